From an optimization exercise on the open Yosys and OpenROAD flow, aimed at small area; shortcuts taken in it are not production practice. RTL that was checked went through simulation tests only; none was proved equivalent to the original. The runs stand in the order in which they began. Some may have run side by side, so a run need not build on the results above it, and the first need not be the original design. Not every run is shown, and edits may drop behaviour that the tests do not exercise. For runs 2 to 8, 10, 11, 25 and 26, only the layout was checked, not whether the RTL still works. Power figures rest on the tool's default switching activity, not on a simulated workload.

### flow/run.sh
#!/bin/bash
# synth_recipe.tcl (not shown) runs the flow's synth.tcl, then flattens the netlist and writes it again
# the make line also repeats each setting of config.mk as NAME=value (left out here)
make -C /OpenROAD-flow-scripts/flow DESIGN_CONFIG=/design/flow/config.mk WORK_HOME=/design/flow/orfs CLKGATE_MAP_FILE= SYNTH_SCRIPT=/design/flow/synth_recipe.tcl finish
### flow/config.mk
export PLATFORM = sky130hd
export DESIGN_NAME = ofm_maxpool_rx
export DESIGN_NICKNAME = ofm_maxpool_rx
export VERILOG_FILES = /design/flow/design.v
export SDC_FILE = /design/flow/constraint.sdc
export NUM_CORES = 4
export LEC_CHECK = 0
export CAP_MARGIN = 20
export CORE_MARGIN = 2
export CORE_UTILIZATION = 40
export SLEW_MARGIN = 20
### flow/constraint.sdc
create_clock -name core_clock -period 10.0 [get_ports {clk}]
set_input_delay 2.0000 -clock core_clock [delete_from_list [all_inputs] [get_ports {clk}]]
set_output_delay 2.0000 -clock core_clock [all_outputs]
set_load 0.01 [all_outputs]
### flow/design.v
package ofm_maxpool_rx_pkg;
    localparam int unsigned OFM_DW   = 36;
    localparam int unsigned OFM_N    = 5;
    localparam int unsigned NSQ      = OFM_N * OFM_N;
    localparam int unsigned PN       = OFM_N - 1;
    localparam int unsigned PNSQ     = PN * PN;
    localparam int unsigned WR_CNT_W = $clog2(NSQ);
    typedef enum logic [1:0] {
        S_IDLE    = 2'd0,
        S_CAPTURE = 2'd1,
        S_POOL    = 2'd2
    } state_t;
endpackage
module ofm_maxpool_rx_max4 #(
    parameter int unsigned DW = 36
) (
    input  logic [DW-1:0] i_a,
    input  logic [DW-1:0] i_b,
    input  logic [DW-1:0] i_c,
    input  logic [DW-1:0] i_d,
    output logic [DW-1:0] o_max
);
    logic [DW-1:0] w_ab;
    logic [DW-1:0] w_cd;
    always_comb begin
        w_ab  = (i_a >= i_b) ? i_a : i_b;
        w_cd  = (i_c >= i_d) ? i_c : i_d;
        o_max = (w_ab >= w_cd) ? w_ab : w_cd;
    end
endmodule
module ofm_maxpool_rx #(
    parameter int unsigned DW = ofm_maxpool_rx_pkg::OFM_DW,
    parameter int unsigned N  = ofm_maxpool_rx_pkg::OFM_N
) (
    input  logic          clk,
    input  logic          rst,
    input  logic          in_valid,
    input  logic [DW-1:0] In_OFM,
    output logic          busy,
    output logic          overrun,
    output logic          out_valid,
    output logic [DW-1:0] Out_Pool
);
    localparam int unsigned PN    = N - 1;
    localparam int unsigned NS    = PN * PN;
    localparam int unsigned IDX_W = $clog2(N);
    logic               r_pool;
    logic [IDX_W-1:0]   r_row, r_col;
    logic               r_busy, r_overrun, r_out_valid;
    logic [DW-1:0]      r_out_pool;
    logic [DW-1:0]      q [NS];
    logic w_pool_last, w_col0, w_col_end, w_row_end;
    logic w_shift, w_rot, w_fold_end, w_fold_prev;
    logic w_s_gt_q0, w_s_gt_qt, w_h_gt_qp;
    logic [DW-1:0] w_h;
    assign w_col0      = (r_col == '0);
    assign w_col_end   = (r_col == IDX_W'(PN));
    assign w_row_end   = (r_row == IDX_W'(PN));
    assign w_pool_last = r_pool && (r_row == '0) && w_col0;
    assign w_shift     = r_pool || (in_valid && !w_col_end && !w_row_end);
    assign w_rot       = in_valid && w_row_end && !w_col_end;
    assign w_fold_end  = in_valid && w_col_end;
    assign w_fold_prev = !r_pool && !w_col0;
    assign w_s_gt_q0 = (In_OFM > q[0]);
    assign w_s_gt_qt = (In_OFM > q[PN-1]);
    assign w_h       = w_s_gt_q0 ? In_OFM : q[0];
    assign w_h_gt_qp = (w_h > q[PN]);
    always_ff @(posedge clk) begin
        if (w_shift)
            q[0] <= In_OFM;
        else if (w_rot)
            q[0] <= w_s_gt_qt ? In_OFM : q[PN-1];
        else if (w_fold_end)
            q[0] <= w_h;
        if (w_shift || w_rot)
            q[1] <= (w_fold_prev && w_s_gt_q0) ? In_OFM : q[0];
        for (int i = 2; i < PN; i++)
            if (w_shift || w_rot)
                q[i] <= q[i-1];
        if (w_shift)
            q[PN] <= q[PN-1];
        else if (w_fold_end && !w_row_end && w_h_gt_qp)
            q[PN] <= w_h;
        if (w_shift)
            q[PN+1] <= (w_fold_prev && w_h_gt_qp) ? w_h : q[PN];
        for (int i = PN + 2; i < NS; i++)
            if (w_shift)
                q[i] <= q[i-1];
    end
    always_ff @(posedge clk) begin
        if (rst) begin
            r_pool      <= 1'b0;
            r_row       <= '0;
            r_col       <= '0;
            r_busy      <= 1'b0;
            r_overrun   <= 1'b0;
            r_out_valid <= 1'b0;
            r_out_pool  <= '0;
        end else begin
            if (r_pool) begin
                if (w_pool_last) begin
                    r_pool <= 1'b0;
                    if (in_valid) r_col <= IDX_W'(1);
                end else if (r_col == IDX_W'(PN - 1)) begin
                    r_col <= '0;
                    r_row <= (r_row == IDX_W'(PN - 1)) ? '0 : r_row + 1'b1;
                end else begin
                    r_col <= r_col + 1'b1;
                end
            end else if (in_valid) begin
                if (w_col_end) begin
                    r_col <= '0;
                    if (w_row_end) begin
                        r_row  <= '0;
                        r_col  <= IDX_W'(1);
                        r_pool <= 1'b1;
                    end else begin
                        r_row <= r_row + 1'b1;
                    end
                end else begin
                    r_col <= r_col + 1'b1;
                end
            end
            r_busy      <= r_pool && !w_pool_last;
            r_overrun   <= r_pool && !w_pool_last && in_valid;
            r_out_valid <= r_pool;
            r_out_pool  <= r_pool ? q[NS-1] : '0;
        end
    end
    assign busy      = r_busy;
    assign overrun   = r_overrun;
    assign out_valid = r_out_valid;
    assign Out_Pool  = r_out_pool;
endmodule
==> impl_metrics.env, run 1 <==
export IMPL_coreArea_um2=60400
export IMPL_drt_iter0_drc=873
export IMPL_post_cts_buffers=0
export IMPL_startpoint_type="input pin"
export IMPL_pwr_density_cell_nw_per_um2=219
export IMPL_fillers=5184
export IMPL_placementRows=90
export IMPL_num_vias=12354
export IMPL_hold_buffers=0
export IMPL_cts_sinks=622
export IMPL_start_util=0.404
export IMPL_worstSetupPathType="in -> reg"
export IMPL_synthesis_nets=1700
export IMPL_max_cap_violations=0
export IMPL_p_sw_frac=0.222
export IMPL_p_clk_frac=0.396
export IMPL_synthToLayoutAreaGrowth_pct=15.9
export IMPL_outcome="timing/DRC/antenna clean"
export IMPL_grt_overflow=0
export IMPL_ys_seq_area_frac=0.746
export IMPL_crit_top_cell="nand4_1"
export IMPL_hold_class="reg -> reg"
export IMPL_crit_slowest_cell="a31o_2"
export IMPL_maxSlewHeadroom=0.264
export IMPL_cp_cell_sequence="clkdlybuf4s50_1, ha_1, nand4_1, nor4_2, nand4_1, nand2_1, o41ai_2, buf_4, mux2i_1, inv_1, ha_1, nand4_1, a211o_1, a311oi_1, o21ai_0, nand3_1, a31o_2"
export IMPL_path_buf_inv=3
export IMPL_ant_nets=0
export IMPL_vias_per_cell=4.97
export IMPL_ir_drop_v=0.000134
export IMPL_grt_usage=0.134
export IMPL_place_hpwl_um=25200
export IMPL_drc=0
export IMPL_post_synth_instance_area_um2=24400
export IMPL_die_area_um2=63000
export IMPL_synth_distinct_cells=49
export IMPL_timing_final_ws_setup_ps=2460
export IMPL_crit_required_ps=10190
export IMPL_reg2reg_depth=17
export IMPL_cp_max_fo=36
export IMPL_wl_um=41000
export IMPL_crit_family="simple AND/OR/NAND/NOR gates"
export IMPL_setup_tns_final_ps=0
export IMPL_max_freq_mhz=133
export IMPL_grt_pass1_vias=12451
export IMPL_drive_above_1_share=0.0975
export IMPL_drt_pass1_iter_count=5
export IMPL_ioPinCount=78
export IMPL_die_h_um=251
export IMPL_combPwrFrac=0.088
export IMPL_grt_pass1_wl_um=66700
export IMPL_netlist_instances=1545
export IMPL_slew_viol_final=0
export IMPL_antenna_cells=0
export IMPL_setup_viol=0
export IMPL_final_nets=1810
export IMPL_worstPathArrival_ps=7730
export IMPL_endpoint_kind="flip-flop"
export IMPL_grt_start_max_net_pins=204
export IMPL_clockRootBuffer="clkbuf_16"
export IMPL_cts_max_level=3
export IMPL_fin_crit_sh=0.754
export IMPL_cts_resized=0
export IMPL_path_clk_slew_ps=60
export IMPL_hold_depth=0
export IMPL_p_leak_uw=0.0108
export IMPL_dp_slack_ps=1910
export IMPL_hold_viol=0
export IMPL_cts_tree="built"
export IMPL_pwr_share_seq=0.516
export IMPL_yosys_warnings=2
export IMPL_rsz0062_at_grt="no"
export IMPL_slowest_delay_ps=890
export IMPL_die_w_um=251
export IMPL_avgRoutedWirePerCell_um=16.5
export IMPL_cts_buffer_depth=3
export IMPL_worstMarginPinSlew_ps=1100
export IMPL_cell_internal_pwr_uw=4820
export IMPL_numCtsBuffers=67
export IMPL_place_gp_congestion=0.884
export IMPL_period_needed_ps=7540
export IMPL_ys_seq_elements=622
export IMPL_syn_area_per_cell_um2=15.8
export IMPL_antenna_found_initial=1
export IMPL_path_depth=17
export IMPL_skew_ps=17.6
export IMPL_io_buffers=77
export IMPL_clock_latency_ps=590
export IMPL_switchingPower_uw=1380
-- final timing paths --
check / startpoint / slack, ps / to
min: q[5][24] / 400 / q[6][24]
max reg2reg: q[0][34] / 4000 / q[4][28]
max: In_OFM[34] / 2460 / q[4][28]
min reg2reg: q[5][24] / 400 / q[6][24]
-- placed cells by master, fill, tap and decap left out, drive strengths merged, types with 3 or more instances in the layout --
master / instances
a211oi: 5
a21bo: 3
a21o: 5
a21oi: 43
a221o: 37
a221oi: 6
a22oi: 4
a31oi: 4
and2: 41
and3: 3
and4: 9
buf: 12
bufinv: 7
clkbuf: 88
clkdlybuf4s50: 77
clkinv: 21
dfxtp: 46
edfxtp: 576
ha: 116
inv: 153
mux2: 36
mux2i: 73
nand2: 166
nand3: 15
nand4: 17
nor2: 16
nor2b: 6
nor3: 3
nor4: 4
o211ai: 5
o21ai: 89
-- stage by stage --
step                cell area, um2  cells   util  hold slack, ps  total power (uW)
finish                       28300   2485  0.469             400              6190
global placement             26000   2366  0.431             400              3760
detailed placement           26000   2367  0.431             405              3790
CTS                          28300   2484  0.468             400              6280
floorplan                    24400   1545      -             400              3620
global route                 28300   2485  0.469             404              6470
-- cell families (layout without fill, tap and decap cells) --
kind of cell,count (synthesis),in the layout,synth area share
DFF,622,622,0.746
and+or+nand+nor,286,286,0.0546
AOI/OAI and AO/OA,211,211,0.0580
buffers and inverters,201,359,0.0350
adders and majority gates,116,116,0.0595
muxes,109,109,0.0465
-- registers in the layout (all words and copies together) (netlist names) --
signal and count:
r_pool 1, r_overrun 1, r_row 3, r_col 3, r_out_valid 1, r_busy 1, q 576, r_out_pool 36
-- power groups by stage --
stage / combinational [uW] / sequential (uW) / clock [uW]
final: 543 / 3200 / 2450
after global routing: 615 / 3220 / 2640
after CTS: 545 / 3200 / 2540
after detailed placement: 541 / 3250 / 0
after global placement: 515 / 3240 / 0
after floorplan: 385 / 3240 / 0
-- cells in the mapped netlist, drive strengths merged --
| library cell | number | area (um2) |
|---|---|---|
| a211o | 1 | 8.76 |
| a211oi | 5 | 37.5 |
| a21bo | 3 | 30.0 |
| a21boi | 2 | 15.0 |
| a21o | 5 | 37.5 |
| a21oi | 43 | 223 |
| a221o | 37 | 375 |
| a221oi | 6 | 58.8 |
| a22oi | 4 | 30.0 |
| a311oi | 2 | 17.5 |
| a31o | 1 | 8.76 |
| a31oi | 4 | 25.0 |
| and2 | 41 | 256 |
| and3 | 3 | 18.8 |
| and4 | 9 | 78.8 |
| buf | 19 | 170 |
| clkbuf | 29 | 109 |
| dfxtp | 46 | 921 |
| edfxtp | 576 | 17300 |
| ha | 116 | 1450 |
| inv | 153 | 574 |
| mux2 | 36 | 405 |
| mux2i | 73 | 731 |
| nand2 | 166 | 623 |
| nand2b | 2 | 12.5 |
| nand3 | 15 | 75.1 |
| nand4 | 17 | 106 |
| nor2 | 16 | 60.1 |
| nor2b | 6 | 37.5 |
| nor3 | 3 | 15.0 |
| nor4 | 4 | 25.0 |
| o211ai | 5 | 37.5 |
| o21ai | 89 | 457 |
| o311a | 1 | 10.0 |
| o31a | 1 | 8.76 |
| o41ai | 2 | 36.3 |
| or2 | 2 | 12.5 |
| or3 | 2 | 12.5 |
-- routing by layer --
metal  share of wire  vias to the layer above  wire (um)  global-route usage
li1                -                     5970          -                   -
met1            0.45                     5968      18500               0.178
met2            0.46                      311      18800               0.210
met3           0.048                      103       1990              0.0305
met4           0.041                        2       1690              0.0624
met5         0.00024                        -         10                   0
-- cell type report --
cell class              count  area (um2)  share of cell area
multi-input cells         722        5370               0.190
inverters                 153         584              0.0206
clock buffers              88        1840              0.0650
repair buffers             89         933              0.0330
flip-flops and latches    622       18200               0.644
well taps                 782         978              0.0346
clock inverters            29         380              0.0134
==> inputs of run 2 (changes only) <==
--- a/flow/design.v
+++ b/flow/design.v
@@ -48,42 +48,38 @@
     logic [IDX_W-1:0]   r_row, r_col;
     logic               r_busy, r_overrun, r_out_valid;
     logic [DW-1:0]      r_out_pool;
-    logic [DW-1:0]      q [NS];
+    logic [DW-1:0]      q [NS+1];
     logic w_pool_last, w_col0, w_col_end, w_row_end;
-    logic w_shift, w_rot, w_fold_end, w_fold_prev;
-    logic w_s_gt_q0, w_s_gt_qt, w_h_gt_qp;
+    logic w_shift, w_rot;
+    logic w_s_gt_q0, w_h_gt_qp;
     logic [DW-1:0] w_h;
+    function automatic logic f_gt(input logic [DW-1:0] a, input logic [DW-1:0] b);
+        logic g;
+        g = 1'b0;
+        for (int i = 0; i < DW; i++)
+            g = (a[i] & ~b[i]) | (a[i] & g) | (~b[i] & g);
+        f_gt = g;
+    endfunction
     assign w_col0      = (r_col == '0);
     assign w_col_end   = (r_col == IDX_W'(PN));
     assign w_row_end   = (r_row == IDX_W'(PN));
     assign w_pool_last = r_pool && (r_row == '0) && w_col0;
-    assign w_shift     = r_pool || (in_valid && !w_col_end && !w_row_end);
-    assign w_rot       = in_valid && w_row_end && !w_col_end;
-    assign w_fold_end  = in_valid && w_col_end;
-    assign w_fold_prev = !r_pool && !w_col0;
-    assign w_s_gt_q0 = (In_OFM > q[0]);
-    assign w_s_gt_qt = (In_OFM > q[PN-1]);
+    assign w_shift = r_pool || (in_valid && !w_col0 && !w_row_end);
+    assign w_rot   = in_valid && !w_col0 && w_row_end;
+    assign w_s_gt_q0 = f_gt(In_OFM, q[0]);
     assign w_h       = w_s_gt_q0 ? In_OFM : q[0];
-    assign w_h_gt_qp = (w_h > q[PN]);
+    assign w_h_gt_qp = f_gt(w_h, q[PN]);
     always_ff @(posedge clk) begin
-        if (w_shift)
+        if (in_valid)
             q[0] <= In_OFM;
-        else if (w_rot)
-            q[0] <= w_s_gt_qt ? In_OFM : q[PN-1];
-        else if (w_fold_end)
-            q[0] <= w_h;
         if (w_shift || w_rot)
-            q[1] <= (w_fold_prev && w_s_gt_q0) ? In_OFM : q[0];
-        for (int i = 2; i < PN; i++)
+            q[1] <= (w_rot && !w_h_gt_qp) ? q[PN] : w_h;
+        for (int i = 2; i <= PN; i++)
             if (w_shift || w_rot)
                 q[i] <= q[i-1];
         if (w_shift)
-            q[PN] <= q[PN-1];
-        else if (w_fold_end && !w_row_end && w_h_gt_qp)
-            q[PN] <= w_h;
-        if (w_shift)
-            q[PN+1] <= (w_fold_prev && w_h_gt_qp) ? w_h : q[PN];
-        for (int i = PN + 2; i < NS; i++)
+            q[PN+1] <= (!r_pool && w_h_gt_qp) ? w_h : q[PN];
+        for (int i = PN + 2; i <= NS; i++)
             if (w_shift)
                 q[i] <= q[i-1];
     end
@@ -124,7 +120,7 @@
             r_busy      <= r_pool && !w_pool_last;
             r_overrun   <= r_pool && !w_pool_last && in_valid;
             r_out_valid <= r_pool;
-            r_out_pool  <= r_pool ? q[NS-1] : '0;
+            r_out_pool  <= r_pool ? q[NS] : '0;
         end
     end
     assign busy      = r_busy;
==> run 2 against run 1 <==
Effect of this change: cell count is 14% lower; area after synthesis is 5.5% lower; maximum frequency is 7.1% lower; via count is 16% lower; critical path type unchanged; register-to-register slack worse by 580 ps; clock skew is 0.83 ps lower; largest cell class unchanged; non-clock buffer count is 3 lower.
==> impl_metrics.env, run 2 <==
export IMPL_outcome="timing/DRC/antenna clean"
export IMPL_yosys_warnings=2
export IMPL_min_to="q[11][8]"
export IMPL_worstPathArrival_ps=8450
export IMPL_ys_seq_elements=658
export IMPL_r2r_start="q[0][7]"
export IMPL_clock_latency_ps=590
export IMPL_antenna_found_initial=0
export IMPL_cts_resized=0
export IMPL_synth_ff_type="edfxtp_1"
export IMPL_vias_per_cell=4.86
export IMPL_ant_nets=0
export IMPL_die_area_um2=59600
export IMPL_startpoint_type="input pin"
export IMPL_setup_viol=0
export IMPL_max_cap_violations=0
export IMPL_ys_seq_area_frac=0.837
export IMPL_numCtsBuffers=70
export IMPL_fin_crit_sh=0.812
export IMPL_post_synth_instance_area_um2=23100
export IMPL_num_vias=10396
export IMPL_drive_above_1_share=0.139
export IMPL_switchingPower_uw=1290
export IMPL_avgRoutedWirePerCell_um=16.7
export IMPL_p_leak_uw=0.00912
export IMPL_synthesis_nets=1235
export IMPL_ir_drop_v=0.000126
export IMPL_grt_pass1_wl_um=55800
export IMPL_postLayoutCoreUtil=0.469
export IMPL_cts_tree="built"
export IMPL_period_needed_ps=8120
export IMPL_power_uw=6140
export IMPL_max_freq_mhz=123
export IMPL_regMostFlops="q"
export IMPL_maxSlewHeadroom=0.227
export IMPL_drc=0
export IMPL_post_synth_top_count_cell="edfxtp_1"
export IMPL_pwr_share_seq=0.537
export IMPL_cts_sinks=658
export IMPL_hold_viol=0
export IMPL_cp_max_fo=26
export IMPL_mostFrequentLayoutCells="612 x edfxtp_1, 76 x clkdlybuf4s50_1, 71 x clkbuf_16, 51 x inv_1, 46 x dfxtp_1"
export IMPL_post_cts_buffers=0
export IMPL_rsz0062_at_grt="no"
export IMPL_cts_max_level=3
export IMPL_grt_overflow=0
export IMPL_synth_top_area_share=0.797
export IMPL_hp_start="q[10][8]"
export IMPL_setup_tns_final_ps=0
export IMPL_slowest_delay_ps=970
export IMPL_place_hpwl_um=20800
export IMPL_place_area_um2=24700
export IMPL_p_clk_frac=0.401
export IMPL_wl_um=35600
export IMPL_die_w_um=244
export IMPL_yosys_area_top_type="edfxtp_1"
export IMPL_io_buffers=77
export IMPL_grt_usage=0.120
export IMPL_skew_ps=16.8
export IMPL_worstMarginPinSlew_ps=1150
export IMPL_combPwrFrac=0.062
export IMPL_crit_family="compound AO/OA/AOI/OAI gates"
export IMPL_p_sw_frac=0.211
export IMPL_cell_internal_pwr_uw=4840
export IMPL_largest_reg_flops=612
export IMPL_hold_buffers=0
export IMPL_worstSetupPathType="in -> reg"
export IMPL_ys_top_cells_by_area="edfxtp_1 80%, dfxtp_1 4.0%, mux2_4 2.0%"
export IMPL_place_gp_congestion=0.829
export IMPL_crit_required_ps=10330
export IMPL_synth_edff_count=612
export IMPL_cp_cell_sequence="clkdlybuf4s50_1, nor2b_1, maj3_2, a211o_1, a311o_1, a31o_2, a21oi_4, nand2_4, a21oi_1, o22ai_1, or3_1, a2111oi_2, o211ai_1, o2111ai_1, a21oi_1, or4_2, buf_4, mux2_4"
export IMPL_dpl_cell_count=2012
export IMPL_antenna_cells=0
export IMPL_path_buf_inv=2
export IMPL_worst_r2r_endpoint="q[1][9]"
export IMPL_slew_viol_final=0
export IMPL_synth_common_cells="612 x edfxtp_1, 51 x inv_1, 46 x dfxtp_1"
export IMPL_synthToLayoutAreaGrowth_pct=16.8
export IMPL_synth_distinct_cells=70
export IMPL_coreArea_um2=57400
export IMPL_reg_top3="q: 612 flops, r_out_pool: 36 flops"
export IMPL_hold_depth=0
export IMPL_final_nets=1366
export IMPL_layout_cells_non_filler=2137
export IMPL_endpoint_kind="flip-flop"
export IMPL_grt_pass1_vias=10146
export IMPL_hold_class="reg -> reg"
export IMPL_design_area_um2=26900
export IMPL_ff2ff_setup_slack_ps=3420
export IMPL_postSynth_asyncResetShare=0
export IMPL_path_clk_slew_ps=60
export IMPL_drt_iter0_drc=1131
export IMPL_ioPinCount=78
export IMPL_placementRows=88
export IMPL_netlist_instances=1188
export IMPL_clockRootBuffer="clkbuf_16"
export IMPL_cts_buffer_depth=3
export IMPL_pwr_density_cell_nw_per_um2=228
export IMPL_syn_area_per_cell_um2=19.4
export IMPL_drt_pass1_iter_count=8
export IMPL_reg2reg_depth=17
export IMPL_start_util=0.402
export IMPL_die_h_um=244
export IMPL_crit_top_cell="a21oi_1"
export IMPL_grt_start_max_net_pins=205
export IMPL_final_common_cell="edfxtp_1"
export IMPL_crit_slowest_cell="or4_2"
==> run 2: area by class of cell <==
class / count / area, um2
flip-flops and latches: 658 / 19300
fillers: 4755 / 30400
clock buffers: 91 / 1890
well taps: 765 / 957
inverters: 51 / 191
multi-input cells: 452 / 3420
clock inverters: 34 / 315
repair buffers: 86 / 858
==> run 2: power by group through the flow <==
stage,registers [uW],logic (uW),clock network (uW)
final,3290,379,2460
after floorplan,3370,269,0
after global placement,3340,374,0
after detailed placement,3350,379,0
after CTS,3290,382,2560
after global routing,3310,416,2660
==> run 2: cell families (layout without fill, tap and decap cells) <==
logic type               Yosys count  count (layout)  share of synthesized area
flip-flops                       658             658                      0.837
AND/OR/NAND/NOR                  184             184                     0.0430
AO/OA/AOI/OAI                    172             172                     0.0527
buffers and inverters             78             262                     0.0162
multiplexers                      77              77                     0.0420
adder cells (fa/ha/maj)           19              19                    0.00922
==> run 2: worst max-delay path by stage <==
stage | slack, ps | start | depth (start not counted) | end
6_report | 1880 | In_OFM[0] | 18 | q[1][9]
5_1_grt | 1570 | In_OFM[0] | 18 | q[1][9]
4_1_cts | 1890 | In_OFM[0] | 18 | q[1][9]
3_5_place_dp | 1280 | In_OFM[0] | 18 | q[1][12]
3_3_place_gp | 1360 | In_OFM[0] | 18 | q[1][4]
2_1_floorplan | 340 | in_valid | 2 | q[10][0]
==> run 2: routing by layer <==
layer	vias up	GRT usage	part of all wire
met2	265	0.174	0.45
li1	4897	-	-
met4	0	0.0477	0.028
met3	75	0.0320	0.057
met1	5159	0.172	0.47
met5	-	0	0
==> run 2: metrics by stage <==
stage          worst slack (ps)  hold WS, ps
3_3_place_gp               1360          400
2_1_floorplan               339          400
5_1_grt                    1570          419
3_5_place_dp               1280          405
6_report                   1880          406
4_1_cts                    1890          407
==> inputs of run 3 (changes only) <==
--- a/flow/config.mk
+++ b/flow/config.mk
@@ -7,5 +7,8 @@
 export LEC_CHECK = 0
 export CAP_MARGIN = 20
 export CORE_MARGIN = 2
-export CORE_UTILIZATION = 40
+export CORE_UTILIZATION = 60
+export CTS_BUF_LIST = sky130_fd_sc_hd__clkbuf_8
+export CTS_CLUSTER_DIAMETER = 50
+export CTS_CLUSTER_SIZE = 20
 export SLEW_MARGIN = 20
==> run 3 against run 2 <==
Effect of this change: non-clock buffer count decreased by 2; core utilization rose by 21 points; global-route usage rose by 4.8 points; maximum frequency rose by 8.7%; combinational power down 2%; synthesized cell count did not move; first-iteration DRC count is 31% lower; die area fell by 33%; clock power fell by 41%; clock-buffer cell count fell by 41; largest cell class unchanged; highest routed layer unchanged.
==> impl_metrics.env, run 3 <==
export IMPL_outcome="timing/DRC/antenna clean"
export IMPL_synth_top_area_share=0.797
export IMPL_setup_viol=0
export IMPL_fin_crit_sh=0.747
export IMPL_path_clk_slew_ps=110
export IMPL_reg_top3="q: 612 flops, r_out_pool: 36 flops"
export IMPL_r2r_start="q[0][7]"
export IMPL_netlist_instances=1188
export IMPL_hold_viol=0
export IMPL_hold_buffers=0
export IMPL_busiest_layer="met1"
export IMPL_pwr_density_cell_nw_per_um2=200
export IMPL_max_cap_violations=0
export IMPL_crit_required_ps=10410
export IMPL_hp_start="q[3][2]"
export IMPL_grt_use_met1=0.259
export IMPL_place_hpwl_um=20100
export IMPL_post_cts_buffers=0
export IMPL_coreArea_um2=37800
export IMPL_yosys_area_top_type="edfxtp_1"
export IMPL_endpoint_kind="flip-flop"
export IMPL_syn_area_per_cell_um2=19.4
export IMPL_cts_tree="built"
export IMPL_place_gp_congestion=0.845
export IMPL_postLayoutCoreUtil=0.674
export IMPL_wl_um=32900
export IMPL_ioPinCount=78
export IMPL_drive_above_1_share=0.132
export IMPL_synth_distinct_cells=70
export IMPL_cts_sinks=658
export IMPL_grt_overflow=0
export IMPL_largest_reg_flops=612
export IMPL_post_synth_instance_area_um2=23100
export IMPL_ys_seq_elements=658
export IMPL_io_buffers=77
export IMPL_avgRoutedWirePerCell_um=17.8
export IMPL_grt_usage=0.168
export IMPL_ant_nets=0
export IMPL_die_h_um=200
export IMPL_num_vias=10027
export IMPL_postSynth_asyncResetShare=0
export IMPL_ir_drop_v=0.000105
export IMPL_critPathLaunch="In_OFM[28]"
export IMPL_placementRows=71
export IMPL_mostFrequentLayoutCells="612 x edfxtp_1, 76 x clkdlybuf4s50_1, 57 x inv_1, 50 x clkbuf_8, 46 x dfxtp_1"
export IMPL_skew_ps=42.0
export IMPL_grt_pass1_wl_um=50800
export IMPL_grtUsageMet3=0.0381
export IMPL_cts_resized=0
export IMPL_grt_start_max_net_pins=232
export IMPL_grt_pass1_vias=9435
export IMPL_ys_seq_area_frac=0.837
export IMPL_max_freq_mhz=134
export IMPL_gr_usage_met2=0.241
export IMPL_die_w_um=200
export IMPL_worstMarginPinSlew_ps=1080
export IMPL_startpoint_type="input pin"
export IMPL_maxSlewHeadroom=0.281
export IMPL_reg2reg_depth=16
export IMPL_cp_max_fo=34
export IMPL_synth_common_cells="612 x edfxtp_1, 51 x inv_1, 46 x dfxtp_1"
export IMPL_hold_depth=0
export IMPL_period_needed_ps=7470
export IMPL_synthesis_nets=1235
export IMPL_rsz0062_at_grt="no"
export IMPL_slew_viol_final=0
export IMPL_clockRootBuffer="clkbuf_8"
export IMPL_antenna_found_initial=0
export IMPL_ys_top_cells_by_area="edfxtp_1 80%, dfxtp_1 4.0%, mux2_4 2.0%"
export IMPL_worst_r2r_endpoint="q[1][10]"
export IMPL_final_common_cell="edfxtp_1"
export IMPL_drt_pass1_iter_count=5
export IMPL_setup_tns_final_ps=0
export IMPL_clock_latency_ps=660
export IMPL_holdWs_ps=416
export IMPL_start_util=0.611
export IMPL_synth_ff_type="edfxtp_1"
export IMPL_post_synth_top_count_cell="edfxtp_1"
export IMPL_hold_class="reg -> reg"
export IMPL_ff2ff_setup_slack_ps=3980
export IMPL_drt_iter0_drc=780
export IMPL_worstSetupPathType="in -> reg"
export IMPL_final_nets=1342
export IMPL_min_to="q[4][2]"
export IMPL_vias_per_cell=5.44
export IMPL_synthToLayoutAreaGrowth_pct=10.4
export IMPL_worstPathArrival_ps=7870
export IMPL_cts_max_level=2
export IMPL_regMostFlops="q"
export IMPL_drc=0
export IMPL_yosys_warnings=2
export IMPL_cts_buffer_depth=3
export IMPL_numCtsBuffers=48
export IMPL_antenna_cells=0
export IMPL_synth_edff_count=612
export IMPL_p_leak_uw=0.00858
export IMPL_die_area_um2=40000
## run 3: cell counts after synthesis
No cell type changed its count.
## run 3: worst max path at each step
stage / end / cells past startpoint
after floorplan: q[10][0] / 2
after global placement: q[1][9] / 17
after detailed placement: q[1][6] / 17
after CTS: q[1][24] / 17
after global routing: q[1][6] / 17
final: q[1][10] / 17
## run 3: logic make-up after synthesis
family,count (synthesis),synth area share
mux,77,0.0420
compound gates,172,0.0527
fa+ha+maj,19,0.00922
flops,658,0.837
buf+inv,78,0.0162
simple gates,184,0.0430
## run 3: layout make-up
class,count,area (um2)
clock buffer,50,688
tap,511,639
timing repair buffer,84,863
multi-input combinational,452,3420
clock inverter,38,360
inverter,51,191
sequential,658,19300
fill,2490,12300
## run 3: per-stage QoR
stage	cell area (um2)	total power (uW)	instances	worst slack, ps
4_1_cts	25400	5170	1843	2560
3_3_place_gp	24400	3710	1755	1560
6_report	25500	5100	1844	2530
3_5_place_dp	24400	3720	1755	1850
2_1_floorplan	23100	3640	1188	339
5_1_grt	25500	5310	1844	2210
## run 3: routing by layer
metal | share of wire | vias to the layer above | wire length, um
met4 | 0.021 | 0 | 704
met2 | 0.43 | 217 | 14100
met5 | 0 | - | 0
li1 | - | 4832 | -
met3 | 0.049 | 49 | 1630
met1 | 0.50 | 4929 | 16400
## run 3: worst max-delay path: stages
cell and delay (ps):
clkdlybuf4s50_1 460, nor2b_1 160, maj3_1 380, a211oi_1 350
o2111ai_1 160, a31o_2 280, and2_1 410, nor2_4 660
o22ai_1 230, o21ai_0 310, a221oi_1 130, o32ai_1 510
o211ai_1 190, o2111ai_1 160, a31oi_1 160, or4_4 880
mux2_4 400
## run 3: report_power, final
| part | switching (uW) | internal, uW | leakage, uW |
|---|---|---|---|
| Combinational | 233 | 140 | 0.00198 |
| Clock | 871 | 565 | 0.000535 |
| Sequential | 56.2 | 3230 | 0.00607 |
==> inputs of run 4 (changes only) <==
--- a/flow/config.mk
+++ b/flow/config.mk
@@ -8,7 +8,7 @@
 export CAP_MARGIN = 20
 export CORE_MARGIN = 2
 export CORE_UTILIZATION = 60
-export CTS_BUF_LIST = sky130_fd_sc_hd__clkbuf_8
-export CTS_CLUSTER_DIAMETER = 50
-export CTS_CLUSTER_SIZE = 20
+export CTS_BUF_LIST = sky130_fd_sc_hd__clkbuf_16
+export CTS_CLUSTER_DIAMETER = 60
+export CTS_CLUSTER_SIZE = 30
 export SLEW_MARGIN = 20
==> run 4 against run 3 <==
Effect of this change: still clean on timing, DRC and antenna; flip-flop and latch count unchanged; non-clock buffer count unchanged; hold slack worse by 20 ps; critical path depth unchanged; worst setup slack worse by 170 ps; clock-buffer cell count down 9; sequential share of layout area down 0.75 points; routed wire length about the same; combinational power about the same; maximum frequency down 2.3%; die area unchanged; highest routed layer unchanged.
==> impl_metrics.env, run 4 <==
export IMPL_grt_pass1_wl_um=50800
export IMPL_post_synth_instance_area_um2=23100
export IMPL_avgRoutedWirePerCell_um=18.0
export IMPL_startpoint_type="input pin"
export IMPL_coreArea_um2=37800
export IMPL_grt_start_max_net_pins=232
export IMPL_numCtsBuffers=38
export IMPL_ir_drop_v=0.000176
export IMPL_synthesis_nets=1235
export IMPL_largest_reg_flops=612
export IMPL_max_freq_mhz=131
export IMPL_yosys_area_top_type="edfxtp_1"
export IMPL_hold_viol=0
export IMPL_crit_end="q[1][6]"
export IMPL_final_common_cell="edfxtp_1"
export IMPL_start_util=0.611
export IMPL_path_clk_slew_ps=100
export IMPL_die_h_um=200
export IMPL_reg2reg_depth=16
export IMPL_antenna_cells=0
export IMPL_drive_above_1_share=0.123
export IMPL_reg_top3="q: 612 flops, r_out_pool: 36 flops"
export IMPL_drt_iter0_drc=738
export IMPL_die_w_um=200
export IMPL_cts_tree="built"
export IMPL_die_area_um2=40000
export IMPL_worstSetupPathType="in -> reg"
export IMPL_postSynth_asyncResetShare=0
export IMPL_cts_max_level=2
export IMPL_ioPinCount=78
export IMPL_final_nets=1332
export IMPL_mostFrequentLayoutCells="612 x edfxtp_1, 76 x clkdlybuf4s50_1, 53 x inv_1, 46 x dfxtp_1, 44 x and2_1"
export IMPL_worst_r2r_endpoint="q[1][6]"
export IMPL_outcome="timing/DRC/antenna clean"
export IMPL_regMostFlops="q"
export IMPL_r2r_start="q[0][28]"
export IMPL_setup_tns_final_ps=0
export IMPL_setup_viol=0
export IMPL_postLayoutCoreUtil=0.681
export IMPL_slew_viol_final=0
export IMPL_synthToLayoutAreaGrowth_pct=11.5
export IMPL_ant_nets=0
export IMPL_maxSlewHeadroom=0.278
export IMPL_wl_um=32900
export IMPL_place_gp_congestion=0.845
export IMPL_grt_overflow=0
export IMPL_layout_cells_non_filler=1825
export IMPL_hold_buffers=0
export IMPL_antenna_found_initial=0
export IMPL_grt_usage=0.168
export IMPL_ys_top_cells_by_area="edfxtp_1 80%, dfxtp_1 4.0%, mux2_4 2.0%"
export IMPL_clockRootBuffer="clkbuf_16"
export IMPL_crit_required_ps=10310
export IMPL_synth_top_area_share=0.797
export IMPL_timing_final_ws_setup_ps=2360
export IMPL_yosys_warnings=2
export IMPL_post_synth_top_count_cell="edfxtp_1"
export IMPL_netlist_instances=1188
export IMPL_p_leak_uw=0.00869
export IMPL_ff2ff_setup_slack_ps=3910
export IMPL_io_buffers=77
export IMPL_worstPathArrival_ps=7950
export IMPL_clock_latency_ps=580
export IMPL_design_area_um2=25700
export IMPL_synth_distinct_cells=70
export IMPL_dp_slack_ps=1850
export IMPL_place_hpwl_um=20100
export IMPL_dpl_cell_count=1755
export IMPL_cts_buffer_depth=3
export IMPL_worstMarginPinSlew_ps=1080
export IMPL_endpoint_kind="flip-flop"
export IMPL_ys_seq_elements=658
export IMPL_critPathLaunch="In_OFM[28]"
export IMPL_cts_sinks=658
export IMPL_placementRows=71
export IMPL_ys_seq_area_frac=0.837
export IMPL_syn_area_per_cell_um2=19.4
export IMPL_max_cap_violations=0
export IMPL_skew_ps=29.0
export IMPL_synth_ff_type="edfxtp_1"
export IMPL_drc=0
export IMPL_synth_edff_count=612
export IMPL_pwr_density_cell_nw_per_um2=208
export IMPL_grt_pass1_vias=9351
export IMPL_cp_max_fo=34
export IMPL_num_vias=10084
export IMPL_vias_per_cell=5.53
export IMPL_synth_common_cells="612 x edfxtp_1, 51 x inv_1, 46 x dfxtp_1"
export IMPL_hold_class="reg -> reg"
export IMPL_period_needed_ps=7640
export IMPL_cts_resized=0
export IMPL_place_area_um2=24400
export IMPL_fin_crit_sh=0.764
export IMPL_post_cts_buffers=0
export IMPL_drt_pass1_iter_count=7
export IMPL_rsz0062_at_grt="no"
[run 4: area by class of cell]
| cell class | count | area [um2] |
|---|---|---|
| Clock buffer | 41 | 1030 |
| Clock inverter | 28 | 277 |
| Fill cell | 2455 | 12000 |
| Inverter | 51 | 191 |
| Multi-Input combinational cell | 452 | 3420 |
| Sequential cell | 658 | 19300 |
| Tap cell | 511 | 639 |
| Timing Repair Buffer | 84 | 863 |
[run 4: stage by stage]
stage,hold slack [ps],total power (uW)
final,396,5360
after global routing,394,5570
after CTS,396,5420
after detailed placement,405,3720
after global placement,400,3710
after floorplan,400,3640
[run 4: worst min-delay path by stage]
stage / startpoint / to / cells past startpoint / slack (ps)
floorplan: q[9][0] / q[10][0] / 0 / 400
global placement: q[3][33] / q[4][33] / 0 / 400
detailed placement: q[9][13] / q[10][13] / 0 / 400
CTS: q[3][5] / q[4][5] / 0 / 400
global route: q[3][6] / q[4][6] / 0 / 390
finish: q[3][6] / q[4][6] / 0 / 400
[run 4: logic make-up after synthesis]
group           share of synthesized area
flops                               0.837
simple gates                       0.0430
compound gates                     0.0527
buf+inv                            0.0162
mux                                0.0420
fa+ha+maj                         0.00922
[run 4: critical path, cell delays in order]
cell and delay [ps]:
clkdlybuf4s50_1 460, nor2b_1 160, maj3_1 380, a211oi_1 360, o2111ai_1 160, a31o_2 280, and2_1 400, nor2_4 660
o22ai_1 230, o21ai_0 320, a221oi_1 130, o32ai_1 560, o211ai_1 210, o2111ai_1 160, a21oi_1 140, or4_4 910
mux2_4 400
[run 4: power breakdown]
group | internal (uW) | switching, uW | total [uW]
combinational | 140 | 233 | 373
clock | 795 | 902 | 1700
sequential | 3230 | 56.7 | 3290
total | 4170 | 1190 | 5360
[run 4: per-layer routing]
| layer | part of all wire | vias to the layer above | global-route usage |
|---|---|---|---|
| li1 | - | 4814 | - |
| met1 | 0.49 | 4969 | 0.261 |
| met2 | 0.43 | 252 | 0.240 |
| met3 | 0.057 | 49 | 0.0386 |
| met4 | 0.021 | 0 | 0.0505 |
| met5 | 0 | - | 0 |
==> inputs of run 5 (changes only) <==
==> flow/config.mk (replaced) <==
export PLATFORM = sky130hd
export DESIGN_NAME = ofm_maxpool_rx
export DESIGN_NICKNAME = ofm_maxpool_rx
export VERILOG_FILES = /design/flow/design.v
export SDC_FILE = /design/flow/constraint.sdc
export NUM_CORES = 4
export LEC_CHECK = 0
export ABC_AREA = 1
export CAP_MARGIN = 20
export CORE_MARGIN = 2
export CORE_UTILIZATION = 60
export CTS_BUF_LIST = sky130_fd_sc_hd__clkbuf_8
export CTS_CLUSTER_DIAMETER = 80
export CTS_CLUSTER_SIZE = 20
export SLEW_MARGIN = 20
==> run 5 against run 4 <==
Effect of this change: combinational power down 3%; hold slack better by 17 ps; register-to-register slack improved by 270 ps; cell count rose by 14%; via count up 3.7%; die area is 0.94% lower; clock skew grew 4.6 ps; clock power down 34%; sequential share of layout area rose by 2.7 points; still clean.
==> impl_metrics.env, run 5 <==
export IMPL_outcome="timing/DRC/antenna clean"
export IMPL_hold_class="reg -> reg"
export IMPL_num_vias=10454
export IMPL_synth_distinct_cells=34
export IMPL_placementRows=71
export IMPL_worstSetupPathType="in -> reg"
export IMPL_synth_top_area_share=0.805
export IMPL_startpoint_type="input pin"
export IMPL_final_common_cell="edfxtp_1"
export IMPL_max_freq_mhz=136
export IMPL_antenna_found_initial=0
export IMPL_timing_final_ws_setup_ps=2660
export IMPL_grt_pass1_vias=9674
export IMPL_antenna_cells=0
export IMPL_regMostFlops="q"
export IMPL_netlist_instances=1449
export IMPL_hold_depth=0
export IMPL_rsz0062_at_grt="no"
export IMPL_holdWs_ps=413
export IMPL_setup_tns_final_ps=0
export IMPL_worstMarginPinSlew_ps=1160
export IMPL_start_util=0.608
export IMPL_r2r_start="q[0][1]"
export IMPL_drive_above_1_share=0.0453
export IMPL_combPwrFrac=0.075
export IMPL_post_synth_top_count_cell="edfxtp_1"
export IMPL_mostFrequentLayoutCells="612 x edfxtp_1, 314 x nand2_1, 207 x inv_1, 76 x clkdlybuf4s50_1, 51 x nor2_1"
export IMPL_fin_crit_sh=0.734
export IMPL_ff2ff_setup_slack_ps=4180
export IMPL_synth_edff_count=612
export IMPL_clock_latency_ps=620
export IMPL_yosys_area_top_type="edfxtp_1"
export IMPL_drc=0
export IMPL_numCtsBuffers=39
export IMPL_worst_r2r_endpoint="q[1][3]"
export IMPL_endpoint_kind="flip-flop"
export IMPL_period_needed_ps=7340
export IMPL_dp_slack_ps=1940
export IMPL_final_nets=1592
export IMPL_maxSlewHeadroom=0.228
export IMPL_ys_seq_elements=658
export IMPL_cell_internal_pwr_uw=3750
export IMPL_synth_ff_type="edfxtp_1"
export IMPL_cts_sinks=658
export IMPL_power_uw=4820
export IMPL_largest_reg_flops=612
export IMPL_die_h_um=199
export IMPL_slowest_delay_ps=500
export IMPL_pwr_density_cell_nw_per_um2=194
export IMPL_min_to="q[6][11]"
export IMPL_vias_per_cell=5.03
export IMPL_worstPathArrival_ps=7700
export IMPL_postSynth_asyncResetShare=0
export IMPL_wl_um=30700
export IMPL_grt_usage=0.156
export IMPL_die_area_um2=39600
export IMPL_p_sw_frac=0.222
export IMPL_place_gp_congestion=0.805
export IMPL_cts_max_level=2
export IMPL_ys_seq_area_frac=0.845
export IMPL_p_leak_uw=0.00925
export IMPL_drt_iter0_drc=743
export IMPL_grt_pass1_wl_um=48400
export IMPL_max_cap_violations=0
export IMPL_drt_pass1_iter_count=4
export IMPL_crit_top_cell="nand2_1"
export IMPL_reg_top3="q: 612 flops, r_out_pool: 36 flops"
export IMPL_ioPinCount=78
export IMPL_io_buffers=77
export IMPL_synth_common_cells="612 x edfxtp_1, 315 x nand2_1, 189 x inv_1"
export IMPL_coreArea_um2=37600
export IMPL_syn_area_per_cell_um2=15.8
export IMPL_ant_nets=0
export IMPL_pwr_share_seq=0.691
export IMPL_hold_buffers=0
export IMPL_synthesis_nets=1496
export IMPL_die_w_um=199
export IMPL_grt_overflow=0
export IMPL_post_cts_buffers=0
export IMPL_ys_top_cells_by_area="edfxtp_1 80%, nand2_1 5.2%, dfxtp_1 4.0%"
export IMPL_crit_required_ps=10360
export IMPL_hold_viol=0
export IMPL_avgRoutedWirePerCell_um=14.8
export IMPL_cts_tree="built"
export IMPL_grt_start_max_net_pins=209
export IMPL_cp_max_fo=35
export IMPL_place_hpwl_um=18400
export IMPL_switchingPower_uw=1070
export IMPL_path_clk_slew_ps=110
export IMPL_cts_resized=0
export IMPL_yosys_warnings=2
export IMPL_fillers=2648
export IMPL_crit_slowest_cell="clkdlybuf4s50_1"
export IMPL_ir_drop_v=0.000132
export IMPL_p_clk_frac=0.234
export IMPL_post_synth_instance_area_um2=22800
export IMPL_slew_viol_final=0
export IMPL_hp_start="q[5][11]"
export IMPL_cts_buffer_depth=3
export IMPL_reg2reg_depth=78
export IMPL_clockRootBuffer="clkbuf_8"
export IMPL_synthToLayoutAreaGrowth_pct=8.72
export IMPL_setup_viol=0
export IMPL_skew_ps=33.6
run 5: cell count changes after synthesis, moves of 25 or more:
| cell | change |
|---|---|
| mux2_4 | -30 |
| and2_1 | -44 |
| nor2_1 | +26 |
| a21oi_1 | -30 |
| nand3_1 | +25 |
| nand4_1 | +32 |
| nand2_1 | +277 |
| mux2_2 | -38 |
| inv_1 | +138 |
run 5: cells by family after synthesis:
group	after synthesis	share of synthesized area
DFF	658	0.845
and+or+nand+nor	453	0.0826
buffers and inverters	227	0.0400
AOI/OAI and AO/OA	103	0.0280
adders and majority gates	8	0.00438
run 5: layout make-up:
| cell class | count | area [um2] | area share |
|---|---|---|---|
| clock buffers | 39 | 537 | 0.0216 |
| clock inverters | 23 | 115 | 0.00464 |
| inverters | 193 | 724 | 0.0292 |
| multi-input cells | 564 | 2650 | 0.107 |
| flip-flops and latches | 658 | 19300 | 0.777 |
| well taps | 511 | 639 | 0.0257 |
| repair buffers | 89 | 868 | 0.0350 |
run 5: power by group through the flow:
stage | Clock (uW) | Combinational (uW) | Sequential, uW
after detailed placement | 0 | 369 | 3390
after global placement | 0 | 362 | 3380
final | 1130 | 363 | 3320
after global routing | 1280 | 420 | 3340
after floorplan | 0 | 270 | 3410
after CTS | 1190 | 369 | 3330
run 5: through the flow:
step                cell area, um2  utilization  cells
detailed placement           24200        0.643   2015
global route                 24800        0.661   2077
CTS                          24800        0.661   2077
floorplan                    22900            -   1449
global placement             24200        0.643   2015
finish                       24800        0.661   2077
run 5: how the worst max path moves through the flow:
stage,start,to,slack [ps],depth (start not counted)
CTS,In_OFM[1],q[1][4],2590,80
global placement,In_OFM[1],q[1][4],1980,80
detailed placement,In_OFM[1],q[1][20],1940,80
floorplan,in_valid,q[10][0],470,2
global route,In_OFM[1],q[5][25],1730,81
finish,In_OFM[1],q[1][3],2660,80
run 5: critical path: cells and delay by family:
kind	cells	cell delay, ps
buffers and inverters	2	580
AO/OA/AOI/OAI	1	150
AND/OR/NAND/NOR	77	4910
run 5: layer usage:
layer  global-route usage  wire [um]  vias to the layer above
met5                    0          0                        -
met4               0.0464        531                        0
met3               0.0290       1490                       38
met2                0.239      13900                      198
met1                0.234      14700                     4975
li1                     -          -                     5243
==> inputs of run 6 (changes only) <==
--- a/flow/config.mk
+++ b/flow/config.mk
@@ -10,6 +10,6 @@
 export CORE_MARGIN = 2
 export CORE_UTILIZATION = 60
 export CTS_BUF_LIST = sky130_fd_sc_hd__clkbuf_8
-export CTS_CLUSTER_DIAMETER = 80
+export CTS_CLUSTER_DIAMETER = 50
 export CTS_CLUSTER_SIZE = 20
 export SLEW_MARGIN = 20
==> run 6 against run 5 <==
Effect of this change: still clean; hold slack improved by 0.88 ps; worst setup slack got worse by 6.9 ps; register-to-register slack got worse by 40 ps; largest cell class unchanged; sequential share of layout area fell by 1.8 points; global-route usage rose by 0.42 points; cell count rose by 1.2%; first-iteration DRC count fell by 4.4%; power rose by 11%; maximum frequency barely moved.
==> impl_metrics.env, run 6 <==
export IMPL_outcome="timing/DRC/antenna clean"
export IMPL_synth_edff_count=612
export IMPL_antenna_found_initial=0
export IMPL_ioPinCount=78
export IMPL_post_cts_buffers=0
export IMPL_crit_required_ps=10390
export IMPL_fillers=2565
export IMPL_hold_viol=0
export IMPL_slew_viol_final=0
export IMPL_grt_pass1_vias=9840
export IMPL_synthesis_nets=1496
export IMPL_synth_top_area_share=0.805
export IMPL_wl_um=31200
export IMPL_skew_ps=35.3
export IMPL_die_w_um=199
export IMPL_ys_seq_elements=658
export IMPL_die_area_um2=39600
export IMPL_r2r_start="q[0][1]"
export IMPL_avgRoutedWirePerCell_um=14.8
export IMPL_coreArea_um2=37600
export IMPL_grt_pass1_wl_um=49400
export IMPL_drc=0
export IMPL_period_needed_ps=7350
export IMPL_grt_start_max_net_pins=209
export IMPL_syn_area_per_cell_um2=15.8
export IMPL_cp_max_fo=35
export IMPL_synthToLayoutAreaGrowth_pct=11.2
export IMPL_synthSimpleGateAreaFrac=0.0826
export IMPL_ir_drop_v=0.000231
export IMPL_drt_iter0_drc=710
export IMPL_drt_pass1_iter_count=5
export IMPL_clockRootBuffer="clkbuf_8"
export IMPL_endpoint_kind="flip-flop"
export IMPL_fin_crit_sh=0.735
export IMPL_ant_nets=0
export IMPL_max_freq_mhz=136
export IMPL_mostFrequentLayoutCells="612 x edfxtp_1, 314 x nand2_1, 189 x inv_1, 76 x clkdlybuf4s50_1, 53 x clkbuf_8"
export IMPL_synth_area_mux_share=0
export IMPL_yosys_area_share_xor_xnor=0
export IMPL_yosys_warnings=2
export IMPL_io_buffers=77
export IMPL_ys_top_cells_by_area="edfxtp_1 80%, nand2_1 5.2%, dfxtp_1 4.0%"
export IMPL_grt_overflow=0
export IMPL_pwr_density_cell_nw_per_um2=210
export IMPL_hp_start="q[10][21]"
export IMPL_cts_tree="built"
export IMPL_place_gp_congestion=0.805
export IMPL_post_synth_instance_area_um2=22800
export IMPL_numCtsBuffers=50
export IMPL_reg_top3="q: 612 flops, r_out_pool: 36 flops"
export IMPL_maxSlewHeadroom=0.289
export IMPL_crit_top_cell="nand2_1"
export IMPL_crit_slowest_cell="clkdlybuf4s50_1"
export IMPL_yosys_area_top_type="edfxtp_1"
export IMPL_hold_class="reg -> reg"
export IMPL_grt_usage=0.161
export IMPL_hold_buffers=0
export IMPL_final_nets=1603
export IMPL_place_hpwl_um=18400
export IMPL_vias_per_cell=5.04
export IMPL_drive_above_1_share=0.0704
export IMPL_largest_reg_flops=612
export IMPL_num_vias=10600
export IMPL_netlist_instances=1449
export IMPL_synth_common_cells="612 x edfxtp_1, 315 x nand2_1, 189 x inv_1"
export IMPL_p_leak_uw=0.00947
export IMPL_slowest_delay_ps=510
export IMPL_die_h_um=199
export IMPL_max_cap_violations=0
export IMPL_critPathLaunch="In_OFM[1]"
export IMPL_startpoint_type="input pin"
export IMPL_postSynth_asyncResetShare=0
export IMPL_clock_latency_ps=660
export IMPL_placementRows=71
export IMPL_dp_slack_ps=1940
export IMPL_cts_buffer_depth=3
export IMPL_cts_max_level=2
export IMPL_setup_viol=0
export IMPL_design_area_um2=25400
export IMPL_synth_compound_area_frac=0.0280
export IMPL_worstSetupPathType="in -> reg"
export IMPL_synth_comb_area_leader="simple AND/OR/NAND/NOR gates"
export IMPL_worstMarginPinSlew_ps=1070
export IMPL_synth_distinct_cells=34
export IMPL_timing_final_ws_setup_ps=2650
export IMPL_antenna_cells=0
export IMPL_path_clk_slew_ps=110
export IMPL_setup_tns_final_ps=0
export IMPL_cts_sinks=658
export IMPL_rsz0062_at_grt="no"
export IMPL_worstPathArrival_ps=7740
export IMPL_final_common_cell="edfxtp_1"
export IMPL_start_util=0.608
export IMPL_regMostFlops="q"
export IMPL_synth_fa_ha_area_frac=0.00438
export IMPL_synth_ff_type="edfxtp_1"
export IMPL_cts_resized=0
export IMPL_post_synth_top_count_cell="edfxtp_1"
export IMPL_ys_seq_area_frac=0.845
export IMPL_place_area_um2=24200
-- run 6: critical path: cells and delay by family --
family | cells | cell delay [ps]
AOI/OAI and AO/OA | 1 | 150
buffers and inverters | 2 | 590
and+or+nand+nor | 77 | 4960
-- run 6: layer usage --
layer | up-vias | global-route usage | part of all wire
met5 | - | 0 | 0
met4 | 0 | 0.0580 | 0.023
met3 | 52 | 0.0326 | 0.054
met2 | 226 | 0.242 | 0.45
met1 | 5032 | 0.237 | 0.47
li1 | 5290 | - | -
-- run 6: where the power goes --
group / internal (uW) / switching, uW
registers: 3270 / 56.2
logic: 102 / 262
clock network: 747 / 893
total: 4120 / 1210
-- run 6: area by class of cell --
class,count,area (um2),area share
sequential,658,19300,0.760
clock buffer,53,729,0.0287
clock inverter,34,498,0.0196
timing repair buffer,89,868,0.0342
tap,511,639,0.0252
inverter,193,724,0.0285
multi-input combinational,564,2650,0.104
-- run 6: final timing paths --
kind                                  end  slack [ps]  cells past startpoint
worst max-delay path             q[1][20]        2650                     80
worst min-delay path            q[11][21]         410                      0
worst max register to register   q[1][20]        4140                     78
worst min register to register  q[11][21]         410                      0
-- run 6: logic make-up after synthesis --
logic type,count (synthesis)
flip-flops,658
AND/OR/NAND/NOR,453
buffers and inverters,227
AO/OA/AOI/OAI,103
adder cells (fa/ha/maj),8
-- run 6: metrics by stage --
step | total power, uW | cells | util | hold slack (ps)
after floorplan | 3680 | 1449 | - | 400
after global placement | 3740 | 2015 | 0.643 | 400
after detailed placement | 3760 | 2015 | 0.643 | 405
after CTS | 5410 | 2102 | 0.676 | 416
after global routing | 5570 | 2102 | 0.676 | 413
final | 5330 | 2102 | 0.676 | 414
==> inputs of run 7 (changes only) <==
--- a/flow/design.v
+++ b/flow/design.v
@@ -68,17 +68,17 @@
     assign w_rot   = in_valid && !w_col0 && w_row_end;
     assign w_s_gt_q0 = f_gt(In_OFM, q[0]);
     assign w_h       = w_s_gt_q0 ? In_OFM : q[0];
-    assign w_h_gt_qp = f_gt(w_h, q[PN]);
+    assign w_h_gt_qp = f_gt(w_h, ~q[PN]);
     always_ff @(posedge clk) begin
         if (in_valid)
             q[0] <= In_OFM;
         if (w_shift || w_rot)
-            q[1] <= (w_rot && !w_h_gt_qp) ? q[PN] : w_h;
+            q[1] <= (w_rot && !w_h_gt_qp) ? q[PN] : ~w_h;
         for (int i = 2; i <= PN; i++)
             if (w_shift || w_rot)
                 q[i] <= q[i-1];
         if (w_shift)
-            q[PN+1] <= (!r_pool && w_h_gt_qp) ? w_h : q[PN];
+            q[PN+1] <= (!r_pool && w_h_gt_qp) ? ~w_h : q[PN];
         for (int i = PN + 2; i <= NS; i++)
             if (w_shift)
                 q[i] <= q[i-1];
@@ -120,7 +120,7 @@
             r_busy      <= r_pool && !w_pool_last;
             r_overrun   <= r_pool && !w_pool_last && in_valid;
             r_out_valid <= r_pool;
-            r_out_pool  <= r_pool ? q[NS] : '0;
+            r_out_pool  <= r_pool ? ~q[NS] : '0;
         end
     end
     assign busy      = r_busy;
--- a/flow/config.mk
+++ b/flow/config.mk
@@ -10,6 +10,6 @@
 export CORE_MARGIN = 2
 export CORE_UTILIZATION = 60
 export CTS_BUF_LIST = sky130_fd_sc_hd__clkbuf_8
-export CTS_CLUSTER_DIAMETER = 50
+export CTS_CLUSTER_DIAMETER = 80
 export CTS_CLUSTER_SIZE = 20
 export SLEW_MARGIN = 20
==> run 7 against run 6 <==
Effect of this change: routed wire length fell by 1.7%; synthesized cell count fell by 4.3%; largest cell class unchanged; largest power group unchanged; worst setup slack got worse by 390 ps; combinational power fell by 2%; power fell by 8.9%; first-iteration DRC count rose by 1.7%; maximum frequency fell by 5.0%; critical path depth fell by 2; flip-flop and latch count did not move; global-route usage fell by 0.34 points; clock power fell by 29%; critical path type unchanged.
==> impl_metrics.env, run 7 <==
export IMPL_endpoint_kind="flip-flop"
export IMPL_grt_pass1_vias=9635
export IMPL_yosys_area_top_type="edfxtp_1"
export IMPL_post_synth_top_count_cell="edfxtp_1"
export IMPL_synthesis_nets=1433
export IMPL_layout_cells_non_filler=2014
export IMPL_synthToLayoutAreaGrowth_pct=8.94
export IMPL_placementRows=71
export IMPL_design_area_um2=24700
export IMPL_period_needed_ps=7740
export IMPL_drive_above_1_share=0.0446
export IMPL_regMostFlops="q"
export IMPL_synth_fa_ha_area_frac=0.00441
export IMPL_netlist_instances=1386
export IMPL_reg_top3="q: 612 flops, r_out_pool: 36 flops"
export IMPL_dpl_cell_count=1951
export IMPL_skew_ps=25.8
export IMPL_slowest_delay_ps=510
export IMPL_p_leak_uw=0.00903
export IMPL_vias_per_cell=5.14
export IMPL_crit_top_cell="nand2_1"
export IMPL_crit_required_ps=10380
export IMPL_grt_overflow=0
export IMPL_final_common_cell="edfxtp_1"
export IMPL_max_freq_mhz=129
export IMPL_hold_buffers=0
export IMPL_post_cts_buffers=0
export IMPL_path_clk_slew_ps=110
export IMPL_synth_compound_area_frac=0.0337
export IMPL_avgRoutedWirePerCell_um=15.2
export IMPL_synth_comb_area_leader="simple AND/OR/NAND/NOR gates"
export IMPL_place_hpwl_um=18200
export IMPL_synth_edff_count=612
export IMPL_ioPinCount=78
export IMPL_ff2ff_setup_slack_ps=3720
export IMPL_clock_latency_ps=630
export IMPL_yosys_warnings=2
export IMPL_cts_max_level=2
export IMPL_hold_viol=0
export IMPL_grt_usage=0.157
export IMPL_worstMarginPinSlew_ps=1080
export IMPL_post_synth_instance_area_um2=22700
export IMPL_clockRootBuffer="clkbuf_8"
export IMPL_coreArea_um2=37500
export IMPL_ys_seq_elements=658
export IMPL_startpoint_type="input pin"
export IMPL_place_gp_congestion=0.800
export IMPL_pwr_density_cell_nw_per_um2=196
export IMPL_die_area_um2=39400
export IMPL_die_h_um=198
export IMPL_syn_area_per_cell_um2=16.4
export IMPL_drt_iter0_drc=722
export IMPL_postLayoutCoreUtil=0.659
export IMPL_worstSetupPathType="in -> reg"
export IMPL_numCtsBuffers=39
export IMPL_cts_sinks=658
export IMPL_synth_ff_type="edfxtp_1"
export IMPL_outcome="timing/DRC/antenna clean"
export IMPL_drt_pass1_iter_count=5
export IMPL_cp_max_fo=68
export IMPL_drc=0
export IMPL_reg2reg_depth=76
export IMPL_grt_start_max_net_pins=200
export IMPL_cts_tree="built"
export IMPL_ys_seq_area_frac=0.850
export IMPL_die_w_um=198
export IMPL_ys_top_cells_by_area="edfxtp_1 81%, nand2_1 4.5%, dfxtp_1 4.1%"
export IMPL_final_nets=1529
export IMPL_antenna_found_initial=0
export IMPL_postSynth_asyncResetShare=0
export IMPL_antenna_cells=0
export IMPL_num_vias=10351
export IMPL_slew_viol_final=0
export IMPL_timing_final_ws_setup_ps=2260
export IMPL_wl_um=30700
export IMPL_worstPathArrival_ps=8120
export IMPL_cts_resized=0
export IMPL_rsz0062_at_grt="no"
export IMPL_ant_nets=0
export IMPL_io_buffers=77
export IMPL_r2r_start="q[0][1]"
export IMPL_synth_distinct_cells=33
export IMPL_crit_end="q[5][28]"
export IMPL_cts_buffer_depth=3
export IMPL_yosys_area_share_xor_xnor=0
export IMPL_mostFrequentLayoutCells="612 x edfxtp_1, 270 x nand2_1, 175 x inv_1, 76 x clkdlybuf4s50_1, 49 x nor2_1"
export IMPL_synthSimpleGateAreaFrac=0.0761
export IMPL_maxSlewHeadroom=0.281
export IMPL_setup_viol=0
export IMPL_synth_top_area_share=0.810
export IMPL_dp_slack_ps=1560
export IMPL_largest_reg_flops=612
export IMPL_grt_pass1_wl_um=48500
export IMPL_synth_common_cells="612 x edfxtp_1, 271 x nand2_1, 157 x inv_1"
export IMPL_hold_class="reg -> reg"
export IMPL_synth_area_mux_share=0
export IMPL_worst_r2r_endpoint="q[5][28]"
export IMPL_ir_drop_v=0.000133
export IMPL_place_area_um2=24000
export IMPL_crit_slowest_cell="clkdlybuf4s50_1"
export IMPL_critPathLaunch="In_OFM[1]"
export IMPL_fin_crit_sh=0.774
export IMPL_max_cap_violations=0
export IMPL_setup_tns_final_ps=0
export IMPL_start_util=0.605
-- run 7: cell types whose count changed after synthesis, moves of 2 or more --
cell / delta
buf_6: +2
nand2_2: -2
a22o_1: +15
inv_1: -32
nand3_1: +3
nand2_1: -44
nor2_1: -2
buf_2: -3
inv_2: -2
-- run 7: metrics by stage --
| stage | power (uW) | hold slack, ps |
|---|---|---|
| finish | 4850 | 405 |
| global route | 5080 | 411 |
| CTS | 4920 | 408 |
| detailed placement | 3750 | 389 |
| global placement | 3740 | 386 |
| floorplan | 3680 | 385 |
-- run 7: layout make-up --
type,instances,area (um2)
clock inverters,22,134
multi-input cells,535,2610
fillers,2643,12800
inverters,159,597
repair buffers,89,888
well taps,511,639
clock buffers,40,551
flip-flops and latches,658,19300
-- run 7: report_power, final --
| part | switching (uW) | leakage [uW] | internal (uW) |
|---|---|---|---|
| combinational | 254 | 0.00252 | 104 |
| sequential | 61.7 | 0.00610 | 3270 |
| clock | 757 | 0.000412 | 407 |
-- run 7: kinds of logic (layout without fill, tap and decap cells) --
kind of cell	after synthesis	in the layout
buf+inv	193	310
flops	658	658
compound gates	118	118
fa+ha+maj	8	8
simple gates	409	409
-- run 7: worst min-delay path by stage --
stage / from / endpoint / slack, ps / depth (start not counted)
after floorplan: q[16][0] / r_out_pool[0] / 390 / 1
after global placement: q[16][5] / r_out_pool[5] / 390 / 1
after detailed placement: q[16][14] / r_out_pool[14] / 390 / 1
after CTS: q[16][19] / r_out_pool[19] / 410 / 1
after global routing: q[16][7] / r_out_pool[7] / 410 / 1
final: q[16][34] / r_out_pool[34] / 410 / 1
-- run 7: worst max-delay path: cells and delay by family --
kind / cells / cell delay, ps
AOI/OAI and AO/OA: 2 / 310
buffers and inverters: 3 / 640
and+or+nand+nor: 73 / 5140
-- run 7: routing by layer --
metal  GRT usage  up-vias  share of wire
li1            -     5122              -
met2       0.239      221           0.45
met5           0        -              0
met1       0.235     4958           0.48
met3      0.0334       50          0.050
met4      0.0445        0          0.020
==> inputs of run 8 (changes only) <==
==> flow/flow/run.sh (new file) <==
#!/bin/bash
# Standard ORFS layout, with the port buffers made from the smallest buffer
# cell (buf_1) instead of the resizer's default choice.
set -euo pipefail
bash standard.sh "BUFFER_PORTS_ARGS=-buffer_cell sky130_fd_sc_hd__buf_1" finish > standard.log 2>&1
==> flow/standard.sh (new file) <==
#!/bin/bash
# synth_recipe.tcl (not shown) runs the flow's synth.tcl, then flattens the netlist and writes it again
# the make line also repeats each setting of config.mk as NAME=value (left out here)
make -C /OpenROAD-flow-scripts/flow DESIGN_CONFIG=/design/flow/config.mk WORK_HOME=/design/flow/orfs CLKGATE_MAP_FILE= SYNTH_SCRIPT=/design/flow/synth_recipe.tcl "${@:-finish}"
removed: flow/run.sh
==> run 8 against run 7 <==
Effect of this change: hold slack got worse by 6.4 ps; maximum frequency increased by 4.7%; non-clock buffer count decreased by 1; cell count increased by 0.35%; global-route usage decreased by 0.11 points; die area unchanged; via count decreased by 0.20%; sequential share of layout area increased by 1.3 points; design area decreased by 1.6%; critical path type unchanged; critical endpoint is now q[5][32]; largest cell class unchanged; largest power group unchanged.
==> impl_metrics.env, run 8 <==
export IMPL_outcome="timing/DRC/antenna clean"
export IMPL_path_clk_slew_ps=120
export IMPL_p_leak_uw=0.00889
export IMPL_p_sw_frac=0.224
export IMPL_clockRootBuffer="clkbuf_8"
export IMPL_num_vias=10330
export IMPL_dpl_cell_count=1949
export IMPL_max_cap_violations=0
export IMPL_place_gp_congestion=0.797
export IMPL_cts_buffer_depth=3
export IMPL_max_freq_mhz=135
export IMPL_final_nets=1529
export IMPL_wl_um=30100
export IMPL_netlist_instances=1386
export IMPL_antenna_cells=0
export IMPL_postLayoutCoreUtil=0.649
export IMPL_hold_viol=0
export IMPL_place_hpwl_um=17700
export IMPL_timing_final_ws_setup_ps=2610
export IMPL_switchingPower_uw=1090
export IMPL_drc=0
export IMPL_synth_ff_type="edfxtp_1"
export IMPL_synth_top_area_share=0.810
export IMPL_io_buffers=77
export IMPL_endpoint_kind="flip-flop"
export IMPL_fillers=2716
export IMPL_start_util=0.605
export IMPL_setup_tns_final_ps=0
export IMPL_die_area_um2=39400
export IMPL_worstSetupPathType="in -> reg"
export IMPL_skew_ps=28.0
export IMPL_vias_per_cell=5.11
export IMPL_post_cts_buffers=0
export IMPL_drt_iter0_drc=721
export IMPL_fin_crit_sh=0.739
export IMPL_ys_seq_elements=658
export IMPL_worstPathArrival_ps=7780
export IMPL_ant_nets=0
export IMPL_cell_internal_pwr_uw=3780
export IMPL_ioPinCount=78
export IMPL_grt_pass1_wl_um=48200
export IMPL_synth_distinct_cells=33
export IMPL_cp_max_fo=68
export IMPL_slowest_delay_ps=500
export IMPL_avgRoutedWirePerCell_um=14.9
export IMPL_startpoint_type="input pin"
export IMPL_antenna_found_initial=0
export IMPL_ys_top_cells_by_area="edfxtp_1 81%, nand2_1 4.5%, dfxtp_1 4.1%"
export IMPL_drive_above_1_share=0.0470
export IMPL_crit_top_cell="nand2_1"
export IMPL_rsz0062_at_grt="no"
export IMPL_cts_tree="built"
export IMPL_dp_slack_ps=1860
export IMPL_synthesis_nets=1433
export IMPL_ir_drop_v=0.000119
export IMPL_post_synth_top_count_cell="edfxtp_1"
export IMPL_post_synth_instance_area_um2=22700
export IMPL_drt_pass1_iter_count=5
export IMPL_layout_cells_non_filler=2021
export IMPL_cts_sinks=658
export IMPL_cts_resized=0
export IMPL_pwr_density_cell_nw_per_um2=200
export IMPL_regMostFlops="q"
export IMPL_postSynth_asyncResetShare=0
export IMPL_cts_max_level=2
export IMPL_p_clk_frac=0.245
export IMPL_synth_edff_count=612
export IMPL_pwr_share_seq=0.683
export IMPL_maxSlewHeadroom=0.453
export IMPL_yosys_warnings=2
export IMPL_crit_slowest_cell="nand3_4"
export IMPL_final_common_cell="edfxtp_1"
export IMPL_clock_latency_ps=640
export IMPL_numCtsBuffers=40
export IMPL_grt_start_max_net_pins=220
export IMPL_reg_top3="q: 612 flops, r_out_pool: 36 flops"
export IMPL_worstMarginPinSlew_ps=820
export IMPL_die_h_um=198
export IMPL_mostFrequentLayoutCells="612 x edfxtp_1, 270 x nand2_1, 178 x inv_1, 76 x buf_1, 49 x nor2_1"
export IMPL_period_needed_ps=7390
export IMPL_hold_buffers=0
export IMPL_largest_reg_flops=612
export IMPL_setup_viol=0
export IMPL_synthToLayoutAreaGrowth_pct=7.18
export IMPL_synth_common_cells="612 x edfxtp_1, 271 x nand2_1, 157 x inv_1"
export IMPL_crit_required_ps=10390
export IMPL_power_uw=4870
export IMPL_slew_viol_final=0
export IMPL_grt_pass1_vias=9677
export IMPL_placementRows=71
export IMPL_hold_class="reg -> reg"
export IMPL_coreArea_um2=37500
export IMPL_die_w_um=198
export IMPL_grt_usage=0.156
export IMPL_grt_overflow=0
export IMPL_yosys_area_top_type="edfxtp_1"
export IMPL_syn_area_per_cell_um2=16.4
export IMPL_ys_seq_area_frac=0.850
export IMPL_combPwrFrac=0.072
-- run 8: per-stage QoR --
stage / hold WS, ps / area, um2
after floorplan: 385 / 22700
after global placement: 387 / 23500
after detailed placement: 389 / 23500
after CTS: 397 / 24300
after global routing: 390 / 24300
final: 399 / 24300
-- run 8: logic make-up after synthesis --
family	synth area share
fa+ha+maj	0.00441
buf+inv	0.0353
flops	0.850
compound gates	0.0337
simple gates	0.0761
-- run 8: per-layer routing --
layer	vias to the layer above	share of wire	GRT usage
met1	4969	0.49	0.234
met4	0	0.020	0.0456
met5	-	0	0
met2	187	0.44	0.234
li1	5130	-	-
met3	44	0.042	0.0344
-- run 8: final cells by class --
type,count,area [um2],area share
multi-input cells,535,2610,0.107
repair buffers,88,442,0.0182
clock inverters,30,183,0.00751
flip-flops and latches,658,19300,0.793
inverters,159,597,0.0245
clock buffers,40,551,0.0226
well taps,511,639,0.0263
-- run 8: power groups by stage --
stage / clock network (uW) / registers, uW / logic (uW)
finish: 1200 / 3330 / 351
global route: 1350 / 3350 / 405
floorplan: 0 / 3410 / 266
detailed placement: 0 / 3390 / 351
CTS: 1260 / 3330 / 351
global placement: 0 / 3380 / 344
-- run 8: worst paths after layout --
kind,slack [ps],cells past startpoint,end,start
setup / recovery,2610,78,q[5][32],In_OFM[2]
hold / removal,400,0,q[3][8],q[2][8]
hold reg to reg,400,0,q[3][8],q[2][8]
setup reg to reg,3710,76,q[5][32],q[0][2]
-- run 8: critical path, delay by kind of cell --
| family | cells | cell delay, ps |
|---|---|---|
| simple gates | 72 | 5080 |
| buf+inv | 4 | 330 |
| compound gates | 2 | 320 |
==> inputs of run 9 (changes only) <==
--- a/flow/design.v
+++ b/flow/design.v
@@ -57,7 +57,7 @@
         logic g;
         g = 1'b0;
         for (int i = 0; i < DW; i++)
-            g = (a[i] & ~b[i]) | (a[i] & g) | (~b[i] & g);
+            g = (a[i] & ~b[i]) | (~(~a[i] & b[i]) & g);
         f_gt = g;
     endfunction
     assign w_col0      = (r_col == '0);
==> flow/run.sh (new file) <==
#!/bin/bash
# synth_recipe.tcl (not shown) runs the flow's synth.tcl, then flattens the netlist and writes it again
# the make line also repeats each setting of config.mk as NAME=value (left out here)
make -C /OpenROAD-flow-scripts/flow DESIGN_CONFIG=/design/flow/config.mk WORK_HOME=/design/flow/orfs CLKGATE_MAP_FILE= SYNTH_SCRIPT=/design/flow/synth_recipe.tcl finish
removed: flow/flow/run.sh
removed: flow/standard.sh
==> run 9 against run 8 <==
Effect of this change: design area up 2.2%; die area grew 0.49%; global-route usage rose by 0.062 points; worst setup slack worse by 910 ps; area after synthesis is 0.50% higher; cell count grew 0.25%; largest power group unchanged; hold slack gained 4.5 ps; core utilization increased by 1.3 points; largest cell class unchanged; register-to-register slack got worse by 520 ps; combinational power is 12% higher; clock skew grew 2.6 ps; via count shrank 0.46%.
==> impl_metrics.env, run 9 <==
export IMPL_crit_top_cell="nand2_1"
export IMPL_die_w_um=199
export IMPL_crit_slowest_cell="clkdlybuf4s50_1"
export IMPL_setup_viol=0
export IMPL_setup_tns_final_ps=0
export IMPL_final_common_cell="edfxtp_1"
export IMPL_p_leak_uw=0.00902
export IMPL_ant_nets=0
export IMPL_regMostFlops="q"
export IMPL_start_util=0.607
export IMPL_hold_buffers=0
export IMPL_netlist_instances=1401
export IMPL_grt_pass1_vias=9708
export IMPL_ff_latch_area_um2=19300
export IMPL_post_synth_instance_area_um2=22800
export IMPL_cts_tree="built"
export IMPL_rsz0062_at_grt="no"
export IMPL_die_h_um=199
export IMPL_coreArea_um2=37600
export IMPL_cp_max_fo=69
export IMPL_clock_latency_ps=630
export IMPL_skew_ps=30.6
export IMPL_synth_ff_type="edfxtp_1"
export IMPL_ioPinCount=78
export IMPL_synth_distinct_cells=30
export IMPL_final_nets=1542
export IMPL_grt_start_max_net_pins=164
export IMPL_fin_crit_sh=0.830
export IMPL_hold_viol=0
export IMPL_numCtsBuffers=39
export IMPL_grt_pass1_wl_um=48800
export IMPL_drc=0
export IMPL_multiInputGateArea_um2=2880
export IMPL_drive_above_1_share=0.0785
export IMPL_wl_met2_um=13600
export IMPL_clockRootBuffer="clkbuf_8"
export IMPL_cts_max_level=2
export IMPL_place_hpwl_um=17400
export IMPL_placementRows=71
export IMPL_reg_top3="q: 612 flops, r_out_pool: 36 flops"
export IMPL_io_buffers=77
export IMPL_cts_resized=0
export IMPL_grt_overflow=0
export IMPL_post_cts_buffers=0
export IMPL_worstPathArrival_ps=8780
export IMPL_path_clk_slew_ps=110
export IMPL_drt_iter0_drc=694
export IMPL_period_needed_ps=8300
export IMPL_slowest_delay_ps=460
export IMPL_die_area_um2=39600
export IMPL_antenna_found_initial=0
export IMPL_avgRoutedWirePerCell_um=14.8
export IMPL_max_freq_mhz=121
export IMPL_slew_viol_final=0
export IMPL_max_cap_violations=0
export IMPL_antenna_cells=0
export IMPL_ir_drop_v=0.000135
export IMPL_fillers=2608
export IMPL_crit_required_ps=10490
export IMPL_place_gp_congestion=0.760
export IMPL_cts_buffer_depth=3
export IMPL_hold_class="reg -> reg"
export IMPL_grt_usage=0.157
export IMPL_synthToLayoutAreaGrowth_pct=9.04
export IMPL_synth_edff_count=612
export IMPL_ys_seq_elements=658
export IMPL_post_synth_top_count_cell="edfxtp_1"
export IMPL_largest_reg_flops=612
export IMPL_worstMarginPinSlew_ps=838
export IMPL_pwr_density_cell_nw_per_um2=199
export IMPL_mostFrequentLayoutCells="612 x edfxtp_1, 297 x nand2_1, 134 x inv_1, 76 x clkdlybuf4s50_1, 55 x nand3_1"
export IMPL_wl_um=30000
export IMPL_synth_top_area_share=0.806
export IMPL_vias_per_cell=5.08
export IMPL_maxUsedRoutingLayer="met4"
export IMPL_cts_sinks=658
export IMPL_wl_met1_um=14400
export IMPL_postSynth_asyncResetShare=0
export IMPL_synth_common_cells="612 x edfxtp_1, 298 x nand2_1, 119 x inv_1"
export IMPL_yosys_warnings=2
export IMPL_synthesis_nets=1448
export IMPL_maxSlewHeadroom=0.442
export IMPL_endpoint_kind="flip-flop"
export IMPL_yosys_area_top_type="edfxtp_1"
export IMPL_worstSetupPathType="in -> reg"
export IMPL_drt_pass1_iter_count=5
export IMPL_startpoint_type="input pin"
export IMPL_outcome="timing/DRC/antenna clean"
export IMPL_routed_wl_met3_um=1500
export IMPL_power_uw=4950
export IMPL_num_vias=10282
export IMPL_ys_seq_area_frac=0.846
export IMPL_holdWs_ps=403
export IMPL_ys_top_cells_by_area="edfxtp_1 81%, nand2_1 4.9%, dfxtp_1 4.0%"
export IMPL_syn_area_per_cell_um2=16.3
-- run 9: changes by cell type after synthesis, sizes merged, moves of 2 or more --
cell / previous run / this run
a211oi: 2 / 4
clkbuf: 11 / 19
o21ai: 45 / 40
buf: 23 / 16
or2: 0 / 30
inv: 158 / 125
o22ai: 31 / 14
a22o: 29 / 5
nor2: 50 / 52
nand2: 275 / 302
a21oi: 5 / 7
nand3: 45 / 80
nand3b: 2 / 0
-- run 9: final cells by class --
type / instances / area share
clock inverter: 20 / 0.00498
clock buffer: 41 / 0.0227
timing repair buffer: 88 / 0.0361
multi-input combinational: 583 / 0.116
sequential: 658 / 0.776
tap: 511 / 0.0257
inverter: 125 / 0.0189
-- run 9: worst max-delay path: cells and delay by family --
family / cells / cell delay, ps
AOI/OAI and AO/OA: 1 / 220
buffers and inverters: 4 / 990
and+or+nand+nor: 82 / 5490
-- run 9: power breakdown --
part | internal, uW | total (uW) | switching, uW
Clock | 414 | 1170 | 760
Combinational | 114 | 392 | 279
Sequential | 3310 | 3380 | 68.4
Total | 3840 | 4950 | 1110
-- run 9: through the flow --
stage          cell area [um2]   util  instances  setup WS, ps
6_report                 24900  0.662       2026          1700
5_1_grt                  24900  0.662       2026           625
4_1_cts                  24800  0.661       2025          1620
3_5_place_dp             24100  0.643       1964           958
3_3_place_gp             24100  0.643       1964          1050
2_1_floorplan            22800      -       1401           822
-- run 9: kinds of logic after synthesis --
logic type,Yosys count,synth area share
DFF,658,0.846
and+or+nand+nor,500,0.101
buffers and inverters,160,0.0289
AOI/OAI and AO/OA,75,0.0195
adders and majority gates,8,0.00439
-- run 9: routing by layer --
metal,GRT usage,vias to the layer above
li1,-,5148
met1,0.236,4894
met2,0.236,202
met3,0.0331,38
met4,0.0428,0
met5,0,-
-- run 9: worst paths after layout --
check | from | to | slack [ps] | depth (start not counted)
worst max-delay path | In_OFM[1] | q[1][25] | 1700 | 87
worst min-delay path | q[16][17] | r_out_pool[17] | 400 | 1
worst max register to register | q[0][1] | q[1][25] | 3190 | 85
worst min register to register | q[16][17] | r_out_pool[17] | 400 | 1
==> inputs of run 10 (changes only) <==
--- a/flow/design.v
+++ b/flow/design.v
@@ -48,40 +48,46 @@
     logic [IDX_W-1:0]   r_row, r_col;
     logic               r_busy, r_overrun, r_out_valid;
     logic [DW-1:0]      r_out_pool;
-    logic [DW-1:0]      q [NS+1];
+    logic [DW-1:0]      qn [NS];       
     logic w_pool_last, w_col0, w_col_end, w_row_end;
-    logic w_shift, w_rot;
-    logic w_s_gt_q0, w_h_gt_qp;
-    logic [DW-1:0] w_h;
-    function automatic logic f_gt(input logic [DW-1:0] a, input logic [DW-1:0] b);
+    logic w_shift, w_rot, w_fold_end, w_fold_prev;
+    logic w_s_gt_q0, w_s_gt_qt, w_h_gt_qp, w_take_s;
+    logic [DW-1:0] w_hn;
+    function automatic logic f_gt(input logic [DW-1:0] a, input logic [DW-1:0] bn);
         logic g;
         g = 1'b0;
         for (int i = 0; i < DW; i++)
-            g = (a[i] & ~b[i]) | (~(~a[i] & b[i]) & g);
+            g = (a[i] & bn[i]) | (~(~a[i] & ~bn[i]) & g);
         f_gt = g;
     endfunction
     assign w_col0      = (r_col == '0);
     assign w_col_end   = (r_col == IDX_W'(PN));
     assign w_row_end   = (r_row == IDX_W'(PN));
     assign w_pool_last = r_pool && (r_row == '0) && w_col0;
-    assign w_shift = r_pool || (in_valid && !w_col0 && !w_row_end);
-    assign w_rot   = in_valid && !w_col0 && w_row_end;
-    assign w_s_gt_q0 = f_gt(In_OFM, q[0]);
-    assign w_h       = w_s_gt_q0 ? In_OFM : q[0];
-    assign w_h_gt_qp = f_gt(w_h, ~q[PN]);
+    assign w_shift     = r_pool || (in_valid && !w_col_end && !w_row_end);
+    assign w_rot       = in_valid && w_row_end && !w_col_end;
+    assign w_fold_end  = in_valid && w_col_end;
+    assign w_fold_prev = !r_pool && !w_col0;
+    assign w_s_gt_q0 = f_gt(In_OFM, qn[0]);
+    assign w_s_gt_qt = f_gt(In_OFM, qn[PN-1]);
+    assign w_take_s  = w_fold_prev && w_s_gt_q0;
+    assign w_hn      = w_take_s ? ~In_OFM : qn[0];
+    assign w_h_gt_qp = f_gt(~w_hn, qn[PN]);
     always_ff @(posedge clk) begin
-        if (in_valid)
-            q[0] <= In_OFM;
+        if (w_shift || w_rot || (w_fold_end && w_s_gt_q0))
+            qn[0] <= (w_rot && !w_s_gt_qt) ? qn[PN-1] : ~In_OFM;
         if (w_shift || w_rot)
-            q[1] <= (w_rot && !w_h_gt_qp) ? q[PN] : ~w_h;
-        for (int i = 2; i <= PN; i++)
+            qn[1] <= w_hn;
+        for (int i = 2; i < PN; i++)
             if (w_shift || w_rot)
-                q[i] <= q[i-1];
+                qn[i] <= qn[i-1];
+        if (w_shift || (w_fold_end && !w_row_end && w_h_gt_qp))
+            qn[PN] <= w_shift ? qn[PN-1] : w_hn;
         if (w_shift)
-            q[PN+1] <= (!r_pool && w_h_gt_qp) ? ~w_h : q[PN];
-        for (int i = PN + 2; i <= NS; i++)
+            qn[PN+1] <= (w_fold_prev && w_h_gt_qp) ? w_hn : qn[PN];
+        for (int i = PN + 2; i < NS; i++)
             if (w_shift)
-                q[i] <= q[i-1];
+                qn[i] <= qn[i-1];
     end
     always_ff @(posedge clk) begin
         if (rst) begin
@@ -120,7 +126,7 @@
             r_busy      <= r_pool && !w_pool_last;
             r_overrun   <= r_pool && !w_pool_last && in_valid;
             r_out_valid <= r_pool;
-            r_out_pool  <= r_pool ? ~q[NS] : '0;
+            r_out_pool  <= r_pool ? ~qn[NS-1] : '0;
         end
     end
     assign busy      = r_busy;
==> flow/flow/run.sh (new file) <==
#!/bin/bash
# Own layout flow: the standard ORFS flow (standard.sh) with two changes.
#  - Synthesis is the standard flow's own script (synth_recipe.tcl), but the final ABC
#    technology mapping uses an area-oriented script (flow/area.abc) in
#    place of ORFS's abc_area.script. Registers are untouched (ABC maps
#    only the combinational logic).
#  - Port buffers are the smallest buffer cell (buf_1).
# Each tool's full output is in standard.log (make, yosys, openroad).
set -euo pipefail
W=$(pwd)
export FLOW_ABC_SCRIPT="$W/flow/area.abc"
export FLOW_SYNTH_TCL="$W/synth_recipe.tcl"
bash standard.sh "SYNTH_SCRIPT=$W/flow/synth.tcl" \
    "BUFFER_PORTS_ARGS=-buffer_cell sky130_fd_sc_hd__buf_1" finish > standard.log 2>&1
==> flow/flow/area.abc (new file) <==
&get -n
&st
&syn2
&dch -f
&nf -R 1000
&put
topo
==> flow/flow/synth.tcl (new file) <==
# synth_recipe.tcl with one change: the abc call that maps the logic to
# cells runs flow/area.abc instead of the script ORFS passes with -script.
proc abc {args} {
  set i [lsearch -exact $args -script]
  if { $i >= 0 } { lset args [expr { $i + 1 }] $::env(FLOW_ABC_SCRIPT) }
  puts "abc wrapper: [join $args { }]"
  yosys abc {*}$args
}
source $::env(FLOW_SYNTH_TCL)
==> flow/standard.sh (new file) <==
#!/bin/bash
# synth_recipe.tcl (not shown) runs the flow's synth.tcl, then flattens the netlist and writes it again
# the make line also repeats each setting of config.mk as NAME=value (left out here)
make -C /OpenROAD-flow-scripts/flow DESIGN_CONFIG=/design/flow/config.mk WORK_HOME=/design/flow/orfs CLKGATE_MAP_FILE= SYNTH_SCRIPT=/design/flow/synth_recipe.tcl "${@:-finish}"
--- a/flow/config.mk
+++ b/flow/config.mk
@@ -11,5 +11,5 @@
 export CORE_UTILIZATION = 60
 export CTS_BUF_LIST = sky130_fd_sc_hd__clkbuf_8
 export CTS_CLUSTER_DIAMETER = 80
-export CTS_CLUSTER_SIZE = 20
+export CTS_CLUSTER_SIZE = 16
 export SLEW_MARGIN = 20
removed: flow/run.sh
==> run 10 against run 9 <==
Effect of this change: the layout now fails its checks (setup timing); first-iteration DRC count grew 49%; clock skew grew 22 ps; core utilization grew 3.7 points; via count grew 1.7%; flip-flop and latch count shrank 36; critical endpoint is now qn[4][0]; largest power group unchanged; highest routed layer unchanged.
==> impl_metrics.env, run 10 <==
export IMPL_start_util=0.611
export IMPL_io_buffers=77
export IMPL_synthesis_nets=1252
export IMPL_mostFrequentLayoutCells="576 x edfxtp_1, 120 x nand2_1, 104 x buf_4, 92 x nor2_1, 74 x buf_1"
export IMPL_final_nets=1503
export IMPL_busiest_layer="met1"
export IMPL_worstPathArrival_ps=12020
export IMPL_grtUsageMet3=0.0378
export IMPL_synth_common_cells="576 x edfxtp_1, 128 x o21ai_0, 125 x nand2_1"
export IMPL_slowest_delay_ps=410
export IMPL_ioPinCount=78
export IMPL_timing_final_ws_setup_ps=-1650
export IMPL_p_clk_frac=0.250
export IMPL_cts_max_level=2
export IMPL_vias_per_cell=5.38
export IMPL_reg_top3="qn: 576 flops, r_out_pool: 36 flops"
export IMPL_rsz0062_at_grt="yes"
export IMPL_ys_top_cells_by_area="edfxtp_1 82%, dfxtp_1 4.4%, o21ai_0 3.0%"
export IMPL_place_gp_congestion=0.818
export IMPL_period_needed_ps=11650
export IMPL_cts_buffer_depth=3
export IMPL_p_sw_frac=0.222
export IMPL_grt_pass1_vias=9475
export IMPL_placementRows=68
export IMPL_grt_start_max_net_pins=207
export IMPL_place_hpwl_um=17600
export IMPL_drt_pass1_iter_count=7
export IMPL_die_area_um2=36800
export IMPL_path_buf_inv=2
export IMPL_ff_latch_area_um2=18200
export IMPL_slew_viol_final=0
export IMPL_yosys_area_top_type="edfxtp_1"
export IMPL_cell_internal_pwr_uw=3690
export IMPL_synth_distinct_cells=27
export IMPL_p_leak_uw=0.00843
export IMPL_crit_family="compound AO/OA/AOI/OAI gates"
export IMPL_num_vias=10452
export IMPL_worstSetupPathType="in -> reg"
export IMPL_drive_above_1_share=0.160
export IMPL_syn_area_per_cell_um2=17.6
export IMPL_antenna_cells=0
export IMPL_crit_required_ps=10370
export IMPL_dp_slack_ps=-2540
export IMPL_synth_ff_type="edfxtp_1"
export IMPL_synthToLayoutAreaGrowth_pct=14.4
export IMPL_drc=0
export IMPL_hold_viol=0
export IMPL_hold_class="reg -> reg"
export IMPL_grt_pass1_wl_um=48600
export IMPL_endpoint_kind="flip-flop"
export IMPL_layout_cells_non_filler=1943
export IMPL_crit_slowest_cell="maj3_4"
export IMPL_crit_top_cell="o21ai_1"
export IMPL_die_w_um=192
export IMPL_gr_usage_met2=0.243
export IMPL_failed_checks="setup timing"
export IMPL_fillers=2270
export IMPL_ys_seq_elements=622
export IMPL_worstMarginPinSlew_ps=1000
export IMPL_postSynth_asyncResetShare=0
export IMPL_max_freq_mhz=85.9
export IMPL_clock_latency_ps=660
export IMPL_numCtsBuffers=45
export IMPL_startpoint_type="input pin"
export IMPL_synth_top_area_share=0.817
export IMPL_largest_reg_flops=576
export IMPL_cts_tree="built"
export IMPL_drt_iter0_drc=1031
export IMPL_pwr_share_seq=0.668
export IMPL_grt_usage=0.170
export IMPL_maxSlewHeadroom=0.330
export IMPL_skew_ps=52.7
export IMPL_grt_use_met1=0.264
export IMPL_setup_viol=71
export IMPL_avgRoutedWirePerCell_um=15.7
export IMPL_hold_buffers=0
export IMPL_yosys_warnings=2
export IMPL_grt_overflow=0
export IMPL_post_synth_top_count_cell="edfxtp_1"
export IMPL_outcome="failed layout checks"
export IMPL_switchingPower_uw=1050
export IMPL_ant_nets=0
export IMPL_dpl_cell_count=1843
export IMPL_die_h_um=192
export IMPL_pwr_density_cell_nw_per_um2=196
export IMPL_antenna_found_initial=0
export IMPL_multiInputGateArea_um2=3110
export IMPL_coreArea_um2=34600
export IMPL_final_common_cell="edfxtp_1"
export IMPL_post_synth_instance_area_um2=21200
export IMPL_wl_um=30500
export IMPL_netlist_instances=1205
export IMPL_ys_seq_area_frac=0.861
export IMPL_clockRootBuffer="clkbuf_8"
export IMPL_synth_edff_count=576
export IMPL_cts_sinks=622
export IMPL_cp_max_fo=8
export IMPL_max_cap_violations=0
export IMPL_ir_drop_v=0.000138
export IMPL_combPwrFrac=0.081
export IMPL_path_clk_slew_ps=100
export IMPL_fin_crit_sh=1.16
export IMPL_regMostFlops="qn"
-- run 10: repair_timing --
item / in CTS / in global routing
cloned: 6 / 2
endpoints found under the setup margin: 71 / 71
pin swaps: 7 / 3
resized for setup: 48 / 21
setup buffers: 9 / 4
endpoints found under the hold margin: 0 / 0
-- run 10: final cells by class --
class,instances,share of cell area
Tap cell,455,0.0235
Clock buffer,45,0.0256
Inverter,48,0.00822
Clock inverter,34,0.00677
Multi-Input combinational cell,542,0.129
Sequential cell,622,0.753
Timing Repair Buffer,197,0.0546
-- run 10: final timing paths --
path | start | end | slack (ps) | depth (start not counted)
setup / recovery | In_OFM[2] | qn[4][0] | -1650 | 64
hold / removal | qn[15][22] | r_out_pool[22] | 390 | 1
setup reg to reg | qn[0][2] | qn[4][0] | -710 | 63
hold reg to reg | qn[15][22] | r_out_pool[22] | 390 | 1
-- run 10: cells by family (layout without fill, tap and decap cells) --
logic type / count (synthesis) / in the layout / share of synthesized area
flip-flops: 622 / 622 / 0.861
adder cells (fa/ha/maj): 19 / 19 / 0.00993
AND/OR/NAND/NOR: 230 / 237 / 0.0420
AO/OA/AOI/OAI: 286 / 286 / 0.0788
buffers and inverters: 48 / 324 / 0.00851
-- run 10: layer usage --
metal  vias up  wire (um)
met1      4993      14700
met4         0        793
met5         -          0
li1       5163          -
met2       242      13200
met3        54       1750
-- run 10: power by group through the flow --
stage,Clock (uW),Sequential [uW],Combinational (uW)
floorplan,0,3220,198
CTS,1240,3170,375
global placement,0,3220,330
global route,1330,3190,428
finish,1190,3170,385
detailed placement,0,3230,339
-- run 10: stage by stage --
| step | total power [uW] | utilization | cell area [um2] | hold WS [ps] | setup TNS, ps |
|---|---|---|---|---|---|
| finish | 4740 | 0.699 | 24200 | 394 | -113140 |
| global route | 4950 | 0.699 | 24200 | 395 | -154710 |
| CTS | 4790 | 0.694 | 24000 | 388 | -123410 |
| detailed placement | 3570 | 0.663 | 23000 | 389 | -178370 |
| global placement | 3550 | 0.663 | 23000 | 385 | -173990 |
| floorplan | 3420 | - | 21300 | 385 | -115570 |
==> inputs of run 11 (changes only) <==
==> flow/flow/area.abc (replaced) <==
strash
dch -f
map -D 5500
topo
stime -c
buffer -c
upsize -c -D 5500
dnsize -c -D 5500
==> run 11 against run 10 <==
Effect of this change: now clean on timing, DRC and antenna; via count is 5.2% higher; power shrank 1.7%; die area is 4.3% higher; worst setup slack gained 3100 ps; global-route usage up 0.54 points; combinational power fell by 8.6%; first-iteration DRC count fell by 11%; hold slack better by 8.5 ps.
==> impl_metrics.env, run 11 <==
export IMPL_place_gp_congestion=0.854
export IMPL_slowest_delay_ps=350
export IMPL_post_cts_buffers=0
export IMPL_postSynth_asyncResetShare=0
export IMPL_ff2ff_setup_slack_ps=2460
export IMPL_vias_per_cell=5.34
export IMPL_hold_depth=1
export IMPL_ys_seq_elements=622
export IMPL_slew_viol_final=0
export IMPL_synth_edff_count=576
export IMPL_reg_top3="qn: 576 flops, r_out_pool: 36 flops"
export IMPL_die_h_um=196
export IMPL_maxSlewHeadroom=0.370
export IMPL_crit_top_cell="nand3_1"
export IMPL_synth_ff_type="edfxtp_1"
export IMPL_die_area_um2=38400
export IMPL_p_leak_uw=0.00884
export IMPL_clock_latency_ps=640
export IMPL_dp_slack_ps=791
export IMPL_setup_viol=0
export IMPL_crit_slowest_cell="buf_4"
export IMPL_outcome="timing/DRC/antenna clean"
export IMPL_largest_reg_flops=576
export IMPL_path_clk_slew_ps=90
export IMPL_die_w_um=196
export IMPL_fin_crit_sh=0.859
export IMPL_timing_final_ws_setup_ps=1410
export IMPL_reg2reg_depth=62
export IMPL_grt_start_max_net_pins=184
export IMPL_drt_iter0_drc=922
export IMPL_wl_um=33500
export IMPL_worstPathArrival_ps=9070
export IMPL_cts_max_level=2
export IMPL_ys_seq_area_frac=0.824
export IMPL_drc=0
export IMPL_syn_area_per_cell_um2=15.2
export IMPL_final_nets=1615
export IMPL_post_synth_instance_area_um2=22100
export IMPL_grt_pass1_wl_um=52200
export IMPL_post_synth_top_count_cell="edfxtp_1"
export IMPL_num_vias=10995
export IMPL_max_cap_violations=0
export IMPL_grt_usage=0.176
export IMPL_ys_top_cells_by_area="edfxtp_1 78%, nand2_1 4.3%, dfxtp_1 4.2%"
export IMPL_setup_tns_final_ps=0
export IMPL_synth_top_area_share=0.783
export IMPL_start_util=0.607
export IMPL_grt_overflow=0
export IMPL_yosys_area_top_type="edfxtp_1"
export IMPL_worstMarginPinSlew_ps=935
export IMPL_cts_sinks=622
export IMPL_cts_tree="built"
export IMPL_clockRootBuffer="clkbuf_8"
export IMPL_antenna_cells=0
export IMPL_hold_class="reg -> reg"
export IMPL_hold_viol=0
export IMPL_regMostFlops="qn"
export IMPL_mostFrequentLayoutCells="576 x edfxtp_1, 250 x nand2_1, 146 x inv_1, 112 x o21ai_0, 77 x buf_1"
export IMPL_drive_above_1_share=0.0730
export IMPL_numCtsBuffers=44
export IMPL_period_needed_ps=8590
export IMPL_synth_distinct_cells=35
export IMPL_power_uw=4660
export IMPL_netlist_instances=1455
export IMPL_worstSetupPathType="in -> reg"
export IMPL_endpoint_kind="flip-flop"
export IMPL_io_buffers=77
export IMPL_final_common_cell="edfxtp_1"
export IMPL_max_freq_mhz=116
export IMPL_cts_buffer_depth=3
export IMPL_place_hpwl_um=20700
export IMPL_avgRoutedWirePerCell_um=16.3
export IMPL_drt_pass1_iter_count=6
export IMPL_crit_required_ps=10480
export IMPL_r2r_start="qn[0][1]"
export IMPL_holdWs_ps=403
export IMPL_synthesis_nets=1502
export IMPL_yosys_warnings=2
export IMPL_rsz0062_at_grt="no"
export IMPL_grt_pass1_vias=10051
export IMPL_synthToLayoutAreaGrowth_pct=7.61
export IMPL_hp_start="qn[15][28]"
export IMPL_ant_nets=0
export IMPL_cp_max_fo=35
export IMPL_postLayoutCoreUtil=0.653
export IMPL_cts_resized=0
export IMPL_placementRows=70
export IMPL_critPathLaunch="In_OFM[2]"
export IMPL_pwr_density_cell_nw_per_um2=196
export IMPL_synth_common_cells="576 x edfxtp_1, 251 x nand2_1, 126 x inv_1"
export IMPL_ioPinCount=78
export IMPL_ir_drop_v=0.000122
export IMPL_hold_buffers=0
export IMPL_antenna_found_initial=0
export IMPL_skew_ps=28.3
export IMPL_startpoint_type="input pin"
export IMPL_coreArea_um2=36400
==> run 11: per-layer routing <==
layer	vias up	GRT usage	wire [um]	part of all wire
li1	5451	-	-	-
met1	5220	0.269	15900	0.48
met2	269	0.256	14700	0.44
met3	55	0.0376	2120	0.063
met4	0	0.0606	752	0.022
met5	-	0	0	0
==> run 11: power breakdown <==
part / switching [uW] / internal [uW]
sequential: 63.9 / 3100
combinational: 246 / 105
clock: 735 / 412
==> run 11: kinds of logic (layout without fill, tap and decap cells) <==
family / Yosys count / in the layout / share of synthesized area
compound gates: 225 / 225 / 0.0566
buf+inv: 169 / 304 / 0.0302
fa+ha+maj: 8 / 8 / 0.00453
simple gates: 431 / 431 / 0.0844
flops: 622 / 622 / 0.824
==> run 11: worst max-delay path, delay by kind of cell <==
kind | cells | cell delay [ps]
buf+inv | 5 | 1020
simple gates | 37 | 3260
compound gates | 21 | 2790
==> run 11: final timing paths <==
check,end
min,r_out_pool[28]
min reg2reg,r_out_pool[28]
max,qn[5][13]
max reg2reg,qn[5][13]
==> run 11: per-stage QoR <==
step | area [um2] | cells
after floorplan | 22100 | 1455
after global placement | 23100 | 1990
after detailed placement | 23100 | 1990
after CTS | 23800 | 2058
after global routing | 23800 | 2058
final | 23800 | 2058
==> run 11: cell type report <==
type | count | area [um2]
Clock buffer | 44 | 606
Tap cell | 468 | 586
Fill cell | 2615 | 12700
Timing Repair Buffer | 106 | 532
Inverter | 130 | 488
Clock inverter | 24 | 106
Sequential cell | 622 | 18200
Multi-Input combinational cell | 664 | 3250
==> inputs of run 12 (changes only) <==
--- a/flow/design.v
+++ b/flow/design.v
@@ -72,7 +72,7 @@
     assign w_s_gt_qt = f_gt(In_OFM, qn[PN-1]);
     assign w_take_s  = w_fold_prev && w_s_gt_q0;
     assign w_hn      = w_take_s ? ~In_OFM : qn[0];
-    assign w_h_gt_qp = f_gt(~w_hn, qn[PN]);
+    assign w_h_gt_qp = w_take_s ? f_gt(In_OFM, qn[PN]) : f_gt(~qn[0], qn[PN]);
     always_ff @(posedge clk) begin
         if (w_shift || w_rot || (w_fold_end && w_s_gt_q0))
             qn[0] <= (w_rot && !w_s_gt_qt) ? qn[PN-1] : ~In_OFM;
==> flow/flow/area.abc (replaced) <==
strash
dch -f
map -D 5000
topo
stime -c
buffer -c
upsize -c -D 5000
dnsize -c -D 5000
==> run 12 against run 11 <==
Effect of this change: still clean; worst setup slack better by 680 ps; maximum frequency increased by 8.7%; synthesized cell count fell by 1.8%; core utilization fell by 0.43 points; critical path depth fell by 16; critical endpoint is now qn[5][19]; largest cell class unchanged; largest power group unchanged.
==> impl_metrics.env, run 12 <==
export IMPL_outcome="timing/DRC/antenna clean"
export IMPL_grt_start_max_net_pins=224
export IMPL_drt_pass1_iter_count=5
export IMPL_cts_tree="built"
export IMPL_place_hpwl_um=19000
export IMPL_clock_latency_ps=640
export IMPL_fin_crit_sh=0.791
export IMPL_ioPinCount=78
export IMPL_coreArea_um2=36300
export IMPL_ir_drop_v=0.000132
export IMPL_cp_max_fo=66
export IMPL_crit_top_cell="a21oi_1"
export IMPL_dp_slack_ps=1490
export IMPL_max_cap_violations=0
export IMPL_grt_pass1_vias=10285
export IMPL_reg_top3="qn: 576 flops, r_out_pool: 36 flops"
export IMPL_ant_nets=0
export IMPL_grt_usage=0.171
export IMPL_io_buffers=77
export IMPL_holdWs_ps=399
export IMPL_skew_ps=27.3
export IMPL_hold_buffers=0
export IMPL_regMostFlops="qn"
export IMPL_yosys_area_top_type="edfxtp_1"
export IMPL_cts_max_level=2
export IMPL_clockRootBuffer="clkbuf_8"
export IMPL_die_w_um=195
export IMPL_p_leak_uw=0.00832
export IMPL_slew_viol_final=0
export IMPL_startpoint_type="input pin"
export IMPL_design_area_um2=23600
export IMPL_crit_required_ps=10350
export IMPL_drt_iter0_drc=833
export IMPL_worstSetupPathType="in -> reg"
export IMPL_synth_ff_type="edfxtp_1"
export IMPL_grt_overflow=0
export IMPL_antenna_found_initial=5
export IMPL_rsz0062_at_grt="no"
export IMPL_syn_area_per_cell_um2=15.4
export IMPL_fillers=2652
export IMPL_post_synth_instance_area_um2=22000
export IMPL_final_nets=1567
export IMPL_largest_reg_flops=576
export IMPL_synth_common_cells="576 x edfxtp_1, 227 x nand2_1, 145 x o21ai_0"
export IMPL_final_common_cell="edfxtp_1"
export IMPL_die_h_um=195
export IMPL_wl_um=32200
export IMPL_setup_viol=0
export IMPL_drc=0
export IMPL_endpoint_kind="flip-flop"
export IMPL_place_gp_congestion=0.837
export IMPL_vias_per_cell=5.48
export IMPL_setup_tns_final_ps=0
export IMPL_die_area_um2=38200
export IMPL_yosys_warnings=2
export IMPL_synth_edff_count=576
export IMPL_cts_resized=0
export IMPL_worstMarginPinSlew_ps=942
export IMPL_timing_final_ws_setup_ps=2090
export IMPL_postSynth_asyncResetShare=0
export IMPL_ys_top_cells_by_area="edfxtp_1 79%, dfxtp_1 4.2%, nand2_1 3.9%"
export IMPL_grt_pass1_wl_um=51400
export IMPL_numCtsBuffers=44
export IMPL_placementRows=70
export IMPL_path_clk_slew_ps=100
export IMPL_period_needed_ps=7910
export IMPL_synthesis_nets=1476
export IMPL_maxSlewHeadroom=0.372
export IMPL_slowest_delay_ps=420
export IMPL_max_freq_mhz=126
export IMPL_ys_seq_elements=622
export IMPL_worstPathArrival_ps=8260
export IMPL_cts_buffer_depth=3
export IMPL_start_util=0.605
export IMPL_pwr_density_cell_nw_per_um2=207
export IMPL_crit_slowest_cell="nand2_2"
export IMPL_hold_viol=0
export IMPL_synth_distinct_cells=29
export IMPL_ys_seq_area_frac=0.828
export IMPL_mostFrequentLayoutCells="576 x edfxtp_1, 224 x nand2_1, 145 x o21ai_0, 140 x inv_1, 91 x o22ai_1"
export IMPL_avgRoutedWirePerCell_um=16.0
export IMPL_cts_sinks=622
export IMPL_place_area_um2=22800
export IMPL_netlist_instances=1429
export IMPL_hold_class="reg -> reg"
export IMPL_synth_top_area_share=0.787
export IMPL_num_vias=11005
export IMPL_postLayoutCoreUtil=0.648
export IMPL_drive_above_1_share=0.0428
export IMPL_post_cts_buffers=0
export IMPL_post_synth_top_count_cell="edfxtp_1"
export IMPL_synthToLayoutAreaGrowth_pct=7.18
run 12: cell types whose count changed in the layout (fill, tap and decap cells not counted), sizes merged, moves of 4 or more:
cell / delta
o22ai: +52
nand4: -38
o21ai: +37
nand3: -36
a21oi: +30
or2: -30
nand2: -24
buf: -18
nor2: -16
inv: -9
o211ai: -6
a221oi: +4
maj3: +4
o21bai: -4
run 12: logic make-up after synthesis:
group	Yosys count	synth area share
AOI/OAI and AO/OA	345	0.0872
buffers and inverters	164	0.0287
adders and majority gates	12	0.00637
and+or+nand+nor	286	0.0493
DFF	622	0.828
run 12: final cells by class:
class,count,area [um2],area share
clock inverter,23,95.1,0.00403
clock buffer,44,606,0.0257
tap,468,586,0.0248
multi-input combinational,643,3180,0.135
inverter,121,462,0.0196
sequential,622,18200,0.773
timing repair buffer,88,424,0.0180
antenna,1,2.50,0.000106
run 12: power by group:
group | total (uW) | internal (uW) | switching [uW] | leakage [uW]
combinational | 411 | 115 | 296 | 0.00193
sequential | 3320 | 3220 | 101 | 0.00597
clock | 1140 | 410 | 730 | 0.000429
run 12: critical path: cells and delay by family:
kind	cells	cell delay [ps]
compound gates	40	4780
buf+inv	4	860
simple gates	3	590
run 12: final timing paths:
check,start,cells after the start,to,slack (ps)
max reg2reg,qn[0][2],46,qn[5][19],3320
max,In_OFM[2],47,qn[5][19],2090
min reg2reg,qn[15][31],1,r_out_pool[31],400
min,qn[15][31],1,r_out_pool[31],400
run 12: metal layers:
metal | share of wire | GRT usage | routed length [um] | vias to the layer above
li1 | - | - | - | 5404
met1 | 0.46 | 0.238 | 14900 | 5283
met2 | 0.45 | 0.267 | 14600 | 241
met3 | 0.058 | 0.0437 | 1880 | 69
met4 | 0.023 | 0.0563 | 754 | 8
met5 | 0.0016 | 0 | 53 | -
run 12: through the flow:
stage	std cells	total power [uW]
finish	2010	4880
global route	2009	5100
CTS	2008	4940
detailed placement	1941	3800
global placement	1940	3770
floorplan	1429	3660
==> inputs of run 13 (changes only) <==
--- a/flow/flow/run.sh
+++ b/flow/flow/run.sh
@@ -10,5 +10,6 @@
 W=$(pwd)
 export FLOW_ABC_SCRIPT="$W/flow/area.abc"
 export FLOW_SYNTH_TCL="$W/synth_recipe.tcl"
-bash standard.sh "SYNTH_SCRIPT=$W/flow/synth.tcl" \
+CTS_ARGS="-sink_clustering_enable -repair_clock_nets -sink_clustering_size 16 -sink_clustering_max_diameter 80 -buf_list sky130_fd_sc_hd__clkbuf_8 -dont_use_dummy_load"
+bash standard.sh "SYNTH_SCRIPT=$W/flow/synth.tcl" "CTS_ARGS=$CTS_ARGS" \
     "BUFFER_PORTS_ARGS=-buffer_cell sky130_fd_sc_hd__buf_1" finish > standard.log 2>&1
==> run 13 against run 12 <==
Effect of this change: cell count fell by 1.1%; combinational power about the same; maximum frequency shrank 0.23%; clock-buffer cell count stayed put; critical endpoint unchanged; largest cell class unchanged.
==> impl_metrics.env, run 13 <==
export IMPL_path_clk_slew_ps=90
export IMPL_synth_edff_count=576
export IMPL_rsz0062_at_grt="no"
export IMPL_ant_nets=0
export IMPL_drt_iter0_drc=817
export IMPL_grt_pass1_vias=10300
export IMPL_synth_common_cells="576 x edfxtp_1, 227 x nand2_1, 145 x o21ai_0"
export IMPL_hold_viol=0
export IMPL_place_area_um2=22800
export IMPL_reg_top3="qn: 576 flops, r_out_pool: 36 flops"
export IMPL_postLayoutCoreUtil=0.646
export IMPL_outcome="timing/DRC/antenna clean"
export IMPL_skew_ps=31.9
export IMPL_final_common_cell="edfxtp_1"
export IMPL_drt_pass1_iter_count=6
export IMPL_reg2reg_depth=46
export IMPL_ioPinCount=78
export IMPL_power_uw=4830
export IMPL_setup_tns_final_ps=0
export IMPL_crit_family="compound AO/OA/AOI/OAI gates"
export IMPL_critPathLaunch="In_OFM[2]"
export IMPL_die_w_um=195
export IMPL_ir_drop_v=0.000132
export IMPL_drive_above_1_share=0.0422
export IMPL_cts_resized=0
export IMPL_num_vias=10977
export IMPL_slowest_delay_ps=410
export IMPL_ys_seq_area_frac=0.828
export IMPL_wl_um=32200
export IMPL_timing_final_ws_setup_ps=2080
export IMPL_grt_overflow=0
export IMPL_cts_max_level=2
export IMPL_worstMarginPinSlew_ps=945
export IMPL_synth_distinct_cells=29
export IMPL_ff2ff_setup_slack_ps=3300
export IMPL_ys_top_cells_by_area="edfxtp_1 79%, dfxtp_1 4.2%, nand2_1 3.9%"
export IMPL_syn_area_per_cell_um2=15.4
export IMPL_r2r_start="qn[0][2]"
export IMPL_avgRoutedWirePerCell_um=16.2
export IMPL_cts_tree="built"
export IMPL_max_cap_violations=0
export IMPL_ys_seq_elements=622
export IMPL_post_synth_top_count_cell="edfxtp_1"
export IMPL_regMostFlops="qn"
export IMPL_maxSlewHeadroom=0.370
export IMPL_crit_top_cell="a21oi_1"
export IMPL_worstPathArrival_ps=8250
export IMPL_die_h_um=195
export IMPL_synthesis_nets=1476
export IMPL_path_depth=47
export IMPL_post_synth_instance_area_um2=22000
export IMPL_vias_per_cell=5.52
export IMPL_dp_slack_ps=1490
export IMPL_pwr_density_cell_nw_per_um2=206
export IMPL_worstSetupPathType="in -> reg"
export IMPL_start_util=0.605
export IMPL_cts_sinks=622
export IMPL_fillers=2645
export IMPL_design_area_um2=23500
export IMPL_synth_ff_type="edfxtp_1"
export IMPL_placementRows=70
export IMPL_grt_start_max_net_pins=224
export IMPL_cts_buffer_depth=3
export IMPL_crit_required_ps=10320
export IMPL_period_needed_ps=7920
export IMPL_cp_max_fo=66
export IMPL_crit_slowest_cell="nand2_2"
export IMPL_yosys_warnings=2
export IMPL_mostFrequentLayoutCells="576 x edfxtp_1, 224 x nand2_1, 145 x o21ai_0, 120 x inv_1, 91 x o22ai_1"
export IMPL_drc=0
export IMPL_largest_reg_flops=576
export IMPL_die_area_um2=38200
export IMPL_fin_crit_sh=0.792
export IMPL_max_freq_mhz=126
export IMPL_setup_viol=0
export IMPL_worst_r2r_endpoint="qn[5][19]"
export IMPL_coreArea_um2=36300
export IMPL_post_cts_buffers=0
export IMPL_synth_top_area_share=0.787
export IMPL_yosys_area_top_type="edfxtp_1"
export IMPL_io_buffers=77
export IMPL_p_leak_uw=0.00821
export IMPL_slew_viol_final=0
export IMPL_crit_end="qn[5][19]"
export IMPL_hold_buffers=0
export IMPL_numCtsBuffers=44
export IMPL_postSynth_asyncResetShare=0
export IMPL_place_hpwl_um=19000
export IMPL_startpoint_type="input pin"
export IMPL_synthToLayoutAreaGrowth_pct=6.75
export IMPL_grt_usage=0.171
export IMPL_grt_pass1_wl_um=51400
export IMPL_endpoint_kind="flip-flop"
export IMPL_place_gp_congestion=0.837
export IMPL_clock_latency_ps=620
export IMPL_final_nets=1567
export IMPL_antenna_found_initial=5
export IMPL_path_buf_inv=4
export IMPL_hold_class="reg -> reg"
export IMPL_clockRootBuffer="clkbuf_8"
export IMPL_netlist_instances=1429
## run 13: layout make-up
class | instances | area, um2 | share of cell area
Antenna cell | 1 | 2.50 | 0.000107
Sequential cell | 622 | 18200 | 0.776
Multi-Input combinational cell | 643 | 3180 | 0.135
Inverter | 121 | 462 | 0.0197
Tap cell | 468 | 586 | 0.0249
Clock buffer | 44 | 606 | 0.0258
Timing Repair Buffer | 88 | 424 | 0.0181
## run 13: report_power, final
group,switching (uW),internal (uW)
Combinational,296,115
Sequential,100,3220
Clock,702,396
Total,1100,3730
## run 13: per-layer routing
metal	up-vias	wire (um)	share of wire	global-route usage
met5	-	50	0.0016	0
met4	8	730	0.023	0.0551
met3	66	1880	0.058	0.0447
met2	259	14700	0.46	0.268
met1	5260	14800	0.46	0.238
li1	5384	-	-	-
## run 13: kinds of logic after synthesis
family	Yosys count	synth area share
compound gates	345	0.0872
fa+ha+maj	12	0.00637
buf+inv	164	0.0287
flops	622	0.828
simple gates	286	0.0493
## run 13: worst min path at each step
stage | from | to | slack (ps) | depth (start not counted)
5_1_grt | qn[15][26] | r_out_pool[26] | 410 | 1
3_5_place_dp | qn[15][31] | r_out_pool[31] | 390 | 1
4_1_cts | qn[7][25] | qn[8][25] | 400 | 0
2_1_floorplan | qn[15][0] | r_out_pool[0] | 390 | 1
6_report | qn[15][31] | r_out_pool[31] | 400 | 1
3_3_place_gp | qn[15][8] | r_out_pool[8] | 390 | 1
## run 13: stage by stage
step / instances / hold WS, ps
final: 1987 / 397
after global routing: 1986 / 411
after CTS: 1985 / 396
after detailed placement: 1941 / 389
after global placement: 1940 / 385
after floorplan: 1429 / 385
==> inputs of run 14 (changes only) <==
--- a/flow/flow/run.sh
+++ b/flow/flow/run.sh
@@ -10,6 +10,6 @@
 W=$(pwd)
 export FLOW_ABC_SCRIPT="$W/flow/area.abc"
 export FLOW_SYNTH_TCL="$W/synth_recipe.tcl"
-CTS_ARGS="-sink_clustering_enable -repair_clock_nets -sink_clustering_size 16 -sink_clustering_max_diameter 80 -buf_list sky130_fd_sc_hd__clkbuf_8 -dont_use_dummy_load"
+CTS_ARGS="-sink_clustering_enable -repair_clock_nets -sink_clustering_size 18 -sink_clustering_max_diameter 80 -buf_list sky130_fd_sc_hd__clkbuf_8 -dont_use_dummy_load"
 bash standard.sh "SYNTH_SCRIPT=$W/flow/synth.tcl" "CTS_ARGS=$CTS_ARGS" \
     "BUFFER_PORTS_ARGS=-buffer_cell sky130_fd_sc_hd__buf_1" finish > standard.log 2>&1
==> run 14 against run 13 <==
Effect of this change: sequential power barely moved; sequential share of layout area increased by 0.18 points; synthesized cell count stayed put; combinational power barely moved; flip-flop and latch count unchanged; via count shrank 0.61%; design area decreased by 0.23%; global-route usage hardly changed; die area unchanged; register-to-register slack about the same; clock power hardly changed.
==> impl_metrics.env, run 14 <==
export IMPL_place_area_um2=22800
export IMPL_worst_r2r_endpoint="qn[5][19]"
export IMPL_wl_um=32000
export IMPL_drt_pass1_iter_count=5
export IMPL_yosys_area_top_type="edfxtp_1"
export IMPL_worstSetupPathType="in -> reg"
export IMPL_place_hpwl_um=19000
export IMPL_start_util=0.605
export IMPL_post_synth_top_count_cell="edfxtp_1"
export IMPL_synth_top_area_share=0.787
export IMPL_cts_resized=0
export IMPL_vias_per_cell=5.50
export IMPL_synth_comb_area_leader="compound AO/OA/AOI/OAI gates"
export IMPL_hold_buffers=0
export IMPL_grt_pass1_wl_um=51300
export IMPL_ys_seq_area_frac=0.828
export IMPL_period_needed_ps=7910
export IMPL_ys_seq_elements=622
export IMPL_reg_top3="qn: 576 flops, r_out_pool: 36 flops"
export IMPL_synth_common_cells="576 x edfxtp_1, 227 x nand2_1, 145 x o21ai_0"
export IMPL_cts_tree="built"
export IMPL_layout_cells_non_filler=1983
export IMPL_hold_class="reg -> reg"
export IMPL_r2r_start="qn[0][2]"
export IMPL_crit_required_ps=10350
export IMPL_synth_edff_count=576
export IMPL_final_nets=1563
export IMPL_hold_depth=1
export IMPL_drt_iter0_drc=830
export IMPL_cts_buffer_depth=3
export IMPL_reg2reg_depth=46
export IMPL_max_freq_mhz=126
export IMPL_die_area_um2=38200
export IMPL_holdWs_ps=397
export IMPL_synth_compound_area_frac=0.0872
export IMPL_grt_pass1_vias=10312
export IMPL_max_cap_violations=0
export IMPL_maxSlewHeadroom=0.374
export IMPL_largest_reg_flops=576
export IMPL_num_vias=10910
export IMPL_clockRootBuffer="clkbuf_8"
export IMPL_min_to="r_out_pool[31]"
export IMPL_synth_ff_type="edfxtp_1"
export IMPL_rsz0062_at_grt="no"
export IMPL_cts_sinks=622
export IMPL_outcome="timing/DRC/antenna clean"
export IMPL_grt_start_max_net_pins=224
export IMPL_grt_usage=0.171
export IMPL_placementRows=70
export IMPL_antenna_found_initial=5
export IMPL_crit_slowest_cell="nand2_2"
export IMPL_coreArea_um2=36300
export IMPL_syn_area_per_cell_um2=15.4
export IMPL_crit_top_cell="a21oi_1"
export IMPL_setup_viol=0
export IMPL_pwr_density_cell_nw_per_um2=205
export IMPL_clock_latency_ps=630
export IMPL_yosys_area_share_xor_xnor=0
export IMPL_hp_start="qn[15][31]"
export IMPL_p_leak_uw=0.00818
export IMPL_endpoint_kind="flip-flop"
export IMPL_io_buffers=77
export IMPL_netlist_instances=1429
export IMPL_avgRoutedWirePerCell_um=16.2
export IMPL_die_h_um=195
export IMPL_numCtsBuffers=40
export IMPL_postSynth_asyncResetShare=0
export IMPL_setup_tns_final_ps=0
export IMPL_synthToLayoutAreaGrowth_pct=6.50
export IMPL_design_area_um2=23400
export IMPL_path_clk_slew_ps=110
export IMPL_mostFrequentLayoutCells="576 x edfxtp_1, 224 x nand2_1, 145 x o21ai_0, 120 x inv_1, 91 x o22ai_1"
export IMPL_ioPinCount=78
export IMPL_cts_max_level=2
export IMPL_cp_max_fo=66
export IMPL_die_w_um=195
export IMPL_slew_viol_final=0
export IMPL_fin_crit_sh=0.791
export IMPL_synthSimpleGateAreaFrac=0.0493
export IMPL_ant_nets=0
export IMPL_worstMarginPinSlew_ps=939
export IMPL_grt_overflow=0
export IMPL_post_synth_instance_area_um2=22000
export IMPL_ff2ff_setup_slack_ps=3310
export IMPL_regMostFlops="qn"
export IMPL_post_cts_buffers=0
export IMPL_startpoint_type="input pin"
export IMPL_dpl_cell_count=1941
export IMPL_ys_top_cells_by_area="edfxtp_1 79%, dfxtp_1 4.2%, nand2_1 3.9%"
export IMPL_slowest_delay_ps=410
export IMPL_synth_fa_ha_area_frac=0.00637
export IMPL_skew_ps=35.7
export IMPL_yosys_warnings=2
export IMPL_drive_above_1_share=0.0396
export IMPL_synthesis_nets=1476
export IMPL_final_common_cell="edfxtp_1"
export IMPL_drc=0
export IMPL_postLayoutCoreUtil=0.644
export IMPL_synth_area_mux_share=0
export IMPL_place_gp_congestion=0.837
export IMPL_worstPathArrival_ps=8260
export IMPL_hold_viol=0
export IMPL_synth_distinct_cells=29
export IMPL_ir_drop_v=0.000125
[run 14: cell counts after synthesis]
No cell type changed its count.
[run 14: layout make-up]
class / count / area (um2)
fillers: 2648 / 12900
diodes: 1 / 2.50
flip-flops and latches: 622 / 18200
inverters: 121 / 462
repair buffers: 88 / 424
clock buffers: 40 / 551
well taps: 468 / 586
multi-input cells: 643 / 3180
[run 14: per-layer routing]
| metal | wire (um) | track usage | part of all wire | vias up |
|---|---|---|---|---|
| li1 | - | - | - | 5372 |
| met1 | 14700 | 0.239 | 0.46 | 5232 |
| met2 | 14600 | 0.266 | 0.46 | 238 |
| met3 | 1840 | 0.0447 | 0.057 | 60 |
| met4 | 795 | 0.0571 | 0.025 | 8 |
| met5 | 53 | 0 | 0.0017 | - |
[run 14: how the worst max path moves through the flow]
stage | startpoint | end | slack (ps) | depth (start not counted)
after floorplan | In_OFM[2] | qn[4][0] | 1130 | 42
after global placement | In_OFM[2] | qn[5][16] | 1800 | 47
after detailed placement | In_OFM[2] | qn[5][19] | 1490 | 47
after CTS | In_OFM[2] | qn[5][19] | 2160 | 47
after global routing | In_OFM[2] | qn[5][34] | 1460 | 47
final | In_OFM[2] | qn[5][19] | 2090 | 47
[run 14: kinds of logic (layout without fill, tap and decap cells)]
logic type	count (synthesis)	after routing
DFF	622	622
AOI/OAI and AO/OA	345	345
and+or+nand+nor	286	286
buffers and inverters	164	249
adders and majority gates	12	12
other	0	1
[run 14: critical path, delay by kind of cell]
family / cells / cell delay [ps]
compound gates: 40 / 4780
buf+inv: 4 / 860
simple gates: 3 / 580
[run 14: stage by stage]
step	total power, uW	setup slack, ps
floorplan	3660	1130
global placement	3770	1800
detailed placement	3800	1490
CTS	4860	2160
global route	5020	1460
finish	4800	2090
[run 14: power breakdown]
group | internal, uW | switching [uW] | leakage [uW] | total, uW
sequential | 3220 | 101 | 0.00597 | 3320
clock | 362 | 704 | 0.000288 | 1070
combinational | 115 | 295 | 0.00193 | 410
total | 3700 | 1100 | 0.00818 | 4800
==> inputs of run 15 (changes only) <==
--- a/flow/design.v
+++ b/flow/design.v
@@ -60,6 +60,15 @@
             g = (a[i] & bn[i]) | (~(~a[i] & ~bn[i]) & g);
         f_gt = g;
     endfunction
+    function automatic logic [IDX_W-1:0] f_inc(input logic [IDX_W-1:0] i);
+        f_inc = '0;
+        for (int k = 0; k < N - 1; k++)
+            if (i == IDX_W'(k))
+                f_inc = IDX_W'(k + 1);
+    endfunction
+    logic [IDX_W-1:0] w_row_inc, w_col_inc;
+    assign w_row_inc   = f_inc(r_row);
+    assign w_col_inc   = f_inc(r_col);
     assign w_col0      = (r_col == '0);
     assign w_col_end   = (r_col == IDX_W'(PN));
     assign w_row_end   = (r_row == IDX_W'(PN));
@@ -105,9 +114,9 @@
                     if (in_valid) r_col <= IDX_W'(1);
                 end else if (r_col == IDX_W'(PN - 1)) begin
                     r_col <= '0;
-                    r_row <= (r_row == IDX_W'(PN - 1)) ? '0 : r_row + 1'b1;
+                    r_row <= (r_row == IDX_W'(PN - 1)) ? '0 : w_row_inc;
                 end else begin
-                    r_col <= r_col + 1'b1;
+                    r_col <= w_col_inc;
                 end
             end else if (in_valid) begin
                 if (w_col_end) begin
@@ -117,10 +126,10 @@
                         r_col  <= IDX_W'(1);
                         r_pool <= 1'b1;
                     end else begin
-                        r_row <= r_row + 1'b1;
+                        r_row <= w_row_inc;
                     end
                 end else begin
-                    r_col <= r_col + 1'b1;
+                    r_col <= w_col_inc;
                 end
             end
             r_busy      <= r_pool && !w_pool_last;
--- a/flow/config.mk
+++ b/flow/config.mk
@@ -8,7 +8,7 @@
 export ABC_AREA = 1
 export CAP_MARGIN = 20
 export CORE_MARGIN = 2
-export CORE_UTILIZATION = 60
+export CORE_UTILIZATION = 75
 export CTS_BUF_LIST = sky130_fd_sc_hd__clkbuf_8
 export CTS_CLUSTER_DIAMETER = 80
 export CTS_CLUSTER_SIZE = 16
==> run 15 against run 14 <==
Effect of this change: combinational power is 28% lower; via count grew 4.3%; first-iteration DRC count increased by 66%; non-clock buffer count fell by 1; routed wire length increased by 10%; clock-buffer cell count stayed put.
==> impl_metrics.env, run 15 <==
export IMPL_cts_max_level=2
export IMPL_postSynth_asyncResetShare=0
export IMPL_ir_drop_v=0.000133
export IMPL_hold_viol=0
export IMPL_netlist_instances=1416
export IMPL_placementRows=62
export IMPL_hold_class="reg -> reg"
export IMPL_place_gp_congestion=0.881
export IMPL_setup_tns_final_ps=0
export IMPL_startpoint_type="input pin"
export IMPL_final_nets=1548
export IMPL_synth_distinct_cells=27
export IMPL_post_cts_buffers=0
export IMPL_ioPinCount=78
export IMPL_start_util=0.762
export IMPL_skew_ps=54.8
export IMPL_dpl_cell_count=1850
export IMPL_pwr_density_cell_nw_per_um2=194
export IMPL_p_leak_uw=0.00815
export IMPL_yosys_area_top_type="edfxtp_1"
export IMPL_worstSetupPathType="in -> reg"
export IMPL_grt_start_max_net_pins=161
export IMPL_crit_required_ps=10280
export IMPL_crit_top_cell="a21oi_1"
export IMPL_drt_iter0_drc=1379
export IMPL_path_clk_slew_ps=100
export IMPL_numCtsBuffers=40
export IMPL_setup_viol=0
export IMPL_regMostFlops="qn"
export IMPL_outcome="timing/DRC/antenna clean"
export IMPL_cts_sinks=622
export IMPL_cts_resized=0
export IMPL_ys_seq_area_frac=0.833
export IMPL_endpoint_kind="flip-flop"
export IMPL_reg_top3="qn: 576 flops, r_out_pool: 36 flops"
export IMPL_ant_nets=0
export IMPL_cp_max_fo=72
export IMPL_die_area_um2=30500
export IMPL_maxSlewHeadroom=0.310
export IMPL_clockRootBuffer="clkbuf_8"
export IMPL_die_w_um=175
export IMPL_final_common_cell="edfxtp_1"
export IMPL_hold_buffers=0
export IMPL_synthesis_nets=1455
export IMPL_num_vias=11383
export IMPL_antenna_found_initial=0
export IMPL_ys_seq_elements=622
export IMPL_max_freq_mhz=127
export IMPL_synthToLayoutAreaGrowth_pct=6.04
export IMPL_synth_ff_type="edfxtp_1"
export IMPL_synth_edff_count=576
export IMPL_io_buffers=77
export IMPL_rsz0062_at_grt="no"
export IMPL_largest_reg_flops=576
export IMPL_period_needed_ps=7900
export IMPL_ys_top_cells_by_area="edfxtp_1 79%, dfxtp_1 4.2%, o21ai_0 3.5%"
export IMPL_grt_usage=0.233
export IMPL_clock_latency_ps=580
export IMPL_synth_top_area_share=0.791
export IMPL_layout_cells_non_filler=1891
export IMPL_antenna_cells=0
export IMPL_slowest_delay_ps=550
export IMPL_grt_pass1_wl_um=55700
export IMPL_drive_above_1_share=0.0392
export IMPL_coreArea_um2=28700
export IMPL_slew_viol_final=0
export IMPL_die_h_um=175
export IMPL_place_hpwl_um=22300
export IMPL_drc=0
export IMPL_post_synth_instance_area_um2=21900
export IMPL_cts_tree="built"
export IMPL_synth_common_cells="576 x edfxtp_1, 196 x nand2_1, 153 x o21ai_0"
export IMPL_cts_buffer_depth=3
export IMPL_drt_pass1_iter_count=6
export IMPL_grt_pass1_vias=10981
export IMPL_yosys_warnings=2
export IMPL_grt_overflow=0
export IMPL_wl_um=35400
export IMPL_crit_slowest_cell="buf_4"
export IMPL_syn_area_per_cell_um2=15.4
export IMPL_avgRoutedWirePerCell_um=18.7
export IMPL_post_synth_top_count_cell="edfxtp_1"
export IMPL_worstPathArrival_ps=8180
export IMPL_mostFrequentLayoutCells="576 x edfxtp_1, 195 x nand2_1, 152 x o21ai_0, 141 x inv_1, 96 x o22ai_1"
export IMPL_vias_per_cell=6.02
export IMPL_worstMarginPinSlew_ps=1040
export IMPL_fin_crit_sh=0.790
export IMPL_max_cap_violations=0
## run 15: where the power goes
group	total [uW]	switching (uW)	internal, uW
Clock	1040	678	362
Sequential	3170	81.3	3090
Combinational	294	213	81.1
## run 15: kinds of logic after synthesis
kind of cell / synth area share
AND/OR/NAND/NOR: 0.0466
flip-flops: 0.833
AO/OA/AOI/OAI: 0.0894
buffers and inverters: 0.0308
## run 15: per-layer routing
layer | routed length, um | up-vias | track usage | part of all wire
met4 | 1010 | 0 | 0.0747 | 0.028
li1 | - | 5346 | - | -
met2 | 16600 | 587 | 0.373 | 0.47
met5 | 0 | - | 0 | 0
met1 | 14600 | 5338 | 0.334 | 0.41
met3 | 3210 | 112 | 0.0459 | 0.091
## run 15: path summary, 6_finish.rpt
check | from | to | slack, ps | cells past startpoint
max | In_OFM[1] | qn[5][15] | 2100 | 46
min | qn[15][18] | r_out_pool[18] | 400 | 1
max reg2reg | qn[0][1] | qn[5][15] | 3380 | 44
min reg2reg | qn[15][18] | r_out_pool[18] | 400 | 1
## run 15: cell type report
| type | count | area, um2 |
|---|---|---|
| clock buffers | 40 | 551 |
| repair buffers | 87 | 397 |
| fillers | 1478 | 5520 |
| flip-flops and latches | 622 | 18200 |
| multi-input cells | 616 | 3010 |
| well taps | 384 | 480 |
| inverters | 142 | 533 |
## run 15: metrics by stage
step | power [uW] | cell area (um2) | hold slack [ps] | utilization | setup WS [ps]
after floorplan | 3410 | 21900 | 385 | - | 1580
after global placement | 3480 | 22600 | 386 | 0.787 | 1810
after detailed placement | 3520 | 22600 | 396 | 0.787 | 1360
after CTS | 4530 | 23200 | 404 | 0.807 | 1970
after global routing | 4680 | 23200 | 401 | 0.808 | 1320
final | 4510 | 23200 | 402 | 0.808 | 2100
## run 15: worst max-delay path: cells and delay by family
family	cells	cell delay, ps
AO/OA/AOI/OAI	39	4490
buffers and inverters	3	880
AND/OR/NAND/NOR	4	760
==> inputs of run 16 (changes only) <==
--- a/flow/config.mk
+++ b/flow/config.mk
@@ -8,7 +8,7 @@
 export ABC_AREA = 1
 export CAP_MARGIN = 20
 export CORE_MARGIN = 2
-export CORE_UTILIZATION = 75
+export CORE_UTILIZATION = 60
 export CTS_BUF_LIST = sky130_fd_sc_hd__clkbuf_8
 export CTS_CLUSTER_DIAMETER = 80
 export CTS_CLUSTER_SIZE = 16
==> run 16 against run 15 <==
Effect of this change: power about the same; area after synthesis stayed put; via count shrank 3.5%; design area increased by 0.41%; worst setup slack gained 310 ps; critical endpoint is now qn[5][8]; largest cell class unchanged.
==> impl_metrics.env, run 16 <==
export IMPL_r2r_start="qn[0][1]"
export IMPL_clock_latency_ps=620
export IMPL_slew_viol_final=0
export IMPL_post_cts_buffers=0
export IMPL_drive_above_1_share=0.0385
export IMPL_cts_resized=0
export IMPL_vias_per_cell=5.58
export IMPL_mostFrequentLayoutCells="576 x edfxtp_1, 195 x nand2_1, 152 x o21ai_0, 142 x inv_1, 96 x o22ai_1"
export IMPL_final_common_cell="edfxtp_1"
export IMPL_ir_drop_v=0.000117
export IMPL_final_nets=1548
export IMPL_coreArea_um2=35700
export IMPL_postSynth_asyncResetShare=0
export IMPL_largest_reg_flops=576
export IMPL_crit_top_cell="a21oi_1"
export IMPL_place_hpwl_um=19800
export IMPL_max_freq_mhz=132
export IMPL_slowest_delay_ps=450
export IMPL_synth_edff_count=576
export IMPL_regMostFlops="qn"
export IMPL_avgRoutedWirePerCell_um=16.6
export IMPL_antenna_cells=0
export IMPL_postLayoutCoreUtil=0.651
export IMPL_hold_depth=1
export IMPL_ff2ff_setup_slack_ps=3540
export IMPL_reg_top3="qn: 576 flops, r_out_pool: 36 flops"
export IMPL_synthesis_nets=1455
export IMPL_cts_tree="built"
export IMPL_pwr_density_cell_nw_per_um2=194
export IMPL_grt_pass1_vias=9979
export IMPL_worstPathArrival_ps=7930
export IMPL_maxSlewHeadroom=0.373
export IMPL_die_h_um=195
export IMPL_crit_slowest_cell="buf_4"
export IMPL_clockRootBuffer="clkbuf_8"
export IMPL_die_w_um=195
export IMPL_die_area_um2=38000
export IMPL_post_synth_top_count_cell="edfxtp_1"
export IMPL_cts_sinks=622
export IMPL_placementRows=69
export IMPL_multiInputGateArea_um2=3010
export IMPL_synth_common_cells="576 x edfxtp_1, 196 x nand2_1, 153 x o21ai_0"
export IMPL_antenna_found_initial=0
export IMPL_path_clk_slew_ps=110
export IMPL_synth_top_area_share=0.791
export IMPL_drt_iter0_drc=895
export IMPL_place_gp_congestion=0.882
export IMPL_cp_max_fo=47
export IMPL_setup_viol=0
export IMPL_grt_pass1_wl_um=51400
export IMPL_syn_area_per_cell_um2=15.4
export IMPL_drc=0
export IMPL_startpoint_type="input pin"
export IMPL_endpoint_kind="flip-flop"
export IMPL_dp_slack_ps=1770
export IMPL_p_leak_uw=0.00814
export IMPL_rsz0062_at_grt="no"
export IMPL_grt_start_max_net_pins=181
export IMPL_period_needed_ps=7590
export IMPL_worstMarginPinSlew_ps=940
export IMPL_netlist_instances=1416
export IMPL_start_util=0.612
export IMPL_ys_seq_area_frac=0.833
export IMPL_ioPinCount=78
export IMPL_fin_crit_sh=0.759
export IMPL_synth_distinct_cells=27
export IMPL_min_to="r_out_pool[32]"
export IMPL_grt_overflow=0
export IMPL_hold_viol=0
export IMPL_synthToLayoutAreaGrowth_pct=6.48
export IMPL_ys_seq_elements=622
export IMPL_outcome="timing/DRC/antenna clean"
export IMPL_grt_usage=0.172
export IMPL_numCtsBuffers=40
export IMPL_hold_class="reg -> reg"
export IMPL_yosys_area_top_type="edfxtp_1"
export IMPL_cts_max_level=2
export IMPL_timing_final_ws_setup_ps=2410
export IMPL_max_cap_violations=0
export IMPL_io_buffers=77
export IMPL_worst_r2r_endpoint="qn[5][8]"
export IMPL_setup_tns_final_ps=0
export IMPL_ant_nets=0
export IMPL_num_vias=10990
export IMPL_skew_ps=33.6
export IMPL_reg2reg_depth=44
export IMPL_wl_um=32800
export IMPL_post_synth_instance_area_um2=21900
export IMPL_power_uw=4510
export IMPL_ys_top_cells_by_area="edfxtp_1 79%, dfxtp_1 4.2%, o21ai_0 3.5%"
export IMPL_synth_ff_type="edfxtp_1"
export IMPL_yosys_warnings=2
export IMPL_worstSetupPathType="in -> reg"
export IMPL_fillers=2537
export IMPL_ff_latch_area_um2=18200
export IMPL_cts_buffer_depth=3
export IMPL_hold_buffers=0
export IMPL_drt_pass1_iter_count=7
export IMPL_crit_required_ps=10340
export IMPL_hp_start="qn[15][32]"
## run 16: final cells by class
| class | instances | share of cell area |
|---|---|---|
| sequential | 622 | 0.783 |
| multi-input combinational | 616 | 0.129 |
| tap | 461 | 0.0248 |
| clock buffer | 40 | 0.0236 |
| inverter | 142 | 0.0229 |
| timing repair buffer | 87 | 0.0170 |
## run 16: power by group
group          leakage (uW)  switching, uW  internal, uW
registers           0.00602           70.7          3090
logic               0.00183            209          80.3
clock network      0.000288            697           362
total               0.00814            977          3530
## run 16: critical path: cells and delay by family
family / cells / cell delay (ps)
buf+inv: 3 / 760
compound gates: 40 / 4460
simple gates: 3 / 660
## run 16: worst max path at each step
stage                     cells after the start  startpoint  slack (ps)         to
after floorplan                              40   In_OFM[2]        1580   qn[0][0]
after global placement                       46   In_OFM[1]        2050   qn[5][6]
after detailed placement                     46   In_OFM[1]        1770  qn[5][10]
after CTS                                    46   In_OFM[1]        2420   qn[5][8]
after global routing                         46   In_OFM[1]        1630   qn[5][7]
final                                        46   In_OFM[1]        2410   qn[5][8]
## run 16: cell families (layout without fill, tap and decap cells)
group | count (synthesis) | count (layout) | synth area share
AO/OA/AOI/OAI | 353 | 353 | 0.0894
buffers and inverters | 178 | 269 | 0.0308
flip-flops | 622 | 622 | 0.833
AND/OR/NAND/NOR | 263 | 263 | 0.0466
## run 16: through the flow
| step | hold slack (ps) | area, um2 | instances |
|---|---|---|---|
| after floorplan | 385 | 21900 | 1416 |
| after global placement | 385 | 22700 | 1927 |
| after detailed placement | 393 | 22700 | 1928 |
| after CTS | 390 | 23300 | 1968 |
| after global routing | 386 | 23300 | 1968 |
| final | 398 | 23300 | 1968 |
## run 16: layer usage
layer  track usage  vias to the layer above  share of wire
met5             0                        -              0
met2         0.258                      305           0.44
li1              -                     5349              -
met4        0.0591                        0          0.022
met1         0.258                     5286           0.48
met3        0.0333                       50          0.061
==> inputs of run 17 (changes only) <==
--- a/flow/design.v
+++ b/flow/design.v
@@ -45,6 +45,7 @@
     localparam int unsigned NS    = PN * PN;
     localparam int unsigned IDX_W = $clog2(N);
     logic               r_pool;
+    logic               r_q0_gt_qp;    
     logic [IDX_W-1:0]   r_row, r_col;
     logic               r_busy, r_overrun, r_out_valid;
     logic [DW-1:0]      r_out_pool;
@@ -81,7 +82,7 @@
     assign w_s_gt_qt = f_gt(In_OFM, qn[PN-1]);
     assign w_take_s  = w_fold_prev && w_s_gt_q0;
     assign w_hn      = w_take_s ? ~In_OFM : qn[0];
-    assign w_h_gt_qp = w_take_s ? f_gt(In_OFM, qn[PN]) : f_gt(~qn[0], qn[PN]);
+    assign w_h_gt_qp = w_take_s ? f_gt(In_OFM, qn[PN]) : r_q0_gt_qp;
     always_ff @(posedge clk) begin
         if (w_shift || w_rot || (w_fold_end && w_s_gt_q0))
             qn[0] <= (w_rot && !w_s_gt_qt) ? qn[PN-1] : ~In_OFM;
@@ -97,6 +98,10 @@
         for (int i = PN + 2; i < NS; i++)
             if (w_shift)
                 qn[i] <= qn[i-1];
+    end
+    always_ff @(posedge clk) begin
+        if (in_valid)
+            r_q0_gt_qp <= w_s_gt_qt;
     end
     always_ff @(posedge clk) begin
         if (rst) begin
==> run 17 against run 16 <==
Effect of this change: still clean; combinational power down 15%; maximum frequency up 2.6%; first-iteration DRC count down 27%; critical path depth down 7; critical path type unchanged; largest cell class unchanged; highest routed layer is now met5.
==> impl_metrics.env, run 17 <==
export IMPL_outcome="timing/DRC/antenna clean"
export IMPL_grt_usage=0.163
export IMPL_synthToLayoutAreaGrowth_pct=6.67
export IMPL_path_buf_inv=2
export IMPL_startpoint_type="input pin"
export IMPL_ff2ff_setup_slack_ps=3730
export IMPL_numCtsBuffers=40
export IMPL_ir_drop_v=0.000135
export IMPL_multiInputGateArea_um2=2880
export IMPL_slowest_delay_ps=770
export IMPL_place_gp_congestion=0.808
export IMPL_grt_start_max_net_pins=202
export IMPL_final_nets=1383
export IMPL_reg_top3="qn: 576 flops, r_out_pool: 36 flops"
export IMPL_antenna_cells=0
export IMPL_wl_um=29900
export IMPL_hold_viol=0
export IMPL_synth_top_area_share=0.811
export IMPL_cts_max_level=2
export IMPL_drt_iter0_drc=649
export IMPL_hold_buffers=0
export IMPL_ioPinCount=78
export IMPL_setup_viol=0
export IMPL_place_hpwl_um=17400
export IMPL_synth_distinct_cells=32
export IMPL_max_freq_mhz=135
export IMPL_rsz0062_at_grt="no"
export IMPL_post_synth_instance_area_um2=21400
export IMPL_p_leak_uw=0.00777
export IMPL_antenna_found_initial=2
export IMPL_cts_resized=0
export IMPL_drc=0
export IMPL_synth_edff_count=577
export IMPL_worstPathArrival_ps=7700
export IMPL_yosys_warnings=2
export IMPL_cts_sinks=623
export IMPL_fin_crit_sh=0.740
export IMPL_design_area_um2=22800
export IMPL_max_cap_violations=0
export IMPL_pwr_density_cell_nw_per_um2=196
export IMPL_r2r_start="qn[0][1]"
export IMPL_cts_tree="built"
export IMPL_worstMarginPinSlew_ps=1010
export IMPL_ys_seq_elements=623
export IMPL_place_area_um2=22200
export IMPL_cts_buffer_depth=3
export IMPL_worst_r2r_endpoint="qn[5][17]"
export IMPL_yosys_area_top_type="edfxtp_1"
export IMPL_slew_viol_final=0
export IMPL_placementRows=69
export IMPL_grt_pass1_wl_um=46800
export IMPL_regMostFlops="qn"
export IMPL_start_util=0.605
export IMPL_grt_overflow=0
export IMPL_vias_per_cell=5.47
export IMPL_synth_ff_type="edfxtp_1"
export IMPL_worstSetupPathType="in -> reg"
export IMPL_layout_cells_non_filler=1803
export IMPL_maxSlewHeadroom=0.324
export IMPL_hold_class="reg -> reg"
export IMPL_hp_start="qn[15][8]"
export IMPL_mostFrequentLayoutCells="577 x edfxtp_1, 203 x nand2_1, 133 x o21ai_0, 77 x buf_1, 63 x nor2_1"
export IMPL_post_cts_buffers=0
export IMPL_skew_ps=38.5
export IMPL_postLayoutCoreUtil=0.646
export IMPL_die_area_um2=37100
export IMPL_period_needed_ps=7400
export IMPL_ant_nets=0
export IMPL_holdWs_ps=399
export IMPL_crit_slowest_cell="o31ai_4"
export IMPL_postSynth_asyncResetShare=0
export IMPL_grt_pass1_vias=9088
export IMPL_syn_area_per_cell_um2=16.9
export IMPL_clock_latency_ps=600
export IMPL_crit_required_ps=10300
export IMPL_netlist_instances=1264
export IMPL_reg2reg_depth=34
export IMPL_crit_family="compound AO/OA/AOI/OAI gates"
export IMPL_dpl_cell_count=1763
export IMPL_drive_above_1_share=0.0596
export IMPL_setup_tns_final_ps=0
export IMPL_die_w_um=193
export IMPL_ys_seq_area_frac=0.854
export IMPL_final_common_cell="edfxtp_1"
export IMPL_post_synth_top_count_cell="edfxtp_1"
export IMPL_drt_pass1_iter_count=5
export IMPL_io_buffers=77
export IMPL_largest_reg_flops=576
export IMPL_synth_common_cells="577 x edfxtp_1, 204 x nand2_1, 133 x o21ai_0"
export IMPL_ys_top_cells_by_area="edfxtp_1 81%, dfxtp_1 4.3%, nand2_1 3.6%"
export IMPL_cp_max_fo=21
export IMPL_hold_depth=1
export IMPL_min_to="r_out_pool[8]"
export IMPL_num_vias=9869
export IMPL_crit_top_cell="o21ai_0"
export IMPL_synthesis_nets=1303
export IMPL_die_h_um=193
export IMPL_avgRoutedWirePerCell_um=16.6
export IMPL_ff_latch_area_um2=18200
export IMPL_coreArea_um2=35300
export IMPL_clockRootBuffer="clkbuf_8"
export IMPL_fillers=2507
export IMPL_path_clk_slew_ps=100
export IMPL_endpoint_kind="flip-flop"
[run 17: cell types whose count changed after synthesis, sizes merged, moves of 7 or more]
cell / previous run / this run
a22o: 0 / 9
nand2: 196 / 204
mux2: 0 / 20
a21oi: 81 / 36
o21ai: 154 / 136
clkbuf: 30 / 49
inv: 142 / 29
o22ai: 96 / 39
nor2: 56 / 63
a22oi: 5 / 13
[run 17: cells by family after synthesis]
family / after synthesis / share of synthesized area
flip-flops: 623 / 0.854
AND/OR/NAND/NOR: 280 / 0.0505
AO/OA/AOI/OAI: 258 / 0.0700
buffers and inverters: 81 / 0.0142
multiplexers: 20 / 0.0105
adder cells (fa/ha/maj): 2 / 0.000937
[run 17: routing by layer]
layer  routed length (um)  GRT usage  share of wire  up-vias
met5                   26          0        0.00087        -
met4                  611     0.0546          0.020        4
met3                 1690     0.0393          0.056       50
met2                13500      0.249           0.45      199
met1                14100      0.232           0.47     4760
li1                     -          -              -     4856
[run 17: final cells by class]
cell class / count / share of cell area
timing repair buffer: 88 / 0.0188
tap: 461 / 0.0253
inverter: 31 / 0.00510
multi-input combinational: 560 / 0.126
sequential: 623 / 0.800
clock buffer: 40 / 0.0241
[run 17: worst max-delay path by stage]
stage	to	cells past startpoint	slack, ps	from
final	qn[4][31]	39	2600	In_OFM[2]
after CTS	qn[4][22]	39	2580	In_OFM[2]
after global placement	qn[5][15]	39	2070	In_OFM[1]
after floorplan	qn[4][0]	38	1170	In_OFM[1]
after detailed placement	qn[4][15]	39	1950	In_OFM[2]
after global routing	qn[5][17]	39	1800	In_OFM[1]
[run 17: worst reg2reg max path, delay by kind of cell (launching register included)]
family          cells  cell delay (ps)
compound gates     27             3870
buf+inv             1              420
mux                 1              390
simple gates        5              930
flops               1              440
[run 17: metrics by stage]
stage	setup slack, ps	power [uW]
5_1_grt	1800	4660
3_5_place_dp	1950	3470
6_report	2600	4460
4_1_cts	2580	4520
2_1_floorplan	1170	3390
3_3_place_gp	2070	3450
[run 17: where the power goes]
group          internal, uW  total, uW  switching [uW]
Sequential             3090       3160            69.9
Clock                   362       1060             695
Combinational          77.9        246             168
==> inputs of run 18 (changes only) <==
--- a/flow/design.v
+++ b/flow/design.v
@@ -45,14 +45,13 @@
     localparam int unsigned NS    = PN * PN;
     localparam int unsigned IDX_W = $clog2(N);
     logic               r_pool;
-    logic               r_q0_gt_qp;    
     logic [IDX_W-1:0]   r_row, r_col;
     logic               r_busy, r_overrun, r_out_valid;
     logic [DW-1:0]      r_out_pool;
     logic [DW-1:0]      qn [NS];       
     logic w_pool_last, w_col0, w_col_end, w_row_end;
     logic w_shift, w_rot, w_fold_end, w_fold_prev;
-    logic w_s_gt_q0, w_s_gt_qt, w_h_gt_qp, w_take_s;
+    logic w_cap, w_s_gt_q0, w_s_gt_qt, w_s_gt_qp, w_take_s;
     logic [DW-1:0] w_hn;
     function automatic logic f_gt(input logic [DW-1:0] a, input logic [DW-1:0] bn);
         logic g;
@@ -74,34 +73,30 @@
     assign w_col_end   = (r_col == IDX_W'(PN));
     assign w_row_end   = (r_row == IDX_W'(PN));
     assign w_pool_last = r_pool && (r_row == '0) && w_col0;
+    assign w_cap       = !r_pool;
     assign w_shift     = r_pool || (in_valid && !w_col_end && !w_row_end);
     assign w_rot       = in_valid && w_row_end && !w_col_end;
     assign w_fold_end  = in_valid && w_col_end;
-    assign w_fold_prev = !r_pool && !w_col0;
+    assign w_fold_prev = w_cap && !w_col0;
     assign w_s_gt_q0 = f_gt(In_OFM, qn[0]);
     assign w_s_gt_qt = f_gt(In_OFM, qn[PN-1]);
+    assign w_s_gt_qp = f_gt(In_OFM, qn[PN]);
     assign w_take_s  = w_fold_prev && w_s_gt_q0;
-    assign w_hn      = w_take_s ? ~In_OFM : qn[0];
-    assign w_h_gt_qp = w_take_s ? f_gt(In_OFM, qn[PN]) : r_q0_gt_qp;
     always_ff @(posedge clk) begin
         if (w_shift || w_rot || (w_fold_end && w_s_gt_q0))
             qn[0] <= (w_rot && !w_s_gt_qt) ? qn[PN-1] : ~In_OFM;
         if (w_shift || w_rot)
-            qn[1] <= w_hn;
+            qn[1] <= w_take_s ? ~In_OFM : qn[0];
         for (int i = 2; i < PN; i++)
             if (w_shift || w_rot)
                 qn[i] <= qn[i-1];
-        if (w_shift || (w_fold_end && !w_row_end && w_h_gt_qp))
-            qn[PN] <= w_shift ? qn[PN-1] : w_hn;
+        if (w_shift || (w_fold_end && !w_row_end && w_s_gt_qp))
+            qn[PN] <= (w_shift && !(w_cap && w_s_gt_qt)) ? qn[PN-1] : ~In_OFM;
         if (w_shift)
-            qn[PN+1] <= (w_fold_prev && w_h_gt_qp) ? w_hn : qn[PN];
+            qn[PN+1] <= (w_fold_prev && w_s_gt_qp) ? ~In_OFM : qn[PN];
         for (int i = PN + 2; i < NS; i++)
             if (w_shift)
                 qn[i] <= qn[i-1];
-    end
-    always_ff @(posedge clk) begin
-        if (in_valid)
-            r_q0_gt_qp <= w_s_gt_qt;
     end
     always_ff @(posedge clk) begin
         if (rst) begin
==> run 18 against run 17 <==
Effect of this change: still clean on timing, DRC and antenna; critical path depth rose by 7; global-route usage down 1.1 points; critical endpoint is now qn[5][6]; non-clock buffer count fell by 5; register-to-register slack worse by 120 ps; sequential share of layout area shrank 0.23 points; worst setup slack worse by 420 ps; clock power about the same; routed wire length down 6.0%; cell count is 3.4% higher; first-iteration DRC count up 29%; synthesized cell count grew 4.3%; largest cell class unchanged; sequential power shrank 2%.
==> impl_metrics.env, run 18 <==
export IMPL_outcome="timing/DRC/antenna clean"
export IMPL_synth_ff_type="edfxtp_1"
export IMPL_multiInputGateArea_um2=2680
export IMPL_crit_slowest_cell="and2_2"
export IMPL_p_leak_uw=0.00809
export IMPL_drt_iter0_drc=837
export IMPL_antenna_cells=0
export IMPL_vias_per_cell=5.40
export IMPL_ys_seq_area_frac=0.850
export IMPL_grt_pass1_vias=8854
export IMPL_worstPathArrival_ps=8040
export IMPL_dpl_cell_count=1825
export IMPL_die_h_um=193
export IMPL_antenna_found_initial=0
export IMPL_synth_comb_area_leader="compound AO/OA/AOI/OAI gates"
export IMPL_endpoint_kind="flip-flop"
export IMPL_yosys_area_share_xor_xnor=0
export IMPL_dp_slack_ps=1680
export IMPL_start_util=0.605
export IMPL_cts_tree="built"
export IMPL_path_buf_inv=2
export IMPL_yosys_warnings=2
export IMPL_ioPinCount=78
export IMPL_drt_pass1_iter_count=5
export IMPL_min_to="qn[8][4]"
export IMPL_synth_distinct_cells=30
export IMPL_fin_crit_sh=0.781
export IMPL_cts_resized=0
export IMPL_avgRoutedWirePerCell_um=15.1
export IMPL_power_uw=4370
export IMPL_postSynth_asyncResetShare=0
export IMPL_holdWs_ps=395
export IMPL_mostFrequentLayoutCells="576 x edfxtp_1, 162 x nand2_1, 146 x o21ai_0, 114 x inv_1, 77 x buf_1"
export IMPL_hold_class="reg -> reg"
export IMPL_grt_usage=0.152
export IMPL_post_synth_instance_area_um2=21400
export IMPL_synth_top_area_share=0.807
export IMPL_cts_sinks=622
export IMPL_hold_viol=0
export IMPL_max_freq_mhz=128
export IMPL_reg_top3="qn: 576 flops, r_out_pool: 36 flops"
export IMPL_slowest_delay_ps=840
export IMPL_slew_viol_final=0
export IMPL_cp_max_fo=70
export IMPL_worstSetupPathType="in -> reg"
export IMPL_synthToLayoutAreaGrowth_pct=6.53
export IMPL_synth_compound_area_frac=0.0809
export IMPL_pwr_density_cell_nw_per_um2=192
export IMPL_synth_common_cells="576 x edfxtp_1, 164 x nand2_1, 147 x o21ai_0"
export IMPL_grt_overflow=0
export IMPL_r2r_start="qn[4][1]"
export IMPL_post_cts_buffers=0
export IMPL_place_hpwl_um=16600
export IMPL_timing_final_ws_setup_ps=2190
export IMPL_cts_max_level=2
export IMPL_numCtsBuffers=40
export IMPL_max_cap_violations=0
export IMPL_period_needed_ps=7810
export IMPL_post_synth_top_count_cell="edfxtp_1"
export IMPL_synth_area_mux_share=0
export IMPL_placementRows=69
export IMPL_die_w_um=193
export IMPL_regMostFlops="qn"
export IMPL_worstMarginPinSlew_ps=1030
export IMPL_drive_above_1_share=0.0392
export IMPL_ys_seq_elements=622
export IMPL_drc=0
export IMPL_num_vias=10062
export IMPL_setup_tns_final_ps=0
export IMPL_synthesis_nets=1357
export IMPL_setup_viol=0
export IMPL_cts_buffer_depth=3
export IMPL_startpoint_type="input pin"
export IMPL_ys_top_cells_by_area="edfxtp_1 81%, dfxtp_1 4.3%, o21ai_0 3.4%"
export IMPL_layout_cells_non_filler=1865
export IMPL_ir_drop_v=0.000134
export IMPL_crit_family="compound AO/OA/AOI/OAI gates"
export IMPL_final_nets=1445
export IMPL_worst_r2r_endpoint="qn[5][6]"
export IMPL_wl_um=28100
export IMPL_final_common_cell="edfxtp_1"
export IMPL_path_clk_slew_ps=100
export IMPL_ant_nets=0
export IMPL_hp_start="qn[7][4]"
export IMPL_clockRootBuffer="clkbuf_8"
export IMPL_netlist_instances=1318
export IMPL_hold_depth=0
export IMPL_skew_ps=47.0
export IMPL_yosys_area_top_type="edfxtp_1"
export IMPL_hold_buffers=0
export IMPL_io_buffers=77
export IMPL_crit_top_cell="a21oi_1"
export IMPL_crit_required_ps=10230
export IMPL_place_gp_congestion=0.813
export IMPL_synthSimpleGateAreaFrac=0.0420
export IMPL_largest_reg_flops=576
export IMPL_maxSlewHeadroom=0.311
export IMPL_die_area_um2=37200
export IMPL_clock_latency_ps=580
export IMPL_rsz0062_at_grt="no"
export IMPL_ff2ff_setup_slack_ps=3610
export IMPL_syn_area_per_cell_um2=16.3
export IMPL_ff_latch_area_um2=18200
export IMPL_synth_edff_count=576
export IMPL_grt_start_max_net_pins=204
export IMPL_grt_pass1_wl_um=44400
export IMPL_fillers=2549
export IMPL_reg2reg_depth=45
export IMPL_coreArea_um2=35400
export IMPL_synth_fa_ha_area_frac=0
-- run 18: cell count changes in the layout (fill, tap and decap cells not counted), moves of 10 or more --
cell,change
a22oi_1,-10
nand2_1,-41
mux2_2,-20
inv_1,+85
a21oi_1,+33
o22ai_1,+25
o21ai_0,+13
-- run 18: worst register-to-register path, delay by kind of cell (launching register included) --
kind / cells / cell delay [ps]
AO/OA/AOI/OAI: 42 / 4720
buffers and inverters: 1 / 60
flip-flops: 1 / 380
AND/OR/NAND/NOR: 2 / 910
-- run 18: final cells by class --
| class | count | share of cell area |
|---|---|---|
| clock buffers | 40 | 0.0241 |
| inverters | 115 | 0.0189 |
| multi-input cells | 544 | 0.117 |
| flip-flops and latches | 622 | 0.798 |
| well taps | 461 | 0.0253 |
| repair buffers | 83 | 0.0163 |
-- run 18: worst max-delay path by stage --
stage          startpoint         to  slack, ps  cells after the start
4_1_cts         In_OFM[1]   qn[5][6]       2260                     46
3_3_place_gp    In_OFM[0]   qn[5][6]       1840                     46
6_report        In_OFM[1]   qn[5][6]       2190                     46
5_1_grt         In_OFM[0]   qn[5][6]       1310                     46
3_5_place_dp    In_OFM[1]  qn[5][31]       1680                     46
2_1_floorplan    in_valid   qn[4][0]          9                      5
-- run 18: layer usage --
metal	global-route usage	wire length (um)
met5	0	0
met4	0.0495	631
met3	0.0282	1710
met2	0.217	12300
met1	0.240	13500
-- run 18: where the power goes --
part	switching, uW	total (uW)	internal, uW
Clock	681	1040	363
Sequential	50.6	3110	3060
Combinational	161	225	63.2
-- run 18: logic make-up after synthesis --
logic type / after synthesis
flip-flops: 622
AO/OA/AOI/OAI: 309
AND/OR/NAND/NOR: 235
buffers and inverters: 152
-- run 18: metrics by stage --
step           area (um2)  utilization
6_report            22800        0.645
5_1_grt             22800        0.645
4_1_cts             22800        0.645
3_5_place_dp        22300        0.629
3_3_place_gp        22300        0.629
2_1_floorplan       21400            -
==> inputs of run 19 (changes only) <==
==> flow/design.v: back to that of run 17 <==
==> flow/flow/area.abc (replaced) <==
&get -n
&st
&syn2
&dch -f
&nf -R 1000
&put
topo
==> run 19 against run 18 <==
Effect of this change: synthesized cell count decreased by 9.3%; hold slack improved by 2.4 ps; sequential power about the same; design area fell by 0.96%; routed wire length grew 2.7%; via count fell by 1.9%; first-iteration DRC count up 8.4%; maximum frequency grew 8.8%; clock power about the same; highest routed layer unchanged; sequential share of layout area grew 0.91 points; area after synthesis decreased by 1.8%.
==> impl_metrics.env, run 19 <==
export IMPL_die_h_um=191
export IMPL_grt_overflow=0
export IMPL_ir_drop_v=0.000130
export IMPL_io_buffers=77
export IMPL_busiest_layer="met1"
export IMPL_grt_usage=0.158
export IMPL_start_util=0.609
export IMPL_ys_seq_elements=623
export IMPL_largest_reg_flops=576
export IMPL_clock_latency_ps=570
export IMPL_hold_class="reg -> reg"
export IMPL_synth_common_cells="577 x edfxtp_1, 168 x nor2_1, 135 x a21oi_1"
export IMPL_maxSlewHeadroom=0.265
export IMPL_max_freq_mhz=139
export IMPL_synth_top_area_share=0.823
export IMPL_die_area_um2=36600
export IMPL_ant_nets=0
export IMPL_regMostFlops="qn"
export IMPL_setup_viol=0
export IMPL_pwr_density_cell_nw_per_um2=195
export IMPL_cp_max_fo=72
export IMPL_synth_distinct_cells=25
export IMPL_ff_latch_area_um2=18200
export IMPL_placementRows=68
export IMPL_timing_final_ws_setup_ps=2820
export IMPL_netlist_instances=1195
export IMPL_ys_top_cells_by_area="edfxtp_1 82%, dfxtp_1 4.4%, a21oi_1 3.2%"
export IMPL_yosys_area_top_type="edfxtp_1"
export IMPL_final_common_cell="edfxtp_1"
export IMPL_cts_tree="built"
export IMPL_grt_pass1_wl_um=46100
export IMPL_p_leak_uw=0.00740
export IMPL_skew_ps=46.5
export IMPL_grt_start_max_net_pins=201
export IMPL_synthesis_nets=1234
export IMPL_slowest_delay_ps=560
export IMPL_hold_viol=0
export IMPL_synth_ff_type="edfxtp_1"
export IMPL_place_hpwl_um=16500
export IMPL_num_vias=9872
export IMPL_hold_buffers=0
export IMPL_dp_slack_ps=2230
export IMPL_worstPathArrival_ps=7450
export IMPL_endpoint_kind="flip-flop"
export IMPL_post_synth_instance_area_um2=21000
export IMPL_wl_um=28900
export IMPL_multiInputGateArea_um2=2700
export IMPL_fillers=2415
export IMPL_worstSetupPathType="in -> reg"
export IMPL_gr_usage_met2=0.222
export IMPL_final_nets=1362
export IMPL_grtUsageMet3=0.0307
export IMPL_r2r_start="qn[0][1]"
export IMPL_setup_tns_final_ps=0
export IMPL_avgRoutedWirePerCell_um=16.2
export IMPL_worst_r2r_endpoint="qn[5][31]"
export IMPL_synthToLayoutAreaGrowth_pct=7.40
export IMPL_place_gp_congestion=0.799
export IMPL_crit_top_cell="a21oi_1"
export IMPL_min_to="r_out_pool[15]"
export IMPL_max_cap_violations=0
export IMPL_period_needed_ps=7180
export IMPL_synth_edff_count=577
export IMPL_rsz0062_at_grt="no"
export IMPL_cts_buffer_depth=3
export IMPL_ioPinCount=78
export IMPL_path_clk_slew_ps=100
export IMPL_ff2ff_setup_slack_ps=3980
export IMPL_postLayoutCoreUtil=0.654
export IMPL_post_synth_top_count_cell="edfxtp_1"
export IMPL_numCtsBuffers=40
export IMPL_slew_viol_final=0
export IMPL_crit_slowest_cell="buf_4"
export IMPL_cts_max_level=2
export IMPL_post_cts_buffers=0
export IMPL_antenna_found_initial=0
export IMPL_coreArea_um2=34500
export IMPL_grt_pass1_vias=8986
export IMPL_reg2reg_depth=33
export IMPL_cts_sinks=623
export IMPL_drt_iter0_drc=907
export IMPL_drc=0
export IMPL_antenna_cells=0
export IMPL_cts_resized=0
export IMPL_crit_required_ps=10270
export IMPL_postSynth_asyncResetShare=0
export IMPL_startpoint_type="input pin"
export IMPL_hp_start="qn[15][15]"
export IMPL_vias_per_cell=5.56
export IMPL_syn_area_per_cell_um2=17.6
export IMPL_mostFrequentLayoutCells="577 x edfxtp_1, 167 x nor2_1, 134 x a21oi_1, 77 x buf_1, 56 x o21ai_0"
export IMPL_drive_above_1_share=0.0416
export IMPL_hold_depth=1
export IMPL_fin_crit_sh=0.718
export IMPL_grt_use_met1=0.257
export IMPL_die_w_um=191
export IMPL_clockRootBuffer="clkbuf_8"
export IMPL_reg_top3="qn: 576 flops, r_out_pool: 36 flops"
export IMPL_worstMarginPinSlew_ps=1100
export IMPL_yosys_warnings=2
export IMPL_drt_pass1_iter_count=6
export IMPL_ys_seq_area_frac=0.867
export IMPL_outcome="timing/DRC/antenna clean"
-- run 19: logic make-up (layout without fill, tap and decap cells) --
group	count (synthesis)	after routing	synth area share
compound gates	294	294	0.0819
simple gates	238	238	0.0438
buf+inv	39	165	0.00695
flops	623	623	0.867
fa+ha+maj	1	1	0.000476
-- run 19: worst max-delay path: cells and delay by family --
| family | cells | cell delay, ps |
|---|---|---|
| and+or+nand+nor | 5 | 700 |
| buffers and inverters | 2 | 800 |
| AOI/OAI and AO/OA | 28 | 3860 |
-- run 19: final cells by class --
type | instances | area share
Sequential cell | 623 | 0.807
Multi-Input combinational cell | 533 | 0.119
Tap cell | 455 | 0.0252
Clock buffer | 40 | 0.0244
Timing Repair Buffer | 86 | 0.0169
Inverter | 39 | 0.00720
-- run 19: through the flow --
step | cell area (um2) | hold slack (ps) | total power, uW | std cells
floorplan | 21100 | 385 | 3340 | 1195
global placement | 22000 | 386 | 3410 | 1735
detailed placement | 22100 | 390 | 3420 | 1736
CTS | 22600 | 398 | 4460 | 1776
global route | 22600 | 412 | 4600 | 1776
finish | 22600 | 398 | 4410 | 1776
-- run 19: where the power goes --
group / switching [uW] / leakage, uW / total [uW] / internal (uW)
Sequential: 64.6 / 0.00602 / 3130 / 3060
Combinational: 167 / 0.00110 / 235 / 67.4
Clock: 682 / 0.000288 / 1040 / 362
Total: 914 / 0.00740 / 4410 / 3490
-- run 19: metal layers --
layer / vias up / routed length [um]
met2: 270 / 12300
li1: 4839 / -
met5: - / 0
met3: 41 / 1830
met1: 4722 / 14200
met4: 0 / 508
-- run 19: how the worst max path moves through the flow --
stage	startpoint	to	slack, ps
2_1_floorplan	In_OFM[2]	qn[5][34]	840
3_3_place_gp	In_OFM[1]	qn[5][29]	2280
3_5_place_dp	In_OFM[2]	qn[5][29]	2230
4_1_cts	In_OFM[2]	qn[5][29]	2820
5_1_grt	In_OFM[2]	qn[5][29]	2070
6_report	In_OFM[2]	qn[5][3]	2820
==> inputs of run 20 (changes only) <==
==> flow/design.v: back to that of run 18 <==
==> run 20 against run 19 <==
Effect of this change: still clean on timing, DRC and antenna; register-to-register slack worse by 90 ps; critical path depth is 3 lower; sequential share of layout area is 0.47 points higher; non-clock buffer count grew 2; combinational power is 9.4% lower; largest power group unchanged; highest routed layer unchanged.
==> impl_metrics.env, run 20 <==
export IMPL_worstPathArrival_ps=7620
export IMPL_final_common_cell="edfxtp_1"
export IMPL_syn_area_per_cell_um2=18.1
export IMPL_clock_latency_ps=560
export IMPL_crit_required_ps=10250
export IMPL_grt_overflow=0
export IMPL_endpoint_kind="flip-flop"
export IMPL_placementRows=68
export IMPL_place_gp_congestion=0.791
export IMPL_max_freq_mhz=136
export IMPL_crit_top_cell="o21ai_0"
export IMPL_worst_r2r_endpoint="qn[0][1]"
export IMPL_wl_um=26700
export IMPL_drc=0
export IMPL_design_area_um2=22400
export IMPL_p_leak_uw=0.00746
export IMPL_yosys_area_share_xor_xnor=0
export IMPL_place_area_um2=21900
export IMPL_synth_edff_count=576
export IMPL_grt_start_max_net_pins=184
export IMPL_synthToLayoutAreaGrowth_pct=7.43
export IMPL_min_to="r_out_pool[32]"
export IMPL_post_cts_buffers=0
export IMPL_coreArea_um2=34400
export IMPL_antenna_cells=0
export IMPL_setup_tns_final_ps=0
export IMPL_synth_top_area_share=0.828
export IMPL_cts_buffer_depth=3
export IMPL_ys_seq_area_frac=0.872
export IMPL_grt_use_met1=0.237
export IMPL_synth_comb_area_leader="compound AO/OA/AOI/OAI gates"
export IMPL_num_vias=9611
export IMPL_hold_viol=0
export IMPL_ys_top_cells_by_area="edfxtp_1 83%, dfxtp_1 4.4%, o21ai_0 3.2%"
export IMPL_cts_tree="built"
export IMPL_multiInputGateArea_um2=2700
export IMPL_grtUsageMet3=0.0248
export IMPL_cts_max_level=2
export IMPL_synth_distinct_cells=29
export IMPL_slowest_delay_ps=910
export IMPL_maxSlewHeadroom=0.371
export IMPL_ant_nets=0
export IMPL_yosys_area_top_type="edfxtp_1"
export IMPL_hold_buffers=0
export IMPL_die_h_um=191
export IMPL_yosys_warnings=2
export IMPL_busiest_layer="met1"
export IMPL_netlist_instances=1156
export IMPL_fillers=2386
export IMPL_postSynth_asyncResetShare=0
export IMPL_startpoint_type="input pin"
export IMPL_vias_per_cell=5.53
export IMPL_ys_seq_elements=622
export IMPL_crit_slowest_cell="and4_2"
export IMPL_path_clk_slew_ps=100
export IMPL_switchingPower_uw=888
export IMPL_slew_viol_final=0
export IMPL_combPwrFrac=0.049
export IMPL_regMostFlops="qn"
export IMPL_path_buf_inv=2
export IMPL_gr_usage_met2=0.209
export IMPL_place_hpwl_um=15600
export IMPL_io_buffers=77
export IMPL_max_cap_violations=0
export IMPL_hp_start="qn[15][32]"
export IMPL_skew_ps=43.4
export IMPL_synth_ff_type="edfxtp_1"
export IMPL_pwr_density_cell_nw_per_um2=196
export IMPL_synthesis_nets=1195
export IMPL_grt_usage=0.147
export IMPL_worstSetupPathType="in -> reg"
export IMPL_reg2reg_depth=31
export IMPL_drt_pass1_iter_count=5
export IMPL_ir_drop_v=0.000117
export IMPL_ff_latch_area_um2=18200
export IMPL_setup_viol=0
export IMPL_hold_class="reg -> reg"
export IMPL_start_util=0.608
export IMPL_final_nets=1325
export IMPL_cp_max_fo=53
export IMPL_ioPinCount=78
export IMPL_period_needed_ps=7360
export IMPL_grt_pass1_wl_um=43000
export IMPL_rsz0062_at_grt="no"
export IMPL_clockRootBuffer="clkbuf_8"
export IMPL_outcome="timing/DRC/antenna clean"
export IMPL_mostFrequentLayoutCells="576 x edfxtp_1, 133 x o21ai_0, 128 x nand2_1, 90 x nor2_1, 77 x buf_1"
export IMPL_die_w_um=191
export IMPL_antenna_found_initial=0
export IMPL_cell_internal_pwr_uw=3500
export IMPL_post_synth_instance_area_um2=20900
export IMPL_post_synth_top_count_cell="edfxtp_1"
export IMPL_pwr_share_seq=0.715
export IMPL_largest_reg_flops=576
export IMPL_synth_fa_ha_area_frac=0.00144
export IMPL_grt_pass1_vias=8619
export IMPL_holdWs_ps=402
export IMPL_crit_family="compound AO/OA/AOI/OAI gates"
export IMPL_synth_common_cells="576 x edfxtp_1, 134 x o21ai_0, 129 x nand2_1"
export IMPL_numCtsBuffers=40
export IMPL_synth_area_mux_share=0.000479
export IMPL_fin_crit_sh=0.736
export IMPL_drive_above_1_share=0.0436
export IMPL_p_sw_frac=0.202
export IMPL_synth_compound_area_frac=0.0825
export IMPL_die_area_um2=36300
export IMPL_p_clk_frac=0.236
export IMPL_worstMarginPinSlew_ps=944
export IMPL_drt_iter0_drc=747
export IMPL_hold_depth=1
export IMPL_reg_top3="qn: 576 flops, r_out_pool: 36 flops"
export IMPL_cts_sinks=622
export IMPL_ff2ff_setup_slack_ps=3890
export IMPL_avgRoutedWirePerCell_um=15.3
export IMPL_r2r_start="qn[3][3]"
export IMPL_synthSimpleGateAreaFrac=0.0431
export IMPL_cts_resized=0
-- run 20: how the worst max path moves through the flow --
stage                     startpoint  endpoint  cells past startpoint  slack [ps]
after detailed placement   In_OFM[1]  qn[1][1]                     33        2000
after global placement     In_OFM[1]  qn[1][1]                     33        2160
final                      In_OFM[1]  qn[0][1]                     32        2640
after CTS                  In_OFM[1]  qn[0][1]                     32        2550
after global routing       In_OFM[2]  qn[0][1]                     32        1950
after floorplan             in_valid  qn[4][0]                      4        -330
-- run 20: area by class of cell --
class                   count  share of cell area
clock buffers              40              0.0245
multi-input cells         533               0.120
well taps                 455              0.0254
repair buffers             88              0.0177
inverters                   1            0.000167
flip-flops and latches    622               0.812
-- run 20: layer usage --
layer	wire [um]	share of wire	vias up
met5	0	0	-
li1	-	-	4750
met1	13200	0.50	4587
met4	653	0.025	0
met3	1400	0.053	49
met2	11400	0.43	225
-- run 20: cells by family (layout without fill, tap and decap cells) --
logic type	after synthesis	after routing
AO/OA/AOI/OAI	298	298
multiplexers	1	1
AND/OR/NAND/NOR	231	231
adder cells (fa/ha/maj)	3	3
buffers and inverters	1	129
flip-flops	622	622
-- run 20: power groups by stage --
stage | Clock, uW | Sequential (uW) | Combinational [uW]
floorplan | 0 | 3180 | 149
global route | 1170 | 3160 | 246
CTS | 1090 | 3140 | 213
detailed placement | 0 | 3200 | 213
finish | 1040 | 3140 | 213
global placement | 0 | 3190 | 206
-- run 20: metrics by stage --
step	util	power [uW]	instances	worst slack, ps
6_report	0.653	4390	1739	2640
5_1_grt	0.653	4580	1739	1950
4_1_cts	0.652	4440	1738	2550
3_5_place_dp	0.636	3410	1698	2000
3_3_place_gp	0.636	3390	1698	2160
2_1_floorplan	-	3330	1156	-328
==> inputs of run 21 (changes only) <==
--- a/flow/flow/run.sh
+++ b/flow/flow/run.sh
@@ -10,6 +10,6 @@
 W=$(pwd)
 export FLOW_ABC_SCRIPT="$W/flow/area.abc"
 export FLOW_SYNTH_TCL="$W/synth_recipe.tcl"
-CTS_ARGS="-sink_clustering_enable -repair_clock_nets -sink_clustering_size 18 -sink_clustering_max_diameter 80 -buf_list sky130_fd_sc_hd__clkbuf_8 -dont_use_dummy_load"
+CTS_ARGS="-sink_clustering_enable -repair_clock_nets -sink_clustering_size 20 -sink_clustering_max_diameter 80 -buf_list sky130_fd_sc_hd__clkbuf_8 -dont_use_dummy_load"
 bash standard.sh "SYNTH_SCRIPT=$W/flow/synth.tcl" "CTS_ARGS=$CTS_ARGS" \
     "BUFFER_PORTS_ARGS=-buffer_cell sky130_fd_sc_hd__buf_1" finish > standard.log 2>&1
==> run 21 against run 20 <==
Effect of this change: power down 0.72%; die area is the same; maximum frequency fell by 0.31%; largest power group unchanged; hold slack worse by 0.64 ps; global-route usage hardly changed; core utilization decreased by 0.12 points; critical path type unchanged.
==> impl_metrics.env, run 21 <==
export IMPL_fin_crit_sh=0.739
export IMPL_cts_tree="built"
export IMPL_largest_reg_flops=576
export IMPL_clockRootBuffer="clkbuf_8"
export IMPL_ioPinCount=78
export IMPL_ys_seq_area_frac=0.872
export IMPL_crit_end="qn[0][1]"
export IMPL_holdWs_ps=401
export IMPL_num_vias=9595
export IMPL_max_cap_violations=0
export IMPL_grt_pass1_vias=8620
export IMPL_cts_buffer_depth=3
export IMPL_r2r_start="qn[3][1]"
export IMPL_rsz0062_at_grt="no"
export IMPL_maxSlewHeadroom=0.307
export IMPL_synth_distinct_cells=29
export IMPL_final_nets=1322
export IMPL_synth_top_area_share=0.828
export IMPL_period_needed_ps=7390
export IMPL_drc=0
export IMPL_yosys_warnings=2
export IMPL_avgRoutedWirePerCell_um=15.3
export IMPL_worstMarginPinSlew_ps=1040
export IMPL_die_w_um=191
export IMPL_post_synth_instance_area_um2=20900
export IMPL_ys_top_cells_by_area="edfxtp_1 83%, dfxtp_1 4.4%, o21ai_0 3.2%"
export IMPL_startpoint_type="input pin"
export IMPL_crit_family="compound AO/OA/AOI/OAI gates"
export IMPL_grt_start_max_net_pins=184
export IMPL_ys_seq_elements=622
export IMPL_die_area_um2=36300
export IMPL_drt_pass1_iter_count=5
export IMPL_io_buffers=77
export IMPL_grt_overflow=0
export IMPL_synthToLayoutAreaGrowth_pct=7.24
export IMPL_post_cts_buffers=0
export IMPL_setup_tns_final_ps=0
export IMPL_antenna_cells=0
export IMPL_yosys_area_top_type="edfxtp_1"
export IMPL_coreArea_um2=34400
export IMPL_worst_r2r_endpoint="qn[0][1]"
export IMPL_synth_common_cells="576 x edfxtp_1, 134 x o21ai_0, 129 x nand2_1"
export IMPL_cts_max_level=2
export IMPL_ant_nets=0
export IMPL_wl_um=26500
export IMPL_post_synth_top_count_cell="edfxtp_1"
export IMPL_reg_top3="qn: 576 flops, r_out_pool: 36 flops"
export IMPL_place_hpwl_um=15600
export IMPL_clock_latency_ps=560
export IMPL_numCtsBuffers=37
export IMPL_die_h_um=191
export IMPL_place_gp_congestion=0.791
export IMPL_hold_viol=0
export IMPL_cp_max_fo=53
export IMPL_path_depth=32
export IMPL_final_common_cell="edfxtp_1"
export IMPL_cts_resized=0
export IMPL_ff2ff_setup_slack_ps=3810
export IMPL_grt_usage=0.148
export IMPL_start_util=0.608
export IMPL_crit_slowest_cell="and4_2"
export IMPL_hold_class="reg -> reg"
export IMPL_drive_above_1_share=0.0414
export IMPL_crit_top_cell="o21ai_0"
export IMPL_vias_per_cell=5.53
export IMPL_placementRows=68
export IMPL_setup_viol=0
export IMPL_mostFrequentLayoutCells="576 x edfxtp_1, 133 x o21ai_0, 128 x nand2_1, 90 x nor2_1, 77 x buf_1"
export IMPL_synthesis_nets=1195
export IMPL_critPathLaunch="In_OFM[1]"
export IMPL_worstPathArrival_ps=7610
export IMPL_synth_ff_type="edfxtp_1"
export IMPL_postSynth_asyncResetShare=0
export IMPL_netlist_instances=1156
export IMPL_hold_buffers=0
export IMPL_outcome="timing/DRC/antenna clean"
export IMPL_cts_sinks=622
export IMPL_grt_pass1_wl_um=42900
export IMPL_skew_ps=62.6
export IMPL_drt_iter0_drc=750
export IMPL_endpoint_kind="flip-flop"
export IMPL_p_leak_uw=0.00744
export IMPL_pwr_density_cell_nw_per_um2=194
export IMPL_ir_drop_v=0.000107
export IMPL_worstSetupPathType="in -> reg"
export IMPL_antenna_found_initial=0
export IMPL_path_clk_slew_ps=110
export IMPL_reg2reg_depth=31
export IMPL_regMostFlops="qn"
export IMPL_synth_edff_count=576
export IMPL_slew_viol_final=0
export IMPL_syn_area_per_cell_um2=18.1
export IMPL_path_buf_inv=2
export IMPL_max_freq_mhz=135
export IMPL_crit_required_ps=10230
export IMPL_slowest_delay_ps=920
==> run 21: logic make-up (layout without fill, tap and decap cells) <==
| group | count (synthesis) | count (layout) | share of synthesized area |
|---|---|---|---|
| AND/OR/NAND/NOR | 231 | 231 | 0.0431 |
| AO/OA/AOI/OAI | 298 | 298 | 0.0825 |
| buffers and inverters | 1 | 126 | 0.000180 |
| adder cells (fa/ha/maj) | 3 | 3 | 0.00144 |
| multiplexers | 1 | 1 | 0.000479 |
| flip-flops | 622 | 622 | 0.872 |
==> run 21: how the worst min path moves through the flow <==
| stage | start | to | slack, ps | cells past startpoint |
|---|---|---|---|---|
| CTS | qn[15][13] | r_out_pool[13] | 400 | 1 |
| global route | qn[7][20] | qn[8][20] | 410 | 0 |
| floorplan | qn[15][0] | r_out_pool[0] | 390 | 1 |
| global placement | qn[15][10] | r_out_pool[10] | 390 | 1 |
| detailed placement | qn[15][10] | r_out_pool[10] | 390 | 1 |
| finish | qn[15][1] | r_out_pool[1] | 400 | 1 |
==> run 21: layer usage <==
metal	share of wire	wire (um)	vias up	track usage
li1	-	-	4753	-
met4	0.021	560	0	0.0456
met1	0.50	13200	4579	0.240
met5	0	0	-	0
met3	0.051	1360	37	0.0245
met2	0.43	11400	226	0.208
==> run 21: layout make-up <==
class                      count  area (um2)
fill                        2379       12000
tap                          455         569
sequential                   622       18200
multi-input combinational    533        2700
inverter                       1        3.75
clock buffer                  37         509
timing repair buffer          88         397
==> run 21: per-stage QoR <==
| stage | utilization | power, uW | area [um2] | instances | worst slack [ps] |
|---|---|---|---|---|---|
| after detailed placement | 0.636 | 3410 | 21900 | 1698 | 2000 |
| after floorplan | - | 3330 | 20900 | 1156 | -328 |
| after CTS | 0.651 | 4410 | 22400 | 1735 | 2530 |
| after global placement | 0.636 | 3390 | 21900 | 1698 | 2160 |
| final | 0.652 | 4360 | 22400 | 1736 | 2610 |
| after global routing | 0.652 | 4550 | 22400 | 1736 | 1930 |
==> run 21: where the power goes <==
| group | internal [uW] | leakage, uW | switching (uW) |
|---|---|---|---|
| sequential | 3070 | 0.00603 | 65.5 |
| combinational | 65.5 | 0.00115 | 147 |
| clock | 337 | 0.000266 | 669 |
| total | 3470 | 0.00744 | 881 |
==> inputs of run 22 (changes only) <==
--- a/flow/flow/run.sh
+++ b/flow/flow/run.sh
@@ -10,6 +10,6 @@
 W=$(pwd)
 export FLOW_ABC_SCRIPT="$W/flow/area.abc"
 export FLOW_SYNTH_TCL="$W/synth_recipe.tcl"
-CTS_ARGS="-sink_clustering_enable -repair_clock_nets -sink_clustering_size 20 -sink_clustering_max_diameter 80 -buf_list sky130_fd_sc_hd__clkbuf_8 -dont_use_dummy_load"
+CTS_ARGS="-sink_clustering_enable -repair_clock_nets -sink_clustering_size 30 -sink_clustering_max_diameter 60 -buf_list sky130_fd_sc_hd__clkbuf_16 -dont_use_dummy_load"
 bash standard.sh "SYNTH_SCRIPT=$W/flow/synth.tcl" "CTS_ARGS=$CTS_ARGS" \
     "BUFFER_PORTS_ARGS=-buffer_cell sky130_fd_sc_hd__buf_1" finish > standard.log 2>&1
==> run 22 against run 21 <==
Effect of this change: maximum frequency is essentially flat; area after synthesis is the same; worst setup slack gained 1.9 ps; flip-flop and latch count is the same; first-iteration DRC count shrank 7.2%; critical path depth is the same; sequential power is essentially flat; die area is the same; clock power grew 36%; highest routed layer unchanged.
==> impl_metrics.env, run 22 <==
export IMPL_outcome="timing/DRC/antenna clean"
export IMPL_grtUsageMet3=0.0271
export IMPL_regMostFlops="qn"
export IMPL_hold_buffers=0
export IMPL_place_hpwl_um=15600
export IMPL_synth_common_cells="576 x edfxtp_1, 134 x o21ai_0, 129 x nand2_1"
export IMPL_final_common_cell="edfxtp_1"
export IMPL_grt_start_max_net_pins=184
export IMPL_holdWs_ps=389
export IMPL_setup_tns_final_ps=0
export IMPL_cts_resized=0
export IMPL_hp_start="qn[2][17]"
export IMPL_grt_pass1_wl_um=42900
export IMPL_start_util=0.608
export IMPL_cts_tree="built"
export IMPL_mostFrequentLayoutCells="576 x edfxtp_1, 133 x o21ai_0, 128 x nand2_1, 90 x nor2_1, 77 x buf_1"
export IMPL_drt_pass1_iter_count=5
export IMPL_ys_seq_elements=622
export IMPL_r2r_start="qn[3][1]"
export IMPL_numCtsBuffers=37
export IMPL_busiest_layer="met1"
export IMPL_synth_top_area_share=0.828
export IMPL_yosys_warnings=2
export IMPL_ioPinCount=78
export IMPL_cts_buffer_depth=3
export IMPL_gr_usage_met2=0.208
export IMPL_ys_seq_area_frac=0.872
export IMPL_largest_reg_flops=576
export IMPL_synthesis_nets=1195
export IMPL_grt_usage=0.147
export IMPL_skew_ps=34.0
export IMPL_synth_edff_count=576
export IMPL_max_freq_mhz=135
export IMPL_ys_top_cells_by_area="edfxtp_1 83%, dfxtp_1 4.4%, o21ai_0 3.2%"
export IMPL_vias_per_cell=5.53
export IMPL_post_synth_top_count_cell="edfxtp_1"
export IMPL_slew_viol_final=0
export IMPL_wl_um=26400
export IMPL_setup_viol=0
export IMPL_final_nets=1322
export IMPL_cts_sinks=622
export IMPL_clock_latency_ps=530
export IMPL_startpoint_type="input pin"
export IMPL_worstMarginPinSlew_ps=938
export IMPL_yosys_area_top_type="edfxtp_1"
export IMPL_p_leak_uw=0.00763
export IMPL_coreArea_um2=34400
export IMPL_antenna_found_initial=0
export IMPL_reg_top3="qn: 576 flops, r_out_pool: 36 flops"
export IMPL_slowest_delay_ps=910
export IMPL_die_w_um=191
export IMPL_grt_use_met1=0.238
export IMPL_post_synth_instance_area_um2=20900
export IMPL_maxSlewHeadroom=0.374
export IMPL_drt_iter0_drc=696
export IMPL_fin_crit_sh=0.739
export IMPL_cts_max_level=2
export IMPL_ant_nets=0
export IMPL_period_needed_ps=7390
export IMPL_cp_max_fo=53
export IMPL_die_h_um=191
export IMPL_pwr_density_cell_nw_per_um2=207
export IMPL_hold_class="reg -> reg"
export IMPL_netlist_instances=1156
export IMPL_hold_viol=0
export IMPL_die_area_um2=36300
export IMPL_post_cts_buffers=0
export IMPL_rsz0062_at_grt="no"
export IMPL_path_clk_slew_ps=80
export IMPL_avgRoutedWirePerCell_um=15.2
export IMPL_placementRows=68
export IMPL_grt_overflow=0
export IMPL_drc=0
export IMPL_synth_distinct_cells=29
export IMPL_syn_area_per_cell_um2=18.1
export IMPL_ir_drop_v=0.000133
export IMPL_crit_required_ps=10240
export IMPL_num_vias=9606
export IMPL_clockRootBuffer="clkbuf_16"
export IMPL_worstSetupPathType="in -> reg"
export IMPL_synth_ff_type="edfxtp_1"
export IMPL_synthToLayoutAreaGrowth_pct=9.23
export IMPL_grt_pass1_vias=8567
export IMPL_max_cap_violations=0
export IMPL_endpoint_kind="flip-flop"
export IMPL_postSynth_asyncResetShare=0
export IMPL_antenna_cells=0
export IMPL_critPathLaunch="In_OFM[1]"
export IMPL_place_gp_congestion=0.791
export IMPL_crit_slowest_cell="and4_2"
export IMPL_fillers=2337
export IMPL_crit_top_cell="o21ai_0"
export IMPL_worstPathArrival_ps=7620
export IMPL_drive_above_1_share=0.0414
export IMPL_io_buffers=77
[run 22: kinds of logic (layout without fill, tap and decap cells)]
kind of cell	count (synthesis)	after routing	synth area share
AO/OA/AOI/OAI	298	298	0.0825
adder cells (fa/ha/maj)	3	3	0.00144
buffers and inverters	1	126	0.000180
flip-flops	622	622	0.872
multiplexers	1	1	0.000479
AND/OR/NAND/NOR	231	231	0.0431
[run 22: per-layer routing]
metal,wire length (um),up-vias
met1,13200,4591
met4,571,0
li1,-,4756
met3,1350,43
met2,11300,216
met5,0,-
[run 22: area by class of cell]
cell class | count | area (um2) | share of cell area
inverters | 1 | 3.75 | 0.000165
well taps | 455 | 569 | 0.0250
repair buffers | 88 | 397 | 0.0174
flip-flops and latches | 622 | 18200 | 0.799
multi-input cells | 533 | 2700 | 0.118
clock buffers | 37 | 926 | 0.0406
[run 22: path summary, 6_finish.rpt]
| path | end | slack [ps] | cells after the start |
|---|---|---|---|
| max reg2reg | qn[0][1] | 3900 | 31 |
| max | qn[0][1] | 2610 | 32 |
| min reg2reg | qn[3][17] | 390 | 0 |
| min | qn[3][17] | 390 | 0 |
[run 22: critical path, delay by kind of cell]
family / cells / cell delay (ps)
AND/OR/NAND/NOR: 2 / 990
AO/OA/AOI/OAI: 28 / 4040
buffers and inverters: 2 / 550
[run 22: power breakdown]
group / internal [uW] / total, uW / switching (uW)
Combinational: 65.5 / 213 / 147
Clock: 659 / 1370 / 708
Sequential: 3070 / 3140 / 65.3
[run 22: through the flow]
stage / instance area, um2 / util / std cells / setup slack [ps] / power, uW
floorplan: 20900 / - / 1156 / -328 / 3330
global placement: 21900 / 0.636 / 1698 / 2160 / 3390
detailed placement: 21900 / 0.636 / 1698 / 2000 / 3410
CTS: 22800 / 0.663 / 1735 / 2530 / 4780
global route: 22800 / 0.664 / 1736 / 1910 / 4920
finish: 22800 / 0.664 / 1736 / 2610 / 4720
==> inputs of run 23 (changes only) <==
--- a/flow/flow/run.sh
+++ b/flow/flow/run.sh
@@ -10,6 +10,6 @@
 W=$(pwd)
 export FLOW_ABC_SCRIPT="$W/flow/area.abc"
 export FLOW_SYNTH_TCL="$W/synth_recipe.tcl"
-CTS_ARGS="-sink_clustering_enable -repair_clock_nets -sink_clustering_size 30 -sink_clustering_max_diameter 60 -buf_list sky130_fd_sc_hd__clkbuf_16 -dont_use_dummy_load"
+CTS_ARGS="-sink_clustering_enable -repair_clock_nets -sink_clustering_size 10 -sink_clustering_max_diameter 40 -buf_list sky130_fd_sc_hd__clkbuf_4 -dont_use_dummy_load"
 bash standard.sh "SYNTH_SCRIPT=$W/flow/synth.tcl" "CTS_ARGS=$CTS_ARGS" \
     "BUFFER_PORTS_ARGS=-buffer_cell sky130_fd_sc_hd__buf_1" finish > standard.log 2>&1
==> run 23 against run 22 <==
Effect of this change: still clean on timing, DRC and antenna; clock-buffer cell count increased by 40; combinational power hardly changed; largest power group unchanged; maximum frequency increased by 3.1%; critical path depth unchanged; flip-flop and latch count did not move; core utilization decreased by 1.0 points; highest routed layer unchanged; area after synthesis unchanged; via count increased by 2.2%; hold slack got worse by 14 ps; cell count up 2.4%.
==> impl_metrics.env, run 23 <==
export IMPL_hold_depth=0
export IMPL_hold_class="reg -> reg"
export IMPL_hold_buffers=0
export IMPL_final_nets=1362
export IMPL_cts_tree="built"
export IMPL_max_cap_violations=0
export IMPL_syn_area_per_cell_um2=18.1
export IMPL_post_cts_buffers=0
export IMPL_ir_drop_v=0.000117
export IMPL_place_area_um2=21900
export IMPL_path_buf_inv=2
export IMPL_grt_start_max_net_pins=184
export IMPL_synth_ff_type="edfxtp_1"
export IMPL_start_util=0.608
export IMPL_yosys_area_top_type="edfxtp_1"
export IMPL_critPathLaunch="In_OFM[1]"
export IMPL_ys_seq_elements=622
export IMPL_crit_required_ps=10420
export IMPL_cp_max_fo=53
export IMPL_worstSetupPathType="in -> reg"
export IMPL_cts_buffer_depth=3
export IMPL_busiest_layer="met1"
export IMPL_slew_viol_final=0
export IMPL_synth_edff_count=576
export IMPL_drive_above_1_share=0.0704
export IMPL_worstPathArrival_ps=7580
export IMPL_slowest_delay_ps=900
export IMPL_crit_family="compound AO/OA/AOI/OAI gates"
export IMPL_dp_slack_ps=2000
export IMPL_reg2reg_depth=31
export IMPL_synthToLayoutAreaGrowth_pct=7.58
export IMPL_reg_top3="qn: 576 flops, r_out_pool: 36 flops"
export IMPL_regMostFlops="qn"
export IMPL_worstMarginPinSlew_ps=963
export IMPL_design_area_um2=22500
export IMPL_setup_tns_final_ps=0
export IMPL_maxSlewHeadroom=0.358
export IMPL_rsz0062_at_grt="no"
export IMPL_synth_compound_area_frac=0.0825
export IMPL_outcome="timing/DRC/antenna clean"
export IMPL_ioPinCount=78
export IMPL_synth_fa_ha_area_frac=0.00144
export IMPL_ff_latch_area_um2=18200
export IMPL_num_vias=9814
export IMPL_cts_max_level=3
export IMPL_antenna_found_initial=1
export IMPL_die_area_um2=36300
export IMPL_timing_final_ws_setup_ps=2840
export IMPL_gr_usage_met2=0.210
export IMPL_coreArea_um2=34400
export IMPL_crit_top_cell="o21ai_0"
export IMPL_worst_r2r_endpoint="qn[0][7]"
export IMPL_path_clk_slew_ps=100
export IMPL_grtUsageMet3=0.0381
export IMPL_numCtsBuffers=77
export IMPL_vias_per_cell=5.52
export IMPL_grt_usage=0.153
export IMPL_grt_overflow=0
export IMPL_grt_use_met1=0.236
export IMPL_ys_seq_area_frac=0.872
export IMPL_postSynth_asyncResetShare=0
export IMPL_synth_comb_area_leader="compound AO/OA/AOI/OAI gates"
export IMPL_ant_nets=0
export IMPL_synth_area_mux_share=0.000479
export IMPL_grt_pass1_wl_um=43900
export IMPL_final_common_cell="edfxtp_1"
export IMPL_die_h_um=191
export IMPL_pwr_density_cell_nw_per_um2=196
export IMPL_cts_sinks=622
export IMPL_largest_reg_flops=576
export IMPL_synth_distinct_cells=29
export IMPL_synth_common_cells="576 x edfxtp_1, 134 x o21ai_0, 129 x nand2_1"
export IMPL_cts_resized=0
export IMPL_endpoint_kind="flip-flop"
export IMPL_path_depth=32
export IMPL_avgRoutedWirePerCell_um=15.3
export IMPL_postLayoutCoreUtil=0.654
export IMPL_max_freq_mhz=140
export IMPL_grt_pass1_vias=8985
export IMPL_post_synth_instance_area_um2=20900
export IMPL_clock_latency_ps=720
export IMPL_period_needed_ps=7160
export IMPL_post_synth_top_count_cell="edfxtp_1"
export IMPL_ff2ff_setup_slack_ps=3910
export IMPL_startpoint_type="input pin"
export IMPL_hold_viol=0
export IMPL_fin_crit_sh=0.716
export IMPL_clockRootBuffer="clkbuf_4"
export IMPL_place_hpwl_um=15600
export IMPL_crit_slowest_cell="and4_2"
export IMPL_synthesis_nets=1195
export IMPL_netlist_instances=1156
export IMPL_multiInputGateArea_um2=2700
export IMPL_die_w_um=191
export IMPL_fillers=2410
export IMPL_crit_end="qn[0][7]"
export IMPL_yosys_warnings=2
export IMPL_setup_viol=0
export IMPL_placementRows=68
export IMPL_place_gp_congestion=0.791
export IMPL_drt_iter0_drc=686
export IMPL_drc=0
export IMPL_wl_um=27100
export IMPL_ys_top_cells_by_area="edfxtp_1 83%, dfxtp_1 4.4%, o21ai_0 3.2%"
export IMPL_io_buffers=77
export IMPL_synth_top_area_share=0.828
export IMPL_drt_pass1_iter_count=7
export IMPL_mostFrequentLayoutCells="576 x edfxtp_1, 133 x o21ai_0, 128 x nand2_1, 90 x nor2_1"
export IMPL_skew_ps=54.4
export IMPL_r2r_start="qn[3][1]"
export IMPL_yosys_area_share_xor_xnor=0
export IMPL_synthSimpleGateAreaFrac=0.0431
export IMPL_p_leak_uw=0.00753
==> run 23: metrics by stage <==
stage               instances  hold slack (ps)  total power [uW]
floorplan                1156              385              3330
global placement         1698              385              3390
detailed placement       1698              388              3410
CTS                      1775              379              4480
global route             1777              392              4630
finish                   1777              375              4410
==> run 23: layout make-up <==
class,instances,area share
Antenna cell,1,0.000111
Inverter,1,0.000167
Sequential cell,622,0.811
Multi-Input combinational cell,533,0.120
Timing Repair Buffer,88,0.0177
Clock buffer,77,0.0257
Tap cell,455,0.0253
==> run 23: worst min-delay path by stage <==
stage	end	start
after floorplan	r_out_pool[0]	qn[15][0]
after global placement	r_out_pool[10]	qn[15][10]
after detailed placement	r_out_pool[10]	qn[15][10]
after CTS	qn[7][19]	qn[6][19]
after global routing	qn[7][19]	qn[6][19]
final	qn[7][19]	qn[6][19]
==> run 23: layer usage <==
| metal | share of wire | up-vias |
|---|---|---|
| met3 | 0.061 | 56 |
| met2 | 0.42 | 241 |
| met1 | 0.49 | 4654 |
| li1 | - | 4863 |
| met5 | 0 | - |
| met4 | 0.023 | 0 |
==> run 23: logic make-up (layout without fill, tap and decap cells) <==
kind of cell,Yosys count,count (layout)
AOI/OAI and AO/OA,298,298
adders and majority gates,3,3
buffers and inverters,1,166
DFF,622,622
muxes,1,1
other,0,1
and+or+nand+nor,231,231
==> run 23: power breakdown <==
part	internal, uW	switching [uW]
combinational	65.5	147
clock	356	704
sequential	3070	65.4
total	3490	917
==> inputs of run 24 (changes only) <==
--- a/flow/flow/run.sh
+++ b/flow/flow/run.sh
@@ -10,6 +10,6 @@
 W=$(pwd)
 export FLOW_ABC_SCRIPT="$W/flow/area.abc"
 export FLOW_SYNTH_TCL="$W/synth_recipe.tcl"
-CTS_ARGS="-sink_clustering_enable -repair_clock_nets -sink_clustering_size 10 -sink_clustering_max_diameter 40 -buf_list sky130_fd_sc_hd__clkbuf_4 -dont_use_dummy_load"
+CTS_ARGS="-sink_clustering_enable -repair_clock_nets -sink_clustering_size 18 -sink_clustering_max_diameter 80 -buf_list sky130_fd_sc_hd__clkbuf_8 -dont_use_dummy_load"
 bash standard.sh "SYNTH_SCRIPT=$W/flow/synth.tcl" "CTS_ARGS=$CTS_ARGS" \
     "BUFFER_PORTS_ARGS=-buffer_cell sky130_fd_sc_hd__buf_1" finish > standard.log 2>&1
--- a/flow/config.mk
+++ b/flow/config.mk
@@ -6,10 +6,10 @@
 export NUM_CORES = 4
 export LEC_CHECK = 0
 export ABC_AREA = 1
-export CAP_MARGIN = 20
+export CAP_MARGIN = 5
 export CORE_MARGIN = 2
 export CORE_UTILIZATION = 60
 export CTS_BUF_LIST = sky130_fd_sc_hd__clkbuf_8
 export CTS_CLUSTER_DIAMETER = 80
 export CTS_CLUSTER_SIZE = 16
-export SLEW_MARGIN = 20
+export SLEW_MARGIN = 5
==> run 24 against run 23 <==
Effect of this change: clock power barely moved; critical path depth rose by 1; power fell by 0.59%; hold slack better by 27 ps; maximum frequency is 3.7% lower; cell count decreased by 2.2%; routed wire length is 2.1% lower; clock skew is 8.2 ps lower; area after synthesis unchanged; largest power group unchanged.
==> impl_metrics.env, run 24 <==
export IMPL_syn_area_per_cell_um2=18.1
export IMPL_final_nets=1324
export IMPL_dpl_cell_count=1698
export IMPL_cts_buffer_depth=3
export IMPL_max_freq_mhz=134
export IMPL_setup_viol=0
export IMPL_ys_seq_elements=622
export IMPL_largest_reg_flops=576
export IMPL_place_hpwl_um=15600
export IMPL_synthToLayoutAreaGrowth_pct=7.31
export IMPL_grt_overflow=0
export IMPL_numCtsBuffers=40
export IMPL_post_synth_instance_area_um2=20900
export IMPL_synth_top_area_share=0.828
export IMPL_pwr_density_cell_nw_per_um2=196
export IMPL_drive_above_1_share=0.0429
export IMPL_worstMarginPinSlew_ps=1130
export IMPL_crit_top_cell="o21ai_0"
export IMPL_crit_required_ps=10250
export IMPL_maxSlewHeadroom=0.242
export IMPL_die_w_um=191
export IMPL_cts_resized=0
export IMPL_postSynth_asyncResetShare=0
export IMPL_cts_max_level=2
export IMPL_worstSetupPathType="in -> reg"
export IMPL_crit_slowest_cell="nand2_2"
export IMPL_cts_tree="built"
export IMPL_fin_crit_sh=0.744
export IMPL_synth_common_cells="576 x edfxtp_1, 134 x o21ai_0, 129 x nand2_1"
export IMPL_drt_pass1_iter_count=5
export IMPL_reg_top3="qn: 576 flops, r_out_pool: 36 flops"
export IMPL_outcome="timing/DRC/antenna clean"
export IMPL_hold_class="reg -> reg"
export IMPL_ff2ff_setup_slack_ps=3790
export IMPL_max_cap_violations=0
export IMPL_path_clk_slew_ps=100
export IMPL_clockRootBuffer="clkbuf_8"
export IMPL_synth_ff_type="edfxtp_1"
export IMPL_yosys_warnings=2
export IMPL_start_util=0.608
export IMPL_worst_r2r_endpoint="qn[1][13]"
export IMPL_cp_max_fo=70
export IMPL_post_cts_buffers=0
export IMPL_final_common_cell="edfxtp_1"
export IMPL_design_area_um2=22400
export IMPL_hold_buffers=0
export IMPL_synth_edff_count=576
export IMPL_place_area_um2=21900
export IMPL_min_to="r_out_pool[32]"
export IMPL_ys_seq_area_frac=0.872
export IMPL_placementRows=68
export IMPL_synthesis_nets=1195
export IMPL_antenna_cells=0
export IMPL_hold_depth=1
export IMPL_rsz0062_at_grt="no"
export IMPL_post_synth_top_count_cell="edfxtp_1"
export IMPL_ff_latch_area_um2=18200
export IMPL_setup_tns_final_ps=0
export IMPL_p_leak_uw=0.00744
export IMPL_drc=0
export IMPL_die_h_um=191
export IMPL_io_buffers=77
export IMPL_skew_ps=46.2
export IMPL_layout_cells_non_filler=1738
export IMPL_synth_distinct_cells=29
export IMPL_netlist_instances=1156
export IMPL_startpoint_type="input pin"
export IMPL_grt_usage=0.147
export IMPL_clock_latency_ps=560
export IMPL_grt_pass1_wl_um=43000
export IMPL_drt_iter0_drc=733
export IMPL_multiInputGateArea_um2=2700
export IMPL_hp_start="qn[15][32]"
export IMPL_fillers=2386
export IMPL_reg2reg_depth=32
export IMPL_ys_top_cells_by_area="edfxtp_1 83%, dfxtp_1 4.4%, o21ai_0 3.2%"
export IMPL_hold_viol=0
export IMPL_antenna_found_initial=0
export IMPL_slew_viol_final=0
export IMPL_grt_start_max_net_pins=184
export IMPL_ir_drop_v=0.000117
export IMPL_vias_per_cell=5.54
export IMPL_num_vias=9631
export IMPL_regMostFlops="qn"
export IMPL_die_area_um2=36300
export IMPL_grt_pass1_vias=8619
export IMPL_r2r_start="qn[0][2]"
export IMPL_cts_sinks=622
export IMPL_holdWs_ps=402
export IMPL_dp_slack_ps=2000
export IMPL_slowest_delay_ps=840
export IMPL_endpoint_kind="flip-flop"
export IMPL_yosys_area_top_type="edfxtp_1"
export IMPL_wl_um=26500
export IMPL_mostFrequentLayoutCells="576 x edfxtp_1, 133 x o21ai_0, 128 x nand2_1, 90 x nor2_1, 77 x buf_1"
export IMPL_coreArea_um2=34400
export IMPL_place_gp_congestion=0.791
export IMPL_timing_final_ws_setup_ps=2560
export IMPL_period_needed_ps=7440
export IMPL_ioPinCount=78
export IMPL_avgRoutedWirePerCell_um=15.3
export IMPL_ant_nets=0
export IMPL_worstPathArrival_ps=7700
==> run 24: layout make-up <==
type | count | area share
well taps | 455 | 0.0254
multi-input cells | 533 | 0.120
inverters | 1 | 0.000167
flip-flops and latches | 622 | 0.813
clock buffers | 40 | 0.0246
repair buffers | 87 | 0.0168
==> run 24: metal layers <==
metal / track usage / wire (um) / vias to the layer above
li1: - / - / 4750
met1: 0.237 / 13000 / 4575
met2: 0.209 / 11400 / 257
met3: 0.0248 / 1510 / 49
met4: 0.0474 / 653 / 0
met5: 0 / 0 / -
==> run 24: stage by stage <==
step / util / power [uW]
after floorplan: - / 3330
after global placement: 0.636 / 3390
after detailed placement: 0.636 / 3410
after CTS: 0.652 / 4440
after global routing: 0.652 / 4580
final: 0.652 / 4380
==> run 24: worst max path at each step <==
| stage | start | endpoint | slack, ps | cells past startpoint |
|---|---|---|---|---|
| floorplan | in_valid | qn[4][0] | -330 | 4 |
| CTS | In_OFM[1] | qn[0][1] | 2550 | 32 |
| global route | In_OFM[1] | qn[1][13] | 1860 | 33 |
| detailed placement | In_OFM[1] | qn[1][1] | 2000 | 33 |
| global placement | In_OFM[1] | qn[1][1] | 2160 | 33 |
| finish | In_OFM[1] | qn[1][13] | 2560 | 33 |
==> run 24: cells by family (layout without fill, tap and decap cells) <==
kind of cell / count (synthesis) / in the layout / synth area share
AO/OA/AOI/OAI: 298 / 298 / 0.0825
adder cells (fa/ha/maj): 3 / 3 / 0.00144
buffers and inverters: 1 / 128 / 0.000180
flip-flops: 622 / 622 / 0.872
multiplexers: 1 / 1 / 0.000479
AND/OR/NAND/NOR: 231 / 231 / 0.0431
==> run 24: worst max-delay path: cells and delay by family <==
family / cells / cell delay, ps
buf+inv: 1 / 190
compound gates: 27 / 3760
simple gates: 3 / 980
fa+ha+maj: 2 / 710
==> run 24: power breakdown <==
group	internal (uW)	leakage, uW	switching [uW]	total, uW
clock network	362	0.000288	673	1040
registers	3070	0.00603	65.3	3140
logic	64.8	0.00113	147	212
total	3500	0.00744	885	4380
==> inputs of run 25 (changes only) <==
--- a/flow/design.v
+++ b/flow/design.v
@@ -43,13 +43,12 @@
 );
     localparam int unsigned PN    = N - 1;
     localparam int unsigned NS    = PN * PN;
-    localparam int unsigned IDX_W = $clog2(N);
-    logic               r_pool;
+    localparam int unsigned IDX_W = $clog2(N + 1);
     logic [IDX_W-1:0]   r_row, r_col;
     logic               r_busy, r_overrun, r_out_valid;
     logic [DW-1:0]      r_out_pool;
     logic [DW-1:0]      qn [NS];       
-    logic w_pool_last, w_col0, w_col_end, w_row_end;
+    logic w_pool, w_pool_last, w_col0, w_col_end, w_row_end;
     logic w_shift, w_rot, w_fold_end, w_fold_prev;
     logic w_cap, w_s_gt_q0, w_s_gt_qt, w_s_gt_qp, w_take_s;
     logic [DW-1:0] w_hn;
@@ -65,6 +64,8 @@
         for (int k = 0; k < N - 1; k++)
             if (i == IDX_W'(k))
                 f_inc = IDX_W'(k + 1);
+        if (i == IDX_W'(N))
+            f_inc = IDX_W'(2);
     endfunction
     logic [IDX_W-1:0] w_row_inc, w_col_inc;
     assign w_row_inc   = f_inc(r_row);
@@ -72,9 +73,10 @@
     assign w_col0      = (r_col == '0);
     assign w_col_end   = (r_col == IDX_W'(PN));
     assign w_row_end   = (r_row == IDX_W'(PN));
-    assign w_pool_last = r_pool && (r_row == '0) && w_col0;
-    assign w_cap       = !r_pool;
-    assign w_shift     = r_pool || (in_valid && !w_col_end && !w_row_end);
+    assign w_pool      = r_busy || (r_col == IDX_W'(N));
+    assign w_pool_last = w_pool && (r_row == '0) && w_col0;
+    assign w_cap       = !w_pool;
+    assign w_shift     = w_pool || (in_valid && !w_col_end && !w_row_end);
     assign w_rot       = in_valid && w_row_end && !w_col_end;
     assign w_fold_end  = in_valid && w_col_end;
     assign w_fold_prev = w_cap && !w_col0;
@@ -100,7 +102,6 @@
     end
     always_ff @(posedge clk) begin
         if (rst) begin
-            r_pool      <= 1'b0;
             r_row       <= '0;
             r_col       <= '0;
             r_busy      <= 1'b0;
@@ -108,9 +109,8 @@
             r_out_valid <= 1'b0;
             r_out_pool  <= '0;
         end else begin
-            if (r_pool) begin
+            if (w_pool) begin
                 if (w_pool_last) begin
-                    r_pool <= 1'b0;
                     if (in_valid) r_col <= IDX_W'(1);
                 end else if (r_col == IDX_W'(PN - 1)) begin
                     r_col <= '0;
@@ -123,8 +123,7 @@
                     r_col <= '0;
                     if (w_row_end) begin
                         r_row  <= '0;
-                        r_col  <= IDX_W'(1);
-                        r_pool <= 1'b1;
+                        r_col  <= IDX_W'(N);
                     end else begin
                         r_row <= w_row_inc;
                     end
@@ -132,10 +131,10 @@
                     r_col <= w_col_inc;
                 end
             end
-            r_busy      <= r_pool && !w_pool_last;
-            r_overrun   <= r_pool && !w_pool_last && in_valid;
-            r_out_valid <= r_pool;
-            r_out_pool  <= r_pool ? ~qn[NS-1] : '0;
+            r_busy      <= w_pool && !w_pool_last;
+            r_overrun   <= w_pool && !w_pool_last && in_valid;
+            r_out_valid <= w_pool;
+            r_out_pool  <= w_pool ? ~qn[NS-1] : '0;
         end
     end
     assign busy      = r_busy;
--- a/flow/config.mk
+++ b/flow/config.mk
@@ -6,10 +6,10 @@
 export NUM_CORES = 4
 export LEC_CHECK = 0
 export ABC_AREA = 1
-export CAP_MARGIN = 5
+export CAP_MARGIN = 20
 export CORE_MARGIN = 2
 export CORE_UTILIZATION = 60
 export CTS_BUF_LIST = sky130_fd_sc_hd__clkbuf_8
 export CTS_CLUSTER_DIAMETER = 80
 export CTS_CLUSTER_SIZE = 16
-export SLEW_MARGIN = 5
+export SLEW_MARGIN = 20
==> run 25 against run 24 <==
Effect of this change: design area is essentially flat; clock power is essentially flat; power is essentially flat; critical endpoint is now qn[0][4]; sequential power is essentially flat; largest cell class unchanged; critical path depth grew 1.
==> impl_metrics.env, run 25 <==
export IMPL_clockRootBuffer="clkbuf_8"
export IMPL_synthesis_nets=1196
export IMPL_numCtsBuffers=40
export IMPL_hold_class="reg -> reg"
export IMPL_hold_buffers=0
export IMPL_start_util=0.607
export IMPL_drt_pass1_iter_count=5
export IMPL_synth_edff_count=576
export IMPL_clock_latency_ps=560
export IMPL_synth_common_cells="576 x edfxtp_1, 168 x o21ai_0, 162 x nand2_1"
export IMPL_ys_seq_elements=621
export IMPL_layout_cells_non_filler=1739
export IMPL_cts_sinks=621
export IMPL_die_w_um=191
export IMPL_drc=0
export IMPL_rsz0062_at_grt="no"
export IMPL_place_gp_congestion=0.774
export IMPL_path_buf_inv=2
export IMPL_fillers=2388
export IMPL_num_vias=9606
export IMPL_path_depth=34
export IMPL_avgRoutedWirePerCell_um=15.1
export IMPL_period_needed_ps=7150
export IMPL_ys_seq_area_frac=0.872
export IMPL_grt_pass1_wl_um=42600
export IMPL_post_synth_top_count_cell="edfxtp_1"
export IMPL_post_synth_instance_area_um2=20900
export IMPL_die_h_um=191
export IMPL_place_hpwl_um=15100
export IMPL_final_nets=1325
export IMPL_antenna_cells=0
export IMPL_crit_required_ps=10240
export IMPL_grt_overflow=0
export IMPL_cts_resized=0
export IMPL_ant_nets=0
export IMPL_synth_distinct_cells=29
export IMPL_synth_top_area_share=0.828
export IMPL_synth_ff_type="edfxtp_1"
export IMPL_drt_iter0_drc=801
export IMPL_max_freq_mhz=140
export IMPL_hold_viol=0
export IMPL_max_cap_violations=0
export IMPL_slowest_delay_ps=510
export IMPL_crit_top_cell="o21ai_0"
export IMPL_dp_slack_ps=2210
export IMPL_vias_per_cell=5.52
export IMPL_endpoint_kind="flip-flop"
export IMPL_post_cts_buffers=0
export IMPL_hold_depth=0
export IMPL_reg_top3="qn: 576 flops, r_out_pool: 36 flops"
export IMPL_regMostFlops="qn"
export IMPL_drive_above_1_share=0.0428
export IMPL_worstMarginPinSlew_ps=1070
export IMPL_largest_reg_flops=576
export IMPL_cts_tree="built"
export IMPL_placementRows=68
export IMPL_cts_buffer_depth=3
export IMPL_ys_top_cells_by_area="edfxtp_1 83%, dfxtp_1 4.3%, o21ai_0 4.0%"
export IMPL_holdWs_ps=374
export IMPL_fin_crit_sh=0.715
export IMPL_grt_pass1_vias=8573
export IMPL_outcome="timing/DRC/antenna clean"
export IMPL_cts_max_level=2
export IMPL_crit_family="compound AO/OA/AOI/OAI gates"
export IMPL_timing_final_ws_setup_ps=2850
export IMPL_wl_um=26300
export IMPL_maxSlewHeadroom=0.284
export IMPL_path_clk_slew_ps=110
export IMPL_grt_usage=0.146
export IMPL_reg2reg_depth=33
export IMPL_final_common_cell="edfxtp_1"
export IMPL_worstPathArrival_ps=7400
export IMPL_postSynth_asyncResetShare=0
export IMPL_dpl_cell_count=1699
export IMPL_power_uw=4390
export IMPL_io_buffers=77
export IMPL_skew_ps=45.7
export IMPL_die_area_um2=36300
export IMPL_yosys_warnings=2
export IMPL_startpoint_type="input pin"
export IMPL_worstSetupPathType="in -> reg"
export IMPL_coreArea_um2=34400
export IMPL_grt_start_max_net_pins=207
export IMPL_pwr_density_cell_nw_per_um2=196
export IMPL_mostFrequentLayoutCells="576 x edfxtp_1, 167 x o21ai_0, 160 x nand2_1, 77 x buf_1, 59 x nor2_1"
export IMPL_netlist_instances=1157
export IMPL_ir_drop_v=0.000126
export IMPL_slew_viol_final=0
export IMPL_synthToLayoutAreaGrowth_pct=7.45
export IMPL_p_leak_uw=0.00742
export IMPL_antenna_found_initial=0
export IMPL_ioPinCount=78
export IMPL_setup_viol=0
export IMPL_crit_slowest_cell="buf_4"
export IMPL_yosys_area_top_type="edfxtp_1"
export IMPL_cp_max_fo=70
export IMPL_syn_area_per_cell_um2=18.0
[run 25: where the power goes]
part           internal [uW]  leakage, uW  switching (uW)
sequential              3080      0.00603            68.7
clock                    362     0.000288             668
combinational           63.0      0.00111             146
[run 25: kinds of logic after synthesis]
family,count (synthesis),share of synthesized area
AOI/OAI and AO/OA,295,0.0824
and+or+nand+nor,236,0.0439
muxes,1,0.000479
DFF,621,0.872
buffers and inverters,1,0.000180
adders and majority gates,3,0.00144
[run 25: metrics by stage]
stage | setup TNS [ps] | utilization | cell area (um2)
2_1_floorplan | -89890 | - | 20900
3_3_place_gp | 0 | 0.636 | 21900
3_5_place_dp | 0 | 0.636 | 21900
4_1_cts | 0 | 0.652 | 22400
5_1_grt | 0 | 0.653 | 22400
6_report | 0 | 0.653 | 22400
[run 25: layout make-up]
type                    instances  area [um2]  share of cell area
multi-input cells             535        2720               0.121
flip-flops and latches        621       18200               0.811
inverters                       1        3.75            0.000167
well taps                     455         569              0.0254
repair buffers                 87         393              0.0175
clock buffers                  40         551              0.0245
[run 25: path summary, 6_finish.rpt]
kind / startpoint / slack (ps) / endpoint
hold / removal: qn[2][0] / 370 / qn[3][0]
setup reg to reg: qn[3][2] / 4060 / qn[0][4]
setup / recovery: In_OFM[2] / 2850 / qn[0][4]
hold reg to reg: qn[2][0] / 370 / qn[3][0]
[run 25: per-layer routing]
metal  global-route usage  vias up  part of all wire
met4               0.0423        0             0.024
met1                0.230     4614              0.48
met5                    0        -                 0
li1                     -     4756                 -
met3               0.0241       46             0.050
met2                0.214      190              0.44
==> inputs of run 26 (changes only) <==
--- a/flow/flow/run.sh
+++ b/flow/flow/run.sh
@@ -10,6 +10,6 @@
 W=$(pwd)
 export FLOW_ABC_SCRIPT="$W/flow/area.abc"
 export FLOW_SYNTH_TCL="$W/synth_recipe.tcl"
-CTS_ARGS="-sink_clustering_enable -repair_clock_nets -sink_clustering_size 18 -sink_clustering_max_diameter 80 -buf_list sky130_fd_sc_hd__clkbuf_8 -dont_use_dummy_load"
+CTS_ARGS="-sink_clustering_enable -repair_clock_nets -sink_clustering_size 12 -sink_clustering_max_diameter 50 -buf_list sky130_fd_sc_hd__clkbuf_4 -dont_use_dummy_load"
 bash standard.sh "SYNTH_SCRIPT=$W/flow/synth.tcl" "CTS_ARGS=$CTS_ARGS" \
     "BUFFER_PORTS_ARGS=-buffer_cell sky130_fd_sc_hd__buf_1" finish > standard.log 2>&1
==> run 26 against run 25 <==
Effect of this change: critical endpoint is now qn[0][1]; clock power is 7% lower; combinational power hardly changed; highest routed layer unchanged; still clean on timing, DRC and antenna; global-route usage is 0.61 points higher.
==> impl_metrics.env, run 26 <==
export IMPL_post_synth_instance_area_um2=20900
export IMPL_combPwrFrac=0.048
export IMPL_coreArea_um2=34400
export IMPL_reg_top3="qn: 576 flops, r_out_pool: 36 flops"
export IMPL_synth_top_area_share=0.828
export IMPL_slowest_delay_ps=510
export IMPL_synthToLayoutAreaGrowth_pct=6.91
export IMPL_hold_viol=0
export IMPL_postSynth_asyncResetShare=0
export IMPL_ff2ff_setup_slack_ps=4040
export IMPL_p_clk_frac=0.221
export IMPL_clockRootBuffer="clkbuf_4"
export IMPL_grt_pass1_vias=8738
export IMPL_crit_family="compound AO/OA/AOI/OAI gates"
export IMPL_drt_iter0_drc=655
export IMPL_grt_overflow=0
export IMPL_numCtsBuffers=58
export IMPL_io_buffers=77
export IMPL_grt_start_max_net_pins=207
export IMPL_drt_pass1_iter_count=5
export IMPL_crit_end="qn[0][1]"
export IMPL_cts_resized=0
export IMPL_netlist_instances=1157
export IMPL_cts_buffer_depth=3
export IMPL_cts_max_level=2
export IMPL_ys_seq_area_frac=0.872
export IMPL_wl_um=26900
export IMPL_ys_seq_elements=621
export IMPL_clock_latency_ps=790
export IMPL_ant_nets=0
export IMPL_worstMarginPinSlew_ps=1040
export IMPL_synthesis_nets=1196
export IMPL_maxSlewHeadroom=0.308
export IMPL_worst_r2r_endpoint="qn[0][1]"
export IMPL_crit_top_cell="o21ai_0"
export IMPL_grt_pass1_wl_um=43600
export IMPL_die_h_um=191
export IMPL_worstPathArrival_ps=7410
export IMPL_slew_viol_final=0
export IMPL_place_gp_congestion=0.774
export IMPL_synth_edff_count=576
export IMPL_fin_crit_sh=0.694
export IMPL_post_cts_buffers=0
export IMPL_place_area_um2=21900
export IMPL_hold_class="reg -> reg"
export IMPL_yosys_warnings=2
export IMPL_final_common_cell="edfxtp_1"
export IMPL_worstSetupPathType="in -> reg"
export IMPL_max_cap_violations=0
export IMPL_drc=0
export IMPL_cell_internal_pwr_uw=3410
export IMPL_syn_area_per_cell_um2=18.0
export IMPL_num_vias=9690
export IMPL_skew_ps=47.9
export IMPL_p_leak_uw=0.00740
export IMPL_synth_ff_type="edfxtp_1"
export IMPL_r2r_start="qn[3][2]"
export IMPL_mostFrequentLayoutCells="576 x edfxtp_1, 167 x o21ai_0, 160 x nand2_1, 77 x buf_1, 59 x nor2_1"
export IMPL_pwr_density_cell_nw_per_um2=193
export IMPL_design_area_um2=22300
export IMPL_vias_per_cell=5.51
export IMPL_period_needed_ps=6940
export IMPL_antenna_found_initial=1
export IMPL_power_uw=4310
export IMPL_path_depth=34
export IMPL_die_w_um=191
export IMPL_max_freq_mhz=144
export IMPL_ir_drop_v=0.000105
export IMPL_ioPinCount=78
export IMPL_dpl_cell_count=1699
export IMPL_pwr_share_seq=0.730
export IMPL_postLayoutCoreUtil=0.649
export IMPL_ys_top_cells_by_area="edfxtp_1 83%, dfxtp_1 4.3%, o21ai_0 4.0%"
export IMPL_p_sw_frac=0.209
export IMPL_switchingPower_uw=901
export IMPL_crit_slowest_cell="buf_4"
export IMPL_startpoint_type="input pin"
export IMPL_final_nets=1343
export IMPL_outcome="timing/DRC/antenna clean"
export IMPL_largest_reg_flops=576
export IMPL_synth_common_cells="576 x edfxtp_1, 168 x o21ai_0, 162 x nand2_1"
export IMPL_cp_max_fo=70
export IMPL_avgRoutedWirePerCell_um=15.3
export IMPL_cts_sinks=621
export IMPL_setup_viol=0
export IMPL_crit_required_ps=10480
export IMPL_yosys_area_top_type="edfxtp_1"
export IMPL_drive_above_1_share=0.0561
export IMPL_grt_usage=0.152
export IMPL_endpoint_kind="flip-flop"
export IMPL_placementRows=68
export IMPL_path_buf_inv=2
export IMPL_synth_distinct_cells=29
export IMPL_critPathLaunch="In_OFM[2]"
export IMPL_die_area_um2=36300
export IMPL_rsz0062_at_grt="no"
export IMPL_place_hpwl_um=15100
export IMPL_hold_buffers=0
export IMPL_post_synth_top_count_cell="edfxtp_1"
export IMPL_cts_tree="built"
export IMPL_layout_cells_non_filler=1758
export IMPL_path_clk_slew_ps=110
export IMPL_regMostFlops="qn"
export IMPL_start_util=0.607
export IMPL_reg2reg_depth=33
run 26: changes by cell type in the layout (fill, tap and decap cells not counted):
| cell | change |
|---|---|
| clkbuf_4 | +58 |
| clkbuf_8 | -40 |
| diode_2 | +1 |
run 26: through the flow:
step | worst slack, ps | TNS (ps) | hold WS, ps
final | 3060 | 0 | 387
after global routing | 2320 | 0 | 383
after CTS | 3080 | 0 | 365
after detailed placement | 2210 | 0 | 389
after global placement | 2360 | 0 | 385
after floorplan | -2500 | -89890 | 385
run 26: cell families (layout without fill, tap and decap cells):
kind of cell / Yosys count / count (layout) / synth area share
compound gates: 295 / 295 / 0.0824
fa+ha+maj: 3 / 3 / 0.00144
buf+inv: 1 / 146 / 0.000180
flops: 621 / 621 / 0.872
mux: 1 / 1 / 0.000479
other cells: 0 / 1 / 0
simple gates: 236 / 236 / 0.0439
run 26: how the worst min path moves through the flow:
stage / startpoint / to / cells after the start
4_1_cts: qn[15][18] / r_out_pool[18] / 1
5_1_grt: qn[6][12] / qn[7][12] / 0
6_report: qn[15][18] / r_out_pool[18] / 1
3_3_place_gp: qn[15][10] / r_out_pool[10] / 1
3_5_place_dp: qn[15][11] / r_out_pool[11] / 1
2_1_floorplan: qn[15][0] / r_out_pool[0] / 1
run 26: power by group through the flow:
| stage | combinational, uW | clock [uW] | sequential [uW] |
|---|---|---|---|
| after floorplan | 145 | 0 | 3200 |
| after global placement | 205 | 0 | 3190 |
| after detailed placement | 212 | 0 | 3210 |
| after CTS | 212 | 1010 | 3150 |
| after global routing | 244 | 1110 | 3170 |
| final | 209 | 953 | 3150 |
run 26: final cells by class:
type	instances	area (um2)
fill	2410	12100
timing repair buffer	87	393
inverter	1	3.75
clock buffer	58	435
sequential	621	18200
tap	455	569
antenna	1	2.50
multi-input combinational	535	2720
run 26: worst reg2reg max path: cells and delay by family, from the launching register on:
family                   cells  cell delay (ps)
buffers and inverters        1              510
AND/OR/NAND/NOR              4              350
adder cells (fa/ha/maj)      2              700
flip-flops                   1              470
AO/OA/AOI/OAI               26             3640
run 26: per-layer routing:
metal  up-vias  track usage  part of all wire
met5         -            0                 0
met2       226        0.216              0.44
li1       4815            -                 -
met4         0       0.0650             0.026
met3        57       0.0331             0.059
met1      4592        0.232              0.48
==> inputs of run 27 (changes only) <==
--- a/flow/design.v
+++ b/flow/design.v
@@ -51,7 +51,6 @@
     logic w_pool, w_pool_last, w_col0, w_col_end, w_row_end;
     logic w_shift, w_rot, w_fold_end, w_fold_prev;
     logic w_cap, w_s_gt_q0, w_s_gt_qt, w_s_gt_qp, w_take_s;
-    logic [DW-1:0] w_hn;
     function automatic logic f_gt(input logic [DW-1:0] a, input logic [DW-1:0] bn);
         logic g;
         g = 1'b0;
--- a/flow/flow/run.sh
+++ b/flow/flow/run.sh
@@ -10,6 +10,6 @@
 W=$(pwd)
 export FLOW_ABC_SCRIPT="$W/flow/area.abc"
 export FLOW_SYNTH_TCL="$W/synth_recipe.tcl"
-CTS_ARGS="-sink_clustering_enable -repair_clock_nets -sink_clustering_size 12 -sink_clustering_max_diameter 50 -buf_list sky130_fd_sc_hd__clkbuf_4 -dont_use_dummy_load"
+CTS_ARGS="-sink_clustering_enable -repair_clock_nets -sink_clustering_size 11 -sink_clustering_max_diameter 45 -buf_list sky130_fd_sc_hd__clkbuf_4 -dont_use_dummy_load"
 bash standard.sh "SYNTH_SCRIPT=$W/flow/synth.tcl" "CTS_ARGS=$CTS_ARGS" \
     "BUFFER_PORTS_ARGS=-buffer_cell sky130_fd_sc_hd__buf_1" finish > standard.log 2>&1
==> run 27 against run 26 <==
Effect of this change: combinational power about the same; via count up 0.25%; largest power group unchanged; sequential share of layout area down 0.25 points; global-route usage about the same; first-iteration DRC count up 9.2%; maximum frequency down 1.0%; synthesized cell count unchanged; worst setup slack worse by 74 ps; power up 1.2%; die area unchanged.
==> impl_metrics.env, run 27 <==
export IMPL_worstPathArrival_ps=7440
export IMPL_drt_pass1_iter_count=5
export IMPL_synth_comb_area_leader="compound AO/OA/AOI/OAI gates"
export IMPL_synth_distinct_cells=29
export IMPL_ant_nets=0
export IMPL_vias_per_cell=5.50
export IMPL_final_common_cell="edfxtp_1"
export IMPL_synth_area_mux_share=0.000479
export IMPL_ys_seq_elements=621
export IMPL_rsz0062_at_grt="no"
export IMPL_coreArea_um2=34400
export IMPL_fillers=2439
export IMPL_die_h_um=191
export IMPL_maxSlewHeadroom=0.281
export IMPL_die_area_um2=36300
export IMPL_dp_slack_ps=2210
export IMPL_worstSetupPathType="in -> reg"
export IMPL_crit_end="qn[0][2]"
export IMPL_combPwrFrac=0.048
export IMPL_mostFrequentLayoutCells="576 x edfxtp_1, 167 x o21ai_0, 160 x nand2_1, 77 x buf_1, 67 x clkbuf_4"
export IMPL_grt_use_met1=0.231
export IMPL_start_util=0.607
export IMPL_grtUsageMet3=0.0355
export IMPL_grt_pass1_wl_um=43500
export IMPL_regMostFlops="qn"
export IMPL_crit_slowest_cell="buf_4"
export IMPL_io_buffers=77
export IMPL_cts_max_level=3
export IMPL_clockRootBuffer="clkbuf_4"
export IMPL_p_sw_frac=0.208
export IMPL_path_depth=34
export IMPL_grt_overflow=0
export IMPL_endpoint_kind="flip-flop"
export IMPL_drt_iter0_drc=715
export IMPL_startpoint_type="input pin"
export IMPL_post_synth_top_count_cell="edfxtp_1"
export IMPL_gr_usage_met2=0.216
export IMPL_ir_drop_v=0.000118
export IMPL_setup_viol=0
export IMPL_slew_viol_final=0
export IMPL_crit_family="compound AO/OA/AOI/OAI gates"
export IMPL_post_synth_instance_area_um2=20900
export IMPL_yosys_area_share_xor_xnor=0
export IMPL_synth_edff_count=576
export IMPL_antenna_found_initial=1
export IMPL_period_needed_ps=7010
export IMPL_avgRoutedWirePerCell_um=15.2
export IMPL_reg_top3="qn: 576 flops, r_out_pool: 36 flops"
export IMPL_synthToLayoutAreaGrowth_pct=7.23
export IMPL_cts_sinks=621
export IMPL_grt_start_max_net_pins=207
export IMPL_ys_seq_area_frac=0.872
export IMPL_yosys_warnings=2
export IMPL_worstMarginPinSlew_ps=1080
export IMPL_cts_buffer_depth=3
export IMPL_fin_crit_sh=0.701
export IMPL_synth_common_cells="576 x edfxtp_1, 168 x o21ai_0, 162 x nand2_1"
export IMPL_cts_resized=0
export IMPL_skew_ps=25.8
export IMPL_syn_area_per_cell_um2=18.0
export IMPL_r2r_start="qn[3][2]"
export IMPL_max_freq_mhz=143
export IMPL_reg2reg_depth=33
export IMPL_place_hpwl_um=15100
export IMPL_crit_top_cell="o21ai_0"
export IMPL_pwr_density_cell_nw_per_um2=195
export IMPL_postSynth_asyncResetShare=0
export IMPL_ff2ff_setup_slack_ps=4050
export IMPL_ioPinCount=78
export IMPL_critPathLaunch="In_OFM[2]"
export IMPL_final_nets=1352
export IMPL_synth_compound_area_frac=0.0824
export IMPL_worst_r2r_endpoint="qn[0][2]"
export IMPL_synthesis_nets=1196
export IMPL_place_gp_congestion=0.774
export IMPL_clock_latency_ps=710
export IMPL_drc=0
export IMPL_largest_reg_flops=576
export IMPL_placementRows=68
export IMPL_busiest_layer="met1"
export IMPL_synth_ff_type="edfxtp_1"
export IMPL_path_buf_inv=2
export IMPL_ff_latch_area_um2=18200
export IMPL_p_leak_uw=0.00745
export IMPL_grt_usage=0.153
export IMPL_cts_tree="built"
export IMPL_hold_class="reg -> reg"
export IMPL_synth_top_area_share=0.828
export IMPL_slowest_delay_ps=510
export IMPL_pwr_share_seq=0.722
export IMPL_multiInputGateArea_um2=2720
export IMPL_layout_cells_non_filler=1767
export IMPL_netlist_instances=1157
export IMPL_num_vias=9714
export IMPL_timing_final_ws_setup_ps=2990
export IMPL_grt_pass1_vias=8845
export IMPL_crit_required_ps=10430
export IMPL_max_cap_violations=0
export IMPL_numCtsBuffers=67
export IMPL_cp_max_fo=70
export IMPL_drive_above_1_share=0.0625
export IMPL_synthSimpleGateAreaFrac=0.0439
export IMPL_synth_fa_ha_area_frac=0.00144
export IMPL_p_clk_frac=0.230
export IMPL_die_w_um=191
export IMPL_hold_viol=0
export IMPL_post_cts_buffers=0
export IMPL_switchingPower_uw=908
export IMPL_dpl_cell_count=1699
export IMPL_ys_top_cells_by_area="edfxtp_1 83%, dfxtp_1 4.3%, o21ai_0 4.0%"
export IMPL_yosys_area_top_type="edfxtp_1"
export IMPL_outcome="timing/DRC/antenna clean"
export IMPL_cell_internal_pwr_uw=3450
export IMPL_hold_buffers=0
export IMPL_path_clk_slew_ps=110
export IMPL_wl_um=26900
[run 27: cell families after synthesis]
kind of cell / count (synthesis)
DFF: 621
AOI/OAI and AO/OA: 295
and+or+nand+nor: 236
adders and majority gates: 3
buffers and inverters: 1
muxes: 1
[run 27: how the worst min path moves through the flow]
stage / startpoint / end / slack, ps / depth (start not counted)
after global routing: qn[6][6] / qn[7][6] / 400 / 0
after CTS: qn[15][8] / r_out_pool[8] / 390 / 1
after detailed placement: qn[15][11] / r_out_pool[11] / 390 / 1
after floorplan: qn[15][0] / r_out_pool[0] / 390 / 1
after global placement: qn[15][10] / r_out_pool[10] / 390 / 1
final: qn[1][17] / qn[2][17] / 400 / 0
[run 27: worst reg2reg max path, delay by kind of cell (launching register included)]
family	cells	cell delay (ps)
and+or+nand+nor	4	350
buffers and inverters	1	510
AOI/OAI and AO/OA	26	3670
adders and majority gates	2	700
DFF	1	460
[run 27: layout make-up]
class	count	share of cell area
antenna	1	0.000112
clock buffer	67	0.0225
inverter	1	0.000168
multi-input combinational	535	0.121
sequential	621	0.813
tap	455	0.0254
timing repair buffer	87	0.0175
[run 27: stage by stage]
stage / TNS (ps) / util / power, uW / hold WS [ps] / area (um2)
after CTS: 0 / 0.651 / 4440 / 391 / 22400
after floorplan: -89890 / - / 3350 / 385 / 20900
after detailed placement: 0 / 0.636 / 3420 / 389 / 21900
after global routing: 0 / 0.651 / 4580 / 398 / 22400
final: 0 / 0.651 / 4360 / 398 / 22400
after global placement: 0 / 0.636 / 3400 / 385 / 21900
[run 27: per-layer routing]
metal  part of all wire  vias up
met5                  0        -
met4              0.025        0
met3              0.056       56
met2               0.44      220
met1               0.48     4589
li1                   -     4849
[run 27: power by group through the flow]
| stage | sequential (uW) | combinational, uW | clock (uW) |
|---|---|---|---|
| 4_1_cts | 3150 | 212 | 1080 |
| 5_1_grt | 3170 | 244 | 1170 |
| 3_3_place_gp | 3190 | 205 | 0 |
| 3_5_place_dp | 3210 | 212 | 0 |
| 2_1_floorplan | 3200 | 145 | 0 |
| 6_report | 3150 | 209 | 1000 |
==> inputs of run 28 (changes only) <==
==> flow/flow/run.sh (replaced) <==
#!/bin/bash
# Own layout flow: the standard ORFS flow (standard.sh) with three changes.
#  - Synthesis is the standard flow's own script (synth_recipe.tcl), but the final ABC
#    technology mapping runs an area-oriented script (flow/area.abc) in
#    place of the one ORFS passes (flow/synth.tcl). Registers are untouched:
#    ABC maps only the combinational logic.
#  - Port buffers are the smallest buffer cell (buf_1).
#  - Clock tree: small clusters of clkbuf_4 leaf buffers, no dummy loads.
# make's output, with yosys's and openroad's, goes to standard.log here;
# ORFS also keeps each step's full log under orfs/logs/.
set -euo pipefail
W=$(pwd)
export FLOW_ABC_SCRIPT="$W/flow/area.abc"
export FLOW_SYNTH_TCL="$W/synth_recipe.tcl"
CTS_ARGS="-sink_clustering_enable -repair_clock_nets -sink_clustering_size 11 -sink_clustering_max_diameter 45 -buf_list sky130_fd_sc_hd__clkbuf_4 -dont_use_dummy_load"
bash standard.sh "SYNTH_SCRIPT=$W/flow/synth.tcl" "CTS_ARGS=$CTS_ARGS" \
    "BUFFER_PORTS_ARGS=-buffer_cell sky130_fd_sc_hd__buf_1" finish > standard.log 2>&1
--- a/flow/config.mk
+++ b/flow/config.mk
@@ -9,7 +9,4 @@
 export CAP_MARGIN = 20
 export CORE_MARGIN = 2
 export CORE_UTILIZATION = 60
-export CTS_BUF_LIST = sky130_fd_sc_hd__clkbuf_8
-export CTS_CLUSTER_DIAMETER = 80
-export CTS_CLUSTER_SIZE = 16
 export SLEW_MARGIN = 20
==> run 28 against run 27 <==
Effect of this change: still clean on timing, DRC and antenna; area after synthesis unchanged; synthesized cell count unchanged; sequential power about the same; core utilization unchanged; first-iteration DRC count is the same; worst setup slack unchanged; cell count unchanged; via count is the same; global-route usage stayed put; clock-buffer cell count stayed put; critical path type unchanged.
==> impl_metrics.env, run 28 <==
export IMPL_ys_seq_elements=621
export IMPL_cts_tree="built"
export IMPL_synth_ff_type="edfxtp_1"
export IMPL_netlist_instances=1157
export IMPL_slew_viol_final=0
export IMPL_ys_top_cells_by_area="edfxtp_1 83%, dfxtp_1 4.3%, o21ai_0 4.0%"
export IMPL_hold_viol=0
export IMPL_synth_common_cells="576 x edfxtp_1, 168 x o21ai_0, 162 x nand2_1"
export IMPL_path_clk_slew_ps=110
export IMPL_cts_resized=0
export IMPL_final_nets=1352
export IMPL_drt_iter0_drc=715
export IMPL_regMostFlops="qn"
export IMPL_start_util=0.607
export IMPL_synthesis_nets=1196
export IMPL_cts_max_level=3
export IMPL_syn_area_per_cell_um2=18.0
export IMPL_placementRows=68
export IMPL_mostFrequentLayoutCells="576 x edfxtp_1, 167 x o21ai_0, 160 x nand2_1, 77 x buf_1, 67 x clkbuf_4"
export IMPL_numCtsBuffers=67
export IMPL_drc=0
export IMPL_ff_latch_area_um2=18200
export IMPL_die_area_um2=36300
export IMPL_fillers=2439
export IMPL_postSynth_asyncResetShare=0
export IMPL_reg_top3="qn: 576 flops, r_out_pool: 36 flops"
export IMPL_worstPathArrival_ps=7440
export IMPL_setup_tns_final_ps=0
export IMPL_max_cap_violations=0
export IMPL_maxSlewHeadroom=0.281
export IMPL_drt_pass1_iter_count=5
export IMPL_postLayoutCoreUtil=0.651
export IMPL_place_hpwl_um=15100
export IMPL_fin_crit_sh=0.701
export IMPL_vias_per_cell=5.50
export IMPL_ant_nets=0
export IMPL_clockRootBuffer="clkbuf_4"
export IMPL_setup_viol=0
export IMPL_final_common_cell="edfxtp_1"
export IMPL_grt_usage=0.153
export IMPL_crit_required_ps=10430
export IMPL_num_vias=9714
export IMPL_pwr_density_cell_nw_per_um2=195
export IMPL_worstMarginPinSlew_ps=1080
export IMPL_rsz0062_at_grt="no"
export IMPL_synth_top_area_share=0.828
export IMPL_die_w_um=191
export IMPL_ioPinCount=78
export IMPL_ir_drop_v=0.000118
export IMPL_slowest_delay_ps=510
export IMPL_grt_start_max_net_pins=207
export IMPL_hold_buffers=0
export IMPL_synth_edff_count=576
export IMPL_p_leak_uw=0.00745
export IMPL_cts_buffer_depth=3
export IMPL_wl_um=26900
export IMPL_synthToLayoutAreaGrowth_pct=7.23
export IMPL_clock_latency_ps=710
export IMPL_outcome="timing/DRC/antenna clean"
export IMPL_power_uw=4360
export IMPL_yosys_area_top_type="edfxtp_1"
export IMPL_hold_class="reg -> reg"
export IMPL_cp_max_fo=70
export IMPL_crit_top_cell="o21ai_0"
export IMPL_post_synth_top_count_cell="edfxtp_1"
export IMPL_startpoint_type="input pin"
export IMPL_antenna_found_initial=1
export IMPL_cts_sinks=621
export IMPL_grt_pass1_wl_um=43500
export IMPL_drive_above_1_share=0.0625
export IMPL_holdWs_ps=398
export IMPL_largest_reg_flops=576
export IMPL_grt_overflow=0
export IMPL_multiInputGateArea_um2=2720
export IMPL_synth_distinct_cells=29
export IMPL_coreArea_um2=34400
export IMPL_avgRoutedWirePerCell_um=15.2
export IMPL_skew_ps=25.8
export IMPL_crit_slowest_cell="buf_4"
export IMPL_worstSetupPathType="in -> reg"
export IMPL_period_needed_ps=7010
export IMPL_endpoint_kind="flip-flop"
export IMPL_post_synth_instance_area_um2=20900
export IMPL_post_cts_buffers=0
export IMPL_max_freq_mhz=143
export IMPL_ys_seq_area_frac=0.872
export IMPL_grt_pass1_vias=8845
export IMPL_die_h_um=191
export IMPL_yosys_warnings=2
export IMPL_io_buffers=77
export IMPL_place_gp_congestion=0.774
==> run 28: cell counts in the layout (fill, tap and decap cells not counted) <==
No cell type changed its count.
==> run 28: critical path: cells and delay by family <==
kind	cells	cell delay [ps]
simple gates	4	350
fa+ha+maj	2	700
compound gates	26	3630
buf+inv	2	710
==> run 28: worst paths after layout <==
kind              startpoint   endpoint  depth (start not counted)  slack [ps]
setup / recovery   In_OFM[2]   qn[0][2]                         34        2990
hold / removal     qn[1][17]  qn[2][17]                          0         400
setup reg to reg    qn[3][2]   qn[0][2]                         33        4050
hold reg to reg    qn[1][17]  qn[2][17]                          0         400
==> run 28: area by class of cell <==
type                            instances  share of cell area
Antenna cell                            1            0.000112
Inverter                                1            0.000168
Clock buffer                           67              0.0225
Sequential cell                       621               0.813
Multi-Input combinational cell        535               0.121
Timing Repair Buffer                   87              0.0175
Tap cell                              455              0.0254
==> run 28: report_power, final <==
part | internal, uW | total (uW) | switching [uW]
clock network | 311 | 1000 | 693
logic | 63.0 | 209 | 146
registers | 3080 | 3150 | 68.9
total | 3450 | 4360 | 908
==> run 28: kinds of logic after synthesis <==
| family | after synthesis | synth area share |
|---|---|---|
| DFF | 621 | 0.872 |
| AOI/OAI and AO/OA | 295 | 0.0824 |
| and+or+nand+nor | 236 | 0.0439 |
| adders and majority gates | 3 | 0.00144 |
| buffers and inverters | 1 | 0.000180 |
| muxes | 1 | 0.000479 |
==> run 28: stage by stage <==
step | setup WS [ps] | cell area, um2 | cells
after floorplan | -2500 | 20900 | 1157
after global placement | 2360 | 21900 | 1699
after detailed placement | 2210 | 21900 | 1699
after CTS | 3020 | 22400 | 1766
after global routing | 2280 | 22400 | 1767
final | 2990 | 22400 | 1767
==> run 28: layer usage <==
metal / track usage / wire length [um]
met1: 0.231 / 13000
met2: 0.216 / 11800
met3: 0.0355 / 1500
met4: 0.0668 / 662
met5: 0 / 0
==> inputs of run 29 (changes only) <==
--- a/flow/flow/run.sh
+++ b/flow/flow/run.sh
@@ -12,6 +12,6 @@
 W=$(pwd)
 export FLOW_ABC_SCRIPT="$W/flow/area.abc"
 export FLOW_SYNTH_TCL="$W/synth_recipe.tcl"
-CTS_ARGS="-sink_clustering_enable -repair_clock_nets -sink_clustering_size 11 -sink_clustering_max_diameter 45 -buf_list sky130_fd_sc_hd__clkbuf_4 -dont_use_dummy_load"
+CTS_ARGS="-sink_clustering_enable -repair_clock_nets -sink_clustering_size 12 -sink_clustering_max_diameter 30 -buf_list sky130_fd_sc_hd__clkbuf_4 -dont_use_dummy_load"
 bash standard.sh "SYNTH_SCRIPT=$W/flow/synth.tcl" "CTS_ARGS=$CTS_ARGS" \
     "BUFFER_PORTS_ARGS=-buffer_cell sky130_fd_sc_hd__buf_1" finish > standard.log 2>&1
==> run 29 against run 28 <==
Effect of this change: largest cell class unchanged; critical path type unchanged; first-iteration DRC count is 3.1% lower; core utilization is 0.83 points higher; largest power group unchanged; flip-flop and latch count stayed put; combinational power hardly changed; critical path depth stayed put.
==> impl_metrics.env, run 29 <==
export IMPL_place_gp_congestion=0.774
export IMPL_grtUsageMet3=0.0420
export IMPL_syn_area_per_cell_um2=18.0
export IMPL_outcome="timing/DRC/antenna clean"
export IMPL_switchingPower_uw=941
export IMPL_post_synth_instance_area_um2=20900
export IMPL_crit_slowest_cell="buf_4"
export IMPL_post_synth_top_count_cell="edfxtp_1"
export IMPL_rsz0062_at_grt="no"
export IMPL_clock_latency_ps=760
export IMPL_cts_resized=0
export IMPL_postSynth_asyncResetShare=0
export IMPL_startpoint_type="input pin"
export IMPL_cp_max_fo=70
export IMPL_synthToLayoutAreaGrowth_pct=8.60
export IMPL_drt_pass1_iter_count=5
export IMPL_path_clk_slew_ps=80
export IMPL_pwr_share_seq=0.690
export IMPL_yosys_area_top_type="edfxtp_1"
export IMPL_io_buffers=77
export IMPL_grt_pass1_wl_um=44100
export IMPL_dp_slack_ps=2210
export IMPL_skew_ps=73.1
export IMPL_ff2ff_setup_slack_ps=4020
export IMPL_power_uw=4560
export IMPL_cts_buffer_depth=3
export IMPL_crit_top_cell="o21ai_0"
export IMPL_drt_iter0_drc=693
export IMPL_vias_per_cell=5.49
export IMPL_hold_depth=1
export IMPL_max_freq_mhz=143
export IMPL_placementRows=68
export IMPL_worstPathArrival_ps=7450
export IMPL_synth_common_cells="576 x edfxtp_1, 168 x o21ai_0, 162 x nand2_1"
export IMPL_synth_top_area_share=0.828
export IMPL_ioPinCount=78
export IMPL_regMostFlops="qn"
export IMPL_gr_usage_met2=0.218
export IMPL_pwr_density_cell_nw_per_um2=201
export IMPL_grt_pass1_vias=9131
export IMPL_num_vias=9916
export IMPL_largest_reg_flops=576
export IMPL_cts_sinks=621
export IMPL_crit_required_ps=10470
export IMPL_reg_top3="qn: 576 flops, r_out_pool: 36 flops"
export IMPL_fin_crit_sh=0.699
export IMPL_setup_viol=0
export IMPL_synth_ff_type="edfxtp_1"
export IMPL_die_area_um2=36300
export IMPL_hold_viol=0
export IMPL_wl_um=27000
export IMPL_yosys_warnings=2
export IMPL_worstMarginPinSlew_ps=1040
export IMPL_start_util=0.607
export IMPL_p_sw_frac=0.206
export IMPL_grt_overflow=0
export IMPL_grt_use_met1=0.228
export IMPL_slew_viol_final=0
export IMPL_final_nets=1390
export IMPL_grt_start_max_net_pins=207
export IMPL_cts_max_level=3
export IMPL_cell_internal_pwr_uw=3620
export IMPL_worstSetupPathType="in -> reg"
export IMPL_busiest_layer="met1"
export IMPL_p_clk_frac=0.264
export IMPL_die_w_um=191
export IMPL_p_leak_uw=0.00762
export IMPL_hold_class="reg -> reg"
export IMPL_maxSlewHeadroom=0.306
export IMPL_slowest_delay_ps=500
export IMPL_ant_nets=0
export IMPL_ys_top_cells_by_area="edfxtp_1 83%, dfxtp_1 4.3%, o21ai_0 4.0%"
export IMPL_mostFrequentLayoutCells="576 x edfxtp_1, 167 x o21ai_0, 160 x nand2_1, 105 x clkbuf_4, 77 x buf_1"
export IMPL_timing_final_ws_setup_ps=3010
export IMPL_hold_buffers=0
export IMPL_synth_distinct_cells=29
export IMPL_netlist_instances=1157
export IMPL_synthesis_nets=1196
export IMPL_coreArea_um2=34400
export IMPL_die_h_um=191
export IMPL_drc=0
export IMPL_ir_drop_v=0.000113
export IMPL_ys_seq_elements=621
export IMPL_synth_edff_count=576
export IMPL_clockRootBuffer="clkbuf_4"
export IMPL_reg2reg_depth=33
export IMPL_ys_seq_area_frac=0.872
export IMPL_final_common_cell="edfxtp_1"
export IMPL_avgRoutedWirePerCell_um=14.9
export IMPL_max_cap_violations=0
export IMPL_antenna_found_initial=1
export IMPL_place_hpwl_um=15100
export IMPL_setup_tns_final_ps=0
export IMPL_combPwrFrac=0.046
export IMPL_numCtsBuffers=105
export IMPL_cts_tree="built"
export IMPL_period_needed_ps=6990
export IMPL_post_cts_buffers=0
export IMPL_drive_above_1_share=0.0890
export IMPL_endpoint_kind="flip-flop"
export IMPL_grt_usage=0.154
run 29: cell counts after synthesis:
No cell type changed its count.
run 29: metal layers:
layer  wire length, um  vias to the layer above
met3              1580                       49
met1             12900                     4688
li1                  -                     4941
met5                 0                        -
met4               531                        0
met2             11900                      238
run 29: worst paths after layout:
path | start | end
hold / removal | qn[15][17] | r_out_pool[17]
setup / recovery | In_OFM[2] | qn[0][2]
hold reg to reg | qn[15][17] | r_out_pool[17]
setup reg to reg | qn[3][2] | qn[0][2]
run 29: power groups by stage:
stage          clock, uW  sequential [uW]  combinational [uW]
6_report            1200             3150                 209
5_1_grt             1390             3170                 243
4_1_cts             1280             3150                 212
3_5_place_dp           0             3210                 212
3_3_place_gp           0             3190                 205
2_1_floorplan          0             3200                 145
run 29: final cells by class:
cell class / instances / area [um2]
tap: 455 / 569
multi-input combinational: 535 / 2720
clock buffer: 105 / 788
sequential: 621 / 18200
timing repair buffer: 87 / 393
inverter: 1 / 3.75
antenna: 1 / 2.50
fill: 2400 / 11700
run 29: metrics by stage:
stage | instance area, um2 | utilization | hold WS (ps) | std cells
final | 22700 | 0.660 | 337 | 1805
after global routing | 22700 | 0.660 | 344 | 1805
after CTS | 22700 | 0.659 | 331 | 1804
after detailed placement | 21900 | 0.636 | 389 | 1699
after global placement | 21900 | 0.636 | 385 | 1699
after floorplan | 20900 | - | 385 | 1157
run 29: kinds of logic (layout without fill, tap and decap cells):
kind of cell,after synthesis,in the layout,share of synthesized area
compound gates,295,295,0.0824
fa+ha+maj,3,3,0.00144
buf+inv,1,193,0.000180
flops,621,621,0.872
mux,1,1,0.000479
other cells,0,1,0
simple gates,236,236,0.0439
run 29: critical path, delay by kind of cell:
family                   cells  cell delay, ps
AO/OA/AOI/OAI               26            3630
buffers and inverters        2             710
adder cells (fa/ha/maj)      2             700
AND/OR/NAND/NOR              4             350
==> inputs of run 30 (changes only) <==
--- a/flow/flow/run.sh
+++ b/flow/flow/run.sh
@@ -12,6 +12,6 @@
 W=$(pwd)
 export FLOW_ABC_SCRIPT="$W/flow/area.abc"
 export FLOW_SYNTH_TCL="$W/synth_recipe.tcl"
-CTS_ARGS="-sink_clustering_enable -repair_clock_nets -sink_clustering_size 12 -sink_clustering_max_diameter 30 -buf_list sky130_fd_sc_hd__clkbuf_4 -dont_use_dummy_load"
+CTS_ARGS="-sink_clustering_enable -repair_clock_nets -sink_clustering_size 14 -sink_clustering_max_diameter 30 -buf_list sky130_fd_sc_hd__clkbuf_4 -dont_use_dummy_load"
 bash standard.sh "SYNTH_SCRIPT=$W/flow/synth.tcl" "CTS_ARGS=$CTS_ARGS" \
     "BUFFER_PORTS_ARGS=-buffer_cell sky130_fd_sc_hd__buf_1" finish > standard.log 2>&1
==> run 30 against run 29 <==
Effect of this change: power is the same; area after synthesis is the same; combinational power is essentially flat; synthesized cell count is the same; flip-flop and latch count is the same; critical path depth is the same; non-clock buffer count is the same; global-route usage is the same; core utilization is the same; clock skew is the same; via count is the same; largest cell class unchanged.
==> impl_metrics.env, run 30 <==
export IMPL_drt_pass1_iter_count=5
export IMPL_p_leak_uw=0.00762
export IMPL_largest_reg_flops=576
export IMPL_wl_met2_um=11900
export IMPL_place_hpwl_um=15100
export IMPL_worst_r2r_endpoint="qn[0][2]"
export IMPL_synth_ff_type="edfxtp_1"
export IMPL_setup_viol=0
export IMPL_start_util=0.607
export IMPL_skew_ps=73.1
export IMPL_final_common_cell="edfxtp_1"
export IMPL_grt_start_max_net_pins=207
export IMPL_dpl_cell_count=1699
export IMPL_die_area_um2=36300
export IMPL_crit_family="compound AO/OA/AOI/OAI gates"
export IMPL_ys_seq_area_frac=0.872
export IMPL_cts_resized=0
export IMPL_hold_viol=0
export IMPL_path_buf_inv=2
export IMPL_wl_um=27000
export IMPL_holdWs_ps=337
export IMPL_hold_depth=1
export IMPL_worstPathArrival_ps=7450
export IMPL_slowest_delay_ps=500
export IMPL_vias_per_cell=5.49
export IMPL_outcome="timing/DRC/antenna clean"
export IMPL_maxSlewHeadroom=0.306
export IMPL_crit_top_cell="o21ai_0"
export IMPL_rsz0062_at_grt="no"
export IMPL_cts_max_level=3
export IMPL_postSynth_asyncResetShare=0
export IMPL_num_vias=9916
export IMPL_pwr_share_seq=0.690
export IMPL_ir_drop_v=0.000113
export IMPL_avgRoutedWirePerCell_um=14.9
export IMPL_endpoint_kind="flip-flop"
export IMPL_max_freq_mhz=143
export IMPL_fin_crit_sh=0.699
export IMPL_cts_buffer_depth=3
export IMPL_startpoint_type="input pin"
export IMPL_ys_top_cells_by_area="edfxtp_1 83%, dfxtp_1 4.3%, o21ai_0 4.0%"
export IMPL_p_sw_frac=0.206
export IMPL_reg2reg_depth=33
export IMPL_layout_cells_non_filler=1805
export IMPL_slew_viol_final=0
export IMPL_synthesis_nets=1196
export IMPL_grt_pass1_vias=9131
export IMPL_ff2ff_setup_slack_ps=4020
export IMPL_min_to="r_out_pool[17]"
export IMPL_antenna_found_initial=1
export IMPL_routed_wl_met3_um=1580
export IMPL_path_depth=34
export IMPL_yosys_warnings=2
export IMPL_post_synth_instance_area_um2=20900
export IMPL_reg_top3="qn: 576 flops, r_out_pool: 36 flops"
export IMPL_max_cap_violations=0
export IMPL_worstSetupPathType="in -> reg"
export IMPL_synth_edff_count=576
export IMPL_mostFrequentLayoutCells="576 x edfxtp_1, 167 x o21ai_0, 160 x nand2_1, 105 x clkbuf_4, 77 x buf_1"
export IMPL_ioPinCount=78
export IMPL_combPwrFrac=0.046
export IMPL_hold_class="reg -> reg"
export IMPL_synth_distinct_cells=29
export IMPL_switchingPower_uw=941
export IMPL_power_uw=4560
export IMPL_grt_usage=0.154
export IMPL_clock_latency_ps=760
export IMPL_io_buffers=77
export IMPL_placementRows=68
export IMPL_drt_iter0_drc=693
export IMPL_syn_area_per_cell_um2=18.0
export IMPL_wl_met1_um=12900
export IMPL_final_nets=1390
export IMPL_ys_seq_elements=621
export IMPL_numCtsBuffers=105
export IMPL_cp_max_fo=70
export IMPL_crit_slowest_cell="buf_4"
export IMPL_drive_above_1_share=0.0890
export IMPL_cts_sinks=621
export IMPL_ant_nets=0
export IMPL_synthToLayoutAreaGrowth_pct=8.60
export IMPL_synth_top_area_share=0.828
export IMPL_post_synth_top_count_cell="edfxtp_1"
export IMPL_hold_buffers=0
export IMPL_regMostFlops="qn"
export IMPL_grt_overflow=0
export IMPL_die_w_um=191
export IMPL_crit_required_ps=10470
export IMPL_die_h_um=191
export IMPL_critPathLaunch="In_OFM[2]"
export IMPL_place_gp_congestion=0.774
export IMPL_p_clk_frac=0.264
export IMPL_path_clk_slew_ps=80
export IMPL_worstMarginPinSlew_ps=1040
export IMPL_cell_internal_pwr_uw=3620
export IMPL_post_cts_buffers=0
export IMPL_period_needed_ps=6990
export IMPL_maxUsedRoutingLayer="met4"
export IMPL_yosys_area_top_type="edfxtp_1"
export IMPL_drc=0
export IMPL_pwr_density_cell_nw_per_um2=201
export IMPL_grt_pass1_wl_um=44100
export IMPL_r2r_start="qn[3][2]"
export IMPL_synth_common_cells="576 x edfxtp_1, 168 x o21ai_0, 162 x nand2_1"
export IMPL_cts_tree="built"
export IMPL_clockRootBuffer="clkbuf_4"
export IMPL_coreArea_um2=34400
export IMPL_hp_start="qn[15][17]"
export IMPL_netlist_instances=1157
## run 30: cell counts in the layout (fill, tap and decap cells not counted)
No cell type changed its count.
## run 30: worst max path at each step
stage,end
finish,qn[0][2]
floorplan,qn[4][0]
CTS,qn[0][34]
global placement,qn[0][3]
global route,qn[0][5]
detailed placement,qn[0][2]
## run 30: logic make-up after synthesis
| kind of cell | Yosys count | synth area share |
|---|---|---|
| flops | 621 | 0.872 |
| compound gates | 295 | 0.0824 |
| simple gates | 236 | 0.0439 |
| fa+ha+maj | 3 | 0.00144 |
| buf+inv | 1 | 0.000180 |
| mux | 1 | 0.000479 |
## run 30: cell type report
type	count	area, um2
antenna	1	2.50
clock buffer	105	788
fill	2400	11700
inverter	1	3.75
multi-input combinational	535	2720
sequential	621	18200
tap	455	569
timing repair buffer	87	393
## run 30: metrics by stage
step | setup TNS [ps] | utilization | cell area, um2 | setup slack, ps
2_1_floorplan | -89890 | - | 20900 | -2500
3_3_place_gp | 0 | 0.636 | 21900 | 2360
3_5_place_dp | 0 | 0.636 | 21900 | 2210
4_1_cts | 0 | 0.659 | 22700 | 3010
5_1_grt | 0 | 0.660 | 22700 | 2320
6_report | 0 | 0.660 | 22700 | 3010
## run 30: metal layers
layer  vias up  global-route usage
met5         -                   0
met3        49              0.0420
li1       4941                   -
met2       238               0.218
met1      4688               0.228
met4         0              0.0695
## run 30: power by group through the flow
stage	clock network, uW	logic, uW	registers [uW]
2_1_floorplan	0	145	3200
3_3_place_gp	0	205	3190
3_5_place_dp	0	212	3210
4_1_cts	1280	212	3150
5_1_grt	1390	243	3170
6_report	1200	209	3150
## run 30: worst register-to-register path: cells and delay by family, from the launching register on
family	cells	cell delay (ps)
AO/OA/AOI/OAI	26	3680
adder cells (fa/ha/maj)	2	700
buffers and inverters	1	500
flip-flops	1	460
AND/OR/NAND/NOR	4	350
==> inputs of run 31 (changes only) <==
--- a/flow/flow/run.sh
+++ b/flow/flow/run.sh
@@ -12,6 +12,6 @@
 W=$(pwd)
 export FLOW_ABC_SCRIPT="$W/flow/area.abc"
 export FLOW_SYNTH_TCL="$W/synth_recipe.tcl"
-CTS_ARGS="-sink_clustering_enable -repair_clock_nets -sink_clustering_size 14 -sink_clustering_max_diameter 30 -buf_list sky130_fd_sc_hd__clkbuf_4 -dont_use_dummy_load"
+CTS_ARGS="-sink_clustering_enable -repair_clock_nets -sink_clustering_size 11 -sink_clustering_max_diameter 45 -buf_list sky130_fd_sc_hd__clkbuf_4 -dont_use_dummy_load"
 bash standard.sh "SYNTH_SCRIPT=$W/flow/synth.tcl" "CTS_ARGS=$CTS_ARGS" \
     "BUFFER_PORTS_ARGS=-buffer_cell sky130_fd_sc_hd__buf_1" finish > standard.log 2>&1
--- a/flow/config.mk
+++ b/flow/config.mk
@@ -9,4 +9,6 @@
 export CAP_MARGIN = 20
 export CORE_MARGIN = 2
 export CORE_UTILIZATION = 60
+export GPL_ROUTABILITY_DRIVEN = 0
+export GPL_TIMING_DRIVEN = 0
 export SLEW_MARGIN = 20
==> run 31 against run 30 <==
Effect of this change: via count fell by 1.4%; still clean on timing, DRC and antenna; sequential power about the same; critical endpoint is now qn[0][3]; area after synthesis unchanged; critical path type unchanged; register-to-register slack got worse by 440 ps; clock power decreased by 17%.
==> impl_metrics.env, run 31 <==
export IMPL_drc=0
export IMPL_slowest_delay_ps=420
export IMPL_wl_um=26500
export IMPL_postSynth_asyncResetShare=0
export IMPL_die_area_um2=36300
export IMPL_endpoint_kind="flip-flop"
export IMPL_ys_seq_area_frac=0.872
export IMPL_final_common_cell="edfxtp_1"
export IMPL_critPathLaunch="In_OFM[2]"
export IMPL_outcome="timing/DRC/antenna clean"
export IMPL_drt_iter0_drc=625
export IMPL_antenna_found_initial=1
export IMPL_yosys_area_top_type="edfxtp_1"
export IMPL_path_clk_slew_ps=110
export IMPL_clock_latency_ps=740
export IMPL_worstMarginPinSlew_ps=767
export IMPL_synth_ff_type="edfxtp_1"
export IMPL_max_cap_violations=0
export IMPL_dpl_cell_count=1718
export IMPL_cts_sinks=621
export IMPL_die_w_um=191
export IMPL_setup_viol=0
export IMPL_final_nets=1372
export IMPL_cts_tree="built"
export IMPL_reg_top3="qn: 576 flops, r_out_pool: 36 flops"
export IMPL_hold_class="reg -> reg"
export IMPL_drt_pass1_iter_count=5
export IMPL_synth_comb_area_leader="compound AO/OA/AOI/OAI gates"
export IMPL_cts_buffer_depth=3
export IMPL_startpoint_type="input pin"
export IMPL_synth_distinct_cells=29
export IMPL_r2r_start="qn[3][1]"
export IMPL_ys_top_cells_by_area="edfxtp_1 83%, dfxtp_1 4.3%, o21ai_0 4.0%"
export IMPL_syn_area_per_cell_um2=18.0
export IMPL_grt_start_max_net_pins=60
export IMPL_maxSlewHeadroom=0.487
export IMPL_ys_seq_elements=621
export IMPL_crit_slowest_cell="nor3_2"
export IMPL_hold_buffers=0
export IMPL_synthSimpleGateAreaFrac=0.0439
export IMPL_place_hpwl_um=16300
export IMPL_die_h_um=191
export IMPL_regMostFlops="qn"
export IMPL_grt_usage=0.150
export IMPL_rsz0062_at_grt="no"
export IMPL_drive_above_1_share=0.0804
export IMPL_period_needed_ps=7510
export IMPL_num_vias=9781
export IMPL_crit_top_cell="o21ai_0"
export IMPL_io_buffers=77
export IMPL_yosys_warnings=2
export IMPL_worstPathArrival_ps=7940
export IMPL_coreArea_um2=34400
export IMPL_synthToLayoutAreaGrowth_pct=10.0
export IMPL_synth_top_area_share=0.828
export IMPL_start_util=0.607
export IMPL_setup_tns_final_ps=0
export IMPL_synth_area_mux_share=0.000479
export IMPL_netlist_instances=1157
export IMPL_post_synth_instance_area_um2=20900
export IMPL_synth_compound_area_frac=0.0824
export IMPL_grt_pass1_wl_um=43000
export IMPL_placementRows=68
export IMPL_post_cts_buffers=0
export IMPL_cts_resized=0
export IMPL_ant_nets=0
export IMPL_hp_start="qn[2][1]"
export IMPL_slew_viol_final=0
export IMPL_postLayoutCoreUtil=0.668
export IMPL_pwr_density_cell_nw_per_um2=191
export IMPL_numCtsBuffers=68
export IMPL_max_freq_mhz=133
export IMPL_p_leak_uw=0.00771
export IMPL_clockRootBuffer="clkbuf_4"
export IMPL_post_synth_top_count_cell="edfxtp_1"
export IMPL_ir_drop_v=0.000109
export IMPL_layout_cells_non_filler=1788
export IMPL_reg2reg_depth=36
export IMPL_mostFrequentLayoutCells="576 x edfxtp_1, 167 x o21ai_0, 158 x nand2_1, 77 x buf_1, 68 x clkbuf_4"
export IMPL_hold_depth=0
export IMPL_synthesis_nets=1196
export IMPL_synth_edff_count=576
export IMPL_synth_common_cells="576 x edfxtp_1, 168 x o21ai_0, 162 x nand2_1"
export IMPL_avgRoutedWirePerCell_um=14.8
export IMPL_grt_overflow=0
export IMPL_vias_per_cell=5.47
export IMPL_grt_pass1_vias=9056
export IMPL_synth_fa_ha_area_frac=0.00144
export IMPL_largest_reg_flops=576
export IMPL_skew_ps=56.8
export IMPL_cp_max_fo=16
export IMPL_worstSetupPathType="in -> reg"
export IMPL_fin_crit_sh=0.751
export IMPL_ioPinCount=78
export IMPL_crit_required_ps=10440
export IMPL_cts_max_level=3
export IMPL_yosys_area_share_xor_xnor=0
export IMPL_fillers=2341
export IMPL_hold_viol=0
==> run 31: cell count changes in the layout (fill, tap and decap cells not counted), moves of 2 or more <==
cell / delta
clkbuf_4: -37
nand2_2: +3
buf_4: -3
buf_16: +20
nand2_1: -2
==> run 31: cell families after synthesis <==
| logic type | after synthesis |
|---|---|
| DFF | 621 |
| AOI/OAI and AO/OA | 295 |
| and+or+nand+nor | 236 |
| adders and majority gates | 3 |
| buffers and inverters | 1 |
| muxes | 1 |
==> run 31: worst max-delay path, delay by kind of cell <==
kind	cells	cell delay, ps
compound gates	26	3510
fa+ha+maj	2	710
simple gates	4	640
buf+inv	5	1060
==> run 31: per-stage QoR <==
stage / instance area, um2 / power [uW] / setup WS [ps] / hold WS, ps
5_1_grt: 23000 / 4600 / 1750 / 391
2_1_floorplan: 20900 / 3350 / -2500 / 385
3_3_place_gp: 21700 / 3420 / -5860 / 386
6_report: 23000 / 4390 / 2490 / 393
4_1_cts: 23000 / 4460 / 2470 / 391
3_5_place_dp: 22400 / 3450 / 1690 / 388
==> run 31: metal layers <==
layer  track usage  routed length (um)  vias to the layer above
li1              -                   -                     4890
met1         0.215               12700                     4598
met3        0.0453                1640                       60
met2         0.221               11700                      233
met4        0.0569                 572                        0
met5             0                   0                        -
==> run 31: cell type report <==
class	instances	area [um2]	share of cell area
clock buffers	68	510	0.0222
flip-flops and latches	621	18200	0.792
well taps	455	569	0.0248
inverters	1	3.75	0.000163
diodes	2	5.00	0.000218
repair buffers	106	956	0.0416
multi-input cells	535	2730	0.119
==> run 31: worst paths after layout <==
path	endpoint	slack, ps
setup reg to reg	qn[0][3]	3580
hold / removal	qn[3][1]	390
setup / recovery	qn[0][3]	2490
hold reg to reg	qn[3][1]	390
==> run 31: report_power, final <==
| part | internal (uW) | switching (uW) |
|---|---|---|
| clock | 315 | 688 |
| sequential | 3080 | 65.7 |
| combinational | 91.2 | 152 |
==> inputs of run 32 (changes only) <==
--- a/flow/config.mk
+++ b/flow/config.mk
@@ -8,7 +8,5 @@
 export ABC_AREA = 1
 export CAP_MARGIN = 20
 export CORE_MARGIN = 2
-export CORE_UTILIZATION = 60
-export GPL_ROUTABILITY_DRIVEN = 0
-export GPL_TIMING_DRIVEN = 0
+export CORE_UTILIZATION = 70
 export SLEW_MARGIN = 20
==> run 32 against run 31 <==
Effect of this change: still clean on timing, DRC and antenna; global-route usage increased by 2.3 points; cell count decreased by 4.7%; power decreased by 1.0%; sequential share of layout area increased by 2.3 points; via count about the same; non-clock buffer count decreased by 17; core utilization increased by 8.8 points; design area decreased by 2.9%; critical path depth decreased by 3; critical path type unchanged; critical endpoint is now qn[0][0].
==> impl_metrics.env, run 32 <==
export IMPL_ys_seq_area_frac=0.872
export IMPL_antenna_found_initial=1
export IMPL_r2r_start="qn[3][2]"
export IMPL_grtUsageMet3=0.0344
export IMPL_yosys_area_top_type="edfxtp_1"
export IMPL_grt_pass1_vias=8864
export IMPL_post_synth_instance_area_um2=20900
export IMPL_slowest_delay_ps=500
export IMPL_cts_tree="built"
export IMPL_grt_overflow=0
export IMPL_synthToLayoutAreaGrowth_pct=6.84
export IMPL_syn_area_per_cell_um2=18.0
export IMPL_cp_max_fo=70
export IMPL_yosys_area_share_xor_xnor=0
export IMPL_cts_max_level=3
export IMPL_path_clk_slew_ps=110
export IMPL_ff2ff_setup_slack_ps=4000
export IMPL_die_w_um=177
export IMPL_grt_usage=0.173
export IMPL_reg2reg_depth=33
export IMPL_postLayoutCoreUtil=0.757
export IMPL_busiest_layer="met1"
export IMPL_post_cts_buffers=0
export IMPL_grt_start_max_net_pins=178
export IMPL_max_cap_violations=0
export IMPL_start_util=0.708
export IMPL_final_common_cell="edfxtp_1"
export IMPL_synth_compound_area_frac=0.0824
export IMPL_ys_top_cells_by_area="edfxtp_1 83%, dfxtp_1 4.3%, o21ai_0 4.0%"
export IMPL_dp_slack_ps=2220
export IMPL_numCtsBuffers=67
export IMPL_hold_class="reg -> reg"
export IMPL_yosys_warnings=2
export IMPL_p_leak_uw=0.00745
export IMPL_setup_viol=0
export IMPL_ioPinCount=78
export IMPL_crit_top_cell="o21ai_0"
export IMPL_die_h_um=177
export IMPL_power_uw=4340
export IMPL_vias_per_cell=5.74
export IMPL_hold_buffers=0
export IMPL_hp_start="qn[15][27]"
export IMPL_design_area_um2=22300
export IMPL_netlist_instances=1157
export IMPL_postSynth_asyncResetShare=0
export IMPL_fin_crit_sh=0.708
export IMPL_coreArea_um2=29500
export IMPL_worstSetupPathType="in -> reg"
export IMPL_fillers=1735
export IMPL_synth_fa_ha_area_frac=0.00144
export IMPL_synth_ff_type="edfxtp_1"
export IMPL_synthesis_nets=1196
export IMPL_max_freq_mhz=141
export IMPL_ff_latch_area_um2=18200
export IMPL_slew_viol_final=0
export IMPL_io_buffers=77
export IMPL_final_nets=1354
export IMPL_setup_tns_final_ps=0
export IMPL_drt_iter0_drc=858
export IMPL_place_gp_congestion=0.810
export IMPL_ant_nets=0
export IMPL_synth_common_cells="576 x edfxtp_1, 168 x o21ai_0, 162 x nand2_1"
export IMPL_maxSlewHeadroom=0.321
export IMPL_crit_required_ps=10340
export IMPL_period_needed_ps=7080
export IMPL_place_hpwl_um=15900
export IMPL_rsz0062_at_grt="no"
export IMPL_drt_pass1_iter_count=5
export IMPL_outcome="timing/DRC/antenna clean"
export IMPL_place_area_um2=21800
export IMPL_critPathLaunch="In_OFM[2]"
export IMPL_skew_ps=55.3
export IMPL_cts_sinks=621
export IMPL_largest_reg_flops=576
export IMPL_wl_um=26500
export IMPL_clock_latency_ps=670
export IMPL_synth_comb_area_leader="compound AO/OA/AOI/OAI gates"
export IMPL_worst_r2r_endpoint="qn[0][0]"
export IMPL_grt_use_met1=0.264
export IMPL_startpoint_type="input pin"
export IMPL_worstMarginPinSlew_ps=1010
export IMPL_clockRootBuffer="clkbuf_4"
export IMPL_synth_area_mux_share=0.000479
export IMPL_min_to="r_out_pool[27]"
export IMPL_drive_above_1_share=0.0640
export IMPL_ir_drop_v=0.000111
export IMPL_avgRoutedWirePerCell_um=15.5
export IMPL_gr_usage_met2=0.257
export IMPL_synth_distinct_cells=29
export IMPL_endpoint_kind="flip-flop"
export IMPL_num_vias=9785
export IMPL_drc=0
export IMPL_die_area_um2=31200
export IMPL_ys_seq_elements=621
export IMPL_post_synth_top_count_cell="edfxtp_1"
export IMPL_timing_final_ws_setup_ps=2920
export IMPL_cts_buffer_depth=3
export IMPL_pwr_density_cell_nw_per_um2=195
export IMPL_synthSimpleGateAreaFrac=0.0439
export IMPL_synth_top_area_share=0.828
export IMPL_worstPathArrival_ps=7420
export IMPL_regMostFlops="qn"
export IMPL_placementRows=63
export IMPL_hold_viol=0
export IMPL_multiInputGateArea_um2=2720
export IMPL_crit_slowest_cell="buf_4"
export IMPL_hold_depth=1
export IMPL_synth_edff_count=576
export IMPL_cts_resized=0
export IMPL_reg_top3="qn: 576 flops, r_out_pool: 36 flops"
export IMPL_mostFrequentLayoutCells="576 x edfxtp_1, 167 x o21ai_0, 160 x nand2_1, 77 x buf_1, 67 x clkbuf_4"
export IMPL_grt_pass1_wl_um=42900
==> run 32: cell counts after synthesis <==
No cell type changed its count.
==> run 32: final cells by class <==
cell class / count / area share
Timing Repair Buffer: 89 / 0.0176
Sequential cell: 621 / 0.816
Tap cell: 390 / 0.0219
Antenna cell: 1 / 0.000112
Clock buffer: 67 / 0.0225
Multi-Input combinational cell: 535 / 0.122
Inverter: 1 / 0.000168
==> run 32: critical path, delay by kind of cell <==
family                   cells  cell delay, ps
buffers and inverters        2             690
AO/OA/AOI/OAI               26            3600
AND/OR/NAND/NOR              4             380
adder cells (fa/ha/maj)      2             710
==> run 32: worst max-delay path by stage <==
stage | cells after the start | slack (ps) | end
after global routing | 34 | 2050 | qn[0][0]
after CTS | 34 | 2920 | qn[0][7]
after detailed placement | 34 | 2220 | qn[0][16]
after floorplan | 4 | -2500 | qn[4][0]
final | 34 | 2920 | qn[0][0]
after global placement | 34 | 2400 | qn[0][3]
==> run 32: metal layers <==
metal,vias up,share of wire
met5,-,0
met4,0,0.019
met3,42,0.062
met2,283,0.45
met1,4623,0.47
li1,4837,-
==> run 32: cells by family (layout without fill, tap and decap cells) <==
group / after synthesis / in the layout
adder cells (fa/ha/maj): 3 / 3
multiplexers: 1 / 1
AO/OA/AOI/OAI: 295 / 295
buffers and inverters: 1 / 157
other: 0 / 1
AND/OR/NAND/NOR: 236 / 236
flip-flops: 621 / 621
==> run 32: metrics by stage <==
step                      hold slack (ps)  std cells
after floorplan                       385       1157
after global placement                385       1636
after detailed placement              392       1636
after CTS                             363       1703
after global routing                  374       1704
final                                 376       1704
==> run 32: power breakdown <==
part / internal [uW] / leakage, uW / total (uW) / switching, uW
registers: 3080 / 0.00603 / 3150 / 71.0
clock network: 311 / 0.000308 / 984 / 672
logic: 62.8 / 0.00112 / 210 / 147
==> inputs of run 33 (changes only) <==
--- a/flow/flow/run.sh
+++ b/flow/flow/run.sh
@@ -12,6 +12,6 @@
 W=$(pwd)
 export FLOW_ABC_SCRIPT="$W/flow/area.abc"
 export FLOW_SYNTH_TCL="$W/synth_recipe.tcl"
-CTS_ARGS="-sink_clustering_enable -repair_clock_nets -sink_clustering_size 11 -sink_clustering_max_diameter 45 -buf_list sky130_fd_sc_hd__clkbuf_4 -dont_use_dummy_load"
+CTS_ARGS="-sink_clustering_enable -repair_clock_nets -sink_clustering_size 11 -sink_clustering_max_diameter 45 -buf_list {sky130_fd_sc_hd__clkbuf_2 sky130_fd_sc_hd__clkbuf_4 sky130_fd_sc_hd__clkbuf_8} -dont_use_dummy_load"
 bash standard.sh "SYNTH_SCRIPT=$W/flow/synth.tcl" "CTS_ARGS=$CTS_ARGS" \
     "BUFFER_PORTS_ARGS=-buffer_cell sky130_fd_sc_hd__buf_1" finish > standard.log 2>&1
--- a/flow/config.mk
+++ b/flow/config.mk
@@ -8,5 +8,5 @@
 export ABC_AREA = 1
 export CAP_MARGIN = 20
 export CORE_MARGIN = 2
-export CORE_UTILIZATION = 70
+export CORE_UTILIZATION = 60
 export SLEW_MARGIN = 20
==> run 33 against run 32 <==
Effect of this change: global-route usage is 2.0 points lower; synthesized cell count unchanged; via count fell by 0.64%; combinational power is essentially flat; clock skew decreased by 18 ps; critical endpoint is now qn[0][2]; hold slack better by 15 ps; maximum frequency shrank 1.1%; power rose by 8.1%; still clean on timing, DRC and antenna; first-iteration DRC count decreased by 21%; critical path depth unchanged; highest routed layer unchanged.
==> impl_metrics.env, run 33 <==
export IMPL_post_synth_top_count_cell="edfxtp_1"
export IMPL_crit_required_ps=10290
export IMPL_start_util=0.607
export IMPL_postSynth_asyncResetShare=0
export IMPL_worstMarginPinSlew_ps=1050
export IMPL_period_needed_ps=7160
export IMPL_ioPinCount=78
export IMPL_place_gp_congestion=0.774
export IMPL_cts_resized=0
export IMPL_fillers=2365
export IMPL_die_h_um=191
export IMPL_antenna_cells=0
export IMPL_endpoint_kind="flip-flop"
export IMPL_slew_viol_final=0
export IMPL_wl_um=27000
export IMPL_synth_distinct_cells=29
export IMPL_synth_common_cells="576 x edfxtp_1, 168 x o21ai_0, 162 x nand2_1"
export IMPL_place_hpwl_um=15100
export IMPL_numCtsBuffers=67
export IMPL_outcome="timing/DRC/antenna clean"
export IMPL_holdWs_ps=392
export IMPL_cts_buffer_depth=3
export IMPL_crit_family="compound AO/OA/AOI/OAI gates"
export IMPL_synth_top_area_share=0.828
export IMPL_avgRoutedWirePerCell_um=15.3
export IMPL_pwr_density_cell_nw_per_um2=206
export IMPL_grt_start_max_net_pins=207
export IMPL_grt_overflow=0
export IMPL_synthesis_nets=1196
export IMPL_clock_latency_ps=590
export IMPL_slowest_delay_ps=500
export IMPL_ir_drop_v=0.000129
export IMPL_hold_buffers=0
export IMPL_dpl_cell_count=1699
export IMPL_io_buffers=77
export IMPL_synthToLayoutAreaGrowth_pct=9.23
export IMPL_synth_edff_count=576
export IMPL_ff_latch_area_um2=18200
export IMPL_path_buf_inv=2
export IMPL_reg_top3="qn: 576 flops, r_out_pool: 36 flops"
export IMPL_layout_cells_non_filler=1766
export IMPL_drt_pass1_iter_count=7
export IMPL_skew_ps=37.8
export IMPL_grt_usage=0.153
export IMPL_cp_max_fo=70
export IMPL_fin_crit_sh=0.716
export IMPL_ys_seq_area_frac=0.872
export IMPL_cts_sinks=621
export IMPL_syn_area_per_cell_um2=18.0
export IMPL_final_nets=1352
export IMPL_path_clk_slew_ps=70
export IMPL_netlist_instances=1157
export IMPL_postLayoutCoreUtil=0.663
export IMPL_vias_per_cell=5.51
export IMPL_drc=0
export IMPL_drive_above_1_share=0.0625
export IMPL_yosys_area_top_type="edfxtp_1"
export IMPL_drt_iter0_drc=679
export IMPL_die_area_um2=36300
export IMPL_worstSetupPathType="in -> reg"
export IMPL_startpoint_type="input pin"
export IMPL_ys_top_cells_by_area="edfxtp_1 83%, dfxtp_1 4.3%, o21ai_0 4.0%"
export IMPL_num_vias=9722
export IMPL_worstPathArrival_ps=7440
export IMPL_setup_viol=0
export IMPL_max_freq_mhz=140
export IMPL_mostFrequentLayoutCells="576 x edfxtp_1, 167 x o21ai_0, 160 x nand2_1, 77 x buf_1, 67 x clkbuf_8"
export IMPL_largest_reg_flops=576
export IMPL_die_w_um=191
export IMPL_post_cts_buffers=0
export IMPL_hold_viol=0
export IMPL_crit_slowest_cell="buf_4"
export IMPL_cts_tree="built"
export IMPL_ant_nets=0
export IMPL_cts_max_level=3
export IMPL_hold_class="reg -> reg"
export IMPL_grt_pass1_wl_um=43500
export IMPL_max_cap_violations=0
export IMPL_antenna_found_initial=0
export IMPL_crit_top_cell="o21ai_0"
export IMPL_ys_seq_elements=621
export IMPL_clockRootBuffer="clkbuf_8"
export IMPL_post_synth_instance_area_um2=20900
export IMPL_final_common_cell="edfxtp_1"
export IMPL_coreArea_um2=34400
export IMPL_power_uw=4690
export IMPL_grt_pass1_vias=8817
export IMPL_p_leak_uw=0.00762
export IMPL_regMostFlops="qn"
export IMPL_multiInputGateArea_um2=2720
export IMPL_placementRows=68
export IMPL_yosys_warnings=2
export IMPL_maxSlewHeadroom=0.297
export IMPL_synth_ff_type="edfxtp_1"
export IMPL_rsz0062_at_grt="no"
-- run 33: logic make-up after synthesis --
group                    synth area share
adder cells (fa/ha/maj)           0.00144
AND/OR/NAND/NOR                    0.0439
flip-flops                          0.872
multiplexers                     0.000479
buffers and inverters            0.000180
AO/OA/AOI/OAI                      0.0824
-- run 33: metal layers --
layer | up-vias | share of wire | global-route usage
li1 | 4815 | - | -
met1 | 4619 | 0.48 | 0.230
met2 | 238 | 0.44 | 0.217
met3 | 50 | 0.061 | 0.0361
met4 | 0 | 0.022 | 0.0656
met5 | - | 0 | 0
-- run 33: power by group --
group	leakage, uW	switching, uW	internal, uW
clock	0.000482	735	597
sequential	0.00603	68.8	3080
combinational	0.00111	146	63.0
total	0.00762	950	3740
-- run 33: per-stage QoR --
| step | TNS [ps] | setup WS, ps | cell area (um2) |
|---|---|---|---|
| floorplan | -89890 | -2500 | 20900 |
| global placement | 0 | 2360 | 21900 |
| detailed placement | 0 | 2210 | 21900 |
| CTS | 0 | 2820 | 22800 |
| global route | 0 | 2110 | 22800 |
| finish | 0 | 2840 | 22800 |
-- run 33: cell type report --
type / instances / share of cell area
flip-flops and latches: 621 / 0.798
multi-input cells: 535 / 0.119
clock buffers: 67 / 0.0404
well taps: 455 / 0.0250
repair buffers: 87 / 0.0172
inverters: 1 / 0.000165
-- run 33: final timing paths --
| path | from | end | slack [ps] | depth (start not counted) |
|---|---|---|---|---|
| hold / removal | qn[1][17] | qn[2][17] | 390 | 0 |
| setup / recovery | In_OFM[2] | qn[0][2] | 2840 | 34 |
| hold reg to reg | qn[1][17] | qn[2][17] | 390 | 0 |
| setup reg to reg | qn[3][2] | qn[0][2] | 4050 | 33 |

## afterwards: timing with drivers on the ports
The results above use ideal ports. As a check the final layouts listed here were re-extracted and re-timed, cells and wires unchanged. Step 1 sets driving cells, clkbuf_16 on the clock port and buf_2 on the other inputs (assumed; they add their load-dependent delay and slew). Step 2 adds t to the input delays and takes it off the output delays; t is the mean of the earliest and latest rising clock arrival at the registers after step 1. Input paths then give back, and output paths get back, about the clock's delay inside the block. Three values: ideal, step 1, step 2; two values: the first two.
| run | t (ns) | slack for setup (ns) | worst setup path after step 2 | worst slew at a driven data input, ns | cell pins on the clock port's net |
|---|---|---|---|---|---|
| run 1 | 0.637 | 2.456 / 2.495 / 1.857 | input to register | 0.10 | 1 |
| run 2 | 0.637 | 1.882 / 1.921 / 1.284 | input to register | 0.06 | 1 |
| run 3 | 0.689 | 2.534 / 2.536 / 1.847 | input to register | 0.06 | 1 |
| run 4 | 0.615 | 2.360 / 2.367 / 1.752 | input to register | 0.06 | 1 |
| run 5 | 0.653 | 2.660 / 2.641 / 1.989 | input to register | 0.07 | 1 |
| run 6 | 0.688 | 2.653 / 2.622 / 1.934 | input to register | 0.07 | 1 |
| run 7 | 0.659 | 2.264 / 2.273 / 1.614 | input to register | 0.05 | 1 |
| run 8 | 0.669 | 2.613 / 2.626 / 1.956 | input to register | 0.04 | 1 |
| run 9 | 0.667 | 1.701 / 1.728 / 1.062 | input to register | 0.05 | 1 |
| run 10 | 0.681 | -1.647 / -1.640 / -2.321 | input to register | 0.06 | 1 |
| run 11 | 0.667 | 1.409 / 1.424 / 0.758 | input to register | 0.07 | 1 |
| run 12 | 0.669 | 2.094 / 2.119 / 1.450 | input to register | 0.06 | 1 |
| run 13 | 0.653 | 2.075 / 2.101 / 1.447 | input to register | 0.07 | 1 |
| run 14 | 0.658 | 2.088 / 2.112 / 1.454 | input to register | 0.06 | 1 |
| run 15 | 0.601 | 2.097 / 2.120 / 1.519 | input to register | 0.06 | 1 |
| run 16 | 0.651 | 2.408 / 2.439 / 1.788 | input to register | 0.05 | 1 |
| run 17 | 0.631 | 2.602 / 2.629 / 1.997 | input to register | 0.06 | 1 |
| run 18 | 0.605 | 2.185 / 2.189 / 1.584 | input to register | 0.05 | 1 |
| run 19 | 0.597 | 2.818 / 2.849 / 2.253 | input to register | 0.05 | 1 |
| run 20 | 0.589 | 2.636 / 2.663 / 2.074 | input to register | 0.06 | 1 |
| run 21 | 0.578 | 2.613 / 2.640 / 2.062 | input to register | 0.06 | 1 |
| run 22 | 0.566 | 2.615 / 2.647 / 2.081 | input to register | 0.06 | 1 |
| run 23 | 0.732 | 2.838 / 2.865 / 2.133 | input to register | 0.06 | 1 |
| run 24 | 0.589 | 2.560 / 2.587 / 1.998 | input to register | 0.06 | 1 |
| run 25 | 0.582 | 2.847 / 2.872 / 2.290 | input to register | 0.05 | 1 |
| run 26 | 0.823 | 3.062 / 3.089 / 2.266 | input to register | 0.05 | 1 |
| run 27 | 0.750 | 2.989 / 3.016 / 2.267 | input to register | 0.05 | 1 |
| run 28 | 0.750 | 2.989 / 3.016 / 2.267 | input to register | 0.05 | 1 |
| run 29 | 0.766 | 3.011 / 3.038 / 2.272 | input to register | 0.05 | 1 |
| run 30 | 0.766 | 3.011 / 3.038 / 2.272 | input to register | 0.05 | 1 |
| run 31 | 0.758 | 2.495 / 2.524 / 1.765 | input to register | 0.06 | 1 |
| run 32 | 0.697 | 2.920 / 2.945 / 2.249 | input to register | 0.05 | 1 |
| run 33 | 0.620 | 2.843 / 2.869 / 2.249 | input to register | 0.05 | 1 |
For run 26, which loses most, drivers alone change the setup slack by +0.027 ns; drivers and shift together by -0.796 ns.
